Background: an optimization exercise with open tools, aiming at small area, a short achievable clock period and few clock cycles per item. Do not read the settings as production practice. Where RTL was checked, it was by simulation tests only, not by an equivalence proof against the original. Order is by start time. A run may have started before the one above it ended, and the first run may already hold edits. Some runs may be left out. An edit can pass the tests and still lose a function that they never use. Function not checked in runs 2 to 8: the RTL went through the layout flow alone. Power is estimated from default activity; no workload was simulated.

## design/flow/design.v

```verilog
`timescale 1ns / 1ps
module rgb_pixel_brightness_blend_unit
(
    input  logic                i_clk,
    input  logic                i_rst_n,
    input  logic                i_cfg_we,
    input  logic [2:0]          i_cfg_index,
    input  logic [31:0]         i_cfg_data,
    input  logic                i_valid,
    output logic                o_stall,
    input  logic [1:0]          i_func,
    input  logic [31:0]         i_src_pixel,
    input  logic [31:0]         i_dst_pixel,
    output logic                o_valid,
    input  logic                i_stall,
    output logic [31:0]         o_out_pixel,
    output logic                o_write_enable
);
    localparam int CH_BITS  = 8;
    localparam int PIX_BITS = 32;
    localparam int POS_BITS = 5;
    localparam int CFG_BITS = 32;
    localparam int IDX_BITS = 3;
    localparam int NUM_CH   = 3;
    typedef logic [CH_BITS-1:0]  t_ch;
    typedef logic [PIX_BITS-1:0] t_pix;
    typedef logic [POS_BITS-1:0] t_pos;
    typedef logic [1:0]          t_func;
    localparam t_ch CH_MAX = {CH_BITS{1'b1}};
    localparam t_func FUNC_BRIGHT = 2'd0;
    localparam t_func FUNC_FILL   = 2'd1;
    localparam t_func FUNC_BLEND  = 2'd2;
    localparam t_func FUNC_PASTE  = 2'd3;
    localparam logic [IDX_BITS-1:0] CFG_RED_POS   = 3'd0;
    localparam logic [IDX_BITS-1:0] CFG_GREEN_POS = 3'd1;
    localparam logic [IDX_BITS-1:0] CFG_BLUE_POS  = 3'd2;
    localparam logic [IDX_BITS-1:0] CFG_LEVEL     = 3'd3;
    localparam logic [IDX_BITS-1:0] CFG_FILL      = 3'd4;
    localparam logic [IDX_BITS-1:0] CFG_SPRITE    = 3'd5;
    localparam t_pos RST_RED_POS   = 5'd16;
    localparam t_pos RST_GREEN_POS = 5'd8;
    localparam t_pos RST_BLUE_POS  = 5'd0;
    localparam t_ch  RST_LEVEL     = 8'd128;
    function automatic t_ch bright(input t_ch b, input t_ch c);
        t_ch            dec;
        logic [CH_BITS:0] sum;
        dec = {7'(7'd127 - b[CH_BITS-2:0]), 1'b0};
        sum = {1'b0, c} + {1'b0, b[CH_BITS-2:0], 1'b0};
        if (!b[CH_BITS-1]) begin
            bright = (c > dec) ? t_ch'(c - dec) : '0;
        end else begin
            bright = sum[CH_BITS] ? CH_MAX : sum[CH_BITS-1:0];
        end
    endfunction
    function automatic t_ch blend(input t_ch d, input t_ch s, input t_ch t);
        logic [2*CH_BITS-1:0] p;
        p = 16'(d) * 16'(CH_MAX - t) + 16'(s) * 16'(t);
        blend = p[2*CH_BITS-1:CH_BITS];
    endfunction
    function automatic t_ch get_ch(input t_pix pix, input t_pos pos);
        t_pix sh;
        sh = pix >> pos;
        get_ch = sh[CH_BITS-1:0];
    endfunction
    function automatic t_pix put_ch(input t_ch val, input t_pos pos);
        put_ch = t_pix'(val) << pos;
    endfunction
    t_pos  r_red_pos, r_green_pos, r_blue_pos;
    t_ch   r_level;
    t_pix  r_fill;
    logic  r_sprite;
    logic  r_s1_valid;
    t_func r_s1_func;
    t_pix  r_s1_src;
    t_pix  r_s1_dst;
    logic  r_out_valid;
    t_pix  r_out_pixel;
    logic  r_out_we;
    logic  in_accept;
    logic  s1_adv;
    t_pos  pos [NUM_CH];
    t_pix  s_pix;
    logic  black;
    t_pix  n_out_pixel;
    logic  n_out_we;
    always_ff @(posedge i_clk) begin
        if (!i_rst_n) begin
            r_red_pos   <= RST_RED_POS;
            r_green_pos <= RST_GREEN_POS;
            r_blue_pos  <= RST_BLUE_POS;
            r_level     <= RST_LEVEL;
            r_fill      <= '0;
            r_sprite    <= 1'b0;
        end else if (i_cfg_we) begin
            case (i_cfg_index)
                CFG_RED_POS:   r_red_pos   <= i_cfg_data[POS_BITS-1:0];
                CFG_GREEN_POS: r_green_pos <= i_cfg_data[POS_BITS-1:0];
                CFG_BLUE_POS:  r_blue_pos  <= i_cfg_data[POS_BITS-1:0];
                CFG_LEVEL:     r_level     <= i_cfg_data[CH_BITS-1:0];
                CFG_FILL:      r_fill      <= i_cfg_data[PIX_BITS-1:0];
                CFG_SPRITE:    r_sprite    <= i_cfg_data[0];
                default: begin
                end
            endcase
        end
    end
    assign s1_adv    = !r_out_valid || !i_stall;
    assign o_stall   = r_s1_valid && !s1_adv;
    assign in_accept = i_valid && !o_stall;
    always_ff @(posedge i_clk) begin
        if (!i_rst_n) begin
            r_s1_valid <= 1'b0;
        end else if (in_accept) begin
            r_s1_valid <= 1'b1;
        end else if (s1_adv) begin
            r_s1_valid <= 1'b0;
        end
    end
    always_ff @(posedge i_clk) begin
        if (in_accept) begin
            r_s1_func <= i_func;
            r_s1_src  <= i_src_pixel;
            r_s1_dst  <= i_dst_pixel;
        end
    end
    always_comb begin
        pos[0] = r_red_pos;
        pos[1] = r_green_pos;
        pos[2] = r_blue_pos;
        s_pix  = (r_s1_func == FUNC_FILL) ? r_fill : r_s1_src;
        black  = (get_ch(s_pix, pos[0]) == '0) && (get_ch(s_pix, pos[1]) == '0) &&
                 (get_ch(s_pix, pos[2]) == '0);
        n_out_pixel = '0;
        n_out_we    = 1'b1;
        case (r_s1_func)
            FUNC_BRIGHT: begin
                for (int i = 0; i < NUM_CH; i++) begin
                    n_out_pixel |= put_ch(bright(r_level, get_ch(r_s1_dst, pos[i])), pos[i]);
                end
            end
            FUNC_PASTE: begin
                for (int i = 0; i < NUM_CH; i++) begin
                    n_out_pixel |= put_ch(bright(bright(r_level, get_ch(r_s1_src, pos[i])),
                                                 get_ch(r_s1_dst, pos[i])), pos[i]);
                end
            end
            default: begin
                if (r_level == '0 || (r_s1_func == FUNC_BLEND && r_sprite && black)) begin
                    n_out_pixel = r_s1_dst;
                    n_out_we    = 1'b0;
                end else if (r_level == CH_MAX) begin
                    for (int i = 0; i < NUM_CH; i++) begin
                        n_out_pixel |= put_ch(get_ch(s_pix, pos[i]), pos[i]);
                    end
                end else begin
                    for (int i = 0; i < NUM_CH; i++) begin
                        n_out_pixel |= put_ch(blend(get_ch(r_s1_dst, pos[i]),
                                                    get_ch(s_pix, pos[i]), r_level), pos[i]);
                    end
                end
            end
        endcase
    end
    always_ff @(posedge i_clk) begin
        if (!i_rst_n) begin
            r_out_valid <= 1'b0;
        end else if (s1_adv) begin
            r_out_valid <= r_s1_valid;
        end
    end
    always_ff @(posedge i_clk) begin
        if (s1_adv && r_s1_valid) begin
            r_out_pixel <= n_out_pixel;
            r_out_we    <= n_out_we;
        end
    end
    assign o_valid        = r_out_valid;
    assign o_out_pixel    = r_out_pixel;
    assign o_write_enable = r_out_we;
endmodule
```

## design/flow/run.sh

```bash
#!/bin/bash
# synth_recipe.tcl (not shown) runs the flow's synth.tcl, then flattens the netlist and writes it again
# the make line also repeats each setting of config.mk as NAME=value (left out here)
make -C /OpenROAD-flow-scripts/flow DESIGN_CONFIG=/design/flow/config.mk WORK_HOME=/design/flow/orfs CLKGATE_MAP_FILE= SYNTH_SCRIPT=/design/flow/synth_recipe.tcl finish
```

## design/flow/config.mk

```make
export PLATFORM = sky130hd
export DESIGN_NAME = rgb_pixel_brightness_blend_unit
export DESIGN_NICKNAME = rgb_pixel_brightness_blend_unit
export VERILOG_FILES = /design/flow/design.v
export SDC_FILE = /design/flow/constraint.sdc
export NUM_CORES = 4
export LEC_CHECK = 0
export CAP_MARGIN = 20
export CORE_MARGIN = 2
export CORE_UTILIZATION = 40
export SLEW_MARGIN = 20
```

## design/flow/constraint.sdc

```tcl
create_clock -name core_clock -period 11.0 [get_ports {i_clk}]
set_input_delay 2.2000 -clock core_clock [delete_from_list [all_inputs] [get_ports {i_clk}]]
set_output_delay 2.2000 -clock core_clock [all_outputs]
set_load 0.01 [all_outputs]
```

==> notes.md, run 1 <==
Timing:
- The clock arrives with 0.03778 ns of skew.
- Setup violations remaining at the end of the flow were counted as 0.
- The worst path in the final design needs a cycle of ~11 ns, including I/O delays and setup.
- At the pin with the least slew margin, the transition time is approximately 1.3 ns.
- The number of endpoints with negative hold slack in the final report is 0.
- In this run the tightest slew margin relative to its limit is 13.87%.
- The worst path uses ~96% of the clock period.
- The accumulated negative setup slack is 0 ns.
- Based on the critical path, the design can be clocked at up to 95.06 MHz.
- Setup repair after global routing left no endpoint under its margin.
- The max-slew violation count is 0.
- The worst hold slack after final layout is 0.5155 ns.

Critical path:
- The worst setup path is launched from a register.
- Among cell families on the critical path, the largest total delay comes from compound AO/OA/AOI/OAI gates.
- For the worst setup path, the data arrival time is 10.92 ns.
- The depth of the worst register-to-register path is 29.
- The launching instance or port of the critical path is r_green_pos[0].
- The setup check on the worst reg-to-reg path leaves a slack of just under 0.5 ns.
- The number of buffers and inverters on the critical path is 5.
- The beginning of the worst register-to-register path is r_green_pos[0].
- The end of the worst register-to-register path is r_out_pixel[24].
- The most common cell type on the critical path is fa_1.
- The end point of the critical path is r_out_pixel[24].
- The type of element capturing the critical path is a register.
- The critical path runs through a total of 29 cells.
- The critical path's largest stage delay is about 0.99 ns.
- The slowest stage of the critical path is the nor3b_2 cell.
- The startpoint-to-endpoint class of the critical path is reg2reg.
- Along the worst path, the maximum fanout reaches 50.
- The required time at the worst-slack endpoint is 11.40 ns.

Detailed routing:
- The mean number of vias per cell is 7.207.
- The remaining antenna violation count is 0.
- The number of DRC markers after the initial detailed-route iteration is 8520.
- The first-pass detailed-route iteration total is 7.
- The wire length per cell is 41.85 µm.
- The total detailed-routing wirelength is ~310 mm.
- The post-detailed-route DRC marker count is 0.
- The total vias in the final route is 53811.

Clock tree:
- No sink is reached through more buffers than the 2 on the longest clock path.
- The TritonCTS buffer count is 17.
- Hold repair after CTS inserted 0 buffers.
- Gates resized during post-CTS repair numbered 0.
- Post-CTS timing repair inserted 0 buffers for setup.
- Clock-pin slew was measured on the worst setup and hold paths at 0.08 ns.
- The clock insertion delay at the later pin of the skew report is 0.53 ns.
- The clock tree synthesis step divided the H-tree into 4 levels.
- The TritonCTS clock tree is done.
- CTS placed an instance of clkbuf_16 at the clock tree root.
- For this design, the sink count on the clock tree is 157.

Die:
- In this run the standard cell core region covers 114000 µm².
- The initial utilization of the core area, before any placement, comes to 40.18%.
- Row generation in the floorplan step produced between 100 and 150 rows.
- The die is 342.4 µm tall.
- The number of top-level pins is between 100 and 150.
- The floorplan step defined a die boundary enclosing ~120000 µm².
- The floorplan die width is 342.4 µm.

Global route:
- The via count of the first global-routing pass was 51161.
- The initial antenna violation count is 30.
- The global routing usage summed across all routing layers is 52.32%.
- The first global-routing pass estimated 426.4 mm of wire.
- The total overflow left after global routing is 0.
- The largest net degree at the start of global routing is a little over 80.

Placed design:
- In this run the cell area measured after placement is 50910 µm².
- Once placement completed, the tool counted placed cells totaling ~7400.
- The congestion estimate from routability-driven global placement came to around 1.2.
- After legalization and detailed placement, the total HPWL measured 243.4 mm.
- The number of port buffers is 140.

Final layout:
- The layout cell share with drive strength beyond 1 is between 10% and 20%.
- The count of filler cells inserted in the layout is between 10000 and 15000.
- Excluding fillers, the count of instances in the completed layout stands at between 7000 and 8000.
- The area added between synthesis and finish is 12.62%.
- The net count of the finished layout is 6621.
- The total non-filler cell area in the finished layout is 51600 µm².
- The post-route core utilization is 45.25%.
- Leaving out fill and tap cells, the most frequent cells in the layout are nand2_1 (656), inv_1 (509), nor2_1 (459).
- The commonest non-fill, non-tap cell in the layout is nand2_1.

Pwr:
- Summed over all cells, the static leakage comes to about 0.021 µW.
- The worst IR drop on VDD is between 600 and 700 µV.
- Dividing total power by cell area gives a power density of about 370 nW/µm².

Logic synthesis:
- The top flip-flop cell by instance count after synthesis is edfxtp_1.
- In this run, synthesis produced a sequential element count of 157.
- The cell area that synthesis handed to floorplanning was 45820 µm².
- When the netlist entered floorplanning its net count stood at 6470.
- The number of enable-type register cells in the synthesized netlist is 99.
- A synthesized cell averages 7.928 µm².
- Yosys printed 2 warnings.
- Yosys mapped the design onto 111 distinct sky130hd cell types.
- Summing the sequential cell areas from Yosys gives 9.023% of the chip area.
- The proportion of register bits with asynchronous set or reset after synthesis is 0%.
- Synthesis produced just under 6000 cells.

Worst hold path:
- The min-delay analysis places its worst path in the category reg2reg.
- The origin of the worst min-delay path is r_s1_valid.

Status:
- The run finished with no timing, DRC or antenna violations.

Job:
- The number of max-cap violations is 0.
-- area by class of cell --
cell class	count	area, µm²	area share, %
clock buffer	19	432.9	0.8390
sequential	157	4189	8.119
tap	1512	1892	3.666
antenna	12	30.03	0.05820
multi-input combinational	4618	37860	73.37
clock inverter	13	155.1	0.3007
timing repair buffer	603	5039	9.765
inverter	533	2001	3.877
-- cells in the mapped netlist (25+ instances only) --
| library cell | count | area [µm²] |
|---|---|---|
| mux2i_1 | 240 | 2402 |
| fa_1 | 302 | 6046 |
| a22o_1 | 31 | 271.5 |
| nor4_1 | 28 | 175.2 |
| clkbuf_1 | 306 | 1149 |
| dfxtp_1 | 58 | 1161 |
| inv_1 | 516 | 1937 |
| xnor2_1 | 49 | 429.2 |
| nand3_1 | 93 | 465.5 |
| a21oi_1 | 295 | 1476 |
| o211ai_1 | 69 | 518.0 |
| nor3_1 | 114 | 570.6 |
| buf_1 | 65 | 244.0 |
| and3_1 | 31 | 193.9 |
| a21boi_0 | 52 | 390.4 |
| buf_2 | 63 | 315.3 |
| or3_1 | 35 | 219.0 |
| nor2b_1 | 85 | 531.8 |
| o31ai_1 | 34 | 255.2 |
| a22oi_1 | 73 | 548.0 |
| nand4_1 | 25 | 156.4 |
| nand2b_1 | 62 | 387.9 |
| a21o_1 | 43 | 322.8 |
| mux2_2 | 114 | 1284 |
| a221oi_1 | 59 | 516.8 |
| nand2_1 | 658 | 2470 |
| o221ai_1 | 69 | 604.3 |
| mux4_2 | 167 | 3761 |
| o21ai_0 | 236 | 1181 |
| edfxtp_1 | 99 | 2973 |
| o22ai_1 | 89 | 556.8 |
| o2bb2ai_1 | 39 | 341.6 |
| nor2_1 | 480 | 1802 |
| and2_1 | 120 | 750.7 |
| a211oi_1 | 97 | 728.2 |
| ha_1 | 283 | 3541 |
| or2_2 | 34 | 212.7 |
| a31oi_1 | 64 | 400.4 |
-- worst min-delay path: stages, from the launching register on --
cell and delay [ns]:
dfxtp_1 0.35, a21oi_1 0.05, nor2b_1 0.09
-- report_power, final --
part	internal [µW]	switching, µW	leakage, µW
registers	778	124	0.00144
logic	6890	10700	0.0195
clock network	339	302	0.000276
total	8010	11200	0.0212
-- kinds of logic (layout without fill, tap and decap cells) --
| logic type | Yosys count | count (layout) | synth area share, % |
|---|---|---|---|
| other | 0 | 12 | 0 |
| AND/OR/NAND/NOR | 1847 | 1847 | 18.83 |
| buffers and inverters | 1004 | 1168 | 8.865 |
| AO/OA/AOI/OAI | 1587 | 1587 | 24.47 |
| multiplexers | 528 | 528 | 16.53 |
| adder cells (fa/ha/maj) | 585 | 585 | 20.92 |
| flip-flops | 157 | 157 | 9.023 |
| XOR/XNOR | 71 | 71 | 1.357 |
-- how the worst min path moves through the flow --
stage,to,slack [ns],cells past startpoint
detailed placement,r_out_valid,0.50,2
floorplan,r_sprite,0.44,2
finish,r_out_valid,0.52,2
global route,r_out_valid,0.56,2
CTS,r_out_valid,0.53,2
global placement,r_out_valid,0.49,2
-- through the flow --
stage | setup slack (ns) | power, µW
2_1_floorplan | 1.168 | 9664
3_3_place_gp | 0.9387 | 17560
3_5_place_dp | 0.8759 | 17490
4_1_cts | 0.8442 | 18230
5_1_grt | 0.2492 | 19840
6_report | 0.4808 | 19160
-- layer usage --
layer | share of wire, % | global-route usage [%] | wire length, µm
met5 | 0.055 | 0 | 173
met2 | 40 | 74.49 | 124900
met4 | 11 | 44.17 | 34700
met1 | 35 | 61.21 | 110500
met3 | 13 | 20.96 | 42170
-- flip-flops by register name, summed over array words and instances (netlist names), 2 cells and up --
register,count
r_s1_src,32
r_s1_func,2
r_s1_dst,32
r_green_pos,5
r_out_pixel,32
r_fill,32
r_blue_pos,5
r_red_pos,5
r_level,8
Testbench counts, summed over its fixed seeds: cycles 16,512, items 16,384.
==> run 2: changes to the inputs <==
==> design/flow/design.v (replaced) <==
`timescale 1ns / 1ps
module rgb_pixel_brightness_blend_unit
(
    input  logic                i_clk,
    input  logic                i_rst_n,
    input  logic                i_cfg_we,
    input  logic [2:0]          i_cfg_index,
    input  logic [31:0]         i_cfg_data,
    input  logic                i_valid,
    output logic                o_stall,
    input  logic [1:0]          i_func,
    input  logic [31:0]         i_src_pixel,
    input  logic [31:0]         i_dst_pixel,
    output logic                o_valid,
    input  logic                i_stall,
    output logic [31:0]         o_out_pixel,
    output logic                o_write_enable
);
    function automatic logic [7:0] bright(input logic [7:0] x, input logic [7:0] c);
        logic [7:0] hi;
        hi = {1'b0, c[7:1]} + {1'b0, x[6:0]} + {7'd0, ~x[7]};
        if (hi[7] == x[7]) bright = {8{x[7]}};
        else               bright = {hi[6:0], c[0]};
    endfunction
    function automatic logic [7:0] blend(input logic [7:0] d, input logic [7:0] s,
                                         input logic [7:0] t);
        logic [15:0] p;
        p = '0;
        for (int i = 0; i < 8; i++) p = p + (16'(t[i] ? s : d) << i);
        blend = p[15:8];
    endfunction
    function automatic logic [7:0] get_ch(input logic [31:0] pix, input logic [4:0] pos);
        logic [31:0] sh;
        sh = pix >> pos;
        get_ch = sh[7:0];
    endfunction
    function automatic logic [31:0] put_ch(input logic [7:0] val, input logic [4:0] pos);
        put_ch = 32'(val) << pos;
    endfunction
    logic [4:0]  r_pos [3];
    logic [7:0]  r_level;
    logic [31:0] r_fill;
    logic        r_sprite;
    logic        r_s1_valid;
    logic [1:0]  r_s1_func;
    logic [31:0] r_s1_src;
    logic [31:0] r_s1_dst;
    logic        r_out_valid;
    logic [31:0] r_out_pixel;
    logic        r_out_we;
    logic        in_accept;
    logic        s1_adv;
    always_ff @(posedge i_clk) begin
        if (!i_rst_n) begin
            r_pos[0] <= 5'd16;
            r_pos[1] <= 5'd8;
            r_pos[2] <= 5'd0;
            r_level  <= 8'd128;
            r_fill   <= '0;
            r_sprite <= 1'b0;
        end else if (i_cfg_we) begin
            case (i_cfg_index)
                3'd0: r_pos[0] <= i_cfg_data[4:0];
                3'd1: r_pos[1] <= i_cfg_data[4:0];
                3'd2: r_pos[2] <= i_cfg_data[4:0];
                3'd3: r_level  <= i_cfg_data[7:0];
                3'd4: r_fill   <= i_cfg_data;
                3'd5: r_sprite <= i_cfg_data[0];
                default: ;
            endcase
        end
    end
    assign s1_adv    = !r_out_valid || !i_stall;
    assign o_stall   = r_s1_valid && !s1_adv;
    assign in_accept = i_valid && !o_stall;
    always_ff @(posedge i_clk) begin
        if (!i_rst_n)       r_s1_valid <= 1'b0;
        else if (in_accept) r_s1_valid <= 1'b1;
        else if (s1_adv)    r_s1_valid <= 1'b0;
    end
    always_ff @(posedge i_clk) begin
        if (in_accept) begin
            r_s1_func <= i_func;
            r_s1_src  <= i_src_pixel;
            r_s1_dst  <= i_dst_pixel;
        end
    end
    logic        is_fill, is_blend, is_paste, is_bright;
    logic [31:0] c_pix;
    logic [7:0]  d [3];
    logic [7:0]  c [3];
    logic [7:0]  v [3];
    logic        black, pass;
    logic [31:0] n_out_pixel;
    always_comb begin
        is_fill   = r_s1_func == 2'd1;
        is_blend  = r_s1_func == 2'd2;
        is_paste  = r_s1_func == 2'd3;
        is_bright = r_s1_func == 2'd0;
        c_pix = is_fill ? r_fill : r_s1_src;
        for (int k = 0; k < 3; k++) begin
            d[k] = get_ch(r_s1_dst, r_pos[k]);
            c[k] = get_ch(c_pix, r_pos[k]);
        end
        black = (c[0] == '0) && (c[1] == '0) && (c[2] == '0);
        pass  = (is_fill || is_blend) && ((r_level == '0) || (is_blend && r_sprite && black));
        n_out_pixel = '0;
        for (int k = 0; k < 3; k++) begin
            if (is_bright || is_paste)
                v[k] = bright(is_paste ? bright(r_level, c[k]) : r_level, d[k]);
            else if (r_level == 8'hFF)
                v[k] = c[k];
            else
                v[k] = blend(d[k], c[k], r_level);
            n_out_pixel |= put_ch(v[k], r_pos[k]);
        end
        if (pass) n_out_pixel = r_s1_dst;
    end
    always_ff @(posedge i_clk) begin
        if (!i_rst_n)    r_out_valid <= 1'b0;
        else if (s1_adv) r_out_valid <= r_s1_valid;
    end
    always_ff @(posedge i_clk) begin
        if (s1_adv && r_s1_valid) begin
            r_out_pixel <= n_out_pixel;
            r_out_we    <= !pass;
        end
    end
    assign o_valid        = r_out_valid;
    assign o_out_pixel    = r_out_pixel;
    assign o_write_enable = r_out_we;
endmodule
==> notes.md, run 2 <==
Die:
- The floorplan die width was 268.4 µm (was 342.4 µm).
- The initial cell density of the core is 40.57% (was 40.18%).
- The area inside the core boundary is 68950 µm² (was 114000 µm²).
- The standard-cell row count is 96 (was 124).
- The area of the die is 72060 µm² (was 117300 µm²).
- The die height is 268.4 µm (was 342.4 µm).
- The number of top-level pins is 141 (unchanged).

Final layout:
- The number of nets in the layout is 3795 (was 6621).
- The commonest non-fill, non-tap cell in the layout is nand2_1 (unchanged).
- The layout cell share with drive strength beyond 1 is 14.88% (was 16.19%).
- The area added between synthesis and finish was 11.88% (was 12.62%).
- The count of filler cells inserted in the layout is 7017 (was 11530).
- Commonest non-fill, non-tap cells in the layout: nand2_1 (392), nor2_1 (343), a21oi_1 (243) (was nand2_1 (656), inv_1 (509), nor2_1 (459)).

Clock tree:
- The post-cts resize count was 0 (unchanged).
- The maximum buffer depth of the clock tree is 2 (unchanged).
- The number of hold buffers added after CTS is 0 (unchanged).
- The TritonCTS buffer count is 17 (unchanged).
- The total clock sinks was 157 (unchanged).
- The root buffer selected by CTS is clkbuf_16 (unchanged).
- The maximum level of the CTS H-tree is 4 (unchanged).
- The TritonCTS clock tree was done (unchanged).
- The register clock-pin slew on the reported worst setup and hold paths is 0.09 ns (was 0.08 ns).
- The clock insertion delay at the later pin of the skew report is 0.52 ns (was 0.53 ns).
- The number of post-CTS setup repair buffers was 0 (unchanged).

Timing:
- Unrepaired setup endpoints after global routing: false (unchanged).
- The number of endpoints with negative hold slack in the final report came to 0 (unchanged).
- The final worst slack is 0.4944 ns (was 0.4808 ns).
- The final cycle utilization of the critical path came to 95.51% (was 95.63%).
- The upper clock frequency limit was 95.19 MHz (was 95.06 MHz).
- The worst max-slew margin expressed relative to the limit was 22.66% (was 13.87%).
- The number of failing setup endpoints in the final timing report is 0 (unchanged).
- The actual slew at the worst max-slew pin is 1.156 ns (was 1.289 ns).
- The accumulated negative setup slack was 0 ns (unchanged).
- The maximum clock skew at final layout came to 0.03135 ns (was 0.03778 ns).
- The max-slew violation count is 0 (unchanged).
- The time the final worst path needs with I/O delays and setup is 10.51 ns (was 10.52 ns).

Placed design:
- The half-perimeter wire length of the detailed placement result is 116.2 mm (was 243.4 mm).
- The number of port buffers is 140 (unchanged).
- The setup slack at placement came to 1.121 ns (was 0.8759 ns).
- The weighted congestion reported at the end of routability-driven placement is 1.076 (was 1.175).

Detailed routing:
- The first-pass detailed-route iteration total is 8 (was 7).
- The wire length per cell is 34.53 µm (was 41.85 µm).
- The wire length the detailed router placed on met1 is 57.48 mm (was 110.5 mm).
- The uppermost metal layer occupied by signal nets is met5 (unchanged).
- The post-detailed-route DRC marker count is 0 (unchanged).
- The wire length on met2 is 64.25 mm (was 124.9 mm).
- The detailed route wirelength on metal3 is 18.35 mm (was 42.17 mm).
- The remaining antenna violation count is 0 (unchanged).
- The total vias in the final route is 30690 (was 53811).
- The total detailed-routing wirelength is 151.7 mm (was 312.5 mm).
- The mean number of vias per cell is 6.985 (was 7.207).
- The number of DRC markers after the initial detailed-route iteration is 4549 (was 8520).

Global route:
- The largest net degree at the start of global routing came to 66 (was 83).
- The via count of the first global-routing pass is 29209 (was 51161).
- The global routing usage summed across all routing layers is 41.68% (was 52.32%).
- The global-route wire length before repair is 214.3 mm (was 426.4 mm).
- The initial antenna violation count came to 12 (was 30).
- The leftover overflow at the end of global routing was 0 (unchanged).

Critical path:
- The worst setup slack for register-to-register paths is 0.49 ns (was 0.48 ns).
- The end of the worst register-to-register path is r_out_pixel[4] (was r_out_pixel[24]).
- The launching instance or port of the critical path is r_s1_func[1] (was r_green_pos[0]).
- The startpoint class of the critical path is a register (unchanged).
- The cell at the slowest stage of the critical path is nand3_1 (was nor3b_2).
- The startpoint-to-endpoint class of the critical path is reg2reg (unchanged).
- The depth of the worst register-to-register path is 26 (was 29).
- The number of buffers and inverters on the critical path is 4 (was 5).
- The data arrival time of the worst path is 10.86 ns (was 10.92 ns).
- The required time at the worst-slack endpoint is 11.35 ns (was 11.40 ns).
- The critical path's largest stage delay is 0.84 ns (was 0.99 ns).
- The maximum fanout encountered on the critical timing path is 30 (was 50).
- The kind of cell adding the most delay to the critical path is compound AO/OA/AOI/OAI gates (unchanged).
- The type of element capturing the critical path is a register (unchanged).
- The beginning of the worst register-to-register path is r_s1_func[1] (was r_green_pos[0]).
- The most common cell type on the critical path is fa_1 (unchanged).

Logic synthesis:
- The number of register bits inferred by synthesis was 157 (unchanged).
- Dominant cells by area after synthesis: mux4_2 (12%), edfxtp_1 (11%), fa_1 (8.4%), ha_1 (5.5%), mux2i_1 (5.3%) (was fa_1 (13%), mux4_2 (8.2%), ha_1 (7.7%), edfxtp_1 (6.5%), nand2_1 (5.4%)).
- The top flip-flop cell by instance count after synthesis is edfxtp_1 (unchanged).
- The synthesized area divided by synthesized cell count is 8.210 µm² (was 7.928 µm²).
- The post-synthesis sequential area ratio is 14.78% (was 9.023%).
- The combined area of all synthesized cells was 27970 µm² (was 45820 µm²).
- The total nets after synthesis is 3753 (was 6470).
- The number of distinct library cells after synthesis came to 106 (was 111).
- The yosys synthesis warning count is 5 (was 2).
- The leading area contributor after synthesis is mux4_2 (was fa_1).
- Leading post-synthesis cells by instance count: nand2_1 (392), nor2_1 (345), a21oi_1 (243) (was nand2_1 (658), inv_1 (516), nor2_1 (480)).
- The number of enable-type register cells in the synthesized netlist was 99 (unchanged).
- The share of the synthesized area in the top cell type is 12.16% (was 13.20%).
- The proportion of register bits with asynchronous set or reset after synthesis is 0% (unchanged).
- The post-synthesis cell count is 3407 (was 5779).
- The most instantiated library cell after synthesis was nand2_1 (unchanged).

Pwr:
- The worst IR drop on VDD is 248.8 µV (was 626.7 µV).
- The reported leakage power is 0.01185 µW (was 0.02120 µW).
- The total power divided by cell area is 298.8 nW/µm² (was 371.4 nW/µm²).

Worst hold path:
- The worst min-delay path endpoint is r_fill[27] (was r_out_valid).
- The origin of the worst min-delay path was r_fill[27] (was r_s1_valid).
- The path class of the lowest-slack min-delay path is reg2reg (unchanged).
- The number of stages on the worst hold path is 2 (unchanged).

Job:
- The number of max-cap violations was 0 (unchanged).

Status:
- Run status: no timing/DRC/antenna violations (unchanged).
run 2: cell count changes in the layout (fill, tap and decap cells not counted), sizes merged, moves of 47 or more:
cell    delta
a21oi     -52
nor2     -138
buf      -298
a22oi     -55
o221ai    -52
inv      -366
fa       -185
mux2i     -94
ha       -160
nor3      -47
nand2    -270
o22ai     -48
and2     -101
a211oi    -53
run 2: layout make-up:
cell class,count,area [µm²],share of cell area [%]
timing repair buffer,305,2653,8.477
sequential,157,4170,13.33
tap,931,1165,3.723
antenna,1,2.502,0.007997
clock inverter,15,201.4,0.6437
multi-input combinational,2806,22070,70.52
inverter,162,608.1,1.943
clock buffer,17,425.4,1.359
run 2: logic make-up (layout without fill, tap and decap cells):
logic type / after synthesis / in the layout / share of synthesized area [%]
xor gates and xnor gates: 28 / 28 / 0.8768
muxes: 377 / 377 / 20.63
AOI/OAI and AO/OA: 1026 / 1026 / 24.59
buffers and inverters: 444 / 499 / 6.549
DFF: 157 / 157 / 14.78
other: 0 / 1 / 0
adders and majority gates: 240 / 240 / 13.88
and+or+nand+nor: 1135 / 1135 / 18.70
run 2: metrics by stage:
step | util [%] | hold WS, ns | cell area, µm² | instances | power, µW
after floorplan | - | 0.4438 | 27970 | 3407 | 5581
after global placement | 44.46 | 0.4698 | 30650 | 4361 | 8449
after detailed placement | 44.46 | 0.4841 | 30650 | 4361 | 8377
after CTS | 45.37 | 0.4959 | 31280 | 4393 | 9076
after global routing | 45.39 | 0.5246 | 31290 | 4394 | 9843
final | 45.39 | 0.4893 | 31290 | 4394 | 9350
run 2: per-layer routing:
metal	global-route usage (%)	vias to the layer above
met5	0	-
met4	26.02	10
met3	13.14	622
met2	61.91	2287
met1	52.60	14914
li1	-	12857
run 2: how the worst max path moves through the flow:
stage                      end  slack, ns  cells past startpoint
2_1_floorplan  r_out_pixel[21]       2.41                     35
6_report        r_out_pixel[4]       0.49                     26
3_3_place_gp    r_out_pixel[4]       1.04                     26
4_1_cts        r_out_pixel[21]       1.05                     32
3_5_place_dp   r_out_pixel[21]       1.12                     32
5_1_grt        r_out_pixel[21]       0.34                     34
run 2: power by group:
part	internal, µW	leakage, µW	total [µW]	switching [µW]
logic	2880	0.0101	7840	4960
clock network	314	0.000305	663	348
registers	757	0.00143	850	93.6
total	3950	0.0118	9350	5400
run 2: worst register-to-register path: cells and delay by family (launching register included):
kind / cells / cell delay, ns
compound gates: 8 / 3.41
fa+ha+maj: 6 / 2.69
buf+inv: 4 / 0.47
flops: 1 / 0.42
mux: 3 / 1.31
simple gates: 5 / 2.02
==> run 3: changes to the inputs <==
==> design/flow/design.v (replaced) <==
`timescale 1ns / 1ps
module rgb_pixel_brightness_blend_unit
(
    input  logic                i_clk,
    input  logic                i_rst_n,
    input  logic                i_cfg_we,
    input  logic [2:0]          i_cfg_index,
    input  logic [31:0]         i_cfg_data,
    input  logic                i_valid,
    output logic                o_stall,
    input  logic [1:0]          i_func,
    input  logic [31:0]         i_src_pixel,
    input  logic [31:0]         i_dst_pixel,
    output logic                o_valid,
    input  logic                i_stall,
    output logic [31:0]         o_out_pixel,
    output logic                o_write_enable
);
    function automatic logic [7:0] bright(input logic [7:0] x, input logic [7:0] c);
        logic [7:0] hi;
        hi = {1'b0, c[7:1]} + {1'b0, x[6:0]} + {7'd0, ~x[7]};
        if (hi[7] == x[7]) bright = {8{x[7]}};
        else               bright = {hi[6:0], c[0]};
    endfunction
    function automatic logic [7:0] blend(input logic [7:0] d, input logic [7:0] s,
                                         input logic [7:0] t);
        logic [15:0] p;
        p = '0;
        for (int i = 0; i < 8; i++) p = p + (16'(t[i] ? s : d) << i);
        blend = p[15:8];
    endfunction
    function automatic logic [7:0] get_ch(input logic [31:0] pix, input logic [4:0] pos);
        logic [22:0] a;
        logic [14:0] b;
        logic [10:0] c;
        logic [8:0]  d;
        a = pos[4] ? {7'd0, pix[31:16]} : pix[22:0];
        b = pos[3] ? a[22:8] : a[14:0];
        c = pos[2] ? b[14:4] : b[10:0];
        d = pos[1] ? c[10:2] : c[8:0];
        get_ch = pos[0] ? d[8:1] : d[7:0];
    endfunction
    function automatic logic [31:0] put_ch(input logic [7:0] val, input logic [4:0] pos);
        logic [8:0]  a;
        logic [10:0] b;
        logic [14:0] c;
        logic [22:0] d;
        a = pos[0] ? {val, 1'b0} : {1'b0, val};
        b = pos[1] ? {a, 2'b0} : {2'b0, a};
        c = pos[2] ? {b, 4'b0} : {4'b0, b};
        d = pos[3] ? {c, 8'b0} : {8'b0, c};
        put_ch = pos[4] ? {d[15:0], 16'b0} : {9'b0, d};
    endfunction
    logic [2:0][4:0] r_pos;
    logic [7:0]  r_level;
    logic [31:0] r_fill;
    logic        r_sprite;
    always_ff @(posedge i_clk) begin
        if (!i_rst_n) begin
            r_pos[0] <= 5'd16;
            r_pos[1] <= 5'd8;
            r_pos[2] <= 5'd0;
            r_level  <= 8'd128;
            r_fill   <= '0;
            r_sprite <= 1'b0;
        end else if (i_cfg_we) begin
            case (i_cfg_index)
                3'd0: r_pos[0] <= i_cfg_data[4:0];
                3'd1: r_pos[1] <= i_cfg_data[4:0];
                3'd2: r_pos[2] <= i_cfg_data[4:0];
                3'd3: r_level  <= i_cfg_data[7:0];
                3'd4: r_fill   <= i_cfg_data;
                3'd5: r_sprite <= i_cfg_data[0];
                default: ;
            endcase
        end
    end
    logic        r_s2_valid, r_s3_valid, r_out_valid, r_skid_valid;
    logic        go, push, out_load;
    assign go       = !r_skid_valid;
    assign o_stall  = r_skid_valid;
    assign push     = go && r_s3_valid;
    assign out_load = !r_out_valid || !i_stall;
    always_ff @(posedge i_clk) begin
        if (!i_rst_n) begin
            r_s2_valid   <= 1'b0;
            r_s3_valid   <= 1'b0;
            r_out_valid  <= 1'b0;
            r_skid_valid <= 1'b0;
        end else begin
            if (go) begin
                r_s2_valid <= i_valid;
                r_s3_valid <= r_s2_valid;
            end
            if (out_load) r_out_valid <= r_skid_valid || push;
            r_skid_valid <= r_skid_valid ? !out_load : (push && !out_load);
        end
    end
    logic [31:0] c_pix;
    logic [2:0][7:0] n_d;
    logic [2:0][7:0] n_c;
    always_comb begin
        c_pix = (i_func == 2'd1) ? r_fill : i_src_pixel;
        for (int k = 0; k < 3; k++) begin
            n_d[k] = get_ch(i_dst_pixel, r_pos[k]);
            n_c[k] = get_ch(c_pix, r_pos[k]);
        end
    end
    logic [1:0]  r_s2_func;
    logic [31:0] r_s2_dst;
    logic [2:0][7:0] r_s2_d;
    logic [2:0][7:0] r_s2_c;
    always_ff @(posedge i_clk) begin
        if (go) begin
            r_s2_func <= i_func;
            r_s2_dst  <= i_dst_pixel;
            r_s2_d    <= n_d;
            r_s2_c    <= n_c;
        end
    end
    logic        black, n_pass;
    logic [2:0][7:0] n_v;
    always_comb begin
        black  = (r_s2_c[0] == '0) && (r_s2_c[1] == '0) && (r_s2_c[2] == '0);
        n_pass = (r_s2_func == 2'd1 || r_s2_func == 2'd2) &&
                 ((r_level == '0) || (r_s2_func == 2'd2 && r_sprite && black));
        for (int k = 0; k < 3; k++) begin
            if (r_s2_func == 2'd0 || r_s2_func == 2'd3)
                n_v[k] = bright(r_s2_func[0] ? bright(r_level, r_s2_c[k]) : r_level, r_s2_d[k]);
            else if (r_level == 8'hFF)
                n_v[k] = r_s2_c[k];
            else
                n_v[k] = blend(r_s2_d[k], r_s2_c[k], r_level);
        end
    end
    logic        r_s3_pass;
    logic [31:0] r_s3_dst;
    logic [2:0][7:0] r_s3_v;
    always_ff @(posedge i_clk) begin
        if (go) begin
            r_s3_pass <= n_pass;
            r_s3_dst  <= r_s2_dst;
            r_s3_v    <= n_v;
        end
    end
    logic [31:0] n_pixel;
    always_comb begin
        n_pixel = '0;
        for (int k = 0; k < 3; k++) n_pixel |= put_ch(r_s3_v[k], r_pos[k]);
        if (r_s3_pass) n_pixel = r_s3_dst;
    end
    logic [31:0] r_out_pixel, r_skid_pixel;
    logic        r_out_we, r_skid_we;
    always_ff @(posedge i_clk) begin
        if (!r_skid_valid) begin
            r_skid_pixel <= n_pixel;
            r_skid_we    <= !r_s3_pass;
        end
        if (out_load) begin
            r_out_pixel <= r_skid_valid ? r_skid_pixel : n_pixel;
            r_out_we    <= r_skid_valid ? r_skid_we : !r_s3_pass;
        end
    end
    assign o_valid        = r_out_valid;
    assign o_out_pixel    = r_out_pixel;
    assign o_write_enable = r_out_we;
endmodule
==> notes.md, run 3 <==
Status:
- Run status: no timing/DRC/antenna violations (unchanged).

Clock tree:
- The TritonCTS buffer count came to 29 (was 17).
- The maximum level of the CTS H-tree came to 1 (was 4).
- The maximum buffer depth of the clock tree was 3 (was 2).
- The register clock-pin slew on the reported worst setup and hold paths is 0.06 ns (was 0.09 ns).
- The TritonCTS clock tree is done (unchanged).
- The root buffer selected by CTS is clkbuf_16 (unchanged).
- The total clock sinks is 265 (was 157).
- The number of post-CTS setup repair buffers is 0 (unchanged).
- The clock insertion delay at the later pin of the skew report was 0.59 ns (was 0.52 ns).
- The post-cts resize count is 0 (unchanged).
- The number of hold buffers added after CTS is 0 (unchanged).

Die:
- The initial cell density of the core is 40.68% (was 40.57%).
- The area of the die is 62230 µm² (was 72060 µm²).
- The floorplan die width is 249.5 µm (was 268.4 µm).
- The standard-cell row count is 89 (was 96).
- The area inside the core boundary is 59240 µm² (was 68950 µm²).
- The die height was 249.5 µm (was 268.4 µm).
- The number of top-level pins is 141 (unchanged).

Critical path:
- The beginning of the worst register-to-register path is r_level[6] (was r_s1_func[1]).
- The maximum fanout encountered on the critical timing path is 23 (was 30).
- The end point of the critical path is r_s3_v[22] (was r_out_pixel[4]).
- The end of the worst register-to-register path was r_s3_v[22] (was r_out_pixel[4]).
- The startpoint-to-endpoint class of the critical path is reg2reg (unchanged).
- The required time at the worst-slack endpoint is 11.30 ns (was 11.35 ns).
- The worst setup slack for register-to-register paths is 5.12 ns (was 0.49 ns).
- The launching instance or port of the critical path is r_level[6] (was r_s1_func[1]).
- The depth of the worst register-to-register path is 15 (was 26).
- The data arrival time of the worst path came to 6.18 ns (was 10.86 ns).
- The type of element capturing the critical path is a register (unchanged).
- The startpoint class of the critical path is a register (unchanged).

Final layout:
- The number of nets in the layout is 2853 (was 3795).
- The total non-filler cell area in the finished layout is 27070 µm² (was 31290 µm²).
- The total inserted antenna cells came to 0 (was 1).
- The layout cell share with drive strength beyond 1 is 10.70% (was 14.88%).
- The area added between synthesis and finish is 12.33% (was 11.88%).
- Commonest non-fill, non-tap cells in the layout: mux2i_1 (303), nand2_1 (258), o21ai_0 (180) (was nand2_1 (392), nor2_1 (343), a21oi_1 (243)).
- The commonest non-fill, non-tap cell in the layout is mux2i_1 (was nand2_1).

Timing:
- The upper clock frequency limit is 170.0 MHz (was 95.19 MHz).
- The number of endpoints with negative hold slack in the final report is 0 (unchanged).
- The final cycle utilization of the critical path is 53.46% (was 95.51%).
- The number of failing setup endpoints in the final timing report came to 0 (unchanged).
- The accumulated negative setup slack is 0 ns (unchanged).
- The worst max-slew margin expressed relative to the limit was 25.06% (was 22.66%).
- The maximum clock skew at final layout is 0.02506 ns (was 0.03135 ns).
- The max-slew violation count came to 0 (unchanged).
- The actual slew at the worst max-slew pin is 1.124 ns (was 1.156 ns).
- The time the final worst path needs with I/O delays and setup was 5.881 ns (was 10.51 ns).
- Unrepaired setup endpoints after global routing: false (unchanged).

Logic synthesis:
- Dominant cells by area after synthesis: edfxtp_1 (21%), mux2i_1 (13%), fa_1 (9.7%), dfxtp_1 (7.7%), ha_1 (6.3%) (was mux4_2 (12%), edfxtp_1 (11%), fa_1 (8.4%), ha_1 (5.5%), mux2i_1 (5.3%)).
- The share of the synthesized area in the top cell type was 21.43% (was 12.16%).
- The number of register bits inferred by synthesis is 265 (was 157).
- The proportion of register bits with asynchronous set or reset after synthesis is 0% (unchanged).
- The post-synthesis sequential area ratio was 29.16% (was 14.78%).
- The total nets after synthesis was 2819 (was 3753).
- The synthesized area divided by synthesized cell count was 9.737 µm² (was 8.210 µm²).
- The combined area of all synthesized cells is 24100 µm² (was 27970 µm²).
- The leading area contributor after synthesis is edfxtp_1 (was mux4_2).
- The number of enable-type register cells in the synthesized netlist was 172 (was 99).
- Leading post-synthesis cells by instance count: mux2i_1 (303), nand2_1 (258), o21ai_0 (180) (was nand2_1 (392), nor2_1 (345), a21oi_1 (243)).
- The top flip-flop cell by instance count after synthesis is edfxtp_1 (unchanged).
- The post-synthesis cell count was 2475 (was 3407).
- The yosys synthesis warning count is 1 (was 5).
- The most instantiated library cell after synthesis is mux2i_1 (was nand2_1).
- The number of distinct library cells after synthesis came to 80 (was 106).

Global route:
- The global routing usage summed across all routing layers is 24.93% (was 41.68%).
- The via count of the first global-routing pass was 20151 (was 29209).
- The global-route wire length before repair is 121.2 mm (was 214.3 mm).
- The initial antenna violation count is 4 (was 12).
- The largest net degree at the start of global routing is 73 (was 66).
- The leftover overflow at the end of global routing is 0 (unchanged).

Detailed routing:
- The mean number of vias per cell is 6.015 (was 6.985).
- The total detailed-routing wirelength is 78.69 mm (was 151.7 mm).
- The total vias in the final route is 19880 (was 30690).
- The number of DRC markers after the initial detailed-route iteration is 1881 (was 4549).
- The post-detailed-route DRC marker count is 0 (unchanged).
- The remaining antenna violation count is 0 (unchanged).
- The wire length per cell is 23.81 µm (was 34.53 µm).
- The first-pass detailed-route iteration total was 10 (was 8).

Pwr:
- The total power divided by cell area is 215.6 nW/µm² (was 298.8 nW/µm²).
- The reported leakage power is 0.01053 µW (was 0.01185 µW).
- The worst IR drop on VDD is 181.5 µV (was 248.8 µV).

Placed design:
- The number of port buffers is 140 (unchanged).
- The weighted congestion reported at the end of routability-driven placement is 0.9422 (was 1.076).
- The cell area after placement is 26110 µm² (was 30650 µm²).
- The half-perimeter wire length of the detailed placement result is 58.74 mm (was 116.2 mm).

Worst hold path:
- The path class of the lowest-slack min-delay path is reg2reg (unchanged).

Job:
- The number of max-cap violations was 0 (unchanged).
run 3: kinds of logic after synthesis:
group           share of synthesized area, %
flops                                  29.16
fa+ha+maj                              16.10
buf+inv                                5.519
simple gates                           9.901
mux                                    21.98
compound gates                         16.07
xor+xnor                               1.272
run 3: worst min path at each step:
stage	startpoint	endpoint	slack (ns)	cells past startpoint
floorplan	r_s2_dst[0]	r_s3_dst[0]	0.40	0
global placement	r_s2_dst[29]	r_s3_dst[29]	0.40	0
detailed placement	r_s2_dst[18]	r_s3_dst[18]	0.40	0
CTS	r_s2_dst[18]	r_s3_dst[18]	0.42	0
global route	r_s2_dst[28]	r_s3_dst[28]	0.43	0
finish	r_s2_dst[18]	r_s3_dst[18]	0.42	0
run 3: area by class of cell:
class                      count  area [µm²]
clock buffer                  38       832.0
fill                        5588       32170
sequential                   265        7034
timing repair buffer         181        1709
inverter                     172       650.6
multi-input combinational   1860       15750
clock inverter                16       122.6
tap                          773       967.2
run 3: layer usage:
layer  GRT usage [%]  vias to the layer above  share of wire [%]
li1                -                     9084                  -
met1           33.70                     9845                 43
met2           41.51                      789                 47
met3           4.015                      156                6.9
met4           6.592                        6                2.8
met5               0                        -              0.051
run 3: where the power goes:
group | switching, µW | internal [µW]
clock | 425 | 541
sequential | 175 | 1320
combinational | 1850 | 1520
run 3: metrics by stage:
stage	power, µW	util [%]	setup slack, ns	cells	hold slack (ns)
6_report	5836	45.69	5.119	3305	0.4196
4_1_cts	5853	45.68	5.120	3304	0.4195
3_3_place_gp	4796	44.06	5.302	3250	0.4005
2_1_floorplan	3905	-	5.465	2475	0.4003
5_1_grt	6363	45.69	4.765	3305	0.4259
3_5_place_dp	4864	44.07	5.129	3250	0.4045
run 3: worst max-delay path, stage by stage, from the launching register on:
cell and delay, ns:
dfxtp_1 0.60, buf_4 0.48, mux2_2 0.41, fa_1 0.51, fa_1 0.58, fa_1 0.43
fa_1 0.44, ha_1 0.31, nand4_1 0.10, nor4_1 0.50, o211a_1 0.28, o2111ai_1 0.19
a21boi_0 0.32, mux2i_1 0.23, a21o_1 0.12, o31ai_1 0.05
==> run 4: changes to the inputs <==
==> design/flow/flow/run.sh (new file) <==
#!/bin/bash
# Standard layout, with timing repair aiming below the clock period: the
# repair steps try to leave MARGIN ns of setup slack at the design's period.
set -euo pipefail
MARGIN=$(cat flow/margin.txt)
cp standard.sh standard_copy.log
bash standard.sh SETUP_SLACK_MARGIN=$MARGIN finish > flow_orfs.log 2>&1
==> design/flow/flow/margin.txt (new file) <==
7
==> design/flow/standard.sh (new file) <==
#!/bin/bash
# synth_recipe.tcl (not shown) runs the flow's synth.tcl, then flattens the netlist and writes it again
# the make line also repeats each setting of config.mk as NAME=value (left out here)
make -C /OpenROAD-flow-scripts/flow DESIGN_CONFIG=/design/flow/config.mk WORK_HOME=/design/flow/orfs CLKGATE_MAP_FILE= SYNTH_SCRIPT=/design/flow/synth_recipe.tcl "${@:-finish}"
removed: design/flow/run.sh
==> notes.md, run 4 <==
Status:
- Run status: no timing/DRC/antenna violations (unchanged).

Critical path:
- The beginning of the worst register-to-register path was r_s2_func[0] (was r_level[6]).
- The end of the worst register-to-register path is r_s3_v[15] (was r_s3_v[22]).
- The kind of cell adding the most delay to the critical path is compound AO/OA/AOI/OAI gates (was adder cells).
- The depth of the worst register-to-register path is 14 (was 15).
- The type of element capturing the critical path is a register (unchanged).
- The launching instance or port of the critical path is r_s2_func[0] (was r_level[6]).
- The cell at the slowest stage of the critical path was edfxtp_1 (was dfxtp_1).
- The number of buffers and inverters on the critical path came to 1 (unchanged).
- The data arrival time of the worst path was 5.19 ns (was 6.18 ns).
- The worst setup slack for register-to-register paths is 6.18 ns (was 5.12 ns).
- The startpoint class of the critical path is a register (unchanged).
- Crit-path cells: inv_1, nand2_1, o21ai_0, ha_1, a31oi_1, fa_1, nor2b_1, o21ai_0, a21o_1, nand2b_1, a21o_1, xor2_1, a21oi_1, a211oi_1 (was buf_4, mux2_2, fa_1, fa_1, fa_1, fa_1, ha_1, nand4_1, nor4_1, o211a_1, o2111ai_1, a21boi_0, mux2i_1, a21o_1, o31ai_1).
- The critical path's largest stage delay was 1.06 ns (was 0.60 ns).
- The startpoint-to-endpoint class of the critical path is reg2reg (unchanged).
- The maximum fanout encountered on the critical timing path is 30 (was 23).
- The required time at the worst-slack endpoint is 11.36 ns (was 11.30 ns).

Global route:
- The leftover overflow at the end of global routing is 0 (unchanged).
- The global routing usage summed across all routing layers is 27.11% (was 24.93%).
- The global-route wire length before repair is 130.2 mm (was 121.2 mm).
- The via count of the first global-routing pass is 21128 (was 20151).
- The largest net degree at the start of global routing is 69 (was 73).
- The initial antenna violation count is 1 (was 4).

Timing:
- The actual slew at the worst max-slew pin was 1.146 ns (was 1.124 ns).
- The maximum clock skew at final layout is 0.03179 ns (was 0.02506 ns).
- The worst max-slew margin expressed relative to the limit came to 23.04% (was 25.06%).
- Unrepaired setup endpoints after global routing: true (was false).
- The upper clock frequency limit came to 207.3 MHz (was 170.0 MHz).
- The number of failing setup endpoints in the final timing report is 0 (unchanged).
- The number of endpoints with negative hold slack in the final report came to 0 (unchanged).
- The accumulated negative setup slack is 0 ns (unchanged).
- The max-slew violation count is 0 (unchanged).
- The time the final worst path needs with I/O delays and setup came to 4.823 ns (was 5.881 ns).
- The final cycle utilization of the critical path is 43.85% (was 53.46%).

Logic synthesis:
- The combined area of all synthesized cells was 24100 µm² (unchanged).
- The total nets after synthesis is 2819 (unchanged).
- The synthesized area divided by synthesized cell count was 9.737 µm² (unchanged).
- The proportion of register bits with asynchronous set or reset after synthesis is 0% (unchanged).
- Dominant cells by area after synthesis: edfxtp_1 (21%), mux2i_1 (13%), fa_1 (9.7%), dfxtp_1 (7.7%), ha_1 (6.3%) (unchanged).
- The number of enable-type register cells in the synthesized netlist came to 172 (unchanged).
- Leading post-synthesis cells by instance count: mux2i_1 (303), nand2_1 (258), o21ai_0 (180) (unchanged).
- The post-synthesis cell count was 2475 (unchanged).
- The most instantiated library cell after synthesis was mux2i_1 (unchanged).
- The yosys synthesis warning count is 1 (unchanged).
- The post-synthesis sequential area ratio is 29.16% (unchanged).
- The number of distinct library cells after synthesis was 80 (unchanged).
- The number of register bits inferred by synthesis is 265 (unchanged).
- The top flip-flop cell by instance count after synthesis was edfxtp_1 (unchanged).
- The leading area contributor after synthesis is edfxtp_1 (unchanged).
- The share of the synthesized area in the top cell type is 21.43% (unchanged).

Clock tree:
- The number of hold buffers added after CTS is 0 (unchanged).
- The clock insertion delay at the later pin of the skew report is 0.57 ns (was 0.59 ns).
- The total clock sinks came to 265 (unchanged).
- The TritonCTS clock tree is done (unchanged).
- The root buffer selected by CTS is clkbuf_16 (unchanged).
- The maximum buffer depth of the clock tree came to 3 (unchanged).
- The TritonCTS buffer count is 28 (was 29).
- The maximum level of the CTS H-tree is 1 (unchanged).
- The register clock-pin slew on the reported worst setup and hold paths is 0.07 ns (was 0.06 ns).

Final layout:
- The commonest non-fill, non-tap cell in the layout is mux2i_1 (unchanged).
- The number of nets in the layout is 3036 (was 2853).
- The total non-filler cell area in the finished layout is 29790 µm² (was 27070 µm²).
- The area of combinational cells with multiple inputs was 16600 µm² (was 15750 µm²).
- The area added between synthesis and finish was 23.63% (was 12.33%).
- The flip-flop and latch area was 7061 µm² (was 7034 µm²).
- The layout cell share with drive strength beyond 1 is 21.48% (was 10.70%).
- The count of filler cells inserted in the layout is 5403 (was 5588).
- Commonest non-fill, non-tap cells in the layout: mux2i_1 (260), nand2_1 (258), buf_4 (187) (was mux2i_1 (303), nand2_1 (258), o21ai_0 (180)).

Detailed routing:
- The total vias in the final route is 21196 (was 19880).
- The wire length per cell is 25.07 µm (was 23.81 µm).
- The post-detailed-route DRC marker count came to 0 (unchanged).
- The total detailed-routing wirelength is 87.43 mm (was 78.69 mm).
- The first-pass detailed-route iteration total came to 5 (was 10).
- The remaining antenna violation count is 0 (unchanged).
- The mean number of vias per cell was 6.077 (was 6.015).
- The number of DRC markers after the initial detailed-route iteration is 2067 (was 1881).

Worst hold path:
- The number of stages on the worst hold path is 0 (unchanged).
- The worst min-delay path endpoint was r_s3_dst[30] (was r_s3_dst[18]).
- The path class of the lowest-slack min-delay path is reg2reg (unchanged).
- The origin of the worst min-delay path is r_s2_dst[30] (was r_s2_dst[18]).

Pwr:
- The total power divided by cell area came to 229.6 nW/µm² (was 215.6 nW/µm²).
- The worst IR drop on VDD is 185.4 µV (was 181.5 µV).
- The reported leakage power is 0.01166 µW (was 0.01053 µW).

Placed design:
- The number of port buffers is 140 (unchanged).
- The cell area after placement is 26290 µm² (was 26110 µm²).
- The weighted congestion reported at the end of routability-driven placement came to 0.9233 (was 0.9422).
- The half-perimeter wire length of the detailed placement result is 58.52 mm (was 58.74 mm).

Job:
- The number of max-cap violations is 0 (unchanged).

Die:
- The floorplan die width is 249.5 µm (unchanged).
- The area of the die is 62230 µm² (unchanged).
- The number of top-level pins is 141 (unchanged).
- The initial cell density of the core is 40.68% (unchanged).
- The area inside the core boundary is 59240 µm² (unchanged).
- The standard-cell row count is 89 (unchanged).
- The die height is 249.5 µm (unchanged).
## run 4: cell type report
cell class              count  area share, %
repair buffers            365          12.11
inverters                 172          2.180
well taps                 773          3.246
flip-flops and latches    265          23.70
clock buffers              43          2.679
multi-input cells        1860          55.73
diodes                      1       0.008399
clock inverters             9         0.3486
## run 4: worst max path at each step
stage,slack [ns],depth (start not counted),end
floorplan,6.33,17,r_s3_v[22]
global placement,5.73,10,r_s2_c[17]
detailed placement,5.68,18,r_s3_v[23]
CTS,6.21,15,r_s3_v[22]
global route,6.02,15,r_s3_v[22]
finish,6.18,14,r_s3_v[15]
## run 4: cells by family after synthesis
kind of cell               count (synthesis)  synth area share [%]
muxes                                    458                 21.98
DFF                                      265                 29.16
buffers and inverters                    350                 5.519
AOI/OAI and AO/OA                        595                 16.07
adders and majority gates                240                 16.10
xor gates and xnor gates                  35                 1.272
and+or+nand+nor                          532                 9.901
## run 4: layer usage
metal	part of all wire (%)	track usage [%]
met1	42	36.41
met5	0.015	0
met3	7.9	4.245
met4	4.3	10.21
met2	46	44.09
## run 4: worst register-to-register path, delay by kind of cell, from the launching register on
kind / cells / cell delay (ns)
buf+inv: 1 / 0.63
fa+ha+maj: 2 / 0.64
xor+xnor: 1 / 0.15
flops: 1 / 1.06
compound gates: 7 / 1.62
simple gates: 3 / 0.52
## run 4: through the flow
| stage | setup WS, ns | instances | power [µW] | hold slack (ns) | util [%] |
|---|---|---|---|---|---|
| after CTS | 6.210 | 3452 | 6458 | 0.4054 | 49.12 |
| after global routing | 6.022 | 3487 | 7330 | 0.4163 | 50.29 |
| after floorplan | 6.326 | 2475 | 4075 | 0.4003 | - |
| final | 6.177 | 3488 | 6841 | 0.3971 | 50.29 |
| after global placement | 5.735 | 3251 | 5015 | 0.4006 | 44.37 |
| after detailed placement | 5.680 | 3251 | 5060 | 0.4045 | 44.37 |
## run 4: power breakdown
| group | switching, µW | total, µW | leakage, µW | internal (µW) |
|---|---|---|---|---|
| registers | 129 | 1440 | 0.00262 | 1320 |
| clock network | 398 | 944 | 0.000434 | 546 |
| logic | 2390 | 4450 | 0.00861 | 2060 |
## run 4: repair_timing
item | 4_1_cts | 5_1_grt
setup buffers | 141 | 32
endpoints found under the setup margin | 49 | 49
gates resized for setup | 119 | 88
pin swaps | 33 | 57
gates cloned | 8 | 3
==> run 5: changes to the inputs <==
==> design/flow/flow/margin.txt (replaced) <==
8.5
==> notes.md, run 5 <==
Status:
- Run status: no timing/DRC/antenna violations (unchanged).

Logic synthesis:
- The share of the synthesized area in the top cell type is 21.43% (unchanged).
- The most instantiated library cell after synthesis is mux2i_1 (unchanged).
- The yosys synthesis warning count is 1 (unchanged).
- The total nets after synthesis is 2819 (unchanged).
- The post-synthesis sequential area ratio is 29.16% (unchanged).
- The proportion of register bits with asynchronous set or reset after synthesis is 0% (unchanged).
- The synthesized area divided by synthesized cell count came to 9.737 µm² (unchanged).
- The number of enable-type register cells in the synthesized netlist came to 172 (unchanged).
- The top flip-flop cell by instance count after synthesis was edfxtp_1 (unchanged).
- The leading area contributor after synthesis is edfxtp_1 (unchanged).
- Leading post-synthesis cells by instance count: mux2i_1 (303), nand2_1 (258), o21ai_0 (180) (unchanged).
- The combined area of all synthesized cells was 24100 µm² (unchanged).
- Dominant cells by area after synthesis: edfxtp_1 (21%), mux2i_1 (13%), fa_1 (9.7%), dfxtp_1 (7.7%), ha_1 (6.3%) (unchanged).
- The number of distinct library cells after synthesis came to 80 (unchanged).
- The number of register bits inferred by synthesis is 265 (unchanged).
- The post-synthesis cell count is 2475 (unchanged).

Timing:
- The number of failing setup endpoints in the final timing report is 0 (unchanged).
- The number of endpoints with negative hold slack in the final report was 0 (unchanged).
- Unrepaired setup endpoints after global routing: true (unchanged).
- The time the final worst path needs with I/O delays and setup was 4.806 ns (was 4.823 ns).
- The final cycle utilization of the critical path was 43.69% (was 43.85%).
- The actual slew at the worst max-slew pin came to 0.9993 ns (was 1.146 ns).
- The maximum clock skew at final layout is 0.03564 ns (was 0.03179 ns).
- The upper clock frequency limit is 208.1 MHz (was 207.3 MHz).
- The accumulated negative setup slack is 0 ns (unchanged).
- The worst hold slack after final layout is 0.4166 ns (was 0.3971 ns).
- The max-slew violation count is 0 (unchanged).
- The worst max-slew margin expressed relative to the limit is 33.38% (was 23.04%).

Final layout:
- The layout cell share with drive strength beyond 1 was 37.79% (was 21.48%).
- The commonest non-fill, non-tap cell in the layout is buf_4 (was mux2i_1).
- Commonest non-fill, non-tap cells in the layout: buf_4 (245), nand2_1 (207), mux2i_1 (183) (was mux2i_1 (260), nand2_1 (258), buf_4 (187)).
- The total non-filler cell area in the finished layout came to 33170 µm² (was 29790 µm²).
- The area added between synthesis and finish was 37.63% (was 23.63%).
- The number of nets in the layout is 3154 (was 3036).
- The post-route core utilization is 55.98% (was 50.29%).

Worst hold path:
- The origin of the worst min-delay path is r_s2_dst[30] (unchanged).
- The number of stages on the worst hold path was 0 (unchanged).
- The worst min-delay path endpoint is r_s3_dst[30] (unchanged).
- The path class of the lowest-slack min-delay path is reg2reg (unchanged).

Die:
- The number of top-level pins was 141 (unchanged).
- The standard-cell row count is 89 (unchanged).
- The floorplan die width is 249.5 µm (unchanged).
- The area of the die is 62230 µm² (unchanged).
- The initial cell density of the core came to 40.68% (unchanged).
- The area inside the core boundary came to 59240 µm² (unchanged).
- The die height was 249.5 µm (unchanged).

Job:
- The number of max-cap violations is 0 (unchanged).

Detailed routing:
- The remaining antenna violation count is 0 (unchanged).
- The post-detailed-route DRC marker count is 0 (unchanged).
- The wire length per cell is 26.06 µm (was 25.07 µm).
- The mean number of vias per cell came to 6.196 (was 6.077).
- The total detailed-routing wirelength was 94.02 mm (was 87.43 mm).
- The first-pass detailed-route iteration total is 6 (was 5).
- The total vias in the final route is 22354 (was 21196).
- The number of DRC markers after the initial detailed-route iteration was 2249 (was 2067).

Global route:
- The via count of the first global-routing pass is 22115 (was 21128).
- The largest net degree at the start of global routing is 73 (was 69).
- The global routing usage summed across all routing layers is 28.73% (was 27.11%).
- The initial antenna violation count is 1 (unchanged).
- The global-route wire length before repair is 137.4 mm (was 130.2 mm).
- The leftover overflow at the end of global routing came to 0 (unchanged).

Placed design:
- The number of port buffers is 140 (unchanged).
- The weighted congestion reported at the end of routability-driven placement is 0.9258 (was 0.9233).
- The cell area after placement was 26480 µm² (was 26290 µm²).
- The half-perimeter wire length of the detailed placement result is 59.20 mm (was 58.52 mm).

Clock tree:
- The clock insertion delay at the later pin of the skew report was 0.60 ns (was 0.57 ns).
- The maximum buffer depth of the clock tree is 3 (unchanged).
- The register clock-pin slew on the reported worst setup and hold paths is 0.07 ns (about the same).
- The total clock sinks is 265 (unchanged).
- The number of hold buffers added after CTS was 0 (unchanged).
- The maximum level of the CTS H-tree is 1 (unchanged).
- The root buffer selected by CTS is clkbuf_16 (unchanged).
- The TritonCTS buffer count is 30 (was 28).
- The TritonCTS clock tree is done (unchanged).

Critical path:
- The end of the worst register-to-register path is r_s3_v[22] (was r_s3_v[15]).
- The type of element capturing the critical path is a register (unchanged).
- The startpoint-to-endpoint class of the critical path is reg2reg (unchanged).
- The maximum fanout encountered on the critical timing path is 6 (was 30).
- The data arrival time of the worst path is 5.13 ns (was 5.19 ns).
- The worst setup slack for register-to-register paths is 6.19 ns (was 6.18 ns).
- The required time at the worst-slack endpoint is 11.32 ns (was 11.36 ns).
- The depth of the worst register-to-register path is 14 (unchanged).
- The beginning of the worst register-to-register path is r_level[4] (was r_s2_func[0]).
- The startpoint class of the critical path is a register (unchanged).

Pwr:
- The worst IR drop on VDD is 209.4 µV (was 185.4 µV).
- The reported leakage power is 0.01311 µW (was 0.01166 µW).
- The total power divided by cell area is 218.3 nW/µm² (was 229.6 nW/µm²).
- The power consumption is 7239 µW (was 6841 µW).
-- run 5: cell counts after synthesis --
Identical to the previous run, type by type.
-- run 5: worst max path at each step --
stage	from	end	slack, ns	cells past startpoint
3_3_place_gp	r_level[0]	r_s3_v[23]	5.53	19
2_1_floorplan	r_level[1]	r_s3_v[22]	6.33	17
4_1_cts	r_s2_c[17]	r_s3_v[23]	6.26	19
3_5_place_dp	r_level[7]	r_s3_v[23]	5.46	18
5_1_grt	r_level[4]	r_s3_v[22]	6.05	14
6_report	r_level[4]	r_s3_v[22]	6.19	14
-- run 5: critical path, cell delays in order, from the launching register on --
cell and delay [ns]:
dfxtp_4 0.45, mux2_4 0.33, fa_1 0.56, fa_1 0.43, fa_1 0.52, fa_1 0.47, ha_4 0.29, nand4_1 0.09
nor4_2 0.37, o211a_4 0.23, o2111ai_4 0.16, a21boi_2 0.22, mux2i_1 0.20, a21o_1 0.13, o31ai_1 0.06
-- run 5: cell families after synthesis --
group	share of synthesized area, %
multiplexers	21.98
buffers and inverters	5.519
adder cells (fa/ha/maj)	16.10
AO/OA/AOI/OAI	16.07
AND/OR/NAND/NOR	9.901
XOR/XNOR	1.272
flip-flops	29.16
-- run 5: stage by stage --
stage,std cells,worst slack [ns]
6_report,3608,6.194
3_3_place_gp,3247,5.533
4_1_cts,3549,6.260
5_1_grt,3607,6.049
3_5_place_dp,3247,5.465
2_1_floorplan,2475,6.326
-- run 5: routing by layer --
metal  GRT usage (%)  wire, µm  vias to the layer above
li1                -         -                     9755
met1           38.52     37930                    11129
met2           46.40     43660                     1224
met3           4.746      8284                      246
met4           11.39      4148                        0
met5               0         0                        -
-- run 5: final cells by class --
cell class	count	area, µm²
inverters	172	658.1
well taps	773	967.2
diodes	1	2.502
flip-flops and latches	265	7084
repair buffers	477	4922
clock inverters	20	181.4
multi-input cells	1864	18560
fillers	4926	26080
clock buffers	36	793.3
-- run 5: timing repair --
action,4_1_cts,5_1_grt
hold endpoints to repair,0,0
gates resized for setup,790,314
endpoints found under the setup margin,267,197
setup buffers,228,57
gates cloned,18,1
pin swaps,98,156
-- run 5: power breakdown --
group          switching (µW)  internal, µW
clock                     435           564
sequential                158          1320
combinational            2540          2230
==> run 6: changes to the inputs <==
--- a/design/flow/design.v
+++ b/design/flow/design.v
@@ -55,8 +55,12 @@
     logic [7:0]  r_level;
     logic [31:0] r_fill;
     logic        r_sprite;
+    logic        r_lv_zero;      
+    logic        r_lv_full;      
     always_ff @(posedge i_clk) begin
         if (!i_rst_n) begin
+            r_lv_zero <= 1'b0;
+            r_lv_full <= 1'b0;
             r_pos[0] <= 5'd16;
             r_pos[1] <= 5'd8;
             r_pos[2] <= 5'd0;
@@ -68,7 +72,11 @@
                 3'd0: r_pos[0] <= i_cfg_data[4:0];
                 3'd1: r_pos[1] <= i_cfg_data[4:0];
                 3'd2: r_pos[2] <= i_cfg_data[4:0];
-                3'd3: r_level  <= i_cfg_data[7:0];
+                3'd3: begin
+                    r_level   <= i_cfg_data[7:0];
+                    r_lv_zero <= i_cfg_data[7:0] == 8'h00;
+                    r_lv_full <= i_cfg_data[7:0] == 8'hFF;
+                end
                 3'd4: r_fill   <= i_cfg_data;
                 3'd5: r_sprite <= i_cfg_data[0];
                 default: ;
@@ -106,28 +114,35 @@
             n_c[k] = get_ch(c_pix, r_pos[k]);
         end
     end
-    logic [1:0]  r_s2_func;
+    logic [2:0]  r_s2_bri;       
+    logic [2:0]  r_s2_paste;     
+    logic        r_s2_mix;       
+    logic        r_s2_key;       
     logic [31:0] r_s2_dst;
     logic [2:0][7:0] r_s2_d;
     logic [2:0][7:0] r_s2_c;
     always_ff @(posedge i_clk) begin
         if (go) begin
-            r_s2_func <= i_func;
+            r_s2_bri   <= {i_func[0] ~^ i_func[1], i_func[0] ^ i_func[1], i_func[0] ~^ i_func[1]};
+            r_s2_paste <= {i_func[0] & i_func[1], !(i_func[0] & i_func[1]), i_func[0] & i_func[1]};
+            r_s2_mix   <= i_func[0] ^ i_func[1];
+            r_s2_key   <= i_func == 2'd2 && r_sprite;
             r_s2_dst  <= i_dst_pixel;
             r_s2_d    <= n_d;
             r_s2_c    <= n_c;
         end
     end
-    logic        black, n_pass;
+    logic        black, n_pass, bri_k, paste_k;
     logic [2:0][7:0] n_v;
     always_comb begin
         black  = (r_s2_c[0] == '0) && (r_s2_c[1] == '0) && (r_s2_c[2] == '0);
-        n_pass = (r_s2_func == 2'd1 || r_s2_func == 2'd2) &&
-                 ((r_level == '0) || (r_s2_func == 2'd2 && r_sprite && black));
+        n_pass = r_s2_mix && (r_lv_zero || (r_s2_key && black));
         for (int k = 0; k < 3; k++) begin
-            if (r_s2_func == 2'd0 || r_s2_func == 2'd3)
-                n_v[k] = bright(r_s2_func[0] ? bright(r_level, r_s2_c[k]) : r_level, r_s2_d[k]);
-            else if (r_level == 8'hFF)
+            bri_k   = (k == 1) ? !r_s2_bri[k] : r_s2_bri[k];
+            paste_k = (k == 1) ? !r_s2_paste[k] : r_s2_paste[k];
+            if (bri_k)
+                n_v[k] = bright(paste_k ? bright(r_level, r_s2_c[k]) : r_level, r_s2_d[k]);
+            else if (r_lv_full)
                 n_v[k] = r_s2_c[k];
             else
                 n_v[k] = blend(r_s2_d[k], r_s2_c[k], r_level);
==> notes.md, run 6 <==
Critical path:
- The critical path's largest stage delay is 0.59 ns (was 0.56 ns).
- Crit-path cells: mux2_4, fa_1, fa_2, fa_1, fa_1, ha_1, nand4_1, nand4b_1, a311oi_2, o21ai_2, a21boi_2, o21ai_1, nand2b_1, xnor2_1, o311ai_1 (was mux2_4, fa_1, fa_1, fa_1, fa_1, ha_4, nand4_1, nor4_2, o211a_4, o2111ai_4, a21boi_2, mux2i_1, a21o_1, o31ai_1).
- The cell at the slowest stage of the critical path is fa_2 (was fa_1).
- The data arrival time of the worst path is 5.41 ns (was 5.13 ns).
- The most common cell type on the critical path is fa_1 (unchanged).
- The maximum fanout encountered on the critical timing path was 4 (was 6).
- The startpoint class of the critical path was a register (unchanged).
- The worst setup slack for register-to-register paths is 6.00 ns (was 6.19 ns).
- The startpoint-to-endpoint class of the critical path is reg2reg (unchanged).
- The type of element capturing the critical path is a register (unchanged).
- The depth of the worst register-to-register path was 15 (was 14).
- The required time at the worst-slack endpoint is 11.40 ns (was 11.32 ns).

Final layout:
- The commonest non-fill, non-tap cell in the layout is nand2_1 (was buf_4).
- The area added between synthesis and finish is 36.67% (was 37.63%).
- The post-route core utilization is 55.56% (was 55.98%).
- The count of filler cells inserted in the layout is 5111 (was 4926).
- The number of nets in the layout is 3160 (was 3154).
- The flip-flop and latch area is 7217 µm² (was 7084 µm²).
- The area of combinational cells with multiple inputs is 17840 µm² (was 18560 µm²).
- The layout cell share with drive strength beyond 1 came to 36.43% (was 37.79%).
- The total inserted antenna cells is 0 (was 1).
- The non-filler instance count after layout is 3611 (was 3608).
- Commonest non-fill, non-tap cells in the layout: nand2_1 (221), buf_4 (206), edfxtp_1 (175) (was buf_4 (245), nand2_1 (207), mux2i_1 (183)).

Logic synthesis:
- The number of register bits inferred by synthesis is 270 (was 265).
- The most instantiated library cell after synthesis was nand2_1 (was mux2i_1).
- The post-synthesis sequential area ratio is 29.72% (was 29.16%).
- The number of distinct library cells after synthesis is 88 (was 80).
- The yosys synthesis warning count came to 1 (unchanged).
- The post-synthesis cell count is 2489 (was 2475).
- The proportion of register bits with asynchronous set or reset after synthesis is 0% (unchanged).
- The number of enable-type register cells in the synthesized netlist is 175 (was 172).
- The top flip-flop cell by instance count after synthesis is edfxtp_1 (unchanged).
- Dominant cells by area after synthesis: edfxtp_1 (22%), mux2i_1 (10%), fa_1 (9.7%), dfxtp_1 (7.9%), mux2_2 (6.7%) (was edfxtp_1 (21%), mux2i_1 (13%), fa_1 (9.7%), dfxtp_1 (7.7%), ha_1 (6.3%)).
- The leading area contributor after synthesis is edfxtp_1 (unchanged).
- The total nets after synthesis is 2835 (was 2819).
- The share of the synthesized area in the top cell type is 21.82% (was 21.43%).
- The synthesized area divided by synthesized cell count came to 9.676 µm² (was 9.737 µm²).
- Leading post-synthesis cells by instance count: nand2_1 (271), mux2i_1 (245), o21ai_0 (189) (was mux2i_1 (303), nand2_1 (258), o21ai_0 (180)).
- The combined area of all synthesized cells was 24080 µm² (was 24100 µm²).

Detailed routing:
- The wire length the detailed router placed on met1 is 36.78 mm (was 37.93 mm).
- The wire length on met2 is 43.15 mm (was 43.66 mm).
- The number of DRC markers after the initial detailed-route iteration is 2067 (was 2249).
- The detailed route wirelength on metal3 is 7.623 mm (was 8.284 mm).
- The total detailed-routing wirelength was 91.84 mm (was 94.02 mm).
- The first-pass detailed-route iteration total was 6 (unchanged).
- The post-detailed-route DRC marker count is 0 (unchanged).
- The wire length per cell was 25.43 µm (was 26.06 µm).
- The uppermost metal layer occupied by signal nets is met5 (was met4).
- The total vias in the final route is 21828 (was 22354).
- The remaining antenna violation count is 0 (unchanged).
- The mean number of vias per cell was 6.045 (was 6.196).

Global route:
- The largest net degree at the start of global routing was 80 (was 73).
- The global-route wire length before repair was 135.2 mm (was 137.4 mm).
- The global routing usage summed across all routing layers is 28.28% (was 28.73%).
- The initial antenna violation count is 2 (was 1).
- The leftover overflow at the end of global routing is 0 (unchanged).
- The via count of the first global-routing pass came to 21629 (was 22115).

Timing:
- The time the final worst path needs with I/O delays and setup is 5.001 ns (was 4.806 ns).
- The maximum clock skew at final layout is 0.01691 ns (was 0.03564 ns).
- The number of endpoints with negative hold slack in the final report is 0 (unchanged).
- The number of failing setup endpoints in the final timing report is 0 (unchanged).
- The final cycle utilization of the critical path is 45.47% (was 43.69%).
- The actual slew at the worst max-slew pin was 0.8996 ns (was 0.9993 ns).
- The worst max-slew margin expressed relative to the limit came to 40.03% (was 33.38%).
- Unrepaired setup endpoints after global routing: true (unchanged).
- The accumulated negative setup slack came to 0 ns (unchanged).
- The max-slew violation count is 0 (unchanged).
- The upper clock frequency limit is 199.9 MHz (was 208.1 MHz).

Worst hold path:
- The number of stages on the worst hold path is 0 (unchanged).
- The path class of the lowest-slack min-delay path is reg2reg (unchanged).

Die:
- The initial cell density of the core is 40.65% (was 40.68%).
- The floorplan die width came to 249.4 µm (was 249.5 µm).
- The area of the die is 62190 µm² (was 62230 µm²).
- The die height is 249.4 µm (was 249.5 µm).
- The area inside the core boundary came to 59240 µm² (unchanged).
- The number of top-level pins came to 141 (unchanged).
- The standard-cell row count was 89 (unchanged).

Job:
- The number of max-cap violations is 0 (unchanged).

Clock tree:
- The root buffer selected by CTS is clkbuf_16 (unchanged).
- The total clock sinks was 270 (was 265).
- The register clock-pin slew on the reported worst setup and hold paths is 0.07 ns (about the same).
- The clock insertion delay at the later pin of the skew report is 0.60 ns (about the same).
- The maximum level of the CTS H-tree is 1 (unchanged).
- The maximum buffer depth of the clock tree came to 3 (unchanged).
- The TritonCTS buffer count is 30 (unchanged).
- The TritonCTS clock tree is done (unchanged).
- The number of hold buffers added after CTS is 0 (unchanged).

Placed design:
- The number of port buffers was 140 (unchanged).
- The total placed cells including tap cells came to 3260 (was 3247).
- The weighted congestion reported at the end of routability-driven placement is 0.9359 (was 0.9258).
- The half-perimeter wire length of the detailed placement result is 56.61 mm (was 59.20 mm).

Status:
- Run status: no timing/DRC/antenna violations (unchanged).

Pwr:
- The reported leakage power was 0.01326 µW (was 0.01311 µW).
- The total power divided by cell area came to 219.5 nW/µm² (was 218.3 nW/µm²).
- The worst IR drop on VDD is 190.2 µV (was 209.4 µV).
run 6: critical path, delay by kind of cell, from the launching register on:
| family | cells | cell delay [ns] |
|---|---|---|
| xor gates and xnor gates | 1 | 0.08 |
| adders and majority gates | 5 | 2.32 |
| AOI/OAI and AO/OA | 5 | 1.01 |
| and+or+nand+nor | 3 | 0.53 |
| muxes | 1 | 0.34 |
| DFF | 1 | 0.55 |
run 6: final timing paths:
check / from / end
worst min register to register: r_s2_dst[17] / r_s3_dst[17]
worst max-delay path: r_s2_d[14] / r_s3_v[15]
worst max register to register: r_s2_d[14] / r_s3_v[15]
worst min-delay path: r_s2_dst[17] / r_s3_dst[17]
run 6: area by class of cell:
class / count / share of cell area [%]
clock inverters: 18 / 0.5246
inverters: 183 / 2.250
repair inverters: 2 / 0.04561
repair buffers: 463 / 15.63
clock buffers: 38 / 2.494
flip-flops and latches: 270 / 21.92
multi-input cells: 1864 / 54.20
well taps: 773 / 2.938
run 6: kinds of logic after synthesis:
family	synth area share, %
adders and majority gates	16.65
AOI/OAI and AO/OA	16.15
muxes	20.23
xor gates and xnor gates	1.527
buffers and inverters	5.616
and+or+nand+nor	10.11
DFF	29.72
run 6: per-layer routing:
metal  vias to the layer above  global-route usage, %
met1                     10776                  36.90
li1                       9671                      -
met3                       248                  4.568
met4                         2                  11.65
met5                         -                      0
met2                      1131                  46.74
run 6: per-stage QoR:
| stage | hold WS (ns) | setup WS [ns] | total power, µW | area (µm²) |
|---|---|---|---|---|
| global placement | 0.4004 | 5.646 | 5009 | 26430 |
| finish | 0.4094 | 5.999 | 7226 | 32920 |
| floorplan | 0.4003 | 6.092 | 4110 | 24790 |
| CTS | 0.4078 | 6.016 | 6747 | 31090 |
| global route | 0.4184 | 5.815 | 7711 | 32920 |
| detailed placement | 0.4045 | 5.543 | 5099 | 26430 |
run 6: timing repair:
item                                    in CTS  in global routing
setup buffers                              186                 77
pin swaps                                   62                122
gates resized for setup                    761                282
endpoints found under the setup margin     346                195
cloned                                      28                  4
run 6: report_power, final:
part	internal, µW	switching (µW)	total [µW]
logic	2270	2480	4750
registers	1330	139	1470
clock network	561	442	1000
total	4160	3070	7230
==> run 7: changes to the inputs <==
--- a/design/flow/design.v
+++ b/design/flow/design.v
@@ -29,6 +29,25 @@
         for (int i = 0; i < 8; i++) p = p + (16'(t[i] ? s : d) << i);
         blend = p[15:8];
     endfunction
+    function automatic logic [31:0] csa(input logic [15:0] a, input logic [15:0] b,
+                                        input logic [15:0] c);
+        csa = {a ^ b ^ c, ((a & b) | (a & c) | (b & c)) << 1};
+    endfunction
+    function automatic logic [16:0] blend_cs(input logic [7:0] d, input logic [7:0] s,
+                                             input logic [7:0] t);
+        logic [7:0][15:0] r;
+        logic [31:0] x1, x2, x3, x4, x5, x6;
+        logic [8:0]  lo;
+        for (int i = 0; i < 8; i++) r[i] = 16'(t[i] ? s : d) << i;
+        x1 = csa(r[0], r[1], r[2]);
+        x2 = csa(r[3], r[4], r[5]);
+        x3 = csa(x1[31:16], x1[15:0], x2[31:16]);
+        x4 = csa(x2[15:0], r[6], r[7]);
+        x5 = csa(x3[31:16], x3[15:0], x4[31:16]);
+        x6 = csa(x5[31:16], x5[15:0], x4[15:0]);
+        lo = {1'b0, x6[23:16]} + {1'b0, x6[7:0]};
+        blend_cs = {lo[8], x6[31:24], x6[15:8]};
+    endfunction
     function automatic logic [7:0] get_ch(input logic [31:0] pix, input logic [4:0] pos);
         logic [22:0] a;
         logic [14:0] b;
@@ -83,7 +102,7 @@
             endcase
         end
     end
-    logic        r_s2_valid, r_s3_valid, r_out_valid, r_skid_valid;
+    logic        r_s2_valid, r_s2b_valid, r_s3_valid, r_out_valid, r_skid_valid;
     logic        go, push, out_load;
     assign go       = !r_skid_valid;
     assign o_stall  = r_skid_valid;
@@ -92,69 +111,110 @@
     always_ff @(posedge i_clk) begin
         if (!i_rst_n) begin
             r_s2_valid   <= 1'b0;
+            r_s2b_valid  <= 1'b0;
             r_s3_valid   <= 1'b0;
             r_out_valid  <= 1'b0;
             r_skid_valid <= 1'b0;
         end else begin
             if (go) begin
                 r_s2_valid <= i_valid;
-                r_s3_valid <= r_s2_valid;
+                r_s2b_valid <= r_s2_valid;
+                r_s3_valid  <= r_s2b_valid;
             end
             if (out_load) r_out_valid <= r_skid_valid || push;
             r_skid_valid <= r_skid_valid ? !out_load : (push && !out_load);
         end
     end
-    logic [31:0] c_pix;
+    logic [31:0] c_pix, ch_mask;
     logic [2:0][7:0] n_d;
     logic [2:0][7:0] n_c;
+    logic        n_mix, n_key, n_black, n_pass;
     always_comb begin
         c_pix = (i_func == 2'd1) ? r_fill : i_src_pixel;
+        ch_mask = '0;
         for (int k = 0; k < 3; k++) begin
             n_d[k] = get_ch(i_dst_pixel, r_pos[k]);
             n_c[k] = get_ch(c_pix, r_pos[k]);
-        end
+            ch_mask |= put_ch(8'hFF, r_pos[k]);
+        end
+        n_mix   = i_func[0] ^ i_func[1];
+        n_key   = i_func == 2'd2 && r_sprite;
+        n_black = (i_src_pixel & ch_mask) == '0;
+        n_pass  = n_mix && (r_lv_zero || (n_key && n_black));
     end
     logic [2:0]  r_s2_bri;       
     logic [2:0]  r_s2_paste;     
-    logic        r_s2_mix;       
-    logic        r_s2_key;       
-    logic [31:0] r_s2_dst;
-    logic [2:0][7:0] r_s2_d;
-    logic [2:0][7:0] r_s2_c;
+    logic        r_s2_pass;
+    logic [2:0][7:0] r_s2_d;     
+    logic [2:0][7:0] r_s2_c;     
     always_ff @(posedge i_clk) begin
         if (go) begin
             r_s2_bri   <= {i_func[0] ~^ i_func[1], i_func[0] ^ i_func[1], i_func[0] ~^ i_func[1]};
             r_s2_paste <= {i_func[0] & i_func[1], !(i_func[0] & i_func[1]), i_func[0] & i_func[1]};
-            r_s2_mix   <= i_func[0] ^ i_func[1];
-            r_s2_key   <= i_func == 2'd2 && r_sprite;
-            r_s2_dst  <= i_dst_pixel;
-            r_s2_d    <= n_d;
-            r_s2_c    <= n_c;
-        end
-    end
-    logic        black, n_pass, bri_k, paste_k;
-    logic [2:0][7:0] n_v;
-    always_comb begin
-        black  = (r_s2_c[0] == '0) && (r_s2_c[1] == '0) && (r_s2_c[2] == '0);
-        n_pass = r_s2_mix && (r_lv_zero || (r_s2_key && black));
+            r_s2_pass  <= n_pass;
+            r_s2_d     <= n_pass ? i_dst_pixel[23:0] : n_d;
+            r_s2_c     <= {n_c[2:1], n_pass ? i_dst_pixel[31:24] : n_c[0]};
+        end
+    end
+    logic        bri_k, paste_k;
+    logic [16:0] cs;
+    logic [2:0][7:0] n_hi, n_lo;
+    logic [2:0]  n_cin;
+    always_comb begin
         for (int k = 0; k < 3; k++) begin
             bri_k   = (k == 1) ? !r_s2_bri[k] : r_s2_bri[k];
             paste_k = (k == 1) ? !r_s2_paste[k] : r_s2_paste[k];
-            if (bri_k)
-                n_v[k] = bright(paste_k ? bright(r_level, r_s2_c[k]) : r_level, r_s2_d[k]);
-            else if (r_lv_full)
-                n_v[k] = r_s2_c[k];
+            cs = blend_cs(r_s2_d[k], r_s2_c[k], r_level);
+            n_cin[k] = 1'b0;
+            if (r_s2_pass) begin
+                n_hi[k] = r_s2_d[k];
+                n_lo[k] = r_s2_c[k];
+            end else if (bri_k) begin
+                n_hi[k] = paste_k ? bright(r_level, r_s2_c[k]) : r_level;
+                n_lo[k] = r_s2_d[k];
+            end else if (r_lv_full) begin
+                n_hi[k] = r_s2_c[k];
+                n_lo[k] = '0;
+            end else begin
+                n_hi[k]  = cs[15:8];
+                n_lo[k]  = cs[7:0];
+                n_cin[k] = cs[16];
+            end
+        end
+    end
+    logic [2:0]  r_s2b_bri;      
+    logic        r_s2b_pass;
+    logic [2:0][7:0] r_s2b_hi, r_s2b_lo;
+    logic [2:0]  r_s2b_cin;
+    always_ff @(posedge i_clk) begin
+        if (go) begin
+            r_s2b_bri  <= r_s2_bri;
+            r_s2b_pass <= r_s2_pass;
+            r_s2b_hi   <= n_hi;
+            r_s2b_lo   <= n_lo;
+            r_s2b_cin  <= n_cin;
+        end
+    end
+    logic [2:0][7:0] n_v;
+    logic        bri2_k;
+    always_comb begin
+        for (int k = 0; k < 3; k++) begin
+            bri2_k = (k == 1) ? !r_s2b_bri[k] : r_s2b_bri[k];
+            if (r_s2b_pass)
+                n_v[k] = r_s2b_hi[k];
+            else if (bri2_k)
+                n_v[k] = bright(r_s2b_hi[k], r_s2b_lo[k]);
             else
-                n_v[k] = blend(r_s2_d[k], r_s2_c[k], r_level);
+                n_v[k] = r_s2b_hi[k] + r_s2b_lo[k] + 8'(r_s2b_cin[k]);
         end
     end
     logic        r_s3_pass;
-    logic [31:0] r_s3_dst;
+    logic [7:0]  r_s3_hi;
     logic [2:0][7:0] r_s3_v;
     always_ff @(posedge i_clk) begin
         if (go) begin
-            r_s3_pass <= n_pass;
-            r_s3_dst  <= r_s2_dst;
+            r_s3_pass <= r_s2b_pass;
+            r_s3_hi   <= r_s2b_lo[0];
             r_s3_v    <= n_v;
         end
     end
@@ -162,7 +222,7 @@
     always_comb begin
         n_pixel = '0;
         for (int k = 0; k < 3; k++) n_pixel |= put_ch(r_s3_v[k], r_pos[k]);
-        if (r_s3_pass) n_pixel = r_s3_dst;
+        if (r_s3_pass) n_pixel = {r_s3_hi, r_s3_v};
     end
     logic [31:0] r_out_pixel, r_skid_pixel;
     logic        r_out_we, r_skid_we;
==> design/flow/flow/margin.txt (replaced) <==
7
==> notes.md, run 7 <==
Logic synthesis:
- The number of enable-type register cells in the synthesized netlist is 173 (was 175).
- The most instantiated library cell after synthesis is nand2_1 (unchanged).
- The share of the synthesized area in the top cell type is 19.67% (was 21.82%).
- Dominant cells by area after synthesis: edfxtp_1 (20%), mux2i_1 (12%), fa_1 (9.6%), dfxtp_1 (7.3%), ha_1 (5.1%) (was edfxtp_1 (22%), mux2i_1 (10%), fa_1 (9.7%), dfxtp_1 (7.9%), mux2_2 (6.7%)).
- The total nets after synthesis is 3255 (was 2835).
- The share of the synthesized area in compound gates (AO/OA/AOI/OAI) is 19.37% (was 16.15%).
- The fraction of synthesized cell area in xor and xnor cells is 1.957% (was 1.527%).
- The post-synthesis sequential area ratio came to 26.95% (was 29.72%).
- The post-synthesis cell count is 2915 (was 2489).
- The yosys synthesis warning count was 1 (unchanged).
- The area fraction in and, or, nand and nor cells after synthesis was 11.03% (was 10.11%).
- The arithmetic-cell share of the synthesized area counting full adders, half adders and majority gates is 15.12% (was 16.65%).
- The number of register bits inferred by synthesis came to 269 (was 270).
- The combinational family with the most area after synthesis is compound AO/OA/AOI/OAI gates (was multiplexers).
- The top flip-flop cell by instance count after synthesis is edfxtp_1 (unchanged).
- The synthesized area divided by synthesized cell count is 9.059 µm² (was 9.676 µm²).
- The proportion of register bits with asynchronous set or reset after synthesis is 0% (unchanged).
- The fraction of synthesized area in multiplexers was 18.88% (was 20.23%).
- The leading area contributor after synthesis is edfxtp_1 (unchanged).
- Leading post-synthesis cells by instance count: nand2_1 (318), mux2i_1 (315), o21ai_0 (237) (was nand2_1 (271), mux2i_1 (245), o21ai_0 (189)).
- The combined area of all synthesized cells is 26410 µm² (was 24080 µm²).
- The number of distinct library cells after synthesis is 77 (was 88).

Final layout:
- The post-route core utilization came to 47.69% (was 55.56%).
- The layout cell share with drive strength beyond 1 was 16.07% (was 36.43%).
- The area added between synthesis and finish is 18.32% (was 36.67%).
- The total inserted antenna cells is 0 (unchanged).
- The total non-filler cell area in the finished layout is 31250 µm² (was 32920 µm²).
- The commonest non-fill, non-tap cell in the layout is nand2_1 (unchanged).
- The number of nets in the layout was 3337 (was 3160).
- The largest registers in the layout are r_fill: 32 flops, r_out_pixel: 32 flops, r_skid_pixel: 32 flops.
- Commonest non-fill, non-tap cells in the layout: nand2_1 (317), mux2i_1 (298), o21ai_0 (212) (was nand2_1 (221), buf_4 (206), edfxtp_1 (175)).

Global route:
- The initial antenna violation count is 2 (unchanged).
- The global routing usage summed across all routing layers is 28.45% (was 28.28%).
- The global-route wire length before repair is 146.4 mm (was 135.2 mm).
- The via count of the first global-routing pass is 23132 (was 21629).
- The leftover overflow at the end of global routing is 0 (unchanged).
- The largest net degree at the start of global routing is 91 (was 80).

Detailed routing:
- The post-detailed-route DRC marker count is 0 (unchanged).
- The first-pass detailed-route iteration total was 6 (unchanged).
- The remaining antenna violation count was 0 (unchanged).
- The total vias in the final route is 23885 (was 21828).
- The total detailed-routing wirelength came to 99.42 mm (was 91.84 mm).
- The number of DRC markers after the initial detailed-route iteration is 2898 (was 2067).
- The mean number of vias per cell is 6.143 (was 6.045).
- The wire length per cell was 25.57 µm (was 25.43 µm).

Placed design:
- The number of port buffers is 140 (unchanged).
- The setup slack at placement is 5.072 ns (was 5.543 ns).
- The weighted congestion reported at the end of routability-driven placement came to 0.9651 (was 0.9359).
- The cell area after placement is 28370 µm² (was 26430 µm²).
- The half-perimeter wire length of the detailed placement result is 68.91 mm (was 56.61 mm).

Critical path:
- The critical path's largest stage delay is 0.51 ns (was 0.59 ns).
- The type of element capturing the critical path was a register (unchanged).
- The data arrival time of the worst path is 4.84 ns (was 5.41 ns).
- The worst setup slack for register-to-register paths is 6.57 ns (was 6.00 ns).
- Crit-path cells: buf_8, buf_4, mux2_2, a22oi_2, nand4_1, nand4b_1, or4_4, nor4_4, o21ai_4, clkbuf_16, buf_12, mux2_4 (was mux2_4, fa_1, fa_2, fa_1, fa_1, ha_1, nand4_1, nand4b_1, a311oi_2, o21ai_2, a21boi_2, o21ai_1, nand2b_1, xnor2_1, o311ai_1).
- The required time at the worst-slack endpoint came to 11.31 ns (was 11.40 ns).
- The startpoint-to-endpoint class of the critical path was in2reg (was reg2reg).
- The startpoint class of the critical path is a primary input (was register).
- The cell at the slowest stage of the critical path is or4_4 (was fa_2).
- The maximum fanout encountered on the critical timing path is 8 (was 4).

Timing:
- The accumulated negative setup slack is 0 ns (unchanged).
- The max-slew violation count came to 0 (unchanged).
- The worst max-slew margin expressed relative to the limit is 23.81% (was 40.03%).
- The final cycle utilization of the critical path came to 41.19% (was 45.47%).
- The number of failing setup endpoints in the final timing report is 0 (unchanged).
- The worst hold slack after final layout is 0.4487 ns (was 0.4094 ns).
- Unrepaired setup endpoints after global routing: true (unchanged).
- The maximum clock skew at final layout was 0.02336 ns (was 0.01691 ns).
- The upper clock frequency limit is 220.7 MHz (was 199.9 MHz).
- The time the final worst path needs with I/O delays and setup is 4.531 ns (was 5.001 ns).
- The number of endpoints with negative hold slack in the final report was 0 (unchanged).
- The actual slew at the worst max-slew pin came to 1.139 ns (was 0.8996 ns).
- The final worst slack is 6.469 ns (was 5.999 ns).

Clock tree:
- The maximum level of the CTS H-tree came to 2 (was 1).
- The maximum buffer depth of the clock tree is 3 (unchanged).
- The clock insertion delay at the later pin of the skew report is 0.56 ns (was 0.60 ns).
- The register clock-pin slew on the reported worst setup and hold paths is 0.06 ns (was 0.07 ns).
- The root buffer selected by CTS is clkbuf_16 (unchanged).
- The TritonCTS buffer count is 35 (was 30).
- The TritonCTS clock tree is done (unchanged).
- The total clock sinks is 269 (was 270).

Pwr:
- The reported leakage power is 0.01249 µW (was 0.01326 µW).
- The total power divided by cell area is 187.2 nW/µm² (was 219.5 nW/µm²).
- The worst IR drop on VDD came to 144.9 µV (was 190.2 µV).

Die:
- The floorplan die width is 260.9 µm (was 249.4 µm).
- The standard-cell row count was 94 (was 89).
- The number of top-level pins is 141 (unchanged).
- The area inside the core boundary came to 65510 µm² (was 59240 µm²).
- The area of the die is 68090 µm² (was 62190 µm²).
- The die height was 260.9 µm (was 249.4 µm).
- The initial cell density of the core came to 40.31% (was 40.65%).

Status:
- Run status: no timing/DRC/antenna violations (unchanged).

Worst hold path:
- The path class of the lowest-slack min-delay path was reg2reg (unchanged).

Job:
- The number of max-cap violations came to 0 (unchanged).
==> run 7: changes by cell type after synthesis, sizes merged, moves of 24 or more <==
cell	before	now
a21oi	107	143
a22oi	7	31
buf	39	75
clkbuf	136	185
mux2i	245	315
nand2	271	318
nor2b	27	67
o21ai	195	239
==> run 7: path summary, 6_finish.rpt <==
kind                    startpoint          endpoint  cells after the start
setup / recovery   i_src_pixel[11]         r_s2_c[2]                     12
hold / removal    r_skid_pixel[11]  r_skid_pixel[11]                      2
setup reg to reg         r_pos[12]         r_s2_c[2]                     14
hold reg to reg   r_skid_pixel[11]  r_skid_pixel[11]                      2
==> run 7: logic make-up (layout without fill, tap and decap cells) <==
kind of cell,count (synthesis),in the layout
flops,269,269
buf+inv,457,566
mux,458,458
fa+ha+maj,246,246
compound gates,781,781
simple gates,645,645
xor+xnor,59,59
==> run 7: report_power, final <==
part           internal [µW]  switching [µW]  leakage [µW]
clock                    699             480      0.000583
sequential              1410             273       0.00271
combinational           1400            1590       0.00921
total                   3510            2340        0.0125
==> run 7: worst max-delay path, delay by kind of cell <==
kind / cells / cell delay, ns
mux: 2 / 0.56
buf+inv: 4 / 0.57
simple gates: 4 / 1.14
compound gates: 2 / 0.35
==> run 7: stage by stage <==
step | std cells | power [µW]
detailed placement | 3703 | 4467
floorplan | 2915 | 3559
finish | 3888 | 5849
CTS | 3840 | 5742
global placement | 3703 | 4402
global route | 3888 | 6263
==> run 7: final cells by class <==
type / instances / area [µm²]
fill: 6082 / 34270
multi-input combinational: 2189 / 17970
sequential: 269 / 7148
timing repair buffer: 305 / 3098
tap: 864 / 1081
clock buffer: 40 / 947.2
inverter: 197 / 767.0
clock inverter: 24 / 234.0
==> run 7: routing by layer <==
layer	global-route usage [%]	share of wire [%]	up-vias	wire length, µm
li1	-	-	10676	-
met1	38.63	42	11643	41300
met2	43.97	44	1267	43430
met3	4.675	9.1	299	9030
met4	14.14	5.7	0	5660
met5	0	0	-	0
==> run 7: timing repair <==
action,4_1_cts,5_1_grt
cloned,6,2
pin swaps,21,45
setup buffers,67,46
hold buffers,0,0
gates resized for setup,87,96
setup endpoints to repair,61,60
==> run 8: changes to the inputs <==
--- a/design/flow/design.v
+++ b/design/flow/design.v
@@ -125,50 +125,49 @@
             r_skid_valid <= r_skid_valid ? !out_load : (push && !out_load);
         end
     end
-    logic [31:0] c_pix, ch_mask;
+    logic [31:0] c_pix;
     logic [2:0][7:0] n_d;
     logic [2:0][7:0] n_c;
-    logic        n_mix, n_key, n_black, n_pass;
     always_comb begin
         c_pix = (i_func == 2'd1) ? r_fill : i_src_pixel;
-        ch_mask = '0;
         for (int k = 0; k < 3; k++) begin
             n_d[k] = get_ch(i_dst_pixel, r_pos[k]);
             n_c[k] = get_ch(c_pix, r_pos[k]);
-            ch_mask |= put_ch(8'hFF, r_pos[k]);
-        end
-        n_mix   = i_func[0] ^ i_func[1];
-        n_key   = i_func == 2'd2 && r_sprite;
-        n_black = (i_src_pixel & ch_mask) == '0;
-        n_pass  = n_mix && (r_lv_zero || (n_key && n_black));
+        end
     end
     logic [2:0]  r_s2_bri;       
     logic [2:0]  r_s2_paste;     
-    logic        r_s2_pass;
-    logic [2:0][7:0] r_s2_d;     
-    logic [2:0][7:0] r_s2_c;     
+    logic        r_s2_mix;       
+    logic        r_s2_key;       
+    logic [31:0] r_s2_dst;
+    logic [2:0][7:0] r_s2_d;
+    logic [2:0][7:0] r_s2_c;
     always_ff @(posedge i_clk) begin
         if (go) begin
             r_s2_bri   <= {i_func[0] ~^ i_func[1], i_func[0] ^ i_func[1], i_func[0] ~^ i_func[1]};
             r_s2_paste <= {i_func[0] & i_func[1], !(i_func[0] & i_func[1]), i_func[0] & i_func[1]};
-            r_s2_pass  <= n_pass;
-            r_s2_d     <= n_pass ? i_dst_pixel[23:0] : n_d;
-            r_s2_c     <= {n_c[2:1], n_pass ? i_dst_pixel[31:24] : n_c[0]};
-        end
-    end
-    logic        bri_k, paste_k;
+            r_s2_mix   <= i_func[0] ^ i_func[1];
+            r_s2_key   <= i_func == 2'd2 && r_sprite;
+            r_s2_dst   <= i_dst_pixel;
+            r_s2_d     <= n_d;
+            r_s2_c     <= n_c;
+        end
+    end
+    logic        bri_k, paste_k, black, n_pass;
     logic [16:0] cs;
     logic [2:0][7:0] n_hi, n_lo;
     logic [2:0]  n_cin;
     always_comb begin
+        black  = (r_s2_c[0] == '0) && (r_s2_c[1] == '0) && (r_s2_c[2] == '0);
+        n_pass = r_s2_mix && (r_lv_zero || (r_s2_key && black));
         for (int k = 0; k < 3; k++) begin
             bri_k   = (k == 1) ? !r_s2_bri[k] : r_s2_bri[k];
             paste_k = (k == 1) ? !r_s2_paste[k] : r_s2_paste[k];
             cs = blend_cs(r_s2_d[k], r_s2_c[k], r_level);
             n_cin[k] = 1'b0;
-            if (r_s2_pass) begin
-                n_hi[k] = r_s2_d[k];
-                n_lo[k] = r_s2_c[k];
+            if (n_pass) begin
+                n_hi[k] = r_s2_dst[8*k +: 8];
+                n_lo[k] = r_s2_dst[31:24];
             end else if (bri_k) begin
                 n_hi[k] = paste_k ? bright(r_level, r_s2_c[k]) : r_level;
                 n_lo[k] = r_s2_d[k];
@@ -189,7 +188,7 @@
     always_ff @(posedge i_clk) begin
         if (go) begin
             r_s2b_bri  <= r_s2_bri;
-            r_s2b_pass <= r_s2_pass;
+            r_s2b_pass <= n_pass;
             r_s2b_hi   <= n_hi;
             r_s2b_lo   <= n_lo;
             r_s2b_cin  <= n_cin;
==> notes.md, run 8 <==
Status:
- Run status: no timing/DRC/antenna violations (unchanged).

Detailed routing:
- The wire length on met2 is 43.99 mm (was 43.43 mm).
- The number of DRC markers after the initial detailed-route iteration is 2416 (was 2898).
- The wire length the detailed router placed on met1 is 40.15 mm (was 41.30 mm).
- The total detailed-routing wirelength came to 98.57 mm (was 99.42 mm).
- The first-pass detailed-route iteration total came to 8 (was 6).
- The wire length per cell is 26.35 µm (was 25.57 µm).
- The uppermost metal layer occupied by signal nets is met5 (was met4).
- The total vias in the final route is 23053 (was 23885).
- The detailed route wirelength on metal3 is 8.523 mm (was 9.030 mm).
- The remaining antenna violation count was 0 (unchanged).
- The mean number of vias per cell is 6.162 (was 6.143).
- The post-detailed-route DRC marker count is 0 (unchanged).

Global route:
- The global routing usage summed across all routing layers is 28.09% (was 28.45%).
- The leftover overflow at the end of global routing is 0 (unchanged).
- The via count of the first global-routing pass was 22740 (was 23132).
- The largest net degree at the start of global routing came to 88 (was 91).
- The initial antenna violation count was 1 (was 2).
- The global-route wire length before repair is 144.2 mm (was 146.4 mm).

Logic synthesis:
- The synthesized area divided by synthesized cell count came to 9.620 µm² (was 9.059 µm²).
- The post-synthesis sequential area ratio was 30.37% (was 26.95%).
- The most instantiated library cell after synthesis is mux2i_1 (was nand2_1).
- The proportion of register bits with asynchronous set or reset after synthesis is 0% (unchanged).
- The leading area contributor after synthesis is edfxtp_1 (unchanged).
- The total nets after synthesis was 3099 (was 3255).
- Leading post-synthesis cells by instance count: mux2i_1 (263), nand2_1 (256), edfxtp_1 (205) (was nand2_1 (318), mux2i_1 (315), o21ai_0 (237)).
- The combined area of all synthesized cells was 26600 µm² (was 26410 µm²).
- The yosys synthesis warning count is 1 (unchanged).
- The top flip-flop cell by instance count after synthesis is edfxtp_1 (unchanged).
- The share of the synthesized area in the top cell type was 23.14% (was 19.67%).
- The post-synthesis cell count is 2765 (was 2915).
- The number of distinct library cells after synthesis came to 80 (was 77).
- The number of register bits inferred by synthesis is 301 (was 269).
- Dominant cells by area after synthesis: edfxtp_1 (23%), mux2i_1 (9.9%), fa_1 (9.5%), dfxtp_1 (7.2%), mux2_2 (6.1%) (was edfxtp_1 (20%), mux2i_1 (12%), fa_1 (9.6%), dfxtp_1 (7.3%), ha_1 (5.1%)).
- The number of enable-type register cells in the synthesized netlist is 205 (was 173).

Final layout:
- Commonest non-fill, non-tap cells in the layout: nand2_1 (256), mux2i_1 (249), edfxtp_1 (205) (was nand2_1 (317), mux2i_1 (298), o21ai_0 (212)).
- The number of nets in the layout was 3182 (was 3337).
- The commonest non-fill, non-tap cell in the layout is nand2_1 (unchanged).
- The total inserted antenna cells is 0 (unchanged).
- The layout cell share with drive strength beyond 1 came to 15.64% (was 16.07%).
- The area added between synthesis and finish came to 16.99% (was 18.32%).
- The non-filler instance count after layout is 3741 (was 3888).

Die:
- The die height is 261.9 µm (was 260.9 µm).
- The number of top-level pins was 141 (unchanged).
- The floorplan die width is 261.9 µm (was 260.9 µm).
- The initial cell density of the core is 40.46% (was 40.31%).
- The standard-cell row count came to 94 (unchanged).
- The area inside the core boundary was 65750 µm² (was 65510 µm²).
- The area of the die is 68580 µm² (was 68090 µm²).

Clock tree:
- The register clock-pin slew on the reported worst setup and hold paths was 0.06 ns (about the same).
- The TritonCTS clock tree is done (unchanged).
- The maximum level of the CTS H-tree is 2 (unchanged).
- The maximum buffer depth of the clock tree came to 3 (unchanged).
- The clock insertion delay at the later pin of the skew report is 0.58 ns (was 0.56 ns).
- The total clock sinks is 301 (was 269).
- The root buffer selected by CTS is clkbuf_16 (unchanged).
- The TritonCTS buffer count was 37 (was 35).

Critical path:
- The beginning of the worst register-to-register path was r_level[3] (was r_pos[12]).
- The end of the worst register-to-register path is r_s2b_cin[1] (was r_s2_c[2]).
- The startpoint class of the critical path is a primary input (unchanged).
- The worst setup slack for register-to-register paths is 7.02 ns (was 6.57 ns).
- The type of element capturing the critical path is a register (unchanged).
- The maximum fanout encountered on the critical timing path is 5 (was 8).
- The required time at the worst-slack endpoint is 11.31 ns (about the same).
- The data arrival time of the worst path is 4.38 ns (was 4.84 ns).
- The startpoint-to-endpoint class of the critical path is in2reg (unchanged).
- The depth of the worst register-to-register path is 15 (was 14).

Pwr:
- The switching component of the power came to 2514 µW (was 2338 µW).
- The worst IR drop on VDD was 114.1 µV (was 144.9 µV).
- The combinational cell fraction of total power is 50.0% (was 51.0%).
- The reported leakage power is 0.01225 µW (was 0.01249 µW).
- The internal power component came to 3600 µW (was 3511 µW).
- The proportion of power drawn by flip-flops and latches is 30.5% (was 28.8%).
- The total power divided by cell area is 196.4 nW/µm² (was 187.2 nW/µm²).
- The fraction of power consumed by the clock network is 19.5% (was 20.2%).
- The switching share of power came to 41.12% (was 39.98%).

Placed design:
- The setup slack at placement is 5.432 ns (was 5.072 ns).
- The half-perimeter wire length of the detailed placement result is 69.43 mm (was 68.91 mm).
- The total placed cells including tap cells is 3590 (was 3703).
- The weighted congestion reported at the end of routability-driven placement came to 0.9430 (was 0.9651).
- The number of port buffers is 140 (unchanged).

Worst hold path:
- The origin of the worst min-delay path is r_skid_pixel[0] (was r_skid_pixel[11]).
- The number of stages on the worst hold path is 2 (unchanged).
- The path class of the lowest-slack min-delay path is reg2reg (unchanged).
- The worst min-delay path endpoint was r_skid_pixel[0] (was r_skid_pixel[11]).

Timing:
- The actual slew at the worst max-slew pin is 1.113 ns (was 1.139 ns).
- The max-slew violation count is 0 (unchanged).
- The final worst slack is 6.933 ns (was 6.469 ns).
- The number of endpoints with negative hold slack in the final report is 0 (unchanged).
- The accumulated negative setup slack is 0 ns (unchanged).
- The number of failing setup endpoints in the final timing report was 0 (unchanged).
- The upper clock frequency limit came to 245.9 MHz (was 220.7 MHz).
- The time the final worst path needs with I/O delays and setup is 4.067 ns (was 4.531 ns).
- The worst max-slew margin expressed relative to the limit was 25.69% (was 23.81%).
- Unrepaired setup endpoints after global routing: true (unchanged).
- The maximum clock skew at final layout came to 0.04307 ns (was 0.02336 ns).
- The final cycle utilization of the critical path was 36.97% (was 41.19%).

Job:
- The number of max-cap violations is 0 (unchanged).
[run 8: cell count changes after synthesis, moves of 18 or more]
cell / before / now
o21ai_0: 237 / 120
mux4_2: 12 / 45
mux2i_1: 315 / 263
mux2_4: 23 / 3
a21oi_1: 143 / 161
clkbuf_1: 185 / 153
nand2_1: 318 / 256
edfxtp_1: 173 / 205
nor2_1: 114 / 186
buf_1: 54 / 34
nor2b_1: 67 / 38
mux2_2: 108 / 144
[run 8: per-stage QoR]
step / power [µW] / area, µm² / hold slack [ns] / util, %
finish: 6113 / 31120 / 0.4557 / 47.34
global route: 6515 / 31120 / 0.4788 / 47.34
detailed placement: 4777 / 28640 / 0.4416 / 43.56
CTS: 6045 / 30700 / 0.4570 / 46.70
floorplan: 3744 / 26750 / 0.4117 / -
global placement: 4702 / 28640 / 0.4269 / 43.56
[run 8: routing by layer]
| metal | global-route usage [%] | up-vias |
|---|---|---|
| met2 | 43.75 | 1231 |
| met5 | 0 | - |
| li1 | - | 10211 |
| met1 | 37.32 | 11315 |
| met3 | 5.131 | 294 |
| met4 | 14.65 | 2 |
[run 8: cells by family (layout without fill, tap and decap cells)]
| logic type | Yosys count | in the layout | share of synthesized area [%] |
|---|---|---|---|
| fa+ha+maj | 240 | 240 | 14.73 |
| compound gates | 652 | 652 | 16.23 |
| flops | 301 | 301 | 30.37 |
| buf+inv | 419 | 531 | 6.228 |
| simple gates | 650 | 650 | 10.82 |
| xor+xnor | 44 | 44 | 1.449 |
| mux | 459 | 459 | 20.17 |
[run 8: critical path: stages]
cell     delay, ns
buf_4         0.13
ha_4          0.20
buf_12        0.14
buf_16        0.13
mux2_4        0.32
mux2i_2       0.19
mux4_2        0.31
nor2_1        0.05
a311o_1       0.39
a221o_1       0.31
[run 8: cell type report]
type	count	area [µm²]
repair buffers	271	2892
clock buffers	49	1012
clock inverters	19	173.9
multi-input cells	2045	17120
flip-flops and latches	301	8109
well taps	864	1081
fillers	5976	34620
inverters	192	738.2
[run 8: worst max path at each step]
| stage | from | endpoint | slack (ns) | depth (start not counted) |
|---|---|---|---|---|
| floorplan | i_func[1] | r_s2_c[0] | 6.72 | 8 |
| global route | i_func[1] | r_s2_c[0] | 6.89 | 11 |
| finish | i_func[0] | r_s2_c[0] | 6.93 | 10 |
| detailed placement | i_func[1] | r_s2_c[0] | 5.43 | 9 |
| CTS | i_func[1] | r_s2_c[0] | 6.96 | 9 |
| global placement | i_func[1] | r_s2_c[0] | 5.54 | 8 |
[run 8: power by group through the flow]
stage          sequential (µW)  combinational, µW  clock (µW)
6_report                  1860               3060        1190
5_1_grt                   1880               3380        1250
4_1_cts                   1860               2980        1210
3_5_place_dp              1890               2890           0
3_3_place_gp              1890               2810           0
2_1_floorplan             1720               2030           0
[run 8: repair_timing]
item                                    CTS  global route
hold buffers                              0             0
pin swaps                                12            20
setup buffers                            49            26
endpoints found under the setup margin   37            25
gates cloned                              6             2
gates resized for setup                  66            40
==> run 9: changes to the inputs <==
--- a/design/flow/design.v
+++ b/design/flow/design.v
@@ -103,11 +103,13 @@
         end
     end
     logic        r_s2_valid, r_s2b_valid, r_s3_valid, r_out_valid, r_skid_valid;
-    logic        go, push, out_load;
-    assign go       = !r_skid_valid;
+    logic        r_go;           
+    logic        go, push, out_load, skid_next;
+    assign go       = r_go;
     assign o_stall  = r_skid_valid;
     assign push     = go && r_s3_valid;
     assign out_load = !r_out_valid || !i_stall;
+    assign skid_next = r_skid_valid ? !out_load : (push && !out_load);
     always_ff @(posedge i_clk) begin
         if (!i_rst_n) begin
             r_s2_valid   <= 1'b0;
@@ -115,6 +117,7 @@
             r_s3_valid   <= 1'b0;
             r_out_valid  <= 1'b0;
             r_skid_valid <= 1'b0;
+            r_go         <= 1'b1;
         end else begin
             if (go) begin
                 r_s2_valid <= i_valid;
@@ -122,7 +125,8 @@
                 r_s3_valid  <= r_s2b_valid;
             end
             if (out_load) r_out_valid <= r_skid_valid || push;
-            r_skid_valid <= r_skid_valid ? !out_load : (push && !out_load);
+            r_skid_valid <= skid_next;
+            r_go         <= !skid_next;
         end
     end
     logic [31:0] c_pix;
@@ -226,13 +230,13 @@
     logic [31:0] r_out_pixel, r_skid_pixel;
     logic        r_out_we, r_skid_we;
     always_ff @(posedge i_clk) begin
-        if (!r_skid_valid) begin
+        if (go) begin
             r_skid_pixel <= n_pixel;
             r_skid_we    <= !r_s3_pass;
         end
         if (out_load) begin
-            r_out_pixel <= r_skid_valid ? r_skid_pixel : n_pixel;
-            r_out_we    <= r_skid_valid ? r_skid_we : !r_s3_pass;
+            r_out_pixel <= go ? n_pixel : r_skid_pixel;
+            r_out_we    <= go ? !r_s3_pass : r_skid_we;
         end
     end
     assign o_valid        = r_out_valid;
==> design/flow/flow/run.sh (replaced) <==
#!/bin/bash
# Standard layout, with two changes to how it is made:
# - timing repair aims below the clock period: the repair steps try to leave
#   MARGIN ns of setup slack at the design's period;
# - the port buffers that buffer_ports inserts on every input and output are
#   buf_1 cells (which repair may resize) instead of its default choice.
set -euo pipefail
MARGIN=$(cat flow/margin.txt)
cp standard.sh standard_copy.log
bash standard.sh SETUP_SLACK_MARGIN=$MARGIN "BUFFER_PORTS_ARGS=-buffer_cell sky130_fd_sc_hd__buf_1" finish > flow_orfs.log 2>&1
==> notes.md, run 9 <==
Final layout:
- The number of nets in the layout is 3235 (was 3182).
- The area added between synthesis and finish came to 12.60% (was 16.99%).
- The commonest non-fill, non-tap cell in the layout was mux2i_1 (was nand2_1).
- The layout cell share with drive strength beyond 1 is 15.57% (was 15.64%).
- Commonest non-fill, non-tap cells in the layout: mux2i_1 (275), nand2_1 (270), edfxtp_1 (205) (was nand2_1 (256), mux2i_1 (249), edfxtp_1 (205)).

Logic synthesis:
- The synthesized area divided by synthesized cell count is 9.493 µm² (was 9.620 µm²).
- The leading area contributor after synthesis is edfxtp_1 (unchanged).
- The number of register bits inferred by synthesis is 302 (was 301).
- The number of enable-type register cells in the synthesized netlist was 205 (unchanged).
- The combined area of all synthesized cells is 26910 µm² (was 26600 µm²).
- The top flip-flop cell by instance count after synthesis is edfxtp_1 (unchanged).
- The post-synthesis cell count is 2835 (was 2765).
- The most instantiated library cell after synthesis is mux2i_1 (unchanged).
- The post-synthesis sequential area ratio is 30.09% (was 30.37%).
- The share of the synthesized area in the top cell type is 22.87% (was 23.14%).
- The number of distinct library cells after synthesis is 83 (was 80).
- Leading post-synthesis cells by instance count: mux2i_1 (284), nand2_1 (270), edfxtp_1 (205) (was mux2i_1 (263), nand2_1 (256), edfxtp_1 (205)).
- The yosys synthesis warning count came to 1 (unchanged).
- The proportion of register bits with asynchronous set or reset after synthesis is 0% (unchanged).
- The total nets after synthesis is 3169 (was 3099).
- Dominant cells by area after synthesis: edfxtp_1 (23%), mux2i_1 (11%), fa_1 (9.4%), dfxtp_1 (7.2%), mux2_2 (6.2%) (was edfxtp_1 (23%), mux2i_1 (9.9%), fa_1 (9.5%), dfxtp_1 (7.2%), mux2_2 (6.1%)).

Critical path:
- The data arrival time of the worst path was 4.30 ns (was 4.38 ns).
- The startpoint class of the critical path is a register (was primary input).
- The worst setup slack for register-to-register paths is 6.98 ns (was 7.02 ns).
- The end point of the critical path was r_s2b_hi[0] (was r_s2_c[0]).
- The required time at the worst-slack endpoint is 11.27 ns (was 11.31 ns).
- The end of the worst register-to-register path is r_s2b_hi[0] (was r_s2b_cin[1]).
- The launching instance or port of the critical path is r_level[5] (was i_func[0]).
- The maximum fanout encountered on the critical timing path is 12 (was 5).
- The type of element capturing the critical path is a register (unchanged).
- The depth of the worst register-to-register path is 11 (was 15).
- The startpoint-to-endpoint class of the critical path is reg2reg (was in2reg).
- The beginning of the worst register-to-register path is r_level[5] (was r_level[3]).

Timing:
- Unrepaired setup endpoints after global routing: true (unchanged).
- The final cycle utilization of the critical path is 36.58% (was 36.97%).
- The worst max-slew margin expressed relative to the limit is 23.02% (was 25.69%).
- The final worst slack is 6.976 ns (was 6.933 ns).
- The accumulated negative setup slack came to 0 ns (unchanged).
- The actual slew at the worst max-slew pin was 1.152 ns (was 1.113 ns).
- The number of endpoints with negative hold slack in the final report is 0 (unchanged).
- The upper clock frequency limit came to 248.5 MHz (was 245.9 MHz).
- The maximum clock skew at final layout is 0.02420 ns (was 0.04307 ns).
- The max-slew violation count is 0 (unchanged).
- The time the final worst path needs with I/O delays and setup is 4.024 ns (was 4.067 ns).
- The number of failing setup endpoints in the final timing report is 0 (unchanged).

Job:
- The number of max-cap violations was 0 (unchanged).

Die:
- The floorplan die width was 263.4 µm (was 261.9 µm).
- The area inside the core boundary is 66920 µm² (was 65750 µm²).
- The area of the die came to 69370 µm² (was 68580 µm²).
- The die height is 263.4 µm (was 261.9 µm).
- The number of top-level pins is 141 (unchanged).
- The initial cell density of the core was 40.22% (was 40.46%).
- The standard-cell row count was 95 (was 94).

Placed design:
- The weighted congestion reported at the end of routability-driven placement is 0.9620 (was 0.9430).
- The half-perimeter wire length of the detailed placement result is 68.32 mm (was 69.43 mm).
- The number of port buffers is 140 (unchanged).
- The setup slack at placement was 5.805 ns (was 5.432 ns).

Global route:
- The global-route wire length before repair is 145.1 mm (was 144.2 mm).
- The leftover overflow at the end of global routing is 0 (unchanged).
- The initial antenna violation count is 8 (was 1).
- The largest net degree at the start of global routing came to 203 (was 88).
- The global routing usage summed across all routing layers is 27.55% (was 28.09%).
- The via count of the first global-routing pass is 22776 (was 22740).

Detailed routing:
- The remaining antenna violation count came to 0 (unchanged).
- The wire length per cell came to 25.70 µm (was 26.35 µm).
- The number of DRC markers after the initial detailed-route iteration came to 2338 (was 2416).
- The total detailed-routing wirelength is 97.72 mm (was 98.57 mm).
- The total vias in the final route came to 23138 (was 23053).
- The mean number of vias per cell is 6.084 (was 6.162).
- The first-pass detailed-route iteration total is 7 (was 8).
- The post-detailed-route DRC marker count is 0 (unchanged).

Pwr:
- The reported leakage power was 0.01188 µW (was 0.01225 µW).
- The total power divided by cell area came to 198.3 nW/µm² (was 196.4 nW/µm²).
- The worst IR drop on VDD is 134.8 µV (was 114.1 µV).

Clock tree:
- The clock insertion delay at the later pin of the skew report is 0.56 ns (was 0.58 ns).
- The register clock-pin slew on the reported worst setup and hold paths is 0.06 ns (about the same).
- The TritonCTS buffer count is 37 (unchanged).
- The maximum buffer depth of the clock tree is 3 (unchanged).
- The total clock sinks came to 302 (was 301).
- The maximum level of the CTS H-tree was 2 (unchanged).
- The number of hold buffers added after CTS came to 0 (unchanged).
- The TritonCTS clock tree is done (unchanged).
- The root buffer selected by CTS was clkbuf_16 (unchanged).

Status:
- Run status: no timing/DRC/antenna violations (unchanged).

Worst hold path:
- The path class of the lowest-slack min-delay path is reg2reg (unchanged).
run 9: cell types whose count changed in the layout (fill, tap and decap cells not counted), moves of 15 or more:
cell,delta
a21oi_1,+16
buf_1,+137
buf_12,-16
clkdlybuf4s50_1,-137
mux2_2,+16
mux2_4,-15
mux2i_1,+26
nor2_1,-20
o21ai_0,+61
run 9: cell type report:
type / count / area [µm²]
fill: 6391 / 36620
multi-input combinational: 2100 / 17360
sequential: 302 / 8128
timing repair buffer: 261 / 1782
tap: 873 / 1092
clock buffer: 45 / 977.2
inverter: 199 / 759.5
clock inverter: 21 / 198.9
antenna: 2 / 5.005
run 9: worst min path at each step:
stage | start | to | slack [ns] | cells past startpoint
4_1_cts | r_fill[11] | r_fill[11] | 0.47 | 2
3_5_place_dp | r_fill[11] | r_fill[11] | 0.46 | 2
3_3_place_gp | r_level[7] | r_level[7] | 0.45 | 2
2_1_floorplan | r_s2_bri[0] | r_s2b_bri[0] | 0.42 | 0
5_1_grt | r_fill[24] | r_fill[24] | 0.49 | 2
6_report | r_fill[11] | r_fill[11] | 0.47 | 2
run 9: routing by layer:
layer	vias up	GRT usage (%)	part of all wire, %
met1	11356	37.16	42
met4	6	10.55	4.1
met5	-	0	0.039
met3	225	5.818	9.4
met2	1195	43.38	44
li1	10356	-	-
run 9: per-stage QoR:
| stage | total power (µW) | hold slack, ns | instances | instance area [µm²] | util (%) |
|---|---|---|---|---|---|
| 2_1_floorplan | 3703 | 0.4244 | 2835 | 27000 | - |
| 3_3_place_gp | 4574 | 0.4472 | 3654 | 27920 | 41.73 |
| 3_5_place_dp | 4626 | 0.4613 | 3654 | 27930 | 41.74 |
| 4_1_cts | 5951 | 0.4691 | 3774 | 29830 | 44.57 |
| 5_1_grt | 6433 | 0.4888 | 3802 | 30300 | 45.28 |
| 6_report | 6009 | 0.4692 | 3803 | 30300 | 45.28 |
run 9: worst max-delay path, stage by stage (launching register included):
cell and delay (ns):
dfxtp_4 0.36, buf_12 0.15, mux2_2 0.36, fa_1 0.53
inv_1 0.05, fa_1 0.53, inv_1 0.06, fa_1 0.55
fa_1 0.46, mux2_4 0.31, o22ai_4 0.28, o21ai_2 0.08
run 9: cell families after synthesis:
| logic type | Yosys count | synth area share, % |
|---|---|---|
| multiplexers | 479 | 20.54 |
| adder cells (fa/ha/maj) | 235 | 14.38 |
| buffers and inverters | 433 | 6.476 |
| XOR/XNOR | 43 | 1.399 |
| flip-flops | 302 | 30.09 |
| AO/OA/AOI/OAI | 681 | 15.98 |
| AND/OR/NAND/NOR | 662 | 11.13 |
run 9: timing repair:
action,in CTS,in global routing
gates cloned,4,3
gates resized for setup,37,51
setup buffers,50,23
pin swaps,3,16
endpoints found under the setup margin,47,31
run 9: power by group:
group | switching, µW | internal [µW] | leakage, µW
combinational | 1680 | 1270 | 0.00826
clock | 500 | 705 | 0.000567
sequential | 303 | 1560 | 0.00305
Testbench counts for the RTL of run 9, summed over its fixed seeds: cycles 16,640, items 16,384.
==> run 10: changes to the inputs <==
==> design/flow/flow/run.sh (replaced) <==
#!/bin/bash
# Standard layout, with changes to how it is made (settings in flow/params.txt,
# one make variable per line, passed to the ORFS make command):
# - BUFFER_PORTS_ARGS: the port buffers that buffer_ports puts on every input
#   and output are buf_1 cells (which repair may resize).
set -euo pipefail
cp standard.sh standard_copy.log
mapfile -t PARAMS < flow/params.txt
bash standard.sh "${PARAMS[@]}" finish > flow_orfs.log 2>&1
==> design/flow/flow/params.txt (new file) <==
SETUP_SLACK_MARGIN=7.5
BUFFER_PORTS_ARGS=-buffer_cell sky130_fd_sc_hd__buf_1
removed: design/flow/flow/margin.txt
==> notes.md, run 10 <==
Timing:
- Unrepaired setup endpoints after global routing: true (unchanged).
- The number of endpoints with negative hold slack in the final report came to 0 (unchanged).
- The upper clock frequency limit is 248.7 MHz (was 248.5 MHz).
- The actual slew at the worst max-slew pin is 1.189 ns (was 1.152 ns).
- The number of failing setup endpoints in the final timing report was 0 (unchanged).
- The accumulated negative setup slack came to 0 ns (unchanged).
- The max-slew violation count was 0 (unchanged).
- The maximum clock skew at final layout is 0.03695 ns (was 0.02420 ns).
- The worst max-slew margin expressed relative to the limit is 20.72% (was 23.02%).
- The time the final worst path needs with I/O delays and setup is 4.022 ns (was 4.024 ns).
- The final cycle utilization of the critical path is 36.56% (was 36.58%).

Critical path:
- The maximum fanout encountered on the critical timing path is 9 (was 12).
- The launching instance or port of the critical path is r_s2_d[3] (was r_level[5]).
- The type of element capturing the critical path is a register (unchanged).
- The required time at the worst-slack endpoint was 11.36 ns (was 11.27 ns).
- The number of buffers and inverters on the critical path was 2 (was 3).
- The cell at the slowest stage of the critical path is edfxtp_1 (was fa_1).
- The critical path's largest stage delay is 0.59 ns (was 0.55 ns).
- The startpoint class of the critical path is a register (unchanged).
- Crit-path cells: mux2_4, fa_1, inv_2, fa_1, inv_2, fa_2, ha_4, ha_4, nand4_1, nor3_2, o21ai_1, a21oi_2 (was buf_12, mux2_2, fa_1, inv_1, fa_1, inv_1, fa_1, fa_1, mux2_4, o22ai_4, o21ai_2).
- The kind of cell adding the most delay to the critical path was adder cells (unchanged).
- The data arrival time of the worst path is 4.38 ns (was 4.30 ns).
- The startpoint-to-endpoint class of the critical path is reg2reg (unchanged).
- The beginning of the worst register-to-register path was r_s2_d[3] (was r_level[5]).

Logic synthesis:
- The number of distinct library cells after synthesis is 83 (unchanged).
- The top flip-flop cell by instance count after synthesis was edfxtp_1 (unchanged).
- The combined area of all synthesized cells is 26910 µm² (unchanged).
- The number of register bits inferred by synthesis is 302 (unchanged).
- Dominant cells by area after synthesis: edfxtp_1 (23%), mux2i_1 (11%), fa_1 (9.4%), dfxtp_1 (7.2%), mux2_2 (6.2%) (unchanged).
- The post-synthesis sequential area ratio was 30.09% (unchanged).
- The most instantiated library cell after synthesis is mux2i_1 (unchanged).
- The total nets after synthesis came to 3169 (unchanged).
- The proportion of register bits with asynchronous set or reset after synthesis came to 0% (unchanged).
- The synthesized area divided by synthesized cell count is 9.493 µm² (unchanged).
- The yosys synthesis warning count is 1 (unchanged).
- The leading area contributor after synthesis is edfxtp_1 (unchanged).
- The number of enable-type register cells in the synthesized netlist came to 205 (unchanged).
- The share of the synthesized area in the top cell type came to 22.87% (unchanged).
- The post-synthesis cell count came to 2835 (unchanged).
- Leading post-synthesis cells by instance count: mux2i_1 (284), nand2_1 (270), edfxtp_1 (205) (unchanged).

Die:
- The area of the die came to 69370 µm² (unchanged).
- The number of top-level pins is 141 (unchanged).
- The initial cell density of the core is 40.22% (unchanged).
- The die height is 263.4 µm (unchanged).
- The standard-cell row count is 95 (unchanged).
- The floorplan die width came to 263.4 µm (unchanged).
- The area inside the core boundary was 66920 µm² (unchanged).

Final layout:
- The commonest non-fill, non-tap cell in the layout is nand2_1 (was mux2i_1).
- The post-route core utilization is 48.06% (was 45.28%).
- The non-filler instance count after layout is 3878 (was 3803).
- The total inserted antenna cells is 0 (was 2).
- The count of filler cells inserted in the layout is 6155 (was 6391).
- The layout cell share with drive strength beyond 1 is 21.93% (was 15.57%).
- Commonest non-fill, non-tap cells in the layout: nand2_1 (264), mux2i_1 (259), edfxtp_1 (205) (was mux2i_1 (275), nand2_1 (270), edfxtp_1 (205)).
- The area added between synthesis and finish is 19.50% (was 12.60%).
- The number of nets in the layout came to 3309 (was 3235).

Global route:
- The global-route wire length before repair is 151.7 mm (was 145.1 mm).
- The largest net degree at the start of global routing is 200 (was 203).
- The initial antenna violation count is 2 (was 8).
- The global routing usage summed across all routing layers came to 28.84% (was 27.55%).
- The via count of the first global-routing pass came to 23728 (was 22776).
- The leftover overflow at the end of global routing is 0 (unchanged).

Clock tree:
- The root buffer selected by CTS is clkbuf_16 (unchanged).
- The total clock sinks is 302 (unchanged).
- The maximum buffer depth of the clock tree is 3 (unchanged).
- The number of hold buffers added after CTS is 0 (unchanged).
- The register clock-pin slew on the reported worst setup and hold paths is 0.06 ns (about the same).
- The maximum level of the CTS H-tree is 2 (unchanged).
- The TritonCTS buffer count is 38 (was 37).
- The clock insertion delay at the later pin of the skew report came to 0.58 ns (was 0.56 ns).
- The TritonCTS clock tree is done (unchanged).

Detailed routing:
- The number of DRC markers after the initial detailed-route iteration is 2478 (was 2338).
- The post-detailed-route DRC marker count came to 0 (unchanged).
- The first-pass detailed-route iteration total came to 6 (was 7).
- The total detailed-routing wirelength was 101.9 mm (was 97.72 mm).
- The wire length per cell is 26.27 µm (was 25.70 µm).
- The total vias in the final route is 23971 (was 23138).
- The mean number of vias per cell is 6.181 (was 6.084).
- The remaining antenna violation count is 0 (unchanged).

Pwr:
- The worst IR drop on VDD is 123.1 µV (was 134.8 µV).
- The fraction of power consumed by the clock network is 22.2% (was 20.0%).
- The switching component of the power is 2621 µW (was 2478 µW).
- The internal power component was 3942 µW (was 3530 µW).
- The combinational cell fraction of total power was 49.7% (was 49.0%).
- The proportion of power drawn by flip-flops and latches is 28.1% (was 30.9%).
- The reported leakage power is 0.01264 µW (was 0.01188 µW).
- The total power divided by cell area was 204.1 nW/µm² (was 198.3 nW/µm²).
- The switching share of power was 39.94% (was 41.24%).

Placed design:
- The half-perimeter wire length of the detailed placement result is 68.68 mm (was 68.32 mm).
- The weighted congestion reported at the end of routability-driven placement is 0.9710 (was 0.9620).
- The total placed cells including tap cells is 3658 (was 3654).
- The number of port buffers came to 140 (unchanged).

Worst hold path:
- The origin of the worst min-delay path is r_skid_pixel[23] (was r_fill[11]).
- The path class of the lowest-slack min-delay path is reg2reg (unchanged).

Job:
- The number of max-cap violations came to 0 (unchanged).

Status:
- Run status: no timing/DRC/antenna violations (unchanged).
## run 10: changes by cell type in the layout (fill, tap and decap cells not counted), moves of 14 or more
cell,delta
a21oi_1,-14
o21ai_0,-15
mux2i_1,-16
mux2_4,+37
mux2_2,-37
fa_2,+27
buf_4,+38
fa_1,-27
buf_6,+22
## run 10: per-stage QoR
| step | setup WS [ns] | hold WS (ns) | total power, µW | cell area [µm²] |
|---|---|---|---|---|
| global placement | 5.907 | 0.4503 | 4571 | 28070 |
| detailed placement | 5.793 | 0.4529 | 4634 | 28070 |
| CTS | 7.005 | 0.4687 | 6388 | 31470 |
| floorplan | 6.907 | 0.4244 | 3731 | 27280 |
| global route | 6.891 | 0.4885 | 6996 | 32160 |
| finish | 6.978 | 0.4665 | 6563 | 32160 |
## run 10: layout make-up
cell class	count	area [µm²]	area share [%]
inverters	199	767.0	2.385
clock inverters	19	384.1	1.194
multi-input cells	2100	18140	56.39
repair buffers	334	2574	8.003
well taps	873	1092	3.396
flip-flops and latches	302	8134	25.29
clock buffers	51	1072	3.334
## run 10: cell families after synthesis
kind of cell / Yosys count / synth area share (%)
buffers and inverters: 433 / 6.476
AOI/OAI and AO/OA: 681 / 15.98
adders and majority gates: 235 / 14.38
DFF: 302 / 30.09
muxes: 479 / 20.54
xor gates and xnor gates: 43 / 1.399
and+or+nand+nor: 662 / 11.13
## run 10: worst paths after layout
check                      to  slack, ns  cells after the start
max reg2reg      r_s2b_cin[0]       6.98                     12
min reg2reg  r_skid_pixel[23]       0.47                      2
min          r_skid_pixel[23]       0.47                      2
max              r_s2b_cin[0]       6.98                     12
## run 10: timing repair
action | CTS | global route
cloned | 7 | 0
setup endpoints to repair | 57 | 62
pin swaps | 82 | 73
endpoints found under the hold margin | 0 | 0
resized for setup | 194 | 99
setup buffers | 107 | 35
## run 10: layer usage
metal	wire length (µm)	track usage (%)	vias up
met3	10490	6.473	267
met4	4831	12.31	2
met1	41550	39.05	11874
met2	45010	44.39	1326
li1	-	-	10502
met5	10	0	-
## run 10: tightest hold or removal path: cells and delay by family (launching register included)
kind / cells / cell delay (ns)
AND/OR/NAND/NOR: 2 / 0.13
flip-flops: 1 / 0.30
## run 10: power by group through the flow
stage / Combinational [µW] / Sequential [µW] / Clock (µW)
after floorplan: 2020 / 1710 / 0
after global placement: 2670 / 1900 / 0
after detailed placement: 2740 / 1890 / 0
after CTS: 3070 / 1830 / 1480
after global routing: 3600 / 1870 / 1530
final: 3260 / 1840 / 1460
==> run 11: changes to the inputs <==
==> design/flow/flow/params.txt (replaced) <==
SETUP_SLACK_MARGIN=7
BUFFER_PORTS_ARGS=-buffer_cell sky130_fd_sc_hd__buf_1
CORE_UTILIZATION=55
==> notes.md, run 11 <==
Pwr:
- The switching component of the power is 2485 µW (was 2621 µW).
- The fraction of power consumed by the clock network is 20.9% (was 22.2%).
- The total power divided by cell area is 202.6 nW/µm² (was 204.1 nW/µm²).
- The worst IR drop on VDD is 145.3 µV (was 123.1 µV).
- The switching share of power is 40.86% (was 39.94%).
- The combinational cell fraction of total power was 48.1% (was 49.7%).
- The internal power component is 3597 µW (was 3942 µW).
- The reported leakage power is 0.01192 µW (was 0.01264 µW).
- The proportion of power drawn by flip-flops and latches is 31.0% (was 28.1%).

Detailed routing:
- The post-detailed-route DRC marker count came to 0 (unchanged).
- The remaining antenna violation count is 0 (unchanged).
- The total detailed-routing wirelength is 94.98 mm (was 101.9 mm).
- The total vias in the final route is 23141 (was 23971).
- The first-pass detailed-route iteration total is 9 (was 6).
- The wire length per cell came to 26.67 µm (was 26.27 µm).
- The mean number of vias per cell is 6.498 (was 6.181).
- The number of DRC markers after the initial detailed-route iteration is 2760 (was 2478).

Placed design:
- The number of port buffers is 140 (unchanged).
- The setup slack at placement is 5.932 ns (was 5.793 ns).
- The half-perimeter wire length of the detailed placement result is 66.62 mm (was 68.68 mm).
- The weighted congestion reported at the end of routability-driven placement came to 0.9906 (was 0.9710).
- The cell area after placement is 27620 µm² (was 28070 µm²).
- The total placed cells including tap cells is 3406 (was 3658).

Die:
- The standard-cell row count is 81 (was 95).
- The number of top-level pins is 141 (unchanged).
- The area of the die was 50720 µm² (was 69370 µm²).
- The area inside the core boundary was 48650 µm² (was 66920 µm²).
- The die height is 225.2 µm (was 263.4 µm).
- The floorplan die width came to 225.2 µm (was 263.4 µm).
- The initial cell density of the core came to 55.32% (was 40.22%).

Global route:
- The via count of the first global-routing pass is 22264 (was 23728).
- The global routing usage summed across all routing layers is 37.13% (was 28.84%).
- The global-route met3 utilization is 7.810% (was 6.473%).
- The global routing met2 resource utilization is 58.80% (was 44.39%).
- The global routing's busiest layer is met2 (unchanged).
- The routing usage on met1 is 48.56% (was 39.05%).
- The largest net degree at the start of global routing was 73 (was 200).
- The leftover overflow at the end of global routing is 0 (unchanged).
- The global-route wire length before repair is 139.8 mm (was 151.7 mm).
- The initial antenna violation count came to 14 (was 2).

Timing:
- Unrepaired setup endpoints after global routing: true (unchanged).
- The maximum clock skew at final layout is 0.02968 ns (was 0.03695 ns).
- The max-slew violation count is 0 (unchanged).
- The final cycle utilization of the critical path is 36.59% (was 36.56%).
- The actual slew at the worst max-slew pin is 1.145 ns (was 1.189 ns).
- The number of endpoints with negative hold slack in the final report is 0 (unchanged).
- The final worst slack is 6.976 ns (was 6.978 ns).
- The upper clock frequency limit was 248.5 MHz (was 248.7 MHz).
- The accumulated negative setup slack is 0 ns (unchanged).
- The time the final worst path needs with I/O delays and setup is 4.024 ns (was 4.022 ns).
- The number of failing setup endpoints in the final timing report is 0 (unchanged).
- The worst max-slew margin expressed relative to the limit is 23.52% (was 20.72%).

Logic synthesis:
- Leading post-synthesis cells by instance count: mux2i_1 (284), nand2_1 (270), edfxtp_1 (205) (unchanged).
- The number of register bits inferred by synthesis is 302 (unchanged).
- The share of the synthesized area in the top cell type is 22.87% (unchanged).
- Dominant cells by area after synthesis: edfxtp_1 (23%), mux2i_1 (11%), fa_1 (9.4%), dfxtp_1 (7.2%), mux2_2 (6.2%) (unchanged).
- The number of enable-type register cells in the synthesized netlist is 205 (unchanged).
- The combined area of all synthesized cells came to 26910 µm² (unchanged).
- The total nets after synthesis is 3169 (unchanged).
- The proportion of register bits with asynchronous set or reset after synthesis is 0% (unchanged).
- The number of distinct library cells after synthesis is 83 (unchanged).
- The post-synthesis sequential area ratio is 30.09% (unchanged).
- The top flip-flop cell by instance count after synthesis is edfxtp_1 (unchanged).
- The post-synthesis cell count was 2835 (unchanged).
- The leading area contributor after synthesis was edfxtp_1 (unchanged).
- The most instantiated library cell after synthesis is mux2i_1 (unchanged).
- The yosys synthesis warning count is 1 (unchanged).
- The synthesized area divided by synthesized cell count is 9.493 µm² (unchanged).

Final layout:
- The layout cell share with drive strength beyond 1 was 15.83% (was 21.93%).
- Commonest non-fill, non-tap cells in the layout: mux2i_1 (275), nand2_1 (270), edfxtp_1 (205) (was nand2_1 (264), mux2i_1 (259), edfxtp_1 (205)).
- The non-filler instance count after layout is 3561 (was 3878).
- The commonest non-fill, non-tap cell in the layout was mux2i_1 (was nand2_1).
- The number of nets in the layout is 3239 (was 3309).
- The total non-filler cell area in the finished layout is 30020 µm² (was 32160 µm²).
- The post-route core utilization was 61.71% (was 48.06%).
- The count of filler cells inserted in the layout is 4166 (was 6155).
- The area added between synthesis and finish is 11.54% (was 19.50%).

Clock tree:
- The total clock sinks is 302 (unchanged).
- The register clock-pin slew on the reported worst setup and hold paths was 0.07 ns (was 0.06 ns).
- The TritonCTS buffer count is 36 (was 38).
- The TritonCTS clock tree is done (unchanged).
- The maximum level of the CTS H-tree came to 2 (unchanged).
- The clock insertion delay at the later pin of the skew report is 0.57 ns (was 0.58 ns).
- The root buffer selected by CTS is clkbuf_16 (unchanged).
- The maximum buffer depth of the clock tree is 3 (unchanged).

Critical path:
- The most common cell type on the critical path is fa_1.
- The critical path's largest stage delay is 0.55 ns (was 0.59 ns).
- The cell at the slowest stage of the critical path was fa_1 (was edfxtp_1).
- The number of buffers and inverters on the critical path is 4 (was 2).
- The startpoint class of the critical path was a register (unchanged).
- The worst setup slack for register-to-register paths was 6.98 ns (about the same).
- The maximum fanout encountered on the critical timing path was 10 (was 9).
- The required time at the worst-slack endpoint is 11.28 ns (was 11.36 ns).
- The data arrival time of the worst path came to 4.31 ns (was 4.38 ns).
- The type of element capturing the critical path is a register (unchanged).
- The startpoint-to-endpoint class of the critical path is reg2reg (unchanged).
- The kind of cell adding the most delay to the critical path is adder cells (unchanged).
- Crit-path cells: buf_12, buf_4, mux2_2, fa_1, inv_1, fa_1, inv_1, fa_1, fa_1, mux2_4, o22ai_4, o21ai_1 (was mux2_4, fa_1, inv_2, fa_1, inv_2, fa_2, ha_4, ha_4, nand4_1, nor3_2, o21ai_1, a21oi_2).

Status:
- Run status: no timing/DRC/antenna violations (unchanged).

Worst hold path:
- The path class of the lowest-slack min-delay path is reg2reg (unchanged).

Job:
- The number of max-cap violations is 0 (unchanged).
==> run 11: cell counts after synthesis <==
No cell type changed its count.
==> run 11: layout make-up <==
cell class                 count  area, µm²  share of cell area [%]
antenna                        7      17.52                 0.05836
clock buffer                  44      991.0                   3.301
clock inverter                21      270.3                  0.9003
inverter                     199      759.5                   2.530
multi-input combinational   2100      17370                   57.85
sequential                   302       8124                   27.06
tap                          622      778.2                   2.593
timing repair buffer         266       1712                   5.702
==> run 11: final timing paths <==
path,start,endpoint,cells past startpoint
max reg2reg,r_level[5],r_s2b_hi[16],12
min reg2reg,r_fill[11],r_fill[11],2
max,r_level[5],r_s2b_hi[16],12
min,r_fill[11],r_fill[11],2
==> run 11: logic make-up (layout without fill, tap and decap cells) <==
group	Yosys count	in the layout	synth area share (%)
AOI/OAI and AO/OA	681	681	15.98
and+or+nand+nor	662	662	11.13
muxes	479	479	20.54
buffers and inverters	433	530	6.476
DFF	302	302	30.09
adders and majority gates	235	235	14.38
xor gates and xnor gates	43	43	1.399
other	0	7	0
==> run 11: what timing repair did <==
| action | CTS | global route |
|---|---|---|
| gates cloned | 2 | 1 |
| endpoints found under the setup margin | 44 | 35 |
| hold buffers | 0 | 0 |
| pin swaps | 2 | 10 |
| setup buffers | 35 | 45 |
| resized for setup | 36 | 46 |
==> run 11: routing by layer <==
metal  vias to the layer above  part of all wire, %
li1                      10372                    -
met5                         -                0.064
met4                        12                  5.4
met2                      1168                   45
met3                       267                  9.7
met1                     11322                   39
==> run 11: metrics by stage <==
stage	power (µW)	hold WS (ns)
final	6082	0.4664
after floorplan	3703	0.4244
after detailed placement	4582	0.4579
after global placement	4534	0.4546
after CTS	5976	0.4707
after global routing	6471	0.4843
==> run 11: power groups by stage <==
stage / Sequential, µW / Combinational, µW / Clock (µW)
after CTS: 1880 / 2800 / 1300
final: 1880 / 2930 / 1270
after detailed placement: 1900 / 2680 / 0
after global routing: 1900 / 3240 / 1330
after global placement: 1910 / 2630 / 0
after floorplan: 1710 / 1990 / 0
==> run 11: worst min-delay path, delay by kind of cell, from the launching register on <==
family	cells	cell delay, ns
simple gates	1	0.05
flops	1	0.30
compound gates	1	0.06
==> run 12: changes to the inputs <==
==> design/flow/flow/params.txt (replaced) <==
SETUP_SLACK_MARGIN=6.5
BUFFER_PORTS_ARGS=-buffer_cell sky130_fd_sc_hd__buf_1
==> notes.md, run 12 <==
Status:
- Run status: no timing/DRC/antenna violations (unchanged).

Logic synthesis:
- The share of the synthesized area in the top cell type is 22.87% (unchanged).
- The proportion of register bits with asynchronous set or reset after synthesis is 0% (unchanged).
- Dominant cells by area after synthesis: edfxtp_1 (23%), mux2i_1 (11%), fa_1 (9.4%), dfxtp_1 (7.2%), mux2_2 (6.2%) (unchanged).
- The combined area of all synthesized cells is 26910 µm² (unchanged).
- The post-synthesis cell count was 2835 (unchanged).
- The number of enable-type register cells in the synthesized netlist is 205 (unchanged).
- The post-synthesis sequential area ratio is 30.09% (unchanged).
- The number of distinct library cells after synthesis came to 83 (unchanged).
- The number of register bits inferred by synthesis came to 302 (unchanged).
- The total nets after synthesis is 3169 (unchanged).
- Leading post-synthesis cells by instance count: mux2i_1 (284), nand2_1 (270), edfxtp_1 (205) (unchanged).
- The top flip-flop cell by instance count after synthesis is edfxtp_1 (unchanged).
- The leading area contributor after synthesis is edfxtp_1 (unchanged).
- The synthesized area divided by synthesized cell count was 9.493 µm² (unchanged).
- The yosys synthesis warning count is 1 (unchanged).
- The most instantiated library cell after synthesis is mux2i_1 (unchanged).

Clock tree:
- The TritonCTS buffer count is 37 (was 36).
- The clock insertion delay at the later pin of the skew report was 0.57 ns (about the same).
- The maximum level of the CTS H-tree came to 2 (unchanged).
- The maximum buffer depth of the clock tree is 3 (unchanged).
- The root buffer selected by CTS is clkbuf_16 (unchanged).
- The total clock sinks is 302 (unchanged).
- The register clock-pin slew on the reported worst setup and hold paths is 0.06 ns (was 0.07 ns).
- The TritonCTS clock tree is done (unchanged).

Pwr:
- The reported leakage power came to 0.01144 µW (was 0.01192 µW).
- The worst IR drop on VDD was 108.1 µV (was 145.3 µV).
- The total power divided by cell area is 202.7 nW/µm² (was 202.6 nW/µm²).
- The power consumption was 5941 µW (was 6082 µW).

Die:
- The die height is 263.4 µm (was 225.2 µm).
- The floorplan die width came to 263.4 µm (was 225.2 µm).
- The standard-cell row count came to 95 (was 81).
- The initial cell density of the core is 40.22% (was 55.32%).
- The area of the die was 69370 µm² (was 50720 µm²).
- The area inside the core boundary was 66920 µm² (was 48650 µm²).
- The number of top-level pins came to 141 (unchanged).

Timing:
- The final cycle utilization of the critical path is 39.91% (was 36.59%).
- The time the final worst path needs with I/O delays and setup is 4.390 ns (was 4.024 ns).
- The maximum clock skew at final layout is 0.03387 ns (was 0.02968 ns).
- The number of endpoints with negative hold slack in the final report came to 0 (unchanged).
- The worst max-slew margin expressed relative to the limit is 25.35% (was 23.52%).
- The actual slew at the worst max-slew pin is 1.116 ns (was 1.145 ns).
- The max-slew violation count came to 0 (unchanged).
- The number of failing setup endpoints in the final timing report is 0 (unchanged).
- The upper clock frequency limit is 227.8 MHz (was 248.5 MHz).
- Unrepaired setup endpoints after global routing: false (was true).
- The accumulated negative setup slack is 0 ns (unchanged).

Placed design:
- The half-perimeter wire length of the detailed placement result came to 68.94 mm (was 66.62 mm).
- The number of port buffers is 140 (unchanged).
- The weighted congestion reported at the end of routability-driven placement is 0.9780 (was 0.9906).

Global route:
- The initial antenna violation count was 7 (was 14).
- The largest net degree at the start of global routing is 168 (was 73).
- The global routing usage summed across all routing layers is 26.61% (was 37.13%).
- The via count of the first global-routing pass came to 22640 (was 22264).
- The global-route wire length before repair came to 141.4 mm (was 139.8 mm).
- The leftover overflow at the end of global routing was 0 (unchanged).

Detailed routing:
- The mean number of vias per cell is 6.104 (was 6.498).
- The total vias in the final route is 22804 (was 23141).
- The wire length per cell is 25.12 µm (was 26.67 µm).
- The first-pass detailed-route iteration total is 7 (was 9).
- The number of DRC markers after the initial detailed-route iteration is 2397 (was 2760).
- The total detailed-routing wirelength is 93.86 mm (was 94.98 mm).
- The post-detailed-route DRC marker count is 0 (unchanged).
- The remaining antenna violation count is 0 (unchanged).

Critical path:
- The startpoint-to-endpoint class of the critical path is reg2reg (unchanged).
- The worst setup slack for register-to-register paths came to 6.61 ns (was 6.98 ns).
- The depth of the worst register-to-register path is 10 (was 12).
- The maximum fanout encountered on the critical timing path was 11 (was 10).
- The data arrival time of the worst path is 4.66 ns (was 4.31 ns).
- The beginning of the worst register-to-register path is r_s2_c[3] (was r_level[5]).
- The required time at the worst-slack endpoint is 11.27 ns (was 11.28 ns).
- The end of the worst register-to-register path is r_s2b_hi[0] (was r_s2b_hi[16]).
- The type of element capturing the critical path is a register (unchanged).
- The startpoint class of the critical path is a register (unchanged).

Job:
- The number of max-cap violations came to 0 (unchanged).

Final layout:
- The number of nets in the layout is 3166 (was 3239).
- The layout cell share with drive strength beyond 1 was 12.13% (was 15.83%).
- Commonest non-fill, non-tap cells in the layout: mux2i_1 (281), nand2_1 (270), edfxtp_1 (205) (was mux2i_1 (275), nand2_1 (270), edfxtp_1 (205)).
- The count of filler cells inserted in the layout is 6452 (was 4166).
- The area of combinational cells with multiple inputs is 17100 µm² (was 17370 µm²).
- The commonest non-fill, non-tap cell in the layout is mux2i_1 (unchanged).
- The area added between synthesis and finish was 8.903% (was 11.54%).
- The flip-flop and latch area was 8113 µm² (was 8124 µm²).

Worst hold path:
- The path class of the lowest-slack min-delay path is reg2reg (unchanged).
- The worst min-delay path endpoint is r_level[7] (was r_fill[11]).
- The number of stages on the worst hold path is 2 (unchanged).
- The origin of the worst min-delay path is r_level[7] (was r_fill[11]).
[run 12: cell counts after synthesis]
No cell type changed its count.
[run 12: logic make-up (layout without fill, tap and decap cells)]
kind of cell | after synthesis | in the layout | synth area share (%)
and+or+nand+nor | 662 | 662 | 11.13
other | 0 | 3 | 0
adders and majority gates | 235 | 235 | 14.38
xor gates and xnor gates | 43 | 43 | 1.399
AOI/OAI and AO/OA | 681 | 681 | 15.98
DFF | 302 | 302 | 30.09
muxes | 479 | 479 | 20.54
buffers and inverters | 433 | 458 | 6.476
[run 12: what timing repair did]
item,4_1_cts,5_1_grt
hold buffers,0,0
endpoints found under the hold margin,0,0
setup buffers,0,6
gates resized for setup,1,14
endpoints found under the setup margin,1,19
pin swaps,0,0
[run 12: layout make-up]
type / instances / share of cell area (%)
repair buffers: 192 / 3.347
clock buffers: 52 / 3.701
well taps: 873 / 3.727
inverters: 199 / 2.549
flip-flops and latches: 302 / 27.68
clock inverters: 15 / 0.6276
multi-input cells: 2100 / 58.34
diodes: 3 / 0.02561
[run 12: worst max-delay path by stage]
stage | to | depth (start not counted) | start | slack, ns
floorplan | r_s2b_cin[1] | 15 | r_level[5] | 6.65
detailed placement | r_s2_c[18] | 10 | i_func[0] | 5.90
CTS | r_s2_c[18] | 10 | i_func[0] | 6.50
global placement | r_s2_c[18] | 11 | i_func[1] | 5.99
finish | r_s2b_hi[0] | 10 | r_s2_c[3] | 6.61
global route | r_s2b_cin[1] | 14 | r_level[5] | 6.50
[run 12: power by group]
part / switching [µW] / internal [µW] / total (µW)
combinational: 1590 / 1190 / 2780
clock: 499 / 781 / 1280
sequential: 327 / 1560 / 1880
total: 2410 / 3530 / 5940
[run 12: layer usage]
metal  track usage (%)  vias to the layer above  wire length, µm
met4             11.47                        6             4217
met5                 0                        -               35
met1             35.74                    11183            39120
met3             5.229                      221             8654
met2             41.79                     1195            41830
li1                  -                    10199                -
[run 12: through the flow]
step	setup WS (ns)	instances	hold slack [ns]	cell area [µm²]	util (%)
floorplan	6.648	2835	0.4244	26910	-
global placement	5.988	3659	0.4468	27910	41.70
detailed placement	5.896	3659	0.4477	27910	41.70
CTS	6.504	3726	0.4610	29180	43.60
global route	6.498	3733	0.4795	29300	43.78
finish	6.610	3736	0.4588	29310	43.80
[run 12: worst max-delay path: stages (launching register included)]
cell and delay [ns]:
edfxtp_1 0.68, mux2_2 0.41, fa_1 0.53, inv_1 0.05
fa_1 0.53, inv_1 0.05, fa_1 0.52, fa_1 0.41
mux2_2 0.30, o22ai_1 0.39, o21ai_0 0.19
==> run 13: changes to the inputs <==
==> design/flow/flow/params.txt (replaced) <==
SETUP_SLACK_MARGIN=7
BUFFER_PORTS_ARGS=-buffer_cell sky130_fd_sc_hd__buf_1
CTS_BUF_LIST=sky130_fd_sc_hd__clkbuf_8
CTS_CLUSTER_SIZE=20
==> notes.md, run 13 <==
Timing:
- The worst hold slack after final layout came to 0.4686 ns (was 0.4588 ns).
- The actual slew at the worst max-slew pin came to 1.160 ns (was 1.116 ns).
- The upper clock frequency limit is 248.3 MHz (was 227.8 MHz).
- The maximum clock skew at final layout is 0.03948 ns (was 0.03387 ns).
- The time the final worst path needs with I/O delays and setup is 4.027 ns (was 4.390 ns).
- The final worst slack is 6.973 ns (was 6.610 ns).
- The worst max-slew margin expressed relative to the limit is 22.53% (was 25.35%).
- The accumulated negative setup slack is 0 ns (unchanged).
- The number of failing setup endpoints in the final timing report came to 0 (unchanged).
- The final cycle utilization of the critical path was 36.61% (was 39.91%).
- The max-slew violation count is 0 (unchanged).
- Unrepaired setup endpoints after global routing: true (was false).
- The number of endpoints with negative hold slack in the final report was 0 (unchanged).

Die:
- The die height is 263.4 µm (unchanged).
- The area of the die came to 69370 µm² (unchanged).
- The standard-cell row count is 95 (unchanged).
- The initial cell density of the core is 40.22% (unchanged).
- The floorplan die width is 263.4 µm (unchanged).
- The area inside the core boundary is 66920 µm² (unchanged).
- The number of top-level pins is 141 (unchanged).

Logic synthesis:
- The proportion of register bits with asynchronous set or reset after synthesis was 0% (unchanged).
- The total nets after synthesis came to 3169 (unchanged).
- The number of distinct library cells after synthesis was 83 (unchanged).
- The top flip-flop cell by instance count after synthesis is edfxtp_1 (unchanged).
- The number of enable-type register cells in the synthesized netlist was 205 (unchanged).
- Leading post-synthesis cells by instance count: mux2i_1 (284), nand2_1 (270), edfxtp_1 (205) (unchanged).
- The number of register bits inferred by synthesis is 302 (unchanged).
- The share of the synthesized area in the top cell type is 22.87% (unchanged).
- The post-synthesis cell count is 2835 (unchanged).
- The yosys synthesis warning count came to 1 (unchanged).
- The combined area of all synthesized cells is 26910 µm² (unchanged).
- The post-synthesis sequential area ratio was 30.09% (unchanged).
- The synthesized area divided by synthesized cell count was 9.493 µm² (unchanged).
- The most instantiated library cell after synthesis is mux2i_1 (unchanged).
- The leading area contributor after synthesis was edfxtp_1 (unchanged).
- Dominant cells by area after synthesis: edfxtp_1 (23%), mux2i_1 (11%), fa_1 (9.4%), dfxtp_1 (7.2%), mux2_2 (6.2%) (unchanged).

Detailed routing:
- The post-detailed-route DRC marker count was 0 (unchanged).
- The total vias in the final route was 23204 (was 22804).
- The number of DRC markers after the initial detailed-route iteration came to 2283 (was 2397).
- The uppermost metal layer occupied by signal nets is met5 (unchanged).
- The detailed route wirelength on metal3 was 9.349 mm (was 8.654 mm).
- The wire length the detailed router placed on met1 is 40.97 mm (was 39.12 mm).
- The total detailed-routing wirelength is 97.81 mm (was 93.86 mm).
- The remaining antenna violation count is 0 (unchanged).
- The first-pass detailed-route iteration total is 6 (was 7).
- The wire length on met2 is 43.18 mm (was 41.83 mm).
- The mean number of vias per cell is 6.062 (was 6.104).
- The wire length per cell is 25.55 µm (was 25.12 µm).

Placed design:
- The number of port buffers is 140 (unchanged).
- The setup slack at placement is 5.805 ns (was 5.896 ns).
- The weighted congestion reported at the end of routability-driven placement came to 0.9620 (was 0.9780).
- The cell area after placement came to 27930 µm² (was 27910 µm²).
- The half-perimeter wire length of the detailed placement result came to 68.32 mm (was 68.94 mm).

Critical path:
- The startpoint class of the critical path is a register (unchanged).
- Crit-path cells: mux2_2, fa_1, inv_1, fa_1, inv_1, fa_1, fa_1, ha_1, a21oi_2, nor4b_2 (was mux2_2, fa_1, inv_1, fa_1, inv_1, fa_1, fa_1, mux2_2, o22ai_1, o21ai_0).
- The cell at the slowest stage of the critical path is edfxtp_1 (unchanged).
- The startpoint-to-endpoint class of the critical path is reg2reg (unchanged).
- The most common cell type on the critical path is fa_1 (unchanged).
- The type of element capturing the critical path is a register (unchanged).
- The depth of the worst register-to-register path is 10 (unchanged).
- The data arrival time of the worst path is 4.41 ns (was 4.66 ns).
- The critical path's largest stage delay is 0.66 ns (was 0.68 ns).
- The required time at the worst-slack endpoint is 11.38 ns (was 11.27 ns).
- The maximum fanout encountered on the critical timing path is 11 (unchanged).

Global route:
- The via count of the first global-routing pass came to 23054 (was 22640).
- The global routing usage summed across all routing layers is 27.75% (was 26.61%).
- The initial antenna violation count is 6 (was 7).
- The leftover overflow at the end of global routing is 0 (unchanged).
- The global-route wire length before repair came to 146.2 mm (was 141.4 mm).
- The largest net degree at the start of global routing is 203 (was 168).

Clock tree:
- The TritonCTS buffer count is 55 (was 37).
- The clock insertion delay at the later pin of the skew report is 0.67 ns (was 0.57 ns).
- The number of hold buffers added after CTS was 0 (unchanged).
- The maximum buffer depth of the clock tree is 3 (unchanged).
- The total clock sinks came to 302 (unchanged).
- The root buffer selected by CTS is clkbuf_8 (was clkbuf_16).
- The maximum level of the CTS H-tree was 2 (unchanged).
- The register clock-pin slew on the reported worst setup and hold paths came to 0.06 ns (about the same).
- The TritonCTS clock tree is done (unchanged).

Final layout:
- The count of filler cells inserted in the layout was 6445 (was 6452).
- The layout cell share with drive strength beyond 1 is 15.78% (was 12.13%).
- The commonest non-fill, non-tap cell in the layout is mux2i_1 (unchanged).
- The number of nets in the layout is 3243 (was 3166).
- The post-route core utilization is 45.02% (was 43.80%).
- Commonest non-fill, non-tap cells in the layout: mux2i_1 (277), nand2_1 (270), edfxtp_1 (205) (was mux2i_1 (281), nand2_1 (270), edfxtp_1 (205)).
- The total non-filler cell area in the finished layout is 30130 µm² (was 29310 µm²).
- The area added between synthesis and finish is 11.94% (was 8.903%).

Worst hold path:
- The number of stages on the worst hold path is 2 (unchanged).
- The path class of the lowest-slack min-delay path is reg2reg (unchanged).

Pwr:
- The combinational cell fraction of total power came to 49.3% (was 46.7%).
- The proportion of power drawn by flip-flops and latches is 31.0% (was 31.7%).
- The switching share of power came to 41.75% (was 40.63%).
- The switching component of the power is 2500 µW (was 2413 µW).
- The fraction of power consumed by the clock network is 19.7% (was 21.6%).
- The total power divided by cell area is 198.8 nW/µm² (was 202.7 nW/µm²).
- The internal power component was 3488 µW (was 3527 µW).
- The worst IR drop on VDD is 99.59 µV (was 108.1 µV).
- The reported leakage power was 0.01188 µW (was 0.01144 µW).

Status:
- Run status: no timing/DRC/antenna violations (unchanged).

Job:
- The number of max-cap violations is 0 (unchanged).
==> run 13: cell count changes in the layout (fill, tap and decap cells not counted), moves of 5 or more <==
cell       change
clkbuf_8      +53
a21oi_2        +5
clkbuf_1       -7
buf_12         +8
inv_2          +5
a221oi_1       -6
inv_1         +12
a21oi_1        -6
buf_4         +43
a221oi_2       +6
clkbuf_16     -39
o21ai_0        -6
==> run 13: routing by layer <==
layer	GRT usage [%]	up-vias
li1	-	10363
met1	37.17	11361
met2	43.44	1210
met3	6.258	264
met4	11.20	6
met5	0	-
==> run 13: final cells by class <==
cell class                      instances  area (µm²)  share of cell area [%]
Sequential cell                       302        8124                   26.97
Tap cell                              873        1092                   3.626
Multi-Input combinational cell       2100       17310                   57.44
Inverter                              199       759.5                   2.521
Timing Repair Buffer                  251        1645                   5.462
Clock buffer                           59       812.0                   2.696
Clock inverter                         42       381.6                   1.267
Antenna cell                            2       5.005                 0.01661
==> run 13: path summary, 6_finish.rpt <==
kind	start	slack, ns	end
max	r_s2_c[12]	6.97	r_s2b_cin[1]
min	r_fill[11]	0.47	r_fill[11]
max reg2reg	r_s2_c[12]	6.97	r_s2b_cin[1]
min reg2reg	r_fill[11]	0.47	r_fill[11]
==> run 13: power by group through the flow <==
stage                     registers, µW  clock network, µW  logic (µW)
after CTS                          1850               1200        2880
final                              1860               1180        2950
after global placement             1890                  0        2680
after global routing               1880               1250        3290
after floorplan                    1710                  0        1990
after detailed placement           1890                  0        2740
==> run 13: timing repair <==
item,in CTS,in global routing
cloned,5,0
setup buffers,52,14
pin swaps,5,22
endpoints found under the setup margin,46,20
gates resized for setup,38,42
==> run 13: critical path: cells and delay by family (launching register included) <==
| family | cells | cell delay, ns |
|---|---|---|
| compound gates | 1 | 0.20 |
| simple gates | 1 | 0.07 |
| mux | 1 | 0.39 |
| fa+ha+maj | 5 | 2.30 |
| buf+inv | 2 | 0.12 |
| flops | 1 | 0.66 |
==> run 13: cell families after synthesis <==
logic type | Yosys count | synth area share (%)
AOI/OAI and AO/OA | 681 | 15.98
and+or+nand+nor | 662 | 11.13
muxes | 479 | 20.54
buffers and inverters | 433 | 6.476
DFF | 302 | 30.09
adders and majority gates | 235 | 14.38
xor gates and xnor gates | 43 | 1.399
==> run 13: stage by stage <==
| step | instances | power, µW |
|---|---|---|
| 5_1_grt | 3826 | 6424 |
| 3_5_place_dp | 3654 | 4626 |
| 2_1_floorplan | 2835 | 3703 |
| 4_1_cts | 3812 | 5932 |
| 6_report | 3828 | 5989 |
| 3_3_place_gp | 3654 | 4574 |
==> run 14: changes to the inputs <==
==> design/flow/flow/params.txt (replaced) <==
SETUP_SLACK_MARGIN=7
BUFFER_PORTS_ARGS=-buffer_cell sky130_fd_sc_hd__buf_1
ABC_AREA=1
==> notes.md, run 14 <==
Critical path:
- The kind of cell adding the most delay to the critical path is adder cells (unchanged).
- Crit-path cells: buf_6, buf_6, nand2_2, o21ai_2, fa_1, inv_2, fa_1, inv_1, fa_1, ha_1, ha_1, and3_1, nand4_1, nand2_1, a21oi_2, nor2_2 (was mux2_2, fa_1, inv_1, fa_1, inv_1, fa_1, fa_1, ha_1, a21oi_2, nor4b_2).
- The data arrival time of the worst path was 4.19 ns (was 4.41 ns).
- The required time at the worst-slack endpoint is 11.28 ns (was 11.38 ns).
- The type of element capturing the critical path is a register (unchanged).
- The critical path's largest stage delay is 0.53 ns (was 0.66 ns).
- The most common cell type on the critical path is fa_1 (unchanged).
- The number of buffers and inverters on the critical path is 4 (was 2).
- The cell at the slowest stage of the critical path is fa_1 (was edfxtp_1).
- The startpoint class of the critical path is a register (unchanged).
- The startpoint-to-endpoint class of the critical path is reg2reg (unchanged).
- The maximum fanout encountered on the critical timing path was 5 (was 11).

Logic synthesis:
- The synthesized area divided by synthesized cell count is 6.877 µm² (was 9.493 µm²).
- Leading post-synthesis cells by instance count: nand2_1 (1200), nand3_1 (594), o21ai_0 (391) (was mux2i_1 (284), nand2_1 (270), edfxtp_1 (205)).
- The leading area contributor after synthesis is edfxtp_1 (unchanged).
- The number of register bits inferred by synthesis is 302 (unchanged).
- The combined area of all synthesized cells came to 26850 µm² (was 26910 µm²).
- The proportion of register bits with asynchronous set or reset after synthesis is 0% (unchanged).
- The top flip-flop cell by instance count after synthesis is edfxtp_1 (unchanged).
- The most instantiated library cell after synthesis was nand2_1 (was mux2i_1).
- The post-synthesis cell count is 3905 (was 2835).
- Dominant cells by area after synthesis: edfxtp_1 (23%), nand2_1 (17%), nand3_1 (11%), fa_1 (9.4%), o21ai_0 (7.3%) (was edfxtp_1 (23%), mux2i_1 (11%), fa_1 (9.4%), dfxtp_1 (7.2%), mux2_2 (6.2%)).
- The yosys synthesis warning count is 1 (unchanged).
- The post-synthesis sequential area ratio was 30.16% (was 30.09%).
- The number of enable-type register cells in the synthesized netlist is 205 (unchanged).
- The number of distinct library cells after synthesis is 45 (was 83).
- The share of the synthesized area in the top cell type is 22.92% (was 22.87%).
- The total nets after synthesis was 4239 (was 3169).

Die:
- The area inside the core boundary was 66100 µm² (was 66920 µm²).
- The floorplan die width is 263.1 µm (was 263.4 µm).
- The number of top-level pins was 141 (unchanged).
- The standard-cell row count was 94 (was 95).
- The area of the die is 69220 µm² (was 69370 µm²).
- The initial cell density of the core was 40.63% (was 40.22%).
- The die height is 263.1 µm (was 263.4 µm).

Pwr:
- The switching share of power is 45.22% (was 41.75%).
- The combinational cell fraction of total power came to 52.5% (was 49.3%).
- The reported leakage power is 0.01384 µW (was 0.01188 µW).
- The fraction of power consumed by the clock network was 18.7% (was 19.7%).
- The switching component of the power is 2967 µW (was 2500 µW).
- The worst IR drop on VDD is 106.6 µV (was 99.59 µV).
- The total power divided by cell area came to 221.7 nW/µm² (was 198.8 nW/µm²).
- The internal power component is 3594 µW (was 3488 µW).
- The power consumption is 6560 µW (was 5989 µW).
- The proportion of power drawn by flip-flops and latches was 28.8% (was 31.0%).

Global route:
- The global routing usage summed across all routing layers is 28.41% (was 27.75%).
- The global-route met3 utilization is 6.248% (was 6.258%).
- The global routing's busiest layer is met2 (unchanged).
- The via count of the first global-routing pass is 25182 (was 23054).
- The global routing met2 resource utilization came to 43.46% (was 43.44%).
- The initial antenna violation count is 11 (was 6).
- The routing usage on met1 came to 39.30% (was 37.17%).
- The leftover overflow at the end of global routing is 0 (unchanged).
- The largest net degree at the start of global routing is 81 (was 203).
- The global-route wire length before repair is 152.2 mm (was 146.2 mm).

Timing:
- The final cycle utilization of the critical path is 35.53% (was 36.61%).
- The accumulated negative setup slack is 0 ns (unchanged).
- The worst max-slew margin expressed relative to the limit is 29.59% (was 22.53%).
- The number of failing setup endpoints in the final timing report came to 0 (unchanged).
- The max-slew violation count was 0 (unchanged).
- The time the final worst path needs with I/O delays and setup is 3.908 ns (was 4.027 ns).
- The worst hold slack after final layout is 0.4491 ns (was 0.4686 ns).
- The actual slew at the worst max-slew pin was 1.056 ns (was 1.160 ns).
- The upper clock frequency limit is 255.9 MHz (was 248.3 MHz).
- The number of endpoints with negative hold slack in the final report is 0 (unchanged).
- Unrepaired setup endpoints after global routing: false (was true).
- The maximum clock skew at final layout is 0.03779 ns (was 0.03948 ns).

Final layout:
- The count of filler cells inserted in the layout came to 6851 (was 6445).
- The number of nets in the layout is 4281 (was 3243).
- The commonest non-fill, non-tap cell in the layout is nand2_1 (was mux2i_1).
- The layout cell share with drive strength beyond 1 is 5.514% (was 15.78%).
- Commonest non-fill, non-tap cells in the layout: nand2_1 (1197), nand3_1 (594), o21ai_0 (385) (was mux2i_1 (277), nand2_1 (270), edfxtp_1 (205)).
- The area added between synthesis and finish came to 10.21% (was 11.94%).

Detailed routing:
- The post-detailed-route DRC marker count came to 0 (unchanged).
- The number of DRC markers after the initial detailed-route iteration is 3186 (was 2283).
- The total vias in the final route is 27075 (was 23204).
- The total detailed-routing wirelength is 100.2 mm (was 97.81 mm).
- The wire length per cell is 20.70 µm (was 25.55 µm).
- The remaining antenna violation count is 0 (unchanged).
- The first-pass detailed-route iteration total is 6 (unchanged).
- The mean number of vias per cell came to 5.595 (was 6.062).

Placed design:
- The half-perimeter wire length of the detailed placement result is 73.92 mm (was 68.32 mm).
- The weighted congestion reported at the end of routability-driven placement is 0.9639 (was 0.9620).
- The number of port buffers was 140 (unchanged).

Clock tree:
- The maximum level of the CTS H-tree was 2 (unchanged).
- The TritonCTS clock tree is done (unchanged).
- The clock insertion delay at the later pin of the skew report came to 0.57 ns (was 0.67 ns).
- The TritonCTS buffer count is 35 (was 55).
- The root buffer selected by CTS is clkbuf_16 (was clkbuf_8).
- The register clock-pin slew on the reported worst setup and hold paths is 0.06 ns (about the same).
- The total clock sinks is 302 (unchanged).
- The maximum buffer depth of the clock tree came to 3 (unchanged).
- The number of hold buffers added after CTS is 0 (unchanged).

Worst hold path:
- The path class of the lowest-slack min-delay path is reg2reg (unchanged).

Status:
- Run status: no timing/DRC/antenna violations (unchanged).

Job:
- The number of max-cap violations came to 0 (unchanged).
[run 14: cell count changes in the layout (fill, tap and decap cells not counted), sizes merged, moves of 31 or more]
cell    change
a21boi     -41
a21oi      -37
buf        -31
inv       +140
mux2      -149
mux2i     -288
mux4       -42
nand2     +940
nand3     +556
nand4      +37
nor2       +84
nor2b      -46
o21ai     +207
o22ai      -37
[run 14: cells by family (layout without fill, tap and decap cells)]
group / Yosys count / after routing / share of synthesized area (%)
other: 0 / 3 / 0
AO/OA/AOI/OAI: 625 / 625 / 12.55
adder cells (fa/ha/maj): 228 / 228 / 14.15
AND/OR/NAND/NOR: 2151 / 2151 / 33.99
flip-flops: 302 / 302 / 30.16
buffers and inverters: 577 / 644 / 8.443
XOR/XNOR: 22 / 22 / 0.7175
[run 14: worst paths after layout]
kind / startpoint / depth (start not counted) / slack (ns) / end
setup reg to reg: r_s2_c[11] / 16 / 7.09 / r_s2b_cin[1]
hold / removal: r_skid_pixel[10] / 2 / 0.45 / r_skid_pixel[10]
setup / recovery: r_s2_c[11] / 16 / 7.09 / r_s2b_cin[1]
hold reg to reg: r_skid_pixel[10] / 2 / 0.45 / r_skid_pixel[10]
[run 14: metrics by stage]
step,instance area [µm²],instances,utilization (%),worst slack [ns]
final,29590,4839,44.77,7.092
after CTS,29340,4821,44.39,6.894
after detailed placement,27940,4743,42.27,6.249
after global placement,27940,4743,42.27,6.313
after floorplan,26850,3905,-,7.071
after global routing,29590,4836,44.76,6.968
[run 14: power groups by stage]
stage | Combinational [µW] | Sequential (µW) | Clock (µW)
final | 3440 | 1890 | 1230
after CTS | 3380 | 1880 | 1250
after floorplan | 2320 | 1770 | 0
after global routing | 3960 | 1910 | 1300
after detailed placement | 3290 | 1920 | 0
after global placement | 3270 | 1920 | 0
[run 14: repair_timing]
action                                  4_1_cts  5_1_grt
endpoints found under the setup margin       36       32
gates resized for setup                      13       42
setup buffers                                16       13
cloned                                        0        2
pin swaps                                     0        9
[run 14: metal layers]
metal,up-vias,share of wire [%]
met5,-,0.074
met2,1282,43
li1,13056,-
met3,211,10
met4,14,4.0
met1,12512,43
[run 14: tightest hold or removal path, cell delays in order (launching register included)]
cell     delay [ns]
dfxtp_1        0.31
nand2_1        0.05
nand2_1        0.06
[run 14: area by class of cell]
class	count	area, µm²	area share [%]
Multi-Input combinational cell	3026	16540	55.90
Clock buffer	46	1055	3.564
Timing Repair Buffer	219	1277	4.317
Inverter	363	1369	4.625
Antenna cell	3	7.507	0.02537
Sequential cell	302	8118	27.43
Tap cell	864	1081	3.653
Clock inverter	16	145.1	0.4904
==> run 15: changes to the inputs <==
==> design/flow/flow/params.txt (replaced) <==
SETUP_SLACK_MARGIN=7.3
BUFFER_PORTS_ARGS=-buffer_cell sky130_fd_sc_hd__buf_1
ABC_AREA=1
==> notes.md, run 15 <==
Logic synthesis:
- The total nets after synthesis is 4239 (unchanged).
- The number of register bits inferred by synthesis is 302 (unchanged).
- The number of distinct library cells after synthesis is 45 (unchanged).
- The proportion of register bits with asynchronous set or reset after synthesis came to 0% (unchanged).
- Leading post-synthesis cells by instance count: nand2_1 (1200), nand3_1 (594), o21ai_0 (391) (unchanged).
- The combined area of all synthesized cells is 26850 µm² (unchanged).
- The top flip-flop cell by instance count after synthesis is edfxtp_1 (unchanged).
- The leading area contributor after synthesis is edfxtp_1 (unchanged).
- The post-synthesis sequential area ratio was 30.16% (unchanged).
- Dominant cells by area after synthesis: edfxtp_1 (23%), nand2_1 (17%), nand3_1 (11%), fa_1 (9.4%), o21ai_0 (7.3%) (unchanged).
- The share of the synthesized area in the top cell type is 22.92% (unchanged).
- The number of enable-type register cells in the synthesized netlist is 205 (unchanged).
- The yosys synthesis warning count is 1 (unchanged).
- The post-synthesis cell count is 3905 (unchanged).
- The most instantiated library cell after synthesis is nand2_1 (unchanged).
- The synthesized area divided by synthesized cell count is 6.877 µm² (unchanged).

Die:
- The standard-cell row count is 94 (unchanged).
- The area inside the core boundary was 66100 µm² (unchanged).
- The initial cell density of the core is 40.63% (unchanged).
- The number of top-level pins came to 141 (unchanged).
- The floorplan die width is 263.1 µm (unchanged).
- The die height is 263.1 µm (unchanged).
- The area of the die is 69220 µm² (unchanged).

Critical path:
- The required time at the worst-slack endpoint is 11.28 ns (about the same).
- The startpoint-to-endpoint class of the critical path is reg2reg (unchanged).
- The maximum fanout encountered on the critical timing path is 7 (was 5).
- The type of element capturing the critical path was a register (unchanged).
- The data arrival time of the worst path is 4.12 ns (was 4.19 ns).
- The number of buffers and inverters on the critical path is 5 (was 4).
- Crit-path cells: buf_6, buf_8, buf_12, nand2_4, o21ai_4, fa_1, inv_2, fa_1, inv_2, fa_2, fa_1, a21oi_2, o21ai_1, nand3_2, nand2_2 (was buf_6, buf_6, nand2_2, o21ai_2, fa_1, inv_2, fa_1, inv_1, fa_1, ha_1, ha_1, and3_1, nand4_1, nand2_1, a21oi_2, nor2_2).
- The cell at the slowest stage of the critical path is fa_1 (unchanged).
- The critical path's largest stage delay came to 0.56 ns (was 0.53 ns).
- The kind of cell adding the most delay to the critical path is adder cells (unchanged).
- The startpoint class of the critical path is a register (unchanged).
- The most common cell type on the critical path was fa_1 (unchanged).
- The logic depth of the worst path, buffers included came to 15 (was 16).
- The depth of the worst register-to-register path is 15 (was 16).

Worst hold path:
- The number of stages on the worst hold path came to 2 (unchanged).
- The path class of the lowest-slack min-delay path is reg2reg (unchanged).

Job:
- The number of max-cap violations is 0 (unchanged).

Pwr:
- The fraction of power consumed by the clock network came to 17.5% (was 18.7%).
- The proportion of power drawn by flip-flops and latches is 28.0% (was 28.8%).
- The total power divided by cell area was 222.8 nW/µm² (was 221.7 nW/µm²).
- The switching share of power is 45.34% (was 45.22%).
- The switching component of the power is 3085 µW (was 2967 µW).
- The internal power component came to 3718 µW (was 3594 µW).
- The combinational cell fraction of total power is 54.5% (was 52.5%).
- The reported leakage power is 0.01420 µW (was 0.01384 µW).
- The worst IR drop on VDD came to 130.8 µV (was 106.6 µV).

Detailed routing:
- The post-detailed-route DRC marker count came to 0 (unchanged).
- The number of DRC markers after the initial detailed-route iteration came to 3427 (was 3186).
- The first-pass detailed-route iteration total was 7 (was 6).
- The remaining antenna violation count is 0 (unchanged).
- The total detailed-routing wirelength came to 105.1 mm (was 100.2 mm).
- The total vias in the final route came to 27795 (was 27075).
- The wire length per cell is 21.53 µm (was 20.70 µm).
- The mean number of vias per cell was 5.693 (was 5.595).

Final layout:
- Commonest non-fill, non-tap cells in the layout: nand2_1 (1180), nand3_1 (573), o21ai_0 (343) (was nand2_1 (1197), nand3_1 (594), o21ai_0 (385)).
- The area added between synthesis and finish is 13.73% (was 10.21%).
- The count of filler cells inserted in the layout is 6851 (unchanged).
- The layout cell share with drive strength beyond 1 is 8.765% (was 5.514%).
- The number of nets in the layout is 4324 (was 4281).
- The commonest non-fill, non-tap cell in the layout is nand2_1 (unchanged).
- The total non-filler cell area in the finished layout is 30540 µm² (was 29590 µm²).

Clock tree:
- The TritonCTS clock tree is done (unchanged).
- The total clock sinks is 302 (unchanged).
- The number of hold buffers added after CTS was 0 (unchanged).
- The maximum level of the CTS H-tree was 2 (unchanged).
- The maximum buffer depth of the clock tree is 3 (unchanged).
- The root buffer selected by CTS is clkbuf_16 (unchanged).
- The register clock-pin slew on the reported worst setup and hold paths came to 0.06 ns (about the same).
- The TritonCTS buffer count is 36 (was 35).
- The clock insertion delay at the later pin of the skew report was 0.55 ns (was 0.57 ns).

Placed design:
- The number of port buffers is 140 (unchanged).
- The weighted congestion reported at the end of routability-driven placement is 0.9616 (was 0.9639).
- The cell area after placement came to 27890 µm² (was 27940 µm²).
- The setup slack at placement is 6.132 ns (was 6.249 ns).
- The half-perimeter wire length of the detailed placement result is 74.11 mm (was 73.92 mm).

Global route:
- The initial antenna violation count is 9 (was 11).
- The global-route wire length before repair is 156.0 mm (was 152.2 mm).
- The global routing met2 resource utilization was 43.98% (was 43.46%).
- The global-route met3 utilization is 6.688% (was 6.248%).
- The global routing usage summed across all routing layers came to 29.15% (was 28.41%).
- The global routing's busiest layer is met2 (unchanged).
- The via count of the first global-routing pass is 25470 (was 25182).
- The largest net degree at the start of global routing came to 76 (was 81).
- The leftover overflow at the end of global routing is 0 (unchanged).
- The routing usage on met1 is 40.55% (was 39.30%).

Timing:
- The number of endpoints with negative hold slack in the final report came to 0 (unchanged).
- The time the final worst path needs with I/O delays and setup was 3.837 ns (was 3.908 ns).
- The accumulated negative setup slack is 0 ns (unchanged).
- The final worst slack is 7.163 ns (was 7.092 ns).
- The worst max-slew margin expressed relative to the limit is 29.33% (was 29.59%).
- The number of failing setup endpoints in the final timing report was 0 (unchanged).
- The final cycle utilization of the critical path was 34.88% (was 35.53%).
- The maximum clock skew at final layout is 0.02227 ns (was 0.03779 ns).
- Unrepaired setup endpoints after global routing: true (was false).
- The max-slew violation count is 0 (unchanged).
- The upper clock frequency limit was 260.6 MHz (was 255.9 MHz).
- The actual slew at the worst max-slew pin came to 1.059 ns (was 1.056 ns).

Status:
- Run status: no timing/DRC/antenna violations (unchanged).
[run 15: changes by cell type in the layout (fill, tap and decap cells not counted), moves of 17 or more]
cell	change
nand2_1	-17
o21ai_1	+21
nand3_2	+20
nand3_1	-21
o21ai_0	-42
o21ai_2	+18
[run 15: layer usage]
layer	routed length, µm	vias to the layer above
met2	44990	1505
met1	43970	12895
met4	4289	14
met5	83	-
met3	11780	245
li1	-	13136
[run 15: worst paths after layout]
check                   start               end  slack, ns
max reg2reg        r_level[4]       r_s2b_hi[1]       7.16
min          r_skid_pixel[31]  r_skid_pixel[31]       0.45
max                r_level[4]       r_s2b_hi[1]       7.16
min reg2reg  r_skid_pixel[31]  r_skid_pixel[31]       0.45
[run 15: logic make-up after synthesis]
logic type	Yosys count	synth area share (%)
AO/OA/AOI/OAI	625	12.55
adder cells (fa/ha/maj)	228	14.15
AND/OR/NAND/NOR	2151	33.99
flip-flops	302	30.16
XOR/XNOR	22	0.7175
buffers and inverters	577	8.443
[run 15: timing repair]
item                       CTS  global route
gates resized for setup     81           137
setup buffers               36            28
cloned                       6             9
pin swaps                   14            48
setup endpoints to repair   50            59
[run 15: cell type report]
type                    count  area [µm²]  share of cell area [%]
diodes                      2       5.005                 0.01639
well taps                 864        1081                   3.540
multi-input cells        3026       16900                   55.34
clock inverters            12       95.09                  0.3114
repair inverters            1       7.507                 0.02458
clock buffers              52        1069                   3.499
inverters                 363        1380                   4.519
repair buffers            260        1872                   6.129
flip-flops and latches    302        8130                   26.62
[run 15: power groups by stage]
stage	sequential [µW]	clock, µW	combinational (µW)
floorplan	1770	0	2320
global route	1920	1250	4190
finish	1910	1190	3710
global placement	1930	0	3270
CTS	1890	1210	3540
detailed placement	1920	0	3290
[run 15: per-stage QoR]
| step | cells | utilization [%] | total power (µW) | hold WS [ns] |
|---|---|---|---|---|
| after CTS | 4843 | 45.00 | 6632 | 0.4528 |
| after floorplan | 3905 | - | 4089 | 0.4184 |
| final | 4882 | 46.20 | 6803 | 0.4482 |
| after detailed placement | 4737 | 42.20 | 5217 | 0.4366 |
| after global placement | 4737 | 42.20 | 5202 | 0.4361 |
| after global routing | 4880 | 46.20 | 7368 | 0.4739 |
[run 15: worst register-to-register path, cell delays in order, from the launching register on]
cell and delay [ns]:
dfxtp_4 0.43, buf_6 0.17, buf_8 0.12, buf_12 0.13, nand2_4 0.06, o21ai_4 0.05
fa_1 0.56, inv_2 0.04, fa_1 0.52, inv_2 0.05, fa_2 0.54, fa_1 0.45
a21oi_2 0.13, o21ai_1 0.11, nand3_2 0.14, nand2_2 0.08
==> run 16: changes to the inputs <==
==> design/flow/flow/params.txt (replaced) <==
SETUP_SLACK_MARGIN=7
BUFFER_PORTS_ARGS=-buffer_cell sky130_fd_sc_hd__buf_1
ABC_AREA=1
CORE_UTILIZATION=55
==> notes.md, run 16 <==
Logic synthesis:
- The arithmetic-cell share of the synthesized area counting full adders, half adders and majority gates is 14.15% (unchanged).
- The number of enable-type register cells in the synthesized netlist is 205 (unchanged).
- The post-synthesis cell count was 3905 (unchanged).
- Leading post-synthesis cells by instance count: nand2_1 (1200), nand3_1 (594), o21ai_0 (391) (unchanged).
- The post-synthesis sequential area ratio came to 30.16% (unchanged).
- Dominant cells by area after synthesis: edfxtp_1 (23%), nand2_1 (17%), nand3_1 (11%), fa_1 (9.4%), o21ai_0 (7.3%) (unchanged).
- The top flip-flop cell by instance count after synthesis is edfxtp_1 (unchanged).
- The most instantiated library cell after synthesis is nand2_1 (unchanged).
- The number of register bits inferred by synthesis is 302 (unchanged).
- The share of the synthesized area in the top cell type is 22.92% (unchanged).
- The share of the synthesized area in compound gates (AO/OA/AOI/OAI) is 12.55% (unchanged).
- The yosys synthesis warning count is 1 (unchanged).
- The proportion of register bits with asynchronous set or reset after synthesis came to 0% (unchanged).
- The leading area contributor after synthesis is edfxtp_1 (unchanged).
- The synthesized area divided by synthesized cell count is 6.877 µm² (unchanged).
- The combined area of all synthesized cells is 26850 µm² (unchanged).
- The number of distinct library cells after synthesis is 45 (unchanged).
- The total nets after synthesis is 4239 (unchanged).
- The fraction of synthesized cell area in xor and xnor cells is 0.7175% (unchanged).
- The area fraction in and, or, nand and nor cells after synthesis was 33.99% (unchanged).
- The combinational family with the most area after synthesis is simple AND/OR/NAND/NOR gates (unchanged).
- The fraction of synthesized area in multiplexers is 0% (unchanged).

Worst hold path:
- The number of stages on the worst hold path is 2 (unchanged).
- The path class of the lowest-slack min-delay path is reg2reg (unchanged).

Timing:
- The max-slew violation count is 0 (unchanged).
- The accumulated negative setup slack is 0 ns (unchanged).
- The number of failing setup endpoints in the final timing report is 0 (unchanged).
- The time the final worst path needs with I/O delays and setup was 3.977 ns (was 3.837 ns).
- Unrepaired setup endpoints after global routing: true (unchanged).
- The final cycle utilization of the critical path is 36.16% (was 34.88%).
- The number of endpoints with negative hold slack in the final report was 0 (unchanged).
- The maximum clock skew at final layout was 0.04456 ns (was 0.02227 ns).
- The worst max-slew margin expressed relative to the limit is 23.98% (was 29.33%).
- The upper clock frequency limit is 251.4 MHz (was 260.6 MHz).
- The actual slew at the worst max-slew pin came to 1.139 ns (was 1.059 ns).

Detailed routing:
- The total detailed-routing wirelength is 102.7 mm (was 105.1 mm).
- The mean number of vias per cell was 6.186 (was 5.693).
- The total vias in the final route came to 28486 (was 27795).
- The wire length per cell is 22.31 µm (was 21.53 µm).
- The remaining antenna violation count came to 0 (unchanged).
- The post-detailed-route DRC marker count is 0 (unchanged).
- The first-pass detailed-route iteration total came to 6 (was 7).
- The number of DRC markers after the initial detailed-route iteration is 3727 (was 3427).

Critical path:
- The maximum fanout encountered on the critical timing path is 8 (was 7).
- The depth of the worst register-to-register path was 11 (was 15).
- The startpoint class of the critical path is a register (unchanged).
- The number of buffers and inverters on the critical path was 2 (was 5).
- The kind of cell adding the most delay to the critical path is adder cells (unchanged).
- The logic depth of the worst path, buffers included came to 11 (was 15).
- Crit-path cells: inv_1, nand2_1, o21ai_0, fa_1, fa_1, inv_1, fa_1, fa_1, ha_1, a21oi_2, nor2_1 (was buf_6, buf_8, buf_12, nand2_4, o21ai_4, fa_1, inv_2, fa_1, inv_2, fa_2, fa_1, a21oi_2, o21ai_1, nand3_2, nand2_2).
- The most common cell type on the critical path is fa_1 (unchanged).
- The startpoint-to-endpoint class of the critical path is reg2reg (unchanged).
- The critical path's largest stage delay is 0.72 ns (was 0.56 ns).
- The type of element capturing the critical path was a register (unchanged).
- The required time at the worst-slack endpoint is 11.28 ns (about the same).
- The data arrival time of the worst path is 4.26 ns (was 4.12 ns).
- The cell at the slowest stage of the critical path is edfxtp_1 (was fa_1).

Global route:
- The global-route wire length before repair is 153.6 mm (was 156.0 mm).
- The leftover overflow at the end of global routing is 0 (unchanged).
- The initial antenna violation count is 2 (was 9).
- The largest net degree at the start of global routing is 83 (was 76).
- The global routing usage summed across all routing layers is 39.94% (was 29.15%).
- The via count of the first global-routing pass was 26233 (was 25470).

Placed design:
- The weighted congestion reported at the end of routability-driven placement came to 1.012 (was 0.9616).
- The half-perimeter wire length of the detailed placement result is 74.03 mm (was 74.11 mm).
- The cell area after placement is 27590 µm² (was 27890 µm²).
- The number of port buffers came to 140 (unchanged).

Clock tree:
- The root buffer selected by CTS is clkbuf_16 (unchanged).
- The total clock sinks is 302 (unchanged).
- The maximum buffer depth of the clock tree came to 3 (unchanged).
- The TritonCTS buffer count is 35 (was 36).
- The register clock-pin slew on the reported worst setup and hold paths is 0.06 ns (about the same).
- The TritonCTS clock tree is done (unchanged).
- The number of hold buffers added after CTS is 0 (unchanged).
- The maximum level of the CTS H-tree is 2 (unchanged).
- The clock insertion delay at the later pin of the skew report came to 0.57 ns (was 0.55 ns).

Pwr:
- The total power divided by cell area is 221.8 nW/µm² (was 222.8 nW/µm²).
- The reported leakage power is 0.01384 µW (was 0.01420 µW).
- The worst IR drop on VDD is 153.4 µV (was 130.8 µV).

Die:
- The standard-cell row count came to 80 (was 94).
- The die height is 225.0 µm (was 263.1 µm).
- The initial cell density of the core is 56.01% (was 40.63%).
- The floorplan die width is 225.0 µm (was 263.1 µm).
- The area inside the core boundary is 47950 µm² (was 66100 µm²).
- The area of the die came to 50610 µm² (was 69220 µm²).
- The number of top-level pins is 141 (unchanged).

Final layout:
- The total non-filler cell area in the finished layout came to 29300 µm² (was 30540 µm²).
- The count of filler cells inserted in the layout is 4506 (was 6851).
- Commonest non-fill, non-tap cells in the layout: nand2_1 (1197), nand3_1 (594), o21ai_0 (382) (was nand2_1 (1180), nand3_1 (573), o21ai_0 (343)).
- The commonest non-fill, non-tap cell in the layout is nand2_1 (unchanged).
- The number of nets in the layout came to 4295 (was 4324).
- The layout cell share with drive strength beyond 1 is 5.720% (was 8.765%).
- The area added between synthesis and finish came to 9.095% (was 13.73%).

Status:
- Run status: no timing/DRC/antenna violations (unchanged).

Job:
- The number of max-cap violations is 0 (unchanged).
-- run 16: changes by cell type in the layout (fill, tap and decap cells not counted), sizes merged --
cell	change
buf	-22
clkbuf	-11
clkinvlp	-4
inv	+4
clkinv	+2
diode	+2
bufinv	+1
-- run 16: logic make-up after synthesis --
kind of cell             after synthesis
adder cells (fa/ha/maj)              228
XOR/XNOR                              22
buffers and inverters                577
flip-flops                           302
AO/OA/AOI/OAI                        625
AND/OR/NAND/NOR                     2151
-- run 16: final timing paths --
| path | start | end | slack, ns |
|---|---|---|---|
| setup / recovery | r_s2_c[15] | r_s2b_cin[1] | 7.02 |
| hold / removal | r_skid_pixel[3] | r_skid_pixel[3] | 0.45 |
| setup reg to reg | r_s2_c[15] | r_s2b_cin[1] | 7.02 |
| hold reg to reg | r_skid_pixel[3] | r_skid_pixel[3] | 0.45 |
-- run 16: stage by stage --
| step | cells | setup WS [ns] | total power (µW) | util, % | hold slack, ns |
|---|---|---|---|---|---|
| floorplan | 3905 | 7.071 | 4089 | - | 0.4184 |
| global placement | 4490 | 6.137 | 5093 | 57.55 | 0.4340 |
| detailed placement | 4490 | 6.128 | 5179 | 57.55 | 0.4367 |
| CTS | 4560 | 6.871 | 6366 | 60.11 | 0.4530 |
| global route | 4603 | 6.931 | 7011 | 61.09 | 0.4756 |
| finish | 4605 | 7.023 | 6497 | 61.10 | 0.4531 |
-- run 16: layout make-up --
cell class / instances / area (µm²) / share of cell area [%]
timing repair inverter: 1 / 7.507 / 0.02563
timing repair buffer: 232 / 1375 / 4.694
tap: 615 / 769.5 / 2.627
inverter: 363 / 1371 / 4.681
multi-input combinational: 3026 / 16530 / 56.42
antenna: 4 / 10.01 / 0.03417
clock buffer: 47 / 955.9 / 3.263
clock inverter: 15 / 158.9 / 0.5424
sequential: 302 / 8119 / 27.71
-- run 16: repair_timing --
action                                  in CTS  in global routing
gates resized for setup                     15                 50
setup buffers                                7                 37
gates cloned                                 1                  4
pin swaps                                    0                  7
endpoints found under the setup margin      32                 30
-- run 16: routing by layer --
layer | GRT usage, % | vias up | wire, µm | part of all wire, %
met1 | 54.37 | 13296 | 40250 | 39
met3 | 9.413 | 302 | 13010 | 13
li1 | - | 13087 | - | -
met5 | 0 | - | 0 | 0
met2 | 59.92 | 1801 | 44120 | 43
met4 | 19.42 | 0 | 5362 | 5.2
-- run 16: power by group --
group          leakage, µW  switching, µW  internal, µW
clock             0.000544            481           666
sequential         0.00304            346          1580
combinational       0.0103           2140          1280
total               0.0138           2970          3530
-- run 16: worst reg2reg max path: stages, from the launching register on --
cell      delay, ns
edfxtp_1       0.72
inv_1          0.25
nand2_1        0.10
o21ai_0        0.10
fa_1           0.47
fa_1           0.49
inv_1          0.05
fa_1           0.50
fa_1           0.42
ha_1           0.32
a21oi_2        0.22
nor2_1         0.06

[port drivers added, routing unchanged]
Ports are ideal in the flow. The routed layouts listed here were re-timed in OpenROAD.
Step 1: set_driving_cell puts a clkbuf_16 on i_clk and a buf_2 on each other input, an assumption about the parent block.
Step 2 also shifts input and output timing later by t, the mid clock arrival at the registers, as if the neighbouring blocks saw the same clock.
a / b / c = ideal / step 1 / step 2; a / b = the first two.
run	shift t [ns]	setup slack, ns	worst hold slack (ns)	pins driven straight from the clock port
run 1	0.583	0.481 / 0.481 / 0.481	0.516 / 0.516 / 0.516	1
run 2	0.566	0.494 / 0.494 / 0.494	0.489 / 0.489 / 0.489	1
run 3	0.633	5.119 / 5.119 / 5.119	0.420 / 0.420 / 0.420	1
run 4	0.611	6.177 / 6.177 / 6.177	0.397 / 0.397 / 0.397	1
run 5	0.645	6.194 / 6.194 / 6.194	0.417 / 0.417 / 0.417	1
run 6	0.643	5.999 / 5.999 / 5.999	0.409 / 0.409 / 0.409	1
run 7	0.603	6.469 / 6.482 / 5.879	0.449 / 0.449 / 0.449	1
run 8	0.625	6.933 / 6.955 / 6.331	0.456 / 0.456 / 0.456	1
run 9	0.609	6.976 / 6.976 / 6.458	0.469 / 0.469 / 0.469	1
run 10	0.623	6.978 / 6.978 / 6.500	0.467 / 0.467 / 0.467	1
run 11	0.609	6.976 / 6.976 / 6.501	0.466 / 0.466 / 0.466	1
run 12	0.613	6.610 / 6.610 / 6.163	0.459 / 0.459 / 0.459	1
run 13	0.702	6.973 / 6.973 / 6.410	0.469 / 0.469 / 0.469	1
run 14	0.609	7.092 / 7.092 / 6.633	0.449 / 0.449 / 0.449	1
run 15	0.602	7.163 / 7.163 / 6.807	0.448 / 0.448 / 0.448	1
run 16	0.606	7.023 / 7.023 / 6.604	0.453 / 0.453 / 0.453	1
After both steps setup and hold are still met in every run listed. For run 8, which loses most, drivers alone change the setup slack by +0.022 ns; drivers and shift together by -0.602 ns.
